What follows belongs to an exercise in optimizing a design on an open flow for small area, a short achievable clock period and few clock cycles per item; a production flow would make more cautious choices. At most, simulation tests tie the RTL to the original design; equivalence was not proved. Runs are listed by start time; runs that overlapped did not see each other's results, and the first one shown may already differ from the original design. Not every run is shown, and edits may drop behaviour that the tests do not exercise. For runs 1 to 10, 16 and 24, only the layout was checked, not whether the RTL still works.

### config.mk
export PLATFORM = sky130hd
export DESIGN_NAME = systolic_mm_top
export DESIGN_NICKNAME = systolic_mm_top
export VERILOG_FILES = /design/flow/design.v
export SDC_FILE = /design/flow/constraint.sdc
export NUM_CORES = 4
export LEC_CHECK = 0
export CAP_MARGIN = 20
export CORE_MARGIN = 2
export CORE_UTILIZATION = 45
export SLEW_MARGIN = 20
### run.sh
#!/bin/bash
# synth_recipe.tcl (not shown) runs the flow's synth.tcl, then flattens the netlist and writes it again
# the make line also repeats each setting of config.mk as NAME=value (left out here)
make -C /OpenROAD-flow-scripts/flow DESIGN_CONFIG=/design/flow/config.mk WORK_HOME=/design/flow/orfs CLKGATE_MAP_FILE= SYNTH_SCRIPT=/design/flow/synth_recipe.tcl finish
### design.v
package systolic_pkg;
   typedef enum logic [1:0] {
      IDLE  = 2'd0,
      LOAD  = 2'd1,
      DRAIN = 2'd2,
      DONE  = 2'd3
   } state_e;
   function automatic integer clog2(input integer value);
      clog2 = $clog2(value);
   endfunction
   function automatic integer acc_width(input integer data_width, input integer size);
      acc_width = (2 * data_width) + $clog2(size);
   endfunction
endpackage
module systolic_pe_acc (
   input  logic [7:0]  a,
   input  logic [3:0]  one,
   input  logic [3:0]  two,
   input  logic [3:0]  neg,
   input  logic [17:0] acc_in,
   output logic [17:0] sum
);
   logic pp0_0, pp0_1, pp0_2, pp0_3, pp0_4, pp0_5, pp0_6, pp0_7, pp0_8, pp1_0, pp1_1, pp1_2, pp1_3, pp1_4, pp1_5, pp1_6, pp1_7, pp1_8, pp2_0, pp2_1, pp2_2, pp2_3, pp2_4, pp2_5, pp2_6, pp2_7, pp2_8, pp3_0, pp3_1, pp3_2, pp3_3, pp3_4, pp3_5, pp3_6, pp3_7, pp3_8, s1, c2, s3, c4, s5, c6, s7, c8, s9, c10, s11, c12, s13, c14, s15, c16, s17, c18, s19, c20, s21, c22, s23, c24, s25, c26, s27, c28, s29, c30, s31, c32, s33, c34, s35, c36, s37, c38, s39, c40, s41, c42, s43, c44, s45, c46, s47, c48, s49, c50, s51, c52, s53, c54, s55, c56, s57, c58, s59, c60, s61, c62, s63, c64, s65, c66, s67, c68, s69, c70, s71, c72, s73, c74, s75, c76, s77, c78, s79, c80, s81, c82, s83, c84;
   assign pp0_0 = (one[0] & a[0]) ^ neg[0];
   assign pp0_1 = ((one[0] & a[1]) | (two[0] & a[0])) ^ neg[0];
   assign pp0_2 = ((one[0] & a[2]) | (two[0] & a[1])) ^ neg[0];
   assign pp0_3 = ((one[0] & a[3]) | (two[0] & a[2])) ^ neg[0];
   assign pp0_4 = ((one[0] & a[4]) | (two[0] & a[3])) ^ neg[0];
   assign pp0_5 = ((one[0] & a[5]) | (two[0] & a[4])) ^ neg[0];
   assign pp0_6 = ((one[0] & a[6]) | (two[0] & a[5])) ^ neg[0];
   assign pp0_7 = ((one[0] & a[7]) | (two[0] & a[6])) ^ neg[0];
   assign pp0_8 = ~(((one[0] & a[7]) | (two[0] & a[7])) ^ neg[0]);
   assign pp1_0 = (one[1] & a[0]) ^ neg[1];
   assign pp1_1 = ((one[1] & a[1]) | (two[1] & a[0])) ^ neg[1];
   assign pp1_2 = ((one[1] & a[2]) | (two[1] & a[1])) ^ neg[1];
   assign pp1_3 = ((one[1] & a[3]) | (two[1] & a[2])) ^ neg[1];
   assign pp1_4 = ((one[1] & a[4]) | (two[1] & a[3])) ^ neg[1];
   assign pp1_5 = ((one[1] & a[5]) | (two[1] & a[4])) ^ neg[1];
   assign pp1_6 = ((one[1] & a[6]) | (two[1] & a[5])) ^ neg[1];
   assign pp1_7 = ((one[1] & a[7]) | (two[1] & a[6])) ^ neg[1];
   assign pp1_8 = ~(((one[1] & a[7]) | (two[1] & a[7])) ^ neg[1]);
   assign pp2_0 = (one[2] & a[0]) ^ neg[2];
   assign pp2_1 = ((one[2] & a[1]) | (two[2] & a[0])) ^ neg[2];
   assign pp2_2 = ((one[2] & a[2]) | (two[2] & a[1])) ^ neg[2];
   assign pp2_3 = ((one[2] & a[3]) | (two[2] & a[2])) ^ neg[2];
   assign pp2_4 = ((one[2] & a[4]) | (two[2] & a[3])) ^ neg[2];
   assign pp2_5 = ((one[2] & a[5]) | (two[2] & a[4])) ^ neg[2];
   assign pp2_6 = ((one[2] & a[6]) | (two[2] & a[5])) ^ neg[2];
   assign pp2_7 = ((one[2] & a[7]) | (two[2] & a[6])) ^ neg[2];
   assign pp2_8 = ~(((one[2] & a[7]) | (two[2] & a[7])) ^ neg[2]);
   assign pp3_0 = (one[3] & a[0]) ^ neg[3];
   assign pp3_1 = ((one[3] & a[1]) | (two[3] & a[0])) ^ neg[3];
   assign pp3_2 = ((one[3] & a[2]) | (two[3] & a[1])) ^ neg[3];
   assign pp3_3 = ((one[3] & a[3]) | (two[3] & a[2])) ^ neg[3];
   assign pp3_4 = ((one[3] & a[4]) | (two[3] & a[3])) ^ neg[3];
   assign pp3_5 = ((one[3] & a[5]) | (two[3] & a[4])) ^ neg[3];
   assign pp3_6 = ((one[3] & a[6]) | (two[3] & a[5])) ^ neg[3];
   assign pp3_7 = ((one[3] & a[7]) | (two[3] & a[6])) ^ neg[3];
   assign pp3_8 = ~(((one[3] & a[7]) | (two[3] & a[7])) ^ neg[3]);
   assign s1 = acc_in[4] ^ pp0_4;
   assign c2 = acc_in[4] & pp0_4;
   assign s3 = acc_in[5] ^ pp0_5;
   assign c4 = acc_in[5] & pp0_5;
   assign s5 = acc_in[6] ^ pp0_6 ^ pp1_4;
   assign c6 = (acc_in[6] & pp0_6) | (acc_in[6] & pp1_4) | (pp0_6 & pp1_4);
   assign s7 = pp2_2 ^ pp3_0;
   assign c8 = pp2_2 & pp3_0;
   assign s9 = acc_in[7] ^ pp0_7 ^ pp1_5;
   assign c10 = (acc_in[7] & pp0_7) | (acc_in[7] & pp1_5) | (pp0_7 & pp1_5);
   assign s11 = pp2_3 ^ pp3_1;
   assign c12 = pp2_3 & pp3_1;
   assign s13 = acc_in[8] ^ pp0_8 ^ pp1_6;
   assign c14 = (acc_in[8] & pp0_8) | (acc_in[8] & pp1_6) | (pp0_8 & pp1_6);
   assign s15 = pp2_4 ^ pp3_2 ^ 1'b1;
   assign c16 = (pp2_4 & pp3_2) | (pp2_4 & 1'b1) | (pp3_2 & 1'b1);
   assign s17 = acc_in[9] ^ pp1_7 ^ pp2_5;
   assign c18 = (acc_in[9] & pp1_7) | (acc_in[9] & pp2_5) | (pp1_7 & pp2_5);
   assign s19 = pp3_3 ^ 1'b1;
   assign c20 = pp3_3 & 1'b1;
   assign s21 = acc_in[10] ^ pp1_8 ^ pp2_6;
   assign c22 = (acc_in[10] & pp1_8) | (acc_in[10] & pp2_6) | (pp1_8 & pp2_6);
   assign s23 = acc_in[11] ^ pp2_7;
   assign c24 = acc_in[11] & pp2_7;
   assign s25 = acc_in[2] ^ pp0_2;
   assign c26 = acc_in[2] & pp0_2;
   assign s27 = acc_in[3] ^ pp0_3;
   assign c28 = acc_in[3] & pp0_3;
   assign s29 = s1 ^ pp1_2 ^ pp2_0;
   assign c30 = (s1 & pp1_2) | (s1 & pp2_0) | (pp1_2 & pp2_0);
   assign s31 = c2 ^ s3 ^ pp1_3;
   assign c32 = (c2 & s3) | (c2 & pp1_3) | (s3 & pp1_3);
   assign s33 = c4 ^ s5 ^ s7;
   assign c34 = (c4 & s5) | (c4 & s7) | (s5 & s7);
   assign s35 = c6 ^ c8 ^ s9;
   assign c36 = (c6 & c8) | (c6 & s9) | (c8 & s9);
   assign s37 = c10 ^ c12 ^ s13;
   assign c38 = (c10 & c12) | (c10 & s13) | (c12 & s13);
   assign s39 = c14 ^ c16 ^ s17;
   assign c40 = (c14 & c16) | (c14 & s17) | (c16 & s17);
   assign s41 = c18 ^ c20 ^ s21;
   assign c42 = (c18 & c20) | (c18 & s21) | (c20 & s21);
   assign s43 = c22 ^ s23 ^ pp3_5;
   assign c44 = (c22 & s23) | (c22 & pp3_5) | (s23 & pp3_5);
   assign s45 = c24 ^ acc_in[12] ^ pp2_8;
   assign c46 = (c24 & acc_in[12]) | (c24 & pp2_8) | (acc_in[12] & pp2_8);
   assign s47 = acc_in[13] ^ pp3_7;
   assign c48 = acc_in[13] & pp3_7;
   assign s49 = acc_in[0] ^ pp0_0;
   assign c50 = acc_in[0] & pp0_0;
   assign s51 = acc_in[1] ^ pp0_1;
   assign c52 = acc_in[1] & pp0_1;
   assign s53 = s25 ^ pp1_0 ^ neg[1];
   assign c54 = (s25 & pp1_0) | (s25 & neg[1]) | (pp1_0 & neg[1]);
   assign s55 = c26 ^ s27 ^ pp1_1;
   assign c56 = (c26 & s27) | (c26 & pp1_1) | (s27 & pp1_1);
   assign s57 = c28 ^ s29 ^ neg[2];
   assign c58 = (c28 & s29) | (c28 & neg[2]) | (s29 & neg[2]);
   assign s59 = c30 ^ s31 ^ pp2_1;
   assign c60 = (c30 & s31) | (c30 & pp2_1) | (s31 & pp2_1);
   assign s61 = c32 ^ s33 ^ neg[3];
   assign c62 = (c32 & s33) | (c32 & neg[3]) | (s33 & neg[3]);
   assign s63 = c34 ^ s35 ^ s11;
   assign c64 = (c34 & s35) | (c34 & s11) | (s35 & s11);
   assign s65 = c36 ^ s37 ^ s15;
   assign c66 = (c36 & s37) | (c36 & s15) | (s37 & s15);
   assign s67 = c38 ^ s39 ^ s19;
   assign c68 = (c38 & s39) | (c38 & s19) | (s39 & s19);
   assign s69 = c40 ^ s41 ^ pp3_4;
   assign c70 = (c40 & s41) | (c40 & pp3_4) | (s41 & pp3_4);
   assign s71 = c42 ^ s43 ^ 1'b1;
   assign c72 = (c42 & s43) | (c42 & 1'b1) | (s43 & 1'b1);
   assign s73 = c44 ^ s45 ^ pp3_6;
   assign c74 = (c44 & s45) | (c44 & pp3_6) | (s45 & pp3_6);
   assign s75 = c46 ^ s47 ^ 1'b1;
   assign c76 = (c46 & s47) | (c46 & 1'b1) | (s47 & 1'b1);
   assign s77 = c48 ^ acc_in[14] ^ pp3_8;
   assign c78 = (c48 & acc_in[14]) | (c48 & pp3_8) | (acc_in[14] & pp3_8);
   assign s79 = acc_in[15] ^ 1'b1;
   assign c80 = acc_in[15] & 1'b1;
   assign s81 = acc_in[16] ^ 1'b1;
   assign c82 = acc_in[16] & 1'b1;
   assign s83 = acc_in[17] ^ 1'b1;
   assign c84 = acc_in[17] & 1'b1;
   assign sum = {c82, c80, c78, c76, c74, c72, c70, c68, c66, c64, c62, c60, c58, c56, c54, c52, c50, s49} + {s83, s81, s79, s77, s75, s73, s71, s69, s67, s65, s63, s61, s59, s57, s55, s53, s51, neg[0]};
endmodule
module systolic_mm_engine (
   input  logic         clk,
   input  logic         rst,
   input  logic         in_valid,
   output logic         in_ready,
   input  logic [31:0]  a_col,
   input  logic [31:0]  b_row,
   output logic         out_valid,
   input  logic         out_ready,
   output logic [287:0] c,
   output logic         busy
);
   logic [1:0]   kcnt_q;       
   logic         v1_q;         
   logic         first1_q;     
   logic         last1_q;      
   logic         ov_q;         
   logic [31:0]  a1_q;
   logic [31:0]  b1_q;
   logic [287:0] acc_q;
   logic stall, accept, fire;
   assign stall    = v1_q & ov_q & ~out_ready;
   assign in_ready = ~stall;
   assign accept   = in_valid & ~stall;
   assign fire     = v1_q & ~stall;
   always_ff @(posedge clk or negedge rst) begin
      if (!rst) begin
         kcnt_q   <= 2'd0;
         v1_q     <= 1'b0;
         first1_q <= 1'b0;
         last1_q  <= 1'b0;
         ov_q     <= 1'b0;
      end else begin
         if (accept) kcnt_q <= kcnt_q + 2'd1;
         if (!stall) begin
            v1_q     <= accept;
            first1_q <= (kcnt_q == 2'd0);
            last1_q  <= (kcnt_q == 2'd3);
         end
         if (fire && last1_q) ov_q <= 1'b1;
         else if (out_ready)  ov_q <= 1'b0;
      end
   end
   always_ff @(posedge clk) begin
      if (!stall) begin
         a1_q <= a_col;
         b1_q <= b_row;
      end
   end
   logic [3:0] one_s [4];
   logic [3:0] two_s [4];
   logic [3:0] neg_s [4];
   for (genvar j = 0; j < 4; j++) begin : g_enc
      logic [8:0] bx;
      assign bx = {b1_q[j*8 +: 8], 1'b0};
      for (genvar k = 0; k < 4; k++) begin : g_dig
         assign neg_s[j][k] = bx[2*k+2];
         assign one_s[j][k] = bx[2*k+1] ^ bx[2*k];
         assign two_s[j][k] = (bx[2*k+2] & ~bx[2*k+1] & ~bx[2*k]) |
                              (~bx[2*k+2] & bx[2*k+1] & bx[2*k]);
      end
   end
   for (genvar i = 0; i < 4; i++) begin : g_row
      for (genvar j = 0; j < 4; j++) begin : g_col
         localparam int IDX = (i*4 + j) * 18;
         logic [17:0] acc_in, sum;
         assign acc_in = first1_q ? 18'd0 : acc_q[IDX +: 18];
         systolic_pe_acc u_pe (
            .a      (a1_q[i*8 +: 8]),
            .one    (one_s[j]),
            .two    (two_s[j]),
            .neg    (neg_s[j]),
            .acc_in (acc_in),
            .sum    (sum)
         );
         always_ff @(posedge clk) begin
            if (fire) acc_q[IDX +: 18] <= sum;
         end
      end
   end
   assign c         = acc_q;
   assign out_valid = ov_q;
   assign busy      = v1_q | ov_q | (kcnt_q != 2'd0);
endmodule
module systolic_mm_top (
   input  logic         clk,
   input  logic         rst,
   input  logic         in_valid,
   output logic         in_ready,
   input  logic [31:0]  a_col,
   input  logic [31:0]  b_row,
   output logic         out_valid,
   input  logic         out_ready,
   output logic [287:0] c,
   output logic         busy
);
   systolic_mm_engine u_engine (
      .clk       (clk),
      .rst       (rst),
      .in_valid  (in_valid),
      .in_ready  (in_ready),
      .a_col     (a_col),
      .b_row     (b_row),
      .out_valid (out_valid),
      .out_ready (out_ready),
      .c         (c),
      .busy      (busy)
   );
endmodule
### constraint.sdc
create_clock -name core_clock -period 7.0 [get_ports {clk}]
set_input_delay 1.4000 -clock core_clock [delete_from_list [all_inputs] [get_ports {clk}]]
set_output_delay 1.4000 -clock core_clock [all_outputs]
set_load 0.01 [all_outputs]
==> flow_metrics.tcl, run 1 <==
set metrics [dict create \
    status "timing/DRC/antenna clean" \
    antennaDiodeCount 0 \
    clock_tree.buffer_depth 3 \
    netlist_top_cells_count "nor2_1 (670), a21oi_1 (631), inv_1 (600), ha_1 (482), clkbuf_1 (444)" \
    ys_seq_area_frac 0.196 \
    synth_cells 6666 \
    floorplan.initialDensity 0.454 \
    yosysTopAreaCell "edfxtp_1" \
    yosysMostFrequentCell "nor2_1" \
    synth_edf_count 352 \
    coreArea_mm2 0.120 \
    die_h_um 352 \
    htreeDepth 2 \
    tightest_slew_ns 1.15 \
    dieWidth_um 352 \
    async_flop_share 0.0168 \
    drt-initial-drc-count 4729 \
    critPathArrivalTime_ns 6.65 \
    fillers 11512 \
    finClkSkew_ns 0.0320 \
    synth_ff_type "edfxtp_1" \
    crit_path_top_delay_cell "xor2_1" \
    relSlewSlack 0.232 \
    syn_nets 7616 \
    rsz0062_at_grt "false" \
    slew_violations 0 \
    drv_cap 0 \
    finalSetupViolCount 0 \
    hold_viol 0 \
    whs_ns 0.474 \
    rrSetupSlack_ns 0.76 \
    finalCriticalPeriod_ns 6.24 \
    timing.fmax_mhz 160 \
    cts_inserted_buffers 50 \
    num_rows 127 \
    syn_area_mm2 0.0546 \
    grt_max_degree 122 \
    worstPathRequired_ns 7.41 \
    path_cells "buf_4 -> xor2_1 -> and2_1 -> buf_4 -> a22oi_1 -> o21ai_0 -> fa_1 -> fa_1 -> fa_1 -> inv_1 -> ha_1 -> a21oi_1 -> o21ai_0 -> a41o_1 -> a211oi_1 -> o31ai_1 -> a21oi_1 -> xnor2_1" \
    end_kind "flip-flop" \
    post_cts_buffers 0 \
    period_share 0.892 \
    synthTopCellsByArea "edfxtp_1 (19%), fa_1 (15%), ha_1 (11%)" \
    hold_path.class "flip-flop to flip-flop" \
    io_pins 359 \
    cts_root_buf "clkbuf_16" \
    yosys_register_bits 358 \
    num-nets-final 7603 \
    critPathKind "flip-flop to flip-flop" \
    ys_types 80 \
    synth_top_area_share 0.194 \
    ant_nets 0 \
    dpl.hpwl_um 133000 \
    routed_wl_um 184000 \
    cts_hold_buf 0 \
    ys_warn_count 7 \
    grt_pass1_vias 46134 \
    cts-resized-gates 0 \
    numClockSinks 358 \
    clkTransAtPathRegs_ns 0.06 \
    drive_gt1_frac 0.0514 \
    cp_max_fo 25 \
    io_buffers 358 \
    gr-usage-all-layers 0.287 \
    antenna_found_initial 5 \
    startpoint_type "flip-flop" \
    viasPerCell 5.95 \
    fin_tns_setup_ns 0 \
    dr.pass1.iters 7 \
    die_area_mm2 0.124 \
    cp_common_cell "fa_1" \
    drc 0 \
    syn_to_final_growth_pct 12.0 \
    cpPeakStageDelay_ns 0.88 \
    cts_tree "done" \
    vias 49445 \
    utilization 0.509 \
    place_congestion 0.907 \
    clk_latency_ns 0.68 \
    avgRoutedWirePerCell_um 22.1 \
    grt.overflow.total 0 \
    grt_pass1_wl_um 281000 \
    synth_area_per_cell_um2 8.19 \
]
## stage by stage
step	instances	area, µm²	setup slack, ns
2_1_floorplan	6666	54600	1.52
3_3_place_gp	8211	59400	0.908
3_5_place_dp	8213	59500	0.904
4_1_cts	8305	61100	0.876
5_1_grt	8305	61100	0.566
6_report	8305	61100	0.757
## cell families (layout without fill, tap and decap cells)
logic type,Yosys count,count (layout),share of synthesized area
buffers and inverters,1204,1231,0.0830
adder cells (fa/ha/maj),940,940,0.268
flip-flops,358,358,0.196
XOR/XNOR,372,372,0.0597
AO/OA/AOI/OAI,2039,2039,0.235
multiplexers,78,78,0.0149
AND/OR/NAND/NOR,1675,1675,0.143
## sequential cells by signal, indices dropped and copies added (netlist names)
signal	flops
u_engine.a1_q	32
u_engine.acc_q	288
u_engine.b1_q	32
u_engine.first1_q	1
u_engine.kcnt_q	2
u_engine.last1_q	1
u_engine.ov_q	1
u_engine.v1_q	1
## routing by layer
metal,vias to the layer above,share of wire,global-route usage
met5,-,0.00018,0
met4,6,0.036,0.0983
met3,299,0.075,0.0408
met2,1991,0.44,0.444
met1,23825,0.45,0.411
li1,23324,-,-
## layout make-up
type,count,area (µm²),share of cell area
multi-input combinational,5104,39300,0.644
sequential,358,10700,0.175
timing repair buffer,535,5110,0.0837
inverter,604,2270,0.0371
tap,1612,2020,0.0330
clock buffer,63,1430,0.0233
clock inverter,29,239,0.00391
## layout by cell type (no fill, tap or decap), drive strengths merged, types with 15 or more instances in the layout
cell type and n:
o311a 22, o22ai 202, o211ai 47, o21a 41
clkbuf 63, a211oi 74, maj3 58, o21ai 419
a21o 111, clkdlybuf4s50 358, or2 23, o21bai 37
a21oi 634, edfxtp 352, and3 27, nand2 367
nand3 65, xor2 127, fa 400, nor2b 229
nor3 41, inv 605, clkinv 21, nand4 19
mux2i 53, a221oi 158, ha 482, nand2b 137
a31o 15, o31ai 33, a22oi 122, and2 28
mux2 25, xnor2 245, nor2 670, or3 27
a31oi 34, buf 177, o221ai 25
## worst paths after layout
check | from | endpoint | cells past startpoint
min in group asynchronous | rst | u_engine.first1_q$_DFFE_PN0N_ | 1
max in group asynchronous | rst | u_engine.first1_q$_DFFE_PN0N_ | 1
max | u_engine.b1_q[26]$_DFFE_PN_ | u_engine.acc_q[142]$_DFFE_PP_ | 18
min | u_engine.last1_q$_DFFE_PN0N_ | u_engine.ov_q$_DFFE_PN0P_ | 2
min reg2reg | u_engine.last1_q$_DFFE_PN0N_ | u_engine.ov_q$_DFFE_PN0P_ | 2
max reg2reg | u_engine.b1_q[26]$_DFFE_PN_ | u_engine.acc_q[142]$_DFFE_PP_ | 18
## worst max-delay path, delay by kind of cell, from the launching register on
family          cells  cell delay (ns)
compound gates      8             1.45
fa+ha+maj           4             1.80
buf+inv             3             0.69
simple gates        1             0.72
xor+xnor            2             0.97
flops               1             0.35
Power of run 1 is left out: the tool's default activity adds up to more than one toggle a clock period on the data nets, which glitch-free logic cannot reach.
==> run 2, diff against run 1 <==
--- a/config.mk
+++ b/config.mk
@@ -8,4 +8,5 @@
 export CAP_MARGIN = 20
 export CORE_MARGIN = 2
 export CORE_UTILIZATION = 45
+export SETUP_SLACK_MARGIN = 2
 export SLEW_MARGIN = 20
==> run 2 against run 1 <==
Effect of this change: via count grew 2.9%; worst setup slack better by 1.3 ns; clock-buffer cell count down 11; fmax increased by 27%; sequential share of layout area fell by 1.0 points; first-iteration DRC count grew 15%; global-route usage rose by 0.53 points; critical path depth grew 2; area after synthesis stayed put; non-clock buffer count increased by 192; sequential cell count stayed put; critical endpoint is now u_engine.acc_q[160]$_DFFE_PP_; largest cell class unchanged; highest routed layer is now met4.
==> flow_metrics.tcl, run 2 <==
set metrics [dict create \
    grt_pass1_vias 47637 \
    htreeDepth 2 \
    slew_violations 0 \
    largest_reg_flops 288 \
    num_rows 127 \
    rsz0062_at_grt "true" \
    hold_viol 0 \
    numClockSinks 358 \
    coreArea_mm2 0.120 \
    finalCriticalPeriod_ns 4.91 \
    synth_top_area_share 0.194 \
    avgRoutedWirePerCell_um 22.5 \
    floorplan.initialDensity 0.454 \
    whs_endpoint "u_engine.ov_q$_DFFE_PN0P_" \
    r2r.worst_path.cells 20 \
    cts_inserted_buffers 48 \
    drc 0 \
    clkTransAtPathRegs_ns 0.06 \
    largest_registers "u_engine.acc_q (288), u_engine.a1_q (32), u_engine.b1_q (32)" \
    worstPathRequired_ns 7.41 \
    dpl.hpwl_um 133000 \
    yosys.area_share.simple 0.143 \
    clock_tree.buffer_depth 3 \
    synth_comb_area_leader "adder cells" \
    critPathArrivalTime_ns 5.32 \
    die_h_um 352 \
    wl_met3_um 15800 \
    synth_mux_area_frac 0.0149 \
    finClkSkew_ns 0.0262 \
    synth_edf_count 352 \
    whs_path_depth 2 \
    synth_ff_type "edfxtp_1" \
    critPathKind "flip-flop to flip-flop" \
    syn_area_mm2 0.0546 \
    tightest_slew_ns 0.867 \
    vias 50893 \
    yosysMostFrequentCell "nor2_1" \
    drt-initial-drc-count 5452 \
    routed_wl_um 191000 \
    grt.overflow.total 0 \
    clk_latency_ns 0.66 \
    grt_pass1_wl_um 286000 \
    ys_types 80 \
    wl_met2_um 84100 \
    ys_seq_area_frac 0.196 \
    final_cell_mix "nor2_1 (653), a21oi_1 (604), inv_1 (592), ha_1 (448), fa_1 (397)" \
    ant_nets 0 \
    finalSetupViolCount 0 \
    hold_path.class "flip-flop to flip-flop" \
    fin_tns_setup_ns 0 \
    synthAdderAreaFrac 0.268 \
    yosysTopAreaCell "edfxtp_1" \
    synthTopCellsByArea "edfxtp_1 (19%), fa_1 (15%), ha_1 (11%)" \
    yosys_register_bits 358 \
    hold_start "u_engine.last1_q$_DFFE_PN0N_" \
    drt-met1-wl_um 83000 \
    gr-usage-all-layers 0.293 \
    r2r-end "u_engine.acc_q[160]$_DFFE_PP_" \
    io_buffers 358 \
    top_register "u_engine.acc_q" \
    status "timing/DRC/antenna clean" \
    dieWidth_um 352 \
    netlist_top_cells_count "nor2_1 (670), a21oi_1 (631), inv_1 (600), ha_1 (482), clkbuf_1 (444)" \
    relSlewSlack 0.416 \
    synth_compound_area_frac 0.235 \
    place_congestion 0.892 \
    ys_warn_count 7 \
    drv_cap 0 \
    antenna_found_initial 2 \
    rrSetupSlack_ns 2.09 \
    synth-xor-area-share 0.0597 \
    synth_area_per_cell_um2 8.19 \
    die_area_mm2 0.124 \
    grt_max_degree 111 \
    startpoint_type "flip-flop" \
    num-nets-final 7800 \
    timing.fmax_mhz 204 \
    async_flop_share 0.0168 \
    synth_cells 6666 \
    syn_to_final_growth_pct 19.0 \
    cp_max_fo 14 \
    routed.top_layer "met4" \
    io_pins 359 \
    whs_ns 0.484 \
    rr_startpoint "u_engine.b1_q[1]$_DFFE_PN_" \
    cts_tree "done" \
    viasPerCell 5.99 \
    mostFrequentLayoutCell "nor2_1" \
    cts_root_buf "clkbuf_16" \
    drive_gt1_frac 0.111 \
    period_share 0.701 \
    end_kind "flip-flop" \
    syn_nets 7616 \
    dr.pass1.iters 6 \
]
run 2: cell types whose count changed in the layout (fill, tap and decap cells not counted), moves of 12 or more:
cell,previous run,this run
o21ai_0,417,367
a221oi_4,0,12
ha_1,482,448
a21oi_2,3,28
a221oi_1,157,114
buf_12,15,42
a21oi_1,631,604
buf_6,0,41
a221oi_2,1,32
o21ai_1,2,42
ha_2,0,23
buf_4,160,260
run 2: timing repair:
item                                    in CTS  in global routing
hold buffers                                 0                  0
pin swaps                                    9                 60
setup buffers                               85                 84
endpoints found under the setup margin     142                101
cloned                                       6                 14
resized for setup                          138                329
run 2: metal layers:
metal / GRT usage / vias up
li1: - / 23775
met1: 0.415 / 24513
met4: 0.115 / 0
met3: 0.0409 / 356
met5: 0 / -
met2: 0.450 / 2249
run 2: kinds of logic (layout without fill, tap and decap cells):
| family | count (synthesis) | count (layout) |
|---|---|---|
| xor gates and xnor gates | 372 | 372 |
| other | 0 | 1 |
| buffers and inverters | 1204 | 1422 |
| muxes | 78 | 78 |
| DFF | 358 | 358 |
| AOI/OAI and AO/OA | 2039 | 2039 |
| adders and majority gates | 940 | 940 |
| and+or+nand+nor | 1675 | 1680 |
run 2: cell type report:
cell class,instances,area [µm²]
Clock inverter,37,427
Tap cell,1612,2020
Multi-Input combinational cell,5109,40800
Inverter,604,2290
Clock buffer,52,1240
Timing Repair Buffer,727,7350
Sequential cell,358,10700
Fill cell,11242,55200
Timing Repair inverter,2,10.0
Antenna cell,1,2.50
run 2: stage by stage:
step                      setup WS (ns)  cell area (µm²)  instances  utilization
after floorplan                    2.01            54600       6666            -
after CTS                          1.95            62600       8403        0.521
after detailed placement           1.20            59500       8223        0.495
after global placement             1.27            59500       8223        0.495
after global routing               1.92            64900       8501        0.540
final                              2.09            64900       8502        0.540
run 2: worst max-delay path by stage:
| stage | end | slack, ns | cells after the start | start |
|---|---|---|---|---|
| floorplan | u_engine.acc_q[71]$_DFFE_PP_ | 2.01 | 18 | u_engine.b1_q[26]$_DFFE_PN_ |
| global placement | u_engine.acc_q[17]$_DFFE_PP_ | 1.27 | 18 | u_engine.b1_q[2]$_DFFE_PN_ |
| detailed placement | u_engine.acc_q[52]$_DFFE_PP_ | 1.20 | 16 | u_engine.b1_q[18]$_DFFE_PN_ |
| CTS | u_engine.acc_q[52]$_DFFE_PP_ | 1.95 | 17 | u_engine.b1_q[20]$_DFFE_PN_ |
| global route | u_engine.acc_q[52]$_DFFE_PP_ | 1.92 | 18 | u_engine.b1_q[19]$_DFFE_PN_ |
| finish | u_engine.acc_q[160]$_DFFE_PP_ | 2.09 | 20 | u_engine.b1_q[1]$_DFFE_PN_ |
run 2: critical path: stages (launching register included):
cell	delay (ns)
edfxtp_1	0.61
buf_12	0.24
or2_4	0.31
buf_4	0.16
o21ai_0	0.08
nor2_1	0.07
nor2_1	0.13
a221oi_2	0.06
fa_1	0.50
inv_1	0.05
fa_1	0.38
fa_1	0.51
inv_1	0.04
ha_1	0.35
a21oi_1	0.21
a21oi_1	0.10
a211oi_2	0.25
a31oi_2	0.15
a21o_1	0.19
a21oi_1	0.17
xnor2_1	0.08
Power of run 2 is left out for the same reason.
==> run 3, diff against run 2 <==
--- a/config.mk
+++ b/config.mk
@@ -8,5 +8,5 @@
 export CAP_MARGIN = 20
 export CORE_MARGIN = 2
 export CORE_UTILIZATION = 45
-export SETUP_SLACK_MARGIN = 2
+export SETUP_SLACK_MARGIN = 3
 export SLEW_MARGIN = 20
==> run 3 against run 2 <==
Effect of this change: still clean; final cell count grew 5.5%; core utilization grew 8.1 points; wire length grew 12%; hold slack gained 0.0078 ns; die area is the same; area after synthesis is the same; non-clock buffer count grew 461; synthesized cell count is the same; register-to-register slack gained 0.097 ns; critical path type unchanged; largest cell class unchanged; highest routed layer is now met5.
==> flow_metrics.tcl, run 3 <==
set metrics [dict create \
    ys_seq_area_frac 0.196 \
    grt_pass1_vias 51874 \
    mostFrequentLayoutCell "nor2_1" \
    top_register "u_engine.acc_q" \
    gr-usage-all-layers 0.324 \
    num-nets-final 8267 \
    hold_start "u_engine.last1_q$_DFFE_PN0N_" \
    r2r-end "u_engine.acc_q[31]$_DFFE_PP_" \
    syn_to_final_growth_pct 36.8 \
    finalCriticalPeriod_ns 4.81 \
    htreeDepth 2 \
    hold_path.class "flip-flop to flip-flop" \
    ys_warn_count 7 \
    slew_violations 0 \
    syn_area_mm2 0.0546 \
    dpl_worst_slack_ns 1.24 \
    synth_top_area_share 0.194 \
    period_share 0.687 \
    drt-initial-drc-count 5968 \
    cts_inserted_buffers 48 \
    cp_max_fo 5 \
    grt.overflow.total 0 \
    rr_startpoint "u_engine.b1_q[10]$_DFFE_PN_" \
    critPathKind "flip-flop to flip-flop" \
    synth_ff_type "edfxtp_1" \
    critPathArrivalTime_ns 5.23 \
    cts_hold_buf 0 \
    whs_ns 0.492 \
    viasPerCell 6.10 \
    tightest_slew_ns 1.13 \
    fillers 9959 \
    dr.pass1.iters 8 \
    yosysTopAreaCell "edfxtp_1" \
    drv_cap 0 \
    startpoint_type "flip-flop" \
    io_pins 359 \
    finClkSkew_ns 0.0426 \
    clkTransAtPathRegs_ns 0.06 \
    rrSetupSlack_ns 2.19 \
    die_area_mm2 0.124 \
    floorplan.initialDensity 0.454 \
    io_buffers 358 \
    r2r.worst_path.cells 19 \
    synthTopCellsByArea "edfxtp_1 (19%), fa_1 (15%), ha_1 (11%)" \
    fin_tns_setup_ns 0 \
    whs_path_depth 2 \
    end_kind "flip-flop" \
    drc 0 \
    numClockSinks 358 \
    finalSetupViolCount 0 \
    whs_endpoint "u_engine.ov_q$_DFFE_PN0P_" \
    netlist_top_cells_count "nor2_1 (670), a21oi_1 (631), inv_1 (600), ha_1 (482), clkbuf_1 (444)" \
    largest_reg_flops 288 \
    ys_types 80 \
    rsz0062_at_grt "true" \
    antenna_found_initial 6 \
    yosys_register_bits 358 \
    final_cell_mix "nor2_1 (615), inv_1 (522), a21oi_1 (518), buf_4 (501), ha_1 (370)" \
    cts_tree "done" \
    async_flop_share 0.0168 \
    grt_pass1_wl_um 315000 \
    place_congestion 0.882 \
    avgRoutedWirePerCell_um 23.8 \
    fin_ws_ns 2.19 \
    dieWidth_um 352 \
    num_rows 127 \
    synth_cells 6666 \
    routed_wl_um 213000 \
    antennaDiodeCount 0 \
    dpl.hpwl_um 133000 \
    grt_max_degree 89 \
    worstPathRequired_ns 7.41 \
    timing.fmax_mhz 208 \
    largest_registers "u_engine.acc_q (288), u_engine.a1_q (32), u_engine.b1_q (32)" \
    drive_gt1_frac 0.253 \
    ant_nets 0 \
    cp-startpoint "u_engine.b1_q[10]$_DFFE_PN_" \
    yosysMostFrequentCell "nor2_1" \
    status "timing/DRC/antenna clean" \
    clock_tree.buffer_depth 3 \
    syn_nets 7616 \
    relSlewSlack 0.249 \
    vias 54727 \
    cts_root_buf "clkbuf_16" \
    clk_latency_ns 0.68 \
    hold_viol 0 \
    synth_area_per_cell_um2 8.19 \
    final_cells 8968 \
    die_h_um 352 \
    placed_cells_incl_taps 8222 \
    synth_edf_count 352 \
    coreArea_mm2 0.120 \
]
## run 3: through the flow
stage / cell area [µm²] / util
after global routing: 74600 / 0.621
after floorplan: 56100 / -
final: 74600 / 0.621
after global placement: 60600 / 0.504
after detailed placement: 60600 / 0.505
after CTS: 71500 / 0.595
## run 3: worst max-delay path, stage by stage (launching register included)
cell and delay [ns]:
edfxtp_1 0.38, buf_6 0.14, buf_6 0.11, clkinvlp_4 0.13
buf_6 0.14, buf_6 0.12, buf_6 0.12, o311a_1 0.34
o22ai_2 0.13, fa_1 0.44, fa_1 0.53, inv_2 0.04
fa_1 0.58, ha_4 0.22, a21o_1 0.16, a21oi_2 0.13
o21ai_1 0.08, a221o_1 0.43, buf_4 0.16, xor2_1 0.14
## run 3: cell families after synthesis
| family | count (synthesis) | synth area share |
|---|---|---|
| compound gates | 2039 | 0.235 |
| buf+inv | 1204 | 0.0830 |
| xor+xnor | 372 | 0.0597 |
| flops | 358 | 0.196 |
| simple gates | 1675 | 0.143 |
| fa+ha+maj | 940 | 0.268 |
| mux | 78 | 0.0149 |
## run 3: cell type report
type / instances / area, µm² / share of cell area
multi-input combinational: 5115 / 45100 / 0.605
timing repair buffer: 1188 / 12700 / 0.170
sequential: 358 / 10700 / 0.144
inverter: 604 / 2300 / 0.0308
tap: 1612 / 2020 / 0.0270
clock buffer: 54 / 1240 / 0.0167
clock inverter: 35 / 504 / 0.00676
timing repair inverter: 2 / 15.0 / 0.000201
## run 3: repair_timing
action / 4_1_cts / 5_1_grt
setup buffers: 444 / 162
cloned: 45 / 6
pin swaps: 416 / 384
resized for setup: 1000 / 407
setup endpoints to repair: 210 / 189
endpoints found under the hold margin: 0 / 0
## run 3: how the worst max path moves through the flow
stage / endpoint / depth (start not counted)
2_1_floorplan: u_engine.acc_q[17]$_DFFE_PP_ / 18
3_3_place_gp: u_engine.acc_q[174]$_DFFE_PP_ / 18
3_5_place_dp: u_engine.acc_q[233]$_DFFE_PP_ / 15
4_1_cts: u_engine.acc_q[177]$_DFFE_PP_ / 22
5_1_grt: u_engine.acc_q[35]$_DFFE_PP_ / 19
6_report: u_engine.acc_q[31]$_DFFE_PP_ / 19
## run 3: routing by layer
metal	vias to the layer above	global-route usage	routed length, µm
met5	-	0	10
met4	2	0.131	10200
met3	586	0.0639	21000
met2	2860	0.501	94700
met1	26561	0.443	87400
li1	24718	-	-
Power of run 3 is left out for the same reason.
==> run 4, diff against run 3 <==
--- a/design.v
+++ b/design.v
@@ -161,7 +161,6 @@
    logic         last1_q;      
    logic         ov_q;         
    logic [31:0]  a1_q;
-   logic [31:0]  b1_q;
    logic [287:0] acc_q;
    logic stall, accept, fire;
    assign stall    = v1_q & ov_q & ~out_ready;
@@ -186,23 +185,32 @@
          else if (out_ready)  ov_q <= 1'b0;
       end
    end
+   logic [47:0] bd_s;     
+   logic [47:0] bd1_q;
+   for (genvar j = 0; j < 4; j++) begin : g_enc
+      logic [8:0] bx;
+      assign bx = {b_row[j*8 +: 8], 1'b0};
+      for (genvar k = 0; k < 4; k++) begin : g_dig
+         assign bd_s[(j*4+k)*3 + 2] = bx[2*k+2];
+         assign bd_s[(j*4+k)*3 + 0] = bx[2*k+1] ^ bx[2*k];
+         assign bd_s[(j*4+k)*3 + 1] = (bx[2*k+2] & ~bx[2*k+1] & ~bx[2*k]) |
+                                      (~bx[2*k+2] & bx[2*k+1] & bx[2*k]);
+      end
+   end
    always_ff @(posedge clk) begin
       if (!stall) begin
-         a1_q <= a_col;
-         b1_q <= b_row;
+         a1_q  <= a_col;
+         bd1_q <= bd_s;
       end
    end
    logic [3:0] one_s [4];
    logic [3:0] two_s [4];
    logic [3:0] neg_s [4];
-   for (genvar j = 0; j < 4; j++) begin : g_enc
-      logic [8:0] bx;
-      assign bx = {b1_q[j*8 +: 8], 1'b0};
-      for (genvar k = 0; k < 4; k++) begin : g_dig
-         assign neg_s[j][k] = bx[2*k+2];
-         assign one_s[j][k] = bx[2*k+1] ^ bx[2*k];
-         assign two_s[j][k] = (bx[2*k+2] & ~bx[2*k+1] & ~bx[2*k]) |
-                              (~bx[2*k+2] & bx[2*k+1] & bx[2*k]);
+   for (genvar j = 0; j < 4; j++) begin : g_dig1
+      for (genvar k = 0; k < 4; k++) begin : g_k
+         assign one_s[j][k] = bd1_q[(j*4+k)*3 + 0];
+         assign two_s[j][k] = bd1_q[(j*4+k)*3 + 1];
+         assign neg_s[j][k] = bd1_q[(j*4+k)*3 + 2];
       end
    end
    for (genvar i = 0; i < 4; i++) begin : g_row
==> run 4 against run 3 <==
Effect of this change: largest cell class unchanged; core utilization decreased by 1.4 points; first-iteration DRC count decreased by 42%; synthesized cell count decreased by 23%; register-to-register slack improved by 0.29 ns; non-clock buffer count decreased by 280; sequential share of layout area increased by 2.8 points; hold slack got worse by 0.0062 ns; fmax increased by 6.5%.
==> flow_metrics.tcl, run 4 <==
set metrics [dict create \
    startpoint_type "flip-flop" \
    grt.overflow.total 0 \
    drt-initial-drc-count 3446 \
    fin_ws_ns 2.48 \
    synth_cells 5131 \
    yosysMostFrequentCell "inv_1" \
    async_flop_share 0.0160 \
    dieWidth_um 334 \
    ys_types 78 \
    die_area_mm2 0.111 \
    largest_reg_flops 288 \
    fin_tns_setup_ns 0 \
    synth_ff_type "edfxtp_1" \
    floorplan.initialDensity 0.455 \
    status "timing/DRC/antenna clean" \
    avgRoutedWirePerCell_um 23.3 \
    drive_gt1_frac 0.243 \
    num-nets-final 6714 \
    num_rows 120 \
    grt_max_degree 74 \
    htreeDepth 2 \
    clkTransAtPathRegs_ns 0.06 \
    clk_latency_ns 0.68 \
    finalCriticalPeriod_ns 4.52 \
    cts_root_buf "clkbuf_16" \
    yosys_register_bits 374 \
    mostFrequentLayoutCell "inv_1" \
    dpl_worst_slack_ns 1.88 \
    synth_top_area_share 0.226 \
    antenna_found_initial 5 \
    place_congestion 0.884 \
    drc 0 \
    seqCellArea_mm2 0.0112 \
    rr_startpoint "u_engine.first1_q$_DFFE_PN0N_" \
    dr.pass1.iters 6 \
    worstPathRequired_ns 7.39 \
    io_buffers 358 \
    coreArea_mm2 0.108 \
    timing.fmax_mhz 221 \
    slew_violations 0 \
    top_register "u_engine.acc_q" \
    cp_max_fo 5 \
    relSlewSlack 0.413 \
    multi_input_area_mm2 0.0385 \
    ant_nets 0 \
    synth_area_per_cell_um2 9.54 \
    routed_wl_um 168000 \
    cts_tree "done" \
    viasPerCell 5.69 \
    synth_edf_count 368 \
    grt_pass1_wl_um 251000 \
    cp-startpoint "u_engine.first1_q$_DFFE_PN0N_" \
    largest_registers "u_engine.acc_q (288), u_engine.bd1_q (48), u_engine.a1_q (32)" \
    io_pins 359 \
    hold_viol 0 \
    end_kind "flip-flop" \
    hold_path.class "flip-flop to flip-flop" \
    vias 41067 \
    gr-usage-all-layers 0.291 \
    numClockSinks 374 \
    utilization 0.608 \
    drv_cap 0 \
    tightest_slew_ns 0.881 \
    dpl.hpwl_um 109000 \
    yosysTopAreaCell "edfxtp_1" \
    syn_nets 6081 \
    grt_pass1_vias 41183 \
    synthTopCellsByArea "edfxtp_1 (23%), fa_1 (16%), ha_1 (12%)" \
    die_h_um 334 \
    ys_seq_area_frac 0.229 \
    cts_inserted_buffers 50 \
    hold_start "u_engine.last1_q$_DFFE_PN0N_" \
    clock_tree.buffer_depth 3 \
    final_cell_mix "inv_1 (607), xnor2_1 (540), fa_1 (375), edfxtp_1 (368), ha_1 (365)" \
    critPathArrivalTime_ns 4.91 \
    rsz0062_at_grt "true" \
    syn_to_final_growth_pct 33.4 \
    finalSetupViolCount 0 \
    syn_area_mm2 0.0490 \
    critPathKind "flip-flop to flip-flop" \
    period_share 0.646 \
    fillers 8899 \
    finClkSkew_ns 0.0380 \
    ys_warn_count 7 \
    netlist_top_cells_count "inv_1 (670), xnor2_1 (567), ha_1 (482), a22oi_1 (448), fa_1 (400)" \
]
[run 4: changes by cell type after synthesis, moves of 53 or more]
cell | previous run | this run
o22ai_1 | 202 | 4
a221oi_1 | 157 | 2
buf_1 | 148 | 47
clkbuf_1 | 444 | 279
xor2_1 | 127 | 274
xnor2_1 | 245 | 567
maj3_1 | 58 | 0
o21ai_0 | 417 | 182
inv_1 | 600 | 670
mux2i_1 | 53 | 0
a22oi_1 | 122 | 448
nor2_1 | 670 | 135
a21oi_1 | 631 | 203
nand2_1 | 367 | 180
[run 4: timing repair]
action                     4_1_cts  5_1_grt
setup endpoints to repair      201      165
gates resized for setup        615      413
setup buffers                  303      105
hold buffers                     0        0
gates cloned                    15        5
pin swaps                      327      331
[run 4: through the flow]
stage	hold slack (ns)	cells	instance area [µm²]
finish	0.486	7212	65300
global route	0.526	7209	65300
CTS	0.484	7099	62600
detailed placement	0.471	6687	55000
global placement	0.466	6685	55000
floorplan	0.445	5131	50700
[run 4: per-layer routing]
metal  GRT usage  up-vias  part of all wire
met5           0        -                 0
met4      0.0904        0             0.039
met3      0.0418      326             0.069
met2       0.477     1530              0.47
met1       0.398    20496              0.43
li1            -    18715                 -
[run 4: worst max-delay path: stages (launching register included)]
cell      delay (ns)
dfrtp_4         0.50
buf_12          0.17
buf_16          0.15
buf_12          0.13
buf_12          0.14
nor2b_4         0.13
ha_4            0.20
inv_2           0.05
fa_1            0.43
fa_1            0.56
inv_2           0.05
ha_4            0.27
nand2_2         0.06
or3b_4          0.39
nand4_1         0.16
a41o_4          0.25
nand3_4         0.08
a311oi_2        0.35
xor2_1          0.12
[run 4: cell type report]
| class | count | area share |
|---|---|---|
| clock buffer | 67 | 0.0229 |
| multi-input combinational | 3756 | 0.590 |
| tap | 1403 | 0.0269 |
| clock inverter | 27 | 0.00521 |
| antenna | 3 | 0.000115 |
| sequential | 374 | 0.172 |
| timing repair buffer | 908 | 0.145 |
| inverter | 674 | 0.0392 |
[run 4: logic make-up (layout without fill, tap and decap cells)]
| group | after synthesis | count (layout) | share of synthesized area |
|---|---|---|---|
| buffers and inverters | 1001 | 1676 | 0.0768 |
| flip-flops | 374 | 374 | 0.229 |
| XOR/XNOR | 841 | 841 | 0.150 |
| AO/OA/AOI/OAI | 1163 | 1163 | 0.162 |
| AND/OR/NAND/NOR | 851 | 851 | 0.0913 |
| other | 0 | 3 | 0 |
| multiplexers | 19 | 19 | 0.00437 |
| adder cells (fa/ha/maj) | 882 | 882 | 0.287 |
[run 4: worst paths after layout]
| kind | end | slack, ns | cells past startpoint |
|---|---|---|---|
| max | u_engine.acc_q[193]$_DFFE_PP_ | 2.48 | 18 |
| min | u_engine.ov_q$_DFFE_PN0P_ | 0.49 | 2 |
| max in group asynchronous | u_engine.first1_q$_DFFE_PN0N_ | 5.78 | 1 |
| max reg2reg | u_engine.acc_q[193]$_DFFE_PP_ | 2.48 | 18 |
| min reg2reg | u_engine.ov_q$_DFFE_PN0P_ | 0.49 | 2 |
| min in group asynchronous | u_engine.v1_q$_DFFE_PN0N_ | 0.97 | 1 |
Power of run 4 is left out for the same reason.
==> run 5, diff against run 4 <==
--- a/design.v
+++ b/design.v
@@ -18,9 +18,11 @@
    input  logic [3:0]  two,
    input  logic [3:0]  neg,
    input  logic [17:0] acc_in,
-   output logic [17:0] sum
+   input  logic [1:0]  cy_in,
+   output logic [17:0] sum,
+   output logic [1:0]  cy_out
 );
-   logic pp0_0, pp0_1, pp0_2, pp0_3, pp0_4, pp0_5, pp0_6, pp0_7, pp0_8, pp1_0, pp1_1, pp1_2, pp1_3, pp1_4, pp1_5, pp1_6, pp1_7, pp1_8, pp2_0, pp2_1, pp2_2, pp2_3, pp2_4, pp2_5, pp2_6, pp2_7, pp2_8, pp3_0, pp3_1, pp3_2, pp3_3, pp3_4, pp3_5, pp3_6, pp3_7, pp3_8, s1, c2, s3, c4, s5, c6, s7, c8, s9, c10, s11, c12, s13, c14, s15, c16, s17, c18, s19, c20, s21, c22, s23, c24, s25, c26, s27, c28, s29, c30, s31, c32, s33, c34, s35, c36, s37, c38, s39, c40, s41, c42, s43, c44, s45, c46, s47, c48, s49, c50, s51, c52, s53, c54, s55, c56, s57, c58, s59, c60, s61, c62, s63, c64, s65, c66, s67, c68, s69, c70, s71, c72, s73, c74, s75, c76, s77, c78, s79, c80, s81, c82, s83, c84;
+   logic pp0_0, pp0_1, pp0_2, pp0_3, pp0_4, pp0_5, pp0_6, pp0_7, pp0_8, pp1_0, pp1_1, pp1_2, pp1_3, pp1_4, pp1_5, pp1_6, pp1_7, pp1_8, pp2_0, pp2_1, pp2_2, pp2_3, pp2_4, pp2_5, pp2_6, pp2_7, pp2_8, pp3_0, pp3_1, pp3_2, pp3_3, pp3_4, pp3_5, pp3_6, pp3_7, pp3_8, s1, c2, s3, c4, s5, c6, s7, c8, s9, c10, s11, c12, s13, c14, s15, c16, s17, c18, s19, c20, s21, c22, s23, c24, s25, c26, s27, c28, s29, c30, s31, c32, s33, c34, s35, c36, s37, c38, s39, c40, s41, c42, s43, c44, s45, c46, s47, c48, s49, c50, s51, c52, s53, c54, s55, c56, s57, c58, s59, c60, s61, c62, s63, c64, s65, c66, s67, c68, s69, c70, s71, c72, s73, c74, s75, c76, s77, c78, s79, c80, s81, c82, s83, c84, s85, c86;
    assign pp0_0 = (one[0] & a[0]) ^ neg[0];
    assign pp0_1 = ((one[0] & a[1]) | (two[0] & a[0])) ^ neg[0];
    assign pp0_2 = ((one[0] & a[2]) | (two[0] & a[1])) ^ neg[0];
@@ -65,10 +67,10 @@
    assign c6 = (acc_in[6] & pp0_6) | (acc_in[6] & pp1_4) | (pp0_6 & pp1_4);
    assign s7 = pp2_2 ^ pp3_0;
    assign c8 = pp2_2 & pp3_0;
-   assign s9 = acc_in[7] ^ pp0_7 ^ pp1_5;
-   assign c10 = (acc_in[7] & pp0_7) | (acc_in[7] & pp1_5) | (pp0_7 & pp1_5);
-   assign s11 = pp2_3 ^ pp3_1;
-   assign c12 = pp2_3 & pp3_1;
+   assign s9 = acc_in[7] ^ cy_in[0] ^ pp0_7;
+   assign c10 = (acc_in[7] & cy_in[0]) | (acc_in[7] & pp0_7) | (cy_in[0] & pp0_7);
+   assign s11 = pp1_5 ^ pp2_3 ^ pp3_1;
+   assign c12 = (pp1_5 & pp2_3) | (pp1_5 & pp3_1) | (pp2_3 & pp3_1);
    assign s13 = acc_in[8] ^ pp0_8 ^ pp1_6;
    assign c14 = (acc_in[8] & pp0_8) | (acc_in[8] & pp1_6) | (pp0_8 & pp1_6);
    assign s15 = pp2_4 ^ pp3_2 ^ 1'b1;
@@ -81,67 +83,71 @@
    assign c22 = (acc_in[10] & pp1_8) | (acc_in[10] & pp2_6) | (pp1_8 & pp2_6);
    assign s23 = acc_in[11] ^ pp2_7;
    assign c24 = acc_in[11] & pp2_7;
-   assign s25 = acc_in[2] ^ pp0_2;
-   assign c26 = acc_in[2] & pp0_2;
-   assign s27 = acc_in[3] ^ pp0_3;
-   assign c28 = acc_in[3] & pp0_3;
-   assign s29 = s1 ^ pp1_2 ^ pp2_0;
-   assign c30 = (s1 & pp1_2) | (s1 & pp2_0) | (pp1_2 & pp2_0);
-   assign s31 = c2 ^ s3 ^ pp1_3;
-   assign c32 = (c2 & s3) | (c2 & pp1_3) | (s3 & pp1_3);
-   assign s33 = c4 ^ s5 ^ s7;
-   assign c34 = (c4 & s5) | (c4 & s7) | (s5 & s7);
-   assign s35 = c6 ^ c8 ^ s9;
-   assign c36 = (c6 & c8) | (c6 & s9) | (c8 & s9);
-   assign s37 = c10 ^ c12 ^ s13;
-   assign c38 = (c10 & c12) | (c10 & s13) | (c12 & s13);
-   assign s39 = c14 ^ c16 ^ s17;
-   assign c40 = (c14 & c16) | (c14 & s17) | (c16 & s17);
-   assign s41 = c18 ^ c20 ^ s21;
-   assign c42 = (c18 & c20) | (c18 & s21) | (c20 & s21);
-   assign s43 = c22 ^ s23 ^ pp3_5;
-   assign c44 = (c22 & s23) | (c22 & pp3_5) | (s23 & pp3_5);
-   assign s45 = c24 ^ acc_in[12] ^ pp2_8;
-   assign c46 = (c24 & acc_in[12]) | (c24 & pp2_8) | (acc_in[12] & pp2_8);
-   assign s47 = acc_in[13] ^ pp3_7;
-   assign c48 = acc_in[13] & pp3_7;
-   assign s49 = acc_in[0] ^ pp0_0;
-   assign c50 = acc_in[0] & pp0_0;
-   assign s51 = acc_in[1] ^ pp0_1;
-   assign c52 = acc_in[1] & pp0_1;
-   assign s53 = s25 ^ pp1_0 ^ neg[1];
-   assign c54 = (s25 & pp1_0) | (s25 & neg[1]) | (pp1_0 & neg[1]);
-   assign s55 = c26 ^ s27 ^ pp1_1;
-   assign c56 = (c26 & s27) | (c26 & pp1_1) | (s27 & pp1_1);
-   assign s57 = c28 ^ s29 ^ neg[2];
-   assign c58 = (c28 & s29) | (c28 & neg[2]) | (s29 & neg[2]);
-   assign s59 = c30 ^ s31 ^ pp2_1;
-   assign c60 = (c30 & s31) | (c30 & pp2_1) | (s31 & pp2_1);
-   assign s61 = c32 ^ s33 ^ neg[3];
-   assign c62 = (c32 & s33) | (c32 & neg[3]) | (s33 & neg[3]);
-   assign s63 = c34 ^ s35 ^ s11;
-   assign c64 = (c34 & s35) | (c34 & s11) | (s35 & s11);
-   assign s65 = c36 ^ s37 ^ s15;
-   assign c66 = (c36 & s37) | (c36 & s15) | (s37 & s15);
-   assign s67 = c38 ^ s39 ^ s19;
-   assign c68 = (c38 & s39) | (c38 & s19) | (s39 & s19);
-   assign s69 = c40 ^ s41 ^ pp3_4;
-   assign c70 = (c40 & s41) | (c40 & pp3_4) | (s41 & pp3_4);
-   assign s71 = c42 ^ s43 ^ 1'b1;
-   assign c72 = (c42 & s43) | (c42 & 1'b1) | (s43 & 1'b1);
-   assign s73 = c44 ^ s45 ^ pp3_6;
-   assign c74 = (c44 & s45) | (c44 & pp3_6) | (s45 & pp3_6);
-   assign s75 = c46 ^ s47 ^ 1'b1;
-   assign c76 = (c46 & s47) | (c46 & 1'b1) | (s47 & 1'b1);
-   assign s77 = c48 ^ acc_in[14] ^ pp3_8;
-   assign c78 = (c48 & acc_in[14]) | (c48 & pp3_8) | (acc_in[14] & pp3_8);
-   assign s79 = acc_in[15] ^ 1'b1;
-   assign c80 = acc_in[15] & 1'b1;
-   assign s81 = acc_in[16] ^ 1'b1;
-   assign c82 = acc_in[16] & 1'b1;
-   assign s83 = acc_in[17] ^ 1'b1;
-   assign c84 = acc_in[17] & 1'b1;
-   assign sum = {c82, c80, c78, c76, c74, c72, c70, c68, c66, c64, c62, c60, c58, c56, c54, c52, c50, s49} + {s83, s81, s79, s77, s75, s73, s71, s69, s67, s65, s63, s61, s59, s57, s55, s53, s51, neg[0]};
+   assign s25 = acc_in[12] ^ cy_in[1];
+   assign c26 = acc_in[12] & cy_in[1];
+   assign s27 = acc_in[2] ^ pp0_2;
+   assign c28 = acc_in[2] & pp0_2;
+   assign s29 = acc_in[3] ^ pp0_3;
+   assign c30 = acc_in[3] & pp0_3;
+   assign s31 = s1 ^ pp1_2 ^ pp2_0;
+   assign c32 = (s1 & pp1_2) | (s1 & pp2_0) | (pp1_2 & pp2_0);
+   assign s33 = c2 ^ s3 ^ pp1_3;
+   assign c34 = (c2 & s3) | (c2 & pp1_3) | (s3 & pp1_3);
+   assign s35 = c4 ^ s5 ^ s7;
+   assign c36 = (c4 & s5) | (c4 & s7) | (s5 & s7);
+   assign s37 = c6 ^ c8 ^ s9;
+   assign c38 = (c6 & c8) | (c6 & s9) | (c8 & s9);
+   assign s39 = c10 ^ c12 ^ s13;
+   assign c40 = (c10 & c12) | (c10 & s13) | (c12 & s13);
+   assign s41 = c14 ^ c16 ^ s17;
+   assign c42 = (c14 & c16) | (c14 & s17) | (c16 & s17);
+   assign s43 = c18 ^ c20 ^ s21;
+   assign c44 = (c18 & c20) | (c18 & s21) | (c20 & s21);
+   assign s45 = c22 ^ s23 ^ pp3_5;
+   assign c46 = (c22 & s23) | (c22 & pp3_5) | (s23 & pp3_5);
+   assign s47 = c24 ^ s25 ^ pp2_8;
+   assign c48 = (c24 & s25) | (c24 & pp2_8) | (s25 & pp2_8);
+   assign s49 = c26 ^ acc_in[13] ^ pp3_7;
+   assign c50 = (c26 & acc_in[13]) | (c26 & pp3_7) | (acc_in[13] & pp3_7);
+   assign s51 = acc_in[0] ^ pp0_0;
+   assign c52 = acc_in[0] & pp0_0;
+   assign s53 = acc_in[1] ^ pp0_1;
+   assign c54 = acc_in[1] & pp0_1;
+   assign s55 = s27 ^ pp1_0 ^ neg[1];
+   assign c56 = (s27 & pp1_0) | (s27 & neg[1]) | (pp1_0 & neg[1]);
+   assign s57 = c28 ^ s29 ^ pp1_1;
+   assign c58 = (c28 & s29) | (c28 & pp1_1) | (s29 & pp1_1);
+   assign s59 = c30 ^ s31 ^ neg[2];
+   assign c60 = (c30 & s31) | (c30 & neg[2]) | (s31 & neg[2]);
+   assign s61 = c32 ^ s33 ^ pp2_1;
+   assign c62 = (c32 & s33) | (c32 & pp2_1) | (s33 & pp2_1);
+   assign s63 = c34 ^ s35 ^ neg[3];
+   assign c64 = (c34 & s35) | (c34 & neg[3]) | (s35 & neg[3]);
+   assign s65 = c36 ^ s37 ^ s11;
+   assign c66 = (c36 & s37) | (c36 & s11) | (s37 & s11);
+   assign s67 = c38 ^ s39 ^ s15;
+   assign c68 = (c38 & s39) | (c38 & s15) | (s39 & s15);
+   assign s69 = c40 ^ s41 ^ s19;
+   assign c70 = (c40 & s41) | (c40 & s19) | (s41 & s19);
+   assign s71 = c42 ^ s43 ^ pp3_4;
+   assign c72 = (c42 & s43) | (c42 & pp3_4) | (s43 & pp3_4);
+   assign s73 = c44 ^ s45 ^ 1'b1;
+   assign c74 = (c44 & s45) | (c44 & 1'b1) | (s45 & 1'b1);
+   assign s75 = c46 ^ s47 ^ pp3_6;
+   assign c76 = (c46 & s47) | (c46 & pp3_6) | (s47 & pp3_6);
+   assign s77 = c48 ^ s49 ^ 1'b1;
+   assign c78 = (c48 & s49) | (c48 & 1'b1) | (s49 & 1'b1);
+   assign s79 = c50 ^ acc_in[14] ^ pp3_8;
+   assign c80 = (c50 & acc_in[14]) | (c50 & pp3_8) | (acc_in[14] & pp3_8);
+   assign s81 = acc_in[15] ^ 1'b1;
+   assign c82 = acc_in[15] & 1'b1;
+   assign s83 = acc_in[16] ^ 1'b1;
+   assign c84 = acc_in[16] & 1'b1;
+   assign s85 = acc_in[17] ^ 1'b1;
+   assign c86 = acc_in[17] & 1'b1;
+   assign {cy_out[0], sum[6:0]} = 8'({c62, c60, c58, c56, c54, c52, s51}) + 8'({s63, s61, s59, s57, s55, s53, neg[0]});
+   assign {cy_out[1], sum[11:7]} = 6'({c72, c70, c68, c66, c64}) + 6'({s73, s71, s69, s67, s65});
+   assign sum[17:12] = {c84, c82, c80, c78, c76, c74} + {s85, s83, s81, s79, s77, s75};
 endmodule
 module systolic_mm_engine (
    input  logic         clk,
@@ -217,21 +223,28 @@
       for (genvar j = 0; j < 4; j++) begin : g_col
          localparam int IDX = (i*4 + j) * 18;
          logic [17:0] acc_in, sum;
+         logic [1:0]  cy_q, cy_in, cy_out;
          assign acc_in = first1_q ? 18'd0 : acc_q[IDX +: 18];
+         assign cy_in  = first1_q ? 2'd0  : cy_q;
          systolic_pe_acc u_pe (
             .a      (a1_q[i*8 +: 8]),
             .one    (one_s[j]),
             .two    (two_s[j]),
             .neg    (neg_s[j]),
             .acc_in (acc_in),
-            .sum    (sum)
+            .cy_in  (cy_in),
+            .sum    (sum),
+            .cy_out (cy_out)
          );
          always_ff @(posedge clk) begin
-            if (fire) acc_q[IDX +: 18] <= sum;
+            if (fire) begin
+               acc_q[IDX +: 18] <= sum;
+               cy_q             <= cy_out;
+            end
          end
-      end
-   end
-   assign c         = acc_q;
+         assign c[IDX +: 18] = acc_q[IDX +: 18] + {5'd0, cy_q[1], 4'd0, cy_q[0], 7'd0};
+      end
+   end
    assign out_valid = ov_q;
    assign busy      = v1_q | ov_q | (kcnt_q != 2'd0);
 endmodule
--- a/config.mk
+++ b/config.mk
@@ -8,5 +8,5 @@
 export CAP_MARGIN = 20
 export CORE_MARGIN = 2
 export CORE_UTILIZATION = 45
-export SETUP_SLACK_MARGIN = 3
+export SETUP_SLACK_MARGIN = 2
 export SLEW_MARGIN = 20
==> run 5 against run 4 <==
Effect of this change: sequential share of layout area grew 4.0 points; design area shrank 12%; highest routed layer is now met5; final cell count shrank 5.9%; critical endpoint is now u_engine.acc_q[281]$_DFFE_PP_; register-to-register slack lost 0.22 ns; clock-buffer cell count is the same; first-iteration DRC count shrank 25%; via count shrank 9.1%; area after synthesis grew 5.1%; core utilization shrank 10 points; worst setup slack lost 0.22 ns; global-route usage shrank 3.6 points.
==> flow_metrics.tcl, run 5 <==
set metrics [dict create \
    io_pins 359 \
    grt_busiest_layer "met2" \
    yosys_register_bits 406 \
    synth_top_area_share 0.234 \
    crit_path_top_delay_cell "edfxtp_1" \
    path_cells "buf_4 -> a22oi_1 -> xor2_1 -> fa_1 -> fa_1 -> inv_1 -> fa_1 -> ha_1 -> inv_1 -> fa_1 -> inv_1 -> a21o_1 -> a21oi_1 -> xnor2_1" \
    period_share 0.677 \
    critPathKind "flip-flop to flip-flop" \
    synth_cells 5126 \
    hold_start "u_engine.last1_q$_DFFE_PN0N_" \
    ant_nets 0 \
    clkTransAtPathRegs_ns 0.06 \
    timing.fmax_mhz 211 \
    ys_warn_count 7 \
    met3_usage 0.0315 \
    synth_ff_type "edfxtp_1" \
    gr-usage-all-layers 0.255 \
    cp-startpoint "u_engine.a1_q[30]$_DFFE_PN_" \
    finClkSkew_ns 0.0231 \
    final_cell_mix "inv_1 (688), xnor2_1 (604), ha_1 (514), fa_1 (464), a22oi_1 (448)" \
    yosysMostFrequentCell "inv_1" \
    fin_ws_ns 2.26 \
    grt.overflow.total 0 \
    tightest_slew_ns 1.21 \
    async_flop_share 0.0148 \
    floorplan.initialDensity 0.452 \
    synth_area_per_cell_um2 10.0 \
    dpl.hpwl_um 104000 \
    drv_cap 0 \
    syn_nets 6172 \
    finalSetupViolCount 0 \
    htreeDepth 2 \
    netlist_top_cells_count "inv_1 (688), xnor2_1 (604), ha_1 (514), fa_1 (464), a22oi_1 (448)" \
    grt_use_met2 0.439 \
    synthTopCellsByArea "edfxtp_1 (23%), fa_1 (18%), ha_1 (13%)" \
    postPlaceCellArea_mm2 0.0556 \
    grt_pass1_wl_um 229000 \
    hold_viol 0 \
    num-nets-final 6272 \
    die_h_um 342 \
    critPathArrivalTime_ns 5.16 \
    finalCriticalPeriod_ns 4.74 \
    dpl_worst_slack_ns 2.34 \
    fin_area_mm2 0.0575 \
    grt_use_met1 0.329 \
    slew_violations 0 \
    cts-resized-gates 0 \
    mostFrequentLayoutCell "inv_1" \
    clock_tree.buffer_depth 3 \
    avgRoutedWirePerCell_um 22.0 \
    end_kind "flip-flop" \
    drt-initial-drc-count 2578 \
    hold_path.class "flip-flop to flip-flop" \
    clk_latency_ns 0.66 \
    post_cts_buffers 0 \
    io_buffers 358 \
    routed_wl_um 149000 \
    fin_tns_setup_ns 0 \
    rr_startpoint "u_engine.a1_q[30]$_DFFE_PN_" \
    rrSetupSlack_ns 2.26 \
    dieWidth_um 342 \
    die_area_mm2 0.117 \
    relSlewSlack 0.191 \
    worstPathRequired_ns 7.42 \
    ys_seq_area_frac 0.236 \
    cp_common_cell "fa_1" \
    viasPerCell 5.50 \
    syn_to_final_growth_pct 11.8 \
    num_rows 124 \
    drive_gt1_frac 0.0438 \
    grt_pass1_vias 38844 \
    synth_edf_count 400 \
    cts_hold_buf 0 \
    vias 37328 \
    syn_area_mm2 0.0514 \
    coreArea_mm2 0.114 \
    antenna_found_initial 3 \
    top_register "u_engine.acc_q" \
    cts_root_buf "clkbuf_16" \
    largest_registers "u_engine.acc_q (288), u_engine.bd1_q (48)" \
    rsz0062_at_grt "false" \
    fillers 10522 \
    drc 0 \
    yosysTopAreaCell "edfxtp_1" \
    startpoint_type "flip-flop" \
    largest_reg_flops 288 \
    status "timing/DRC/antenna clean" \
    cts_tree "done" \
    cpPeakStageDelay_ns 1.15 \
    place_congestion 0.862 \
    grt_max_degree 109 \
    numClockSinks 406 \
    dr.pass1.iters 6 \
    cts_inserted_buffers 55 \
    cp_max_fo 18 \
    ys_types 41 \
]
[run 5: cell families (layout without fill, tap and decap cells)]
kind of cell    after synthesis  count (layout)  synth area share
compound gates              978             978             0.128
xor+xnor                    925             925             0.158
fa+ha+maj                   978             978             0.306
buf+inv                    1108            1253            0.0921
flops                       406             406             0.236
mux                          19              19           0.00416
other cells                   0               1                 0
simple gates                712             712            0.0764
[run 5: cell type report]
cell class              instances  area [µm²]  area share
clock inverters                35         434     0.00755
repair buffers                461        4430      0.0770
multi-input cells            3612       34500       0.601
clock buffers                  67        1460      0.0255
flip-flops and latches        406       12200       0.212
diodes                          1        2.50   0.0000435
inverters                     690        2590      0.0450
well taps                    1512        1890      0.0329
[run 5: layer usage]
| layer | part of all wire | vias up |
|---|---|---|
| met4 | 0.037 | 6 |
| met5 | 0.00019 | - |
| met2 | 0.49 | 1305 |
| met1 | 0.41 | 18532 |
| li1 | - | 17208 |
| met3 | 0.064 | 277 |
[run 5: path summary, 6_finish.rpt]
path	end	cells after the start
max	u_engine.acc_q[281]$_DFFE_PP_	14
min	u_engine.ov_q$_DFFE_PN0P_	2
max reg2reg	u_engine.acc_q[281]$_DFFE_PP_	14
min reg2reg	u_engine.ov_q$_DFFE_PN0P_	2
max in group asynchronous	u_engine.first1_q$_DFFE_PN0N_	1
min in group asynchronous	u_engine.first1_q$_DFFE_PN0N_	1
[run 5: stage by stage]
stage | std cells | util | hold WS, ns
6_report | 6784 | 0.505 | 0.480
5_1_grt | 6783 | 0.505 | 0.532
4_1_cts | 6782 | 0.505 | 0.485
3_5_place_dp | 6680 | 0.488 | 0.472
3_3_place_gp | 6680 | 0.488 | 0.461
2_1_floorplan | 5126 | - | 0.445
[run 5: worst max-delay path, delay by kind of cell, from the launching register on]
kind / cells / cell delay, ns
AOI/OAI and AO/OA: 3 / 0.31
buffers and inverters: 4 / 0.61
xor gates and xnor gates: 2 / 0.32
DFF: 1 / 1.15
adders and majority gates: 5 / 2.07
Power of run 5 is left out for the same reason.
==> run 6, diff against run 5 <==
--- a/config.mk
+++ b/config.mk
@@ -7,6 +7,6 @@
 export LEC_CHECK = 0
 export CAP_MARGIN = 20
 export CORE_MARGIN = 2
-export CORE_UTILIZATION = 45
-export SETUP_SLACK_MARGIN = 2
+export CORE_UTILIZATION = 60
+export SETUP_SLACK_MARGIN = 3
 export SLEW_MARGIN = 20
==> run 6 against run 5 <==
Effect of this change: still clean; core utilization grew 20 points; die area down 25%; global-route usage grew 8.2 points; hold slack better by 0.023 ns; synthesized cell count unchanged; clock skew is 0.0010 ns lower; first-iteration DRC count is 17% higher; sequential cell count is the same; wire length grew 0.50%; critical endpoint is now c[264]; largest cell class unchanged.
==> flow_metrics.tcl, run 6 <==
set metrics [dict create \
    async_flop_share 0.0148 \
    synth_cells 5126 \
    tightest_slew_ns 0.987 \
    die_area_mm2 0.0881 \
    ys_types 41 \
    cpPeakStageDelay_ns 0.64 \
    dieWidth_um 297 \
    antennaDiodeCount 0 \
    hold_path.class "flip-flop to flip-flop" \
    grt_pass1_wl_um 231000 \
    drt-initial-drc-count 3015 \
    routed_wl_um 150000 \
    grt_pass1_vias 40419 \
    period_share 0.571 \
    critPathArrivalTime_ns 2.60 \
    grt.overflow.total 0 \
    floorplan.initialDensity 0.605 \
    hold_viol 0 \
    fin_tns_setup_ns 0 \
    relSlewSlack 0.342 \
    avgRoutedWirePerCell_um 23.0 \
    ys_seq_area_frac 0.236 \
    antenna_found_initial 5 \
    finalSetupViolCount 0 \
    yosys_register_bits 406 \
    synth_edf_count 400 \
    worstPathRequired_ns 5.60 \
    synth_ff_type "edfxtp_1" \
    yosysMostFrequentCell "inv_1" \
    mostFrequentLayoutCell "inv_1" \
    status "timing/DRC/antenna clean" \
    clkTransAtPathRegs_ns 0.06 \
    crit_family "buffers and inverters" \
    cp_max_fo 5 \
    dr.pass1.iters 6 \
    gr-usage-all-layers 0.337 \
    ant_nets 0 \
    fillers 6629 \
    drive_gt1_frac 0.106 \
    syn_to_final_growth_pct 15.8 \
    syn_area_mm2 0.0514 \
    num-nets-final 6380 \
    drv_cap 0 \
    path_cells "and3_1 -> nand3_1 -> xnor2_2 -> clkdlybuf4s50_1" \
    clock_tree.buffer_depth 3 \
    coreArea_mm2 0.0850 \
    crit_buf_inv 1 \
    io_pins 359 \
    grt_max_degree 110 \
    netlist_top_cells_count "inv_1 (688), xnor2_1 (604), ha_1 (514), fa_1 (464), a22oi_1 (448)" \
    viasPerCell 5.89 \
    io_buffers 358 \
    clk_latency_ns 0.64 \
    synth_top_area_share 0.234 \
    cts_root_buf "clkbuf_16" \
    startpoint_type "flip-flop" \
    num_rows 107 \
    end_kind "primary output" \
    slew_violations 0 \
    timing.fmax_mhz 250 \
    top_register "u_engine.acc_q" \
    vias 38424 \
    dpl.hpwl_um 98300 \
    finClkSkew_ns 0.0220 \
    largest_registers "u_engine.acc_q (288), u_engine.bd1_q (48)" \
    crit_path_top_delay_cell "clkdlybuf4s50_1" \
    cts_inserted_buffers 53 \
    drc 0 \
    largest_reg_flops 288 \
    yosysTopAreaCell "edfxtp_1" \
    place_congestion 0.866 \
    finalCriticalPeriod_ns 4.00 \
    synth_area_per_cell_um2 10.0 \
    rsz0062_at_grt "true" \
    cts_hold_buf 0 \
    ys_warn_count 7 \
    final_cell_mix "inv_1 (678), xnor2_1 (590), ha_1 (465), fa_1 (431), a22oi_1 (410)" \
    htreeDepth 2 \
    synthTopCellsByArea "edfxtp_1 (23%), fa_1 (18%), ha_1 (13%)" \
    syn_nets 6172 \
    numClockSinks 406 \
    critPathKind "flip-flop to primary output" \
    cts_tree "done" \
    die_h_um 297 \
]
-- run 6: layout make-up --
cell class	instances	area (µm²)	share of cell area
Sequential cell	406	12200	0.204
Inverter	690	2600	0.0437
Clock buffer	65	1430	0.0241
Clock inverter	35	357	0.00599
Timing Repair Buffer	571	5820	0.0976
Multi-Input combinational cell	3612	35800	0.600
Tap cell	1144	1430	0.0240
-- run 6: routing by layer --
| layer | routed length (µm) | vias to the layer above | GRT usage |
|---|---|---|---|
| met4 | 7880 | 8 | 0.164 |
| met1 | 56300 | 19029 | 0.407 |
| met3 | 10700 | 411 | 0.0546 |
| li1 | - | 17417 | - |
| met2 | 74900 | 1559 | 0.585 |
| met5 | 46 | - | 0 |
-- run 6: final timing paths --
path                                               startpoint  slack, ns  depth (start not counted)                       endpoint
worst max-delay path            u_engine.acc_q[261]$_DFFE_PP_       3.00                          4                         c[264]
worst min-delay path             u_engine.last1_q$_DFFE_PN0N_       0.50                          2      u_engine.ov_q$_DFFE_PN0P_
worst max register to register    u_engine.a1_q[22]$_DFFE_PN_       3.05                         14  u_engine.acc_q[160]$_DFFE_PP_
worst min register to register   u_engine.last1_q$_DFFE_PN0N_       0.50                          2      u_engine.ov_q$_DFFE_PN0P_
max in group asynchronous                                 rst       5.73                          1  u_engine.first1_q$_DFFE_PN0N_
min in group asynchronous                                 rst       1.02                          1      u_engine.v1_q$_DFFE_PN0N_
-- run 6: repair_timing --
action / 4_1_cts / 5_1_grt
gates cloned: 3 / 3
pin swaps: 15 / 83
setup buffers: 84 / 25
resized for setup: 177 / 255
setup endpoints to repair: 252 / 78
-- run 6: worst reg2reg max path: cells and delay by family, from the launching register on --
| kind | cells | cell delay, ns |
|---|---|---|
| AOI/OAI and AO/OA | 3 | 0.59 |
| DFF | 1 | 0.57 |
| buffers and inverters | 4 | 0.47 |
| adders and majority gates | 5 | 1.83 |
| xor gates and xnor gates | 2 | 0.23 |
-- run 6: through the flow --
stage	std cells	setup slack, ns	hold WS [ns]	util	instance area [µm²]
floorplan	5126	2.20	0.445	-	51400
global placement	6308	2.44	0.470	0.648	55100
detailed placement	6308	2.31	0.483	0.648	55100
CTS	6495	2.93	0.499	0.686	58300
global route	6523	2.91	0.535	0.701	59600
finish	6523	3.00	0.503	0.701	59600
-- run 6: cell families (layout without fill, tap and decap cells) --
kind of cell,after synthesis,count (layout),share of synthesized area
DFF,406,406,0.236
AOI/OAI and AO/OA,978,978,0.128
and+or+nand+nor,712,712,0.0764
adders and majority gates,978,978,0.306
buffers and inverters,1108,1361,0.0921
muxes,19,19,0.00416
xor gates and xnor gates,925,925,0.158
Power of run 6 is left out for the same reason.
==> run 7, diff against run 6 <==
--- a/config.mk
+++ b/config.mk
@@ -7,6 +7,6 @@
 export LEC_CHECK = 0
 export CAP_MARGIN = 20
 export CORE_MARGIN = 2
-export CORE_UTILIZATION = 60
+export CORE_UTILIZATION = 45
 export SETUP_SLACK_MARGIN = 3
 export SLEW_MARGIN = 20
==> run 7 against run 6 <==
Effect of this change: still clean; design area rose by 0.67%; hold slack worse by 0.021 ns; area after synthesis unchanged; synthesized cell count stayed put; highest routed layer unchanged.
==> flow_metrics.tcl, run 7 <==
set metrics [dict create \
    drt-initial-drc-count 2759 \
    multi_input_area_mm2 0.0356 \
    num_rows 124 \
    seqCellArea_mm2 0.0122 \
    critPathKind "flip-flop to flip-flop" \
    crit_family "adder cells" \
    cts_tree "done" \
    critPathArrivalTime_ns 4.41 \
    place_congestion 0.876 \
    cts_inserted_buffers 56 \
    clock_tree.buffer_depth 3 \
    largest_reg_flops 288 \
    status "timing/DRC/antenna clean" \
    startpoint_type "flip-flop" \
    die_h_um 342 \
    drive_gt1_frac 0.0961 \
    io_buffers 358 \
    gr-usage-all-layers 0.262 \
    fin_ws_ns 3.01 \
    fillers 10119 \
    coreArea_mm2 0.114 \
    synth_area_per_cell_um2 10.0 \
    drc 0 \
    cts_hold_buf 0 \
    grt_pass1_wl_um 235000 \
    rsz0062_at_grt "true" \
    yosysTopAreaCell "edfxtp_1" \
    fin_tns_setup_ns 0 \
    routed_wl_um 156000 \
    num-nets-final 6383 \
    numClockSinks 406 \
    wl_met3_um 10200 \
    grt.overflow.total 0 \
    cts_root_buf "clkbuf_16" \
    timing.fmax_mhz 251 \
    antennaDiodeCount 0 \
    viasPerCell 5.53 \
    end_kind "flip-flop" \
    largest_registers "u_engine.acc_q (288), u_engine.bd1_q (48)" \
    wl_met2_um 77600 \
    whs_ns 0.482 \
    synth_top_area_share 0.234 \
    worstPathRequired_ns 7.42 \
    period_share 0.570 \
    ys_warn_count 7 \
    syn_to_final_growth_pct 16.6 \
    io_pins 359 \
    yosys_register_bits 406 \
    path_cells "buf_12 -> buf_12 -> buf_4 -> a22oi_2 -> xnor2_1 -> fa_1 -> inv_1 -> fa_1 -> inv_1 -> fa_1 -> ha_2 -> inv_1 -> fa_2 -> inv_1 -> a21o_1 -> a21oi_1 -> xnor2_1" \
    finalCriticalPeriod_ns 3.99 \
    crit_buf_inv 7 \
    slew_violations 0 \
    routed.top_layer "met5" \
    dr.pass1.iters 6 \
    antenna_found_initial 9 \
    clk_latency_ns 0.67 \
    tightest_slew_ns 0.986 \
    placed_cells_incl_taps 6677 \
    ys_types 41 \
    dieWidth_um 342 \
    netlist_top_cells_count "inv_1 (688), xnor2_1 (604), ha_1 (514), fa_1 (464), a22oi_1 (448)" \
    syn_nets 6172 \
    synth_ff_type "edfxtp_1" \
    hold_viol 0 \
    grt_max_degree 113 \
    vias 38103 \
    dpl_worst_slack_ns 2.41 \
    drt-met1-wl_um 62600 \
    ys_seq_area_frac 0.236 \
    synthTopCellsByArea "edfxtp_1 (23%), fa_1 (18%), ha_1 (13%)" \
    cp_common_cell "inv_1" \
    yosysMostFrequentCell "inv_1" \
    finClkSkew_ns 0.0124 \
    mostFrequentLayoutCell "inv_1" \
    relSlewSlack 0.343 \
    htreeDepth 2 \
    finalSetupViolCount 0 \
    final_cell_mix "inv_1 (686), xnor2_1 (592), ha_1 (475), fa_1 (447), a22oi_1 (417)" \
    hold_path.class "flip-flop to flip-flop" \
    avgRoutedWirePerCell_um 22.7 \
    cp_max_fo 8 \
    die_area_mm2 0.117 \
    dpl.hpwl_um 104000 \
    clkTransAtPathRegs_ns 0.06 \
    ant_nets 0 \
    grt_pass1_vias 39674 \
    syn_area_mm2 0.0514 \
    floorplan.initialDensity 0.452 \
    crit_path_top_delay_cell "fa_1" \
    final_cells 6894 \
    drv_cap 0 \
    cpPeakStageDelay_ns 0.51 \
    synth_edf_count 400 \
    synth_cells 5126 \
    async_flop_share 0.0148 \
    top_register "u_engine.acc_q" \
]
==> run 7: cell types whose count changed in the layout (fill, tap and decap cells not counted), sizes merged <==
cell	delta
buf	+1
clkbuf	+12
clkdlybuf4s15	+4
clkdlybuf4s50	-10
clkinv	+1
clkinvlp	-5
dlygate4sd2	+5
dlymetal6s2s	-4
inv	-1
==> run 7: what timing repair did <==
| action | CTS | global route |
|---|---|---|
| hold endpoints to repair | 0 | 0 |
| resized for setup | 216 | 210 |
| setup buffers | 63 | 43 |
| cloned | 3 | 5 |
| pin swaps | 25 | 29 |
| setup endpoints to repair | 269 | 104 |
==> run 7: worst register-to-register path: stages (launching register included) <==
cell and delay [ns]:
edfxtp_1 0.43, buf_12 0.17, buf_12 0.13, buf_4 0.16, a22oi_2 0.19, xnor2_1 0.10
fa_1 0.51, inv_1 0.06, fa_1 0.47, inv_1 0.05, fa_1 0.51, ha_2 0.19
inv_1 0.06, fa_2 0.34, inv_1 0.06, a21o_1 0.12, a21oi_1 0.07, xnor2_1 0.12
==> run 7: routing by layer <==
layer  GRT usage  up-vias
met1       0.327    19104
met3      0.0373      283
li1            -    17433
met2       0.461     1277
met4      0.0908        6
met5           0        -
==> run 7: through the flow <==
| stage | instance area [µm²] | utilization |
|---|---|---|
| global placement | 55600 | 0.488 |
| detailed placement | 55600 | 0.488 |
| floorplan | 51400 | - |
| finish | 60000 | 0.527 |
| global route | 60000 | 0.527 |
| CTS | 58700 | 0.516 |
==> run 7: final timing paths <==
kind                            cells past startpoint                             to  slack [ns]                         start
worst max-delay path                               17  u_engine.acc_q[281]$_DFFE_PP_        3.01   u_engine.a1_q[31]$_DFFE_PN_
worst min-delay path                                2      u_engine.ov_q$_DFFE_PN0P_        0.48  u_engine.last1_q$_DFFE_PN0N_
worst max register to register                     17  u_engine.acc_q[281]$_DFFE_PP_        3.01   u_engine.a1_q[31]$_DFFE_PN_
worst min register to register                      2      u_engine.ov_q$_DFFE_PN0P_        0.48  u_engine.last1_q$_DFFE_PN0N_
max in group asynchronous                           1  u_engine.first1_q$_DFFE_PN0N_        5.78                           rst
min in group asynchronous                           1      u_engine.ov_q$_DFFE_PN0P_        0.98                           rst
==> run 7: cell type report <==
type                       count  share of cell area
timing repair buffer         571              0.0982
sequential                   406               0.203
clock inverter                30             0.00524
tap                         1512              0.0315
multi-input combinational   3612               0.594
inverter                     690              0.0434
clock buffer                  73              0.0248
==> run 7: cells by family after synthesis <==
family	share of synthesized area
xor+xnor	0.158
compound gates	0.128
flops	0.236
buf+inv	0.0921
fa+ha+maj	0.306
simple gates	0.0764
mux	0.00416
Power of run 7 is left out for the same reason.
==> run 8, diff against run 7 <==
--- a/config.mk
+++ b/config.mk
@@ -7,6 +7,6 @@
 export LEC_CHECK = 0
 export CAP_MARGIN = 20
 export CORE_MARGIN = 2
-export CORE_UTILIZATION = 45
-export SETUP_SLACK_MARGIN = 3
+export CORE_UTILIZATION = 60
+export SETUP_SLACK_MARGIN = 3.5
 export SLEW_MARGIN = 20
==> run 8 against run 7 <==
Effect of this change: core utilization increased by 26 points; die area decreased by 25%; register-to-register slack better by 0.11 ns; wire length rose by 12%; final cell count is 1.1% lower; non-clock buffer count rose by 295; highest routed layer unchanged; first-iteration DRC count is 25% higher; via count grew 9.3%; largest cell class unchanged; synthesized cell count unchanged; sequential cell count unchanged.
==> flow_metrics.tcl, run 8 <==
set metrics [dict create \
    status "timing/DRC/antenna clean" \
    die_area_mm2 0.0881 \
    final_cell_mix "inv_1 (568), xnor2_1 (547), edfxtp_1 (400), fa_1 (343), ha_1 (339)" \
    die_h_um 297 \
    finalCriticalPeriod_ns 3.88 \
    fillers 5395 \
    cts_tree "done" \
    crit_buf_inv 4 \
    timing.fmax_mhz 258 \
    critPathKind "flip-flop to flip-flop" \
    num-nets-final 6676 \
    grt_pass1_wl_um 254000 \
    cpPeakStageDelay_ns 0.57 \
    synthTopCellsByArea "edfxtp_1 (23%), fa_1 (18%), ha_1 (13%)" \
    clk_latency_ns 0.65 \
    syn_nets 6172 \
    critPathArrivalTime_ns 4.27 \
    hold_path.class "flip-flop to flip-flop" \
    cts_hold_buf 0 \
    dpl_worst_slack_ns 2.35 \
    rr_startpoint "u_engine.a1_q[12]$_DFFE_PN_" \
    clkTransAtPathRegs_ns 0.06 \
    clock_tree.buffer_depth 3 \
    fin_tns_setup_ns 0 \
    antennaDiodeCount 0 \
    ys_seq_area_frac 0.236 \
    syn_to_final_growth_pct 30.7 \
    crit_family "adder cells" \
    yosysMostFrequentCell "inv_1" \
    viasPerCell 6.11 \
    numClockSinks 406 \
    antenna_found_initial 9 \
    cts_inserted_buffers 54 \
    floorplan.initialDensity 0.605 \
    coreArea_mm2 0.0850 \
    avgRoutedWirePerCell_um 25.7 \
    ys_types 41 \
    dpl.hpwl_um 97300 \
    vias 41639 \
    drv_cap 0 \
    finClkSkew_ns 0.0227 \
    ant_nets 0 \
    hold_viol 0 \
    r2r-end "u_engine.g_row[1].g_col[0].cy_q[1]$_DFFE_PP_" \
    routed_wl_um 175000 \
    startpoint_type "flip-flop" \
    drive_gt1_frac 0.296 \
    path_cells "buf_6 -> buf_8 -> buf_16 -> a22oi_2 -> xnor2_2 -> fa_1 -> fa_1 -> fa_1 -> inv_1 -> ha_4 -> o21ai_2 -> nor2_2 -> o21ai_1 -> nand2b_1" \
    grt_pass1_vias 42683 \
    io_buffers 358 \
    worstPathRequired_ns 7.39 \
    synth_cells 5126 \
    yosys_register_bits 406 \
    slew_violations 0 \
    cp_common_cell "fa_1" \
    whs_path_depth 2 \
    dieWidth_um 297 \
    tightest_slew_ns 0.959 \
    period_share 0.554 \
    end_kind "flip-flop" \
    rsz0062_at_grt "true" \
    hold_start "u_engine.last1_q$_DFFE_PN0N_" \
    io_pins 359 \
    synth_edf_count 400 \
    async_flop_share 0.0148 \
    largest_reg_flops 288 \
    crit_path_top_delay_cell "fa_1" \
    grt.overflow.total 0 \
    gr-usage-all-layers 0.376 \
    rrSetupSlack_ns 3.12 \
    synth_ff_type "edfxtp_1" \
    place_congestion 0.854 \
    cp-startpoint "u_engine.a1_q[12]$_DFFE_PN_" \
    synth_top_area_share 0.234 \
    ys_warn_count 7 \
    top_register "u_engine.acc_q" \
    mostFrequentLayoutCell "inv_1" \
    cts_root_buf "clkbuf_16" \
    dr.pass1.iters 6 \
    grt_max_degree 116 \
    synth_area_per_cell_um2 10.0 \
    whs_endpoint "u_engine.ov_q$_DFFE_PN0P_" \
    relSlewSlack 0.360 \
    syn_area_mm2 0.0514 \
    netlist_top_cells_count "inv_1 (688), xnor2_1 (604), ha_1 (514), fa_1 (464), a22oi_1 (448)" \
    htreeDepth 2 \
    r2r.worst_path.cells 14 \
    drc 0 \
    crit_cells 14 \
    yosysTopAreaCell "edfxtp_1" \
    drt-initial-drc-count 3435 \
    fin_ws_ns 3.12 \
    cp_max_fo 5 \
    largest_registers "u_engine.acc_q (288), u_engine.bd1_q (48)" \
    num_rows 107 \
    finalSetupViolCount 0 \
]
## run 8: final cells by class
type	count	area, µm²	area share
flip-flops and latches	406	12200	0.181
well taps	1144	1430	0.0213
multi-input cells	3612	40100	0.596
inverters	690	2610	0.0388
clock inverters	31	303	0.00451
clock buffers	69	1470	0.0219
repair buffers	866	9150	0.136
## run 8: logic make-up (layout without fill, tap and decap cells)
kind of cell             count (synthesis)  in the layout  synth area share
multiplexers                            19             19           0.00416
AND/OR/NAND/NOR                        712            712            0.0764
flip-flops                             406            406             0.236
adder cells (fa/ha/maj)                978            978             0.306
AO/OA/AOI/OAI                          978            978             0.128
XOR/XNOR                               925            925             0.158
buffers and inverters                 1108           1656            0.0921
## run 8: how the worst max path moves through the flow
stage | end | slack (ns)
finish | u_engine.g_row[1].g_col[0].cy_q[1]$_DFFE_PP_ | 3.12
CTS | u_engine.acc_q[29]$_DFFE_PP_ | 3.19
global route | u_engine.g_row[0].g_col[0].cy_q[1]$_DFFE_PP_ | 3.01
global placement | u_engine.acc_q[101]$_DFFE_PP_ | 2.42
detailed placement | u_engine.acc_q[101]$_DFFE_PP_ | 2.35
floorplan | in_ready | 2.20
## run 8: layer usage
metal | global-route usage | wire (µm) | vias up
met5 | 0 | 91 | -
met4 | 0.211 | 13000 | 14
met3 | 0.0743 | 17700 | 709
met2 | 0.635 | 83000 | 2222
met1 | 0.448 | 61200 | 20665
li1 | - | - | 18029
## run 8: worst register-to-register path: stages (launching register included)
cell	delay (ns)
edfxtp_1	0.46
buf_6	0.16
buf_8	0.14
buf_16	0.16
a22oi_2	0.22
xnor2_2	0.14
fa_1	0.47
fa_1	0.47
fa_1	0.57
inv_1	0.11
ha_4	0.26
o21ai_2	0.19
nor2_2	0.08
o21ai_1	0.14
nand2b_1	0.07
## run 8: repair_timing
action                                   CTS  global route
pin swaps                                314           483
gates cloned                              33             8
resized for setup                       1237           567
endpoints found under the setup margin   412           298
setup buffers                            246           128
## run 8: per-stage QoR
stage	cells	hold slack, ns	utilization	instance area (µm²)
2_1_floorplan	5126	0.445	-	52300
3_3_place_gp	6303	0.473	0.653	55500
3_5_place_dp	6303	0.479	0.653	55500
4_1_cts	6682	0.490	0.749	63700
5_1_grt	6818	0.511	0.791	67200
6_report	6818	0.484	0.791	67200
Power of run 8 is left out for the same reason.
==> run 9, diff against run 8 <==
--- a/config.mk
+++ b/config.mk
@@ -8,5 +8,5 @@
 export CAP_MARGIN = 20
 export CORE_MARGIN = 2
 export CORE_UTILIZATION = 60
-export SETUP_SLACK_MARGIN = 3.5
+export SETUP_SLACK_MARGIN = 4
 export SLEW_MARGIN = 20
==> run 9 against run 8 <==
Effect of this change: register-to-register slack worse by 0.13 ns; core utilization is 3.1 points higher; global-route usage is 0.49 points higher.
==> flow_metrics.tcl, run 9 <==
set metrics [dict create \
    finalCriticalPeriod_ns 4.01 \
    drive_gt1_frac 0.359 \
    final_cell_mix "inv_1 (550), xnor2_1 (529), edfxtp_1 (400), fa_1 (330), buf_4 (321)" \
    slew_violations 0 \
    ys_types 41 \
    fin_ws_ns 2.99 \
    syn_to_final_growth_pct 35.8 \
    num_rows 107 \
    antenna_found_initial 3 \
    netlist_top_cells_count "inv_1 (688), xnor2_1 (604), ha_1 (514), fa_1 (464), a22oi_1 (448)" \
    mostFrequentLayoutCell "inv_1" \
    clkTransAtPathRegs_ns 0.06 \
    ys_warn_count 7 \
    cp_max_fo 6 \
    dpl_worst_slack_ns 2.34 \
    cts_hold_buf 0 \
    grt_max_degree 138 \
    place_congestion 0.876 \
    async_flop_share 0.0148 \
    largest_reg_flops 288 \
    hold_viol 0 \
    period_share 0.573 \
    num-nets-final 6821 \
    die_area_mm2 0.0881 \
    ant_nets 0 \
    floorplan.initialDensity 0.605 \
    startpoint_type "flip-flop" \
    syn_area_mm2 0.0514 \
    clock_tree.buffer_depth 3 \
    routed_wl_um 177000 \
    critPathArrivalTime_ns 4.37 \
    synth_mux_area_frac 0.00416 \
    fillers 4877 \
    synth_area_per_cell_um2 10.0 \
    synth_edf_count 400 \
    end_kind "flip-flop" \
    io_pins 359 \
    cts_tree "done" \
    grt_pass1_wl_um 258000 \
    io_buffers 358 \
    drc 0 \
    finalSetupViolCount 0 \
    synth_cells 5126 \
    drv_cap 0 \
    critPathKind "flip-flop to flip-flop" \
    viasPerCell 6.09 \
    yosysMostFrequentCell "inv_1" \
    top_register "u_engine.acc_q" \
    numClockSinks 406 \
    whs_ns 0.474 \
    synthAdderAreaFrac 0.306 \
    largest_registers "u_engine.acc_q (288), u_engine.bd1_q (48)" \
    synth-xor-area-share 0.158 \
    yosys_register_bits 406 \
    clk_latency_ns 0.65 \
    gr-usage-all-layers 0.380 \
    yosys.area_share.simple 0.0764 \
    hold_path.class "flip-flop to flip-flop" \
    die_h_um 297 \
    fin_tns_setup_ns 0 \
    dieWidth_um 297 \
    timing.fmax_mhz 249 \
    worstPathRequired_ns 7.36 \
    grt_pass1_vias 43104 \
    relSlewSlack 0.329 \
    synth_compound_area_frac 0.128 \
    grt.overflow.total 0 \
    rsz0062_at_grt "true" \
    syn_nets 6172 \
    finClkSkew_ns 0.0237 \
    synth_comb_area_leader "adder cells" \
    cts_inserted_buffers 53 \
    yosysTopAreaCell "edfxtp_1" \
    synth_top_area_share 0.234 \
    synthTopCellsByArea "edfxtp_1 (23%), fa_1 (18%), ha_1 (13%)" \
    htreeDepth 2 \
    avgRoutedWirePerCell_um 25.5 \
    dr.pass1.iters 6 \
    r2r.worst_path.cells 16 \
    whs_path_depth 2 \
    ys_seq_area_frac 0.236 \
    drt-initial-drc-count 3898 \
    vias 42362 \
    coreArea_mm2 0.0850 \
    cts_root_buf "clkbuf_16" \
    tightest_slew_ns 1.01 \
    synth_ff_type "edfxtp_1" \
    status "timing/DRC/antenna clean" \
    dpl.hpwl_um 94200 \
]
run 9: cell counts after synthesis:
Identical to the previous run, type by type.
run 9: cells by family after synthesis:
family,Yosys count
AO/OA/AOI/OAI,978
XOR/XNOR,925
adder cells (fa/ha/maj),978
buffers and inverters,1108
flip-flops,406
multiplexers,19
AND/OR/NAND/NOR,712
run 9: worst paths after layout:
check	end	start	slack [ns]
max	u_engine.g_row[2].g_col[0].cy_q[1]$_DFFE_PP_	u_engine.a1_q[22]$_DFFE_PN_	2.99
min	u_engine.ov_q$_DFFE_PN0P_	u_engine.last1_q$_DFFE_PN0N_	0.47
max reg2reg	u_engine.g_row[2].g_col[0].cy_q[1]$_DFFE_PP_	u_engine.a1_q[22]$_DFFE_PN_	2.99
min reg2reg	u_engine.ov_q$_DFFE_PN0P_	u_engine.last1_q$_DFFE_PN0N_	0.47
max in group asynchronous	u_engine.first1_q$_DFFE_PN0N_	rst	5.77
min in group asynchronous	u_engine.first1_q$_DFFE_PN0N_	rst	1.00
run 9: repair_timing:
item,4_1_cts,5_1_grt
setup buffers,355,154
endpoints found under the setup margin,549,430
hold endpoints to repair,0,0
gates cloned,42,4
gates resized for setup,1874,553
pin swaps,505,515
run 9: stage by stage:
step,utilization,instance area [µm²],std cells
final,0.821,69800,6961
after global routing,0.821,69800,6961
after CTS,0.776,66000,6802
after detailed placement,0.657,55800,6309
after global placement,0.657,55800,6309
after floorplan,-,52800,5126
run 9: metal layers:
layer	track usage	wire length, µm
met2	0.606	80700
met1	0.480	65500
met5	0	10
met3	0.0973	19100
met4	0.193	12200
run 9: cell type report:
cell class	count	area (µm²)	area share
Sequential cell	406	12200	0.174
Tap cell	1144	1430	0.0205
Antenna cell	1	2.50	0.0000358
Timing Repair Buffer	1012	10500	0.151
Inverter	690	2610	0.0373
Clock inverter	30	234	0.00335
Multi-Input combinational cell	3612	41400	0.594
Clock buffer	66	1420	0.0203
run 9: critical path: stages (launching register included):
cell and delay, ns:
edfxtp_1 0.43, buf_6 0.17, buf_12 0.13, clkbuf_16 0.16, buf_4 0.13, a22oi_2 0.21, xnor2_2 0.12, fa_2 0.55
inv_1 0.05, fa_1 0.50, inv_2 0.04, fa_1 0.56, ha_4 0.23, o21ai_1 0.09, nor2_1 0.08, o21ai_1 0.17
nand2b_1 0.12
Power of run 9 is left out for the same reason.
==> run 10, diff against run 9 <==
==> flow/run.sh (new file) <==
#!/bin/bash
# Own layout flow: the standard ORFS flow, with the port buffers that
# placement inserts on every input and output made plain buf_2 cells instead
# of the delay buffers the standard choice picks. Every tool's output goes to
# a log file of its own here (ORFS's per-step logs stay under orfs/logs).
set -euo pipefail
export BUFFER_PORTS_ARGS="-buffer_cell sky130_fd_sc_hd__buf_2"
bash standard.sh synth > synth.log 2>&1
bash standard.sh > layout.log 2>&1
==> standard.sh (new file) <==
#!/bin/bash
# synth_recipe.tcl (not shown) runs the flow's synth.tcl, then flattens the netlist and writes it again
# the make line also repeats each setting of config.mk as NAME=value (left out here)
make -C /OpenROAD-flow-scripts/flow DESIGN_CONFIG=/design/flow/config.mk WORK_HOME=/design/flow/orfs CLKGATE_MAP_FILE= SYNTH_SCRIPT=/design/flow/synth_recipe.tcl "${@:-finish}"
--- a/config.mk
+++ b/config.mk
@@ -8,5 +8,5 @@
 export CAP_MARGIN = 20
 export CORE_MARGIN = 2
 export CORE_UTILIZATION = 60
-export SETUP_SLACK_MARGIN = 4
+export SETUP_SLACK_MARGIN = 3
 export SLEW_MARGIN = 20
removed: run.sh
==> run 10 against run 9 <==
Effect of this change: still clean; worst setup slack improved by 0.059 ns; clock skew increased by 0.018 ns; first-iteration DRC count decreased by 29%; design area decreased by 18%; final cell count decreased by 6.6%; register-to-register slack improved by 0.11 ns; global-route usage decreased by 5.1 points; critical path depth decreased by 10; critical path type is now flip-flop to primary output.
==> flow_metrics.tcl, run 10 <==
set metrics [dict create \
    status "timing/DRC/antenna clean" \
    io_pins 359 \
    yosysTopAreaCell "edfxtp_1" \
    synth_edf_count 400 \
    yosysMostFrequentCell "inv_1" \
    netlist_top_cells_count "inv_1 (688), xnor2_1 (604), ha_1 (514), fa_1 (464), a22oi_1 (448)" \
    ys_warn_count 7 \
    antenna_found_initial 5 \
    period_share 0.564 \
    finalCriticalPeriod_ns 3.95 \
    slew_violations 0 \
    synth_cells 5126 \
    die_h_um 297 \
    gr-usage-all-layers 0.330 \
    tightest_slew_ns 1.15 \
    syn_area_mm2 0.0514 \
    mostFrequentLayoutCell "inv_1" \
    io_buffers 358 \
    cp_max_fo 4 \
    fin_area_mm2 0.0572 \
    viasPerCell 5.86 \
    clk_latency_ns 0.65 \
    ant_nets 0 \
    yosys_register_bits 406 \
    relSlewSlack 0.234 \
    numClockSinks 406 \
    drc 0 \
    startpoint_type "flip-flop" \
    ys_seq_area_frac 0.236 \
    grt.overflow.total 0 \
    num-nets-final 6361 \
    largest_registers "u_engine.acc_q (288), u_engine.bd1_q (48)" \
    drive_gt1_frac 0.150 \
    drt-initial-drc-count 2773 \
    timing.fmax_mhz 253 \
    syn_to_final_growth_pct 11.2 \
    routed_wl_um 147000 \
    syn_nets 6172 \
    drv_cap 0 \
    hold_viol 0 \
    synth_top_area_share 0.234 \
    grt_max_degree 116 \
    rsz0062_at_grt "true" \
    finalSetupViolCount 0 \
    die_area_mm2 0.0881 \
    postPlaceCellArea_mm2 0.0533 \
    clkTransAtPathRegs_ns 0.07 \
    num_rows 107 \
    vias 38087 \
    cts_inserted_buffers 53 \
    worstPathRequired_ns 5.60 \
    coreArea_mm2 0.0850 \
    htreeDepth 2 \
    clock_tree.buffer_depth 3 \
    cts_hold_buf 0 \
    grt_pass1_vias 39353 \
    dieWidth_um 297 \
    async_flop_share 0.0148 \
    synth_area_per_cell_um2 10.0 \
    floorplan.initialDensity 0.605 \
    cts_root_buf "clkbuf_16" \
    ys_types 41 \
    dr.pass1.iters 6 \
    final_cell_mix "inv_1 (686), xnor2_1 (601), ha_1 (493), fa_1 (434), a22oi_1 (417)" \
    synth_ff_type "edfxtp_1" \
    critPathArrivalTime_ns 2.55 \
    top_register "u_engine.acc_q" \
    avgRoutedWirePerCell_um 22.6 \
    synthTopCellsByArea "edfxtp_1 (23%), fa_1 (18%), ha_1 (13%)" \
    end_kind "primary output" \
    dpl.hpwl_um 97800 \
    grt_pass1_wl_um 226000 \
    place_congestion 0.858 \
    cts_tree "done" \
    critPathKind "flip-flop to primary output" \
    finClkSkew_ns 0.0413 \
    hold_path.class "flip-flop to flip-flop" \
    fin_tns_setup_ns 0 \
    fillers 6947 \
    largest_reg_flops 288 \
]
==> run 10: cells by family after synthesis <==
group / share of synthesized area
xor+xnor: 0.158
fa+ha+maj: 0.306
flops: 0.236
mux: 0.00416
buf+inv: 0.0921
simple gates: 0.0764
compound gates: 0.128
==> run 10: layout make-up <==
class	instances	area (µm²)	area share
antenna	1	2.50	0.0000438
clock buffer	65	1430	0.0251
clock inverter	32	338	0.00591
inverter	690	2610	0.0456
multi-input combinational	3612	35200	0.615
sequential	406	12200	0.213
tap	1144	1430	0.0250
timing repair buffer	552	4040	0.0706
==> run 10: metrics by stage <==
step | worst slack [ns] | hold slack, ns | instances | utilization
after floorplan | 2.20 | 0.445 | 5126 | -
after global placement | 2.37 | 0.465 | 6312 | 0.628
after detailed placement | 2.33 | 0.478 | 6312 | 0.628
after CTS | 2.97 | 0.479 | 6478 | 0.660
after global routing | 2.92 | 0.513 | 6501 | 0.673
final | 3.05 | 0.474 | 6502 | 0.673
==> run 10: critical path, cell delays in order, from the launching register on <==
cell and delay [ns]:
edfxtp_1 0.41, ha_2 0.28, ha_2 0.25, a31oi_4 0.12, nor3_1 0.21, xor2_1 0.44, buf_2 0.23
==> run 10: what timing repair did <==
item / CTS / global route
setup buffers: 67 / 19
endpoints found under the setup margin: 189 / 62
gates resized for setup: 43 / 203
cloned: 2 / 4
pin swaps: 3 / 27
==> run 10: path summary, 6_finish.rpt <==
check / from / cells past startpoint / slack (ns) / to
min in group asynchronous: rst / 1 / 0.57 / u_engine.ov_q$_DFFE_PN0P_
min reg2reg: u_engine.last1_q$_DFFE_PN0N_ / 2 / 0.47 / u_engine.ov_q$_DFFE_PN0P_
max in group asynchronous: rst / 1 / 6.26 / u_engine.first1_q$_DFFE_PN0N_
min: u_engine.last1_q$_DFFE_PN0N_ / 2 / 0.47 / u_engine.ov_q$_DFFE_PN0P_
max: u_engine.acc_q[259]$_DFFE_PP_ / 6 / 3.05 / c[269]
max reg2reg: u_engine.first1_q$_DFFE_PN0N_ / 15 / 3.10 / u_engine.acc_q[137]$_DFFE_PP_
==> run 10: routing by layer <==
| layer | routed length [µm] | share of wire | up-vias | GRT usage |
|---|---|---|---|---|
| li1 | - | - | 17393 | - |
| met1 | 56900 | 0.39 | 19025 | 0.403 |
| met2 | 73800 | 0.50 | 1347 | 0.582 |
| met3 | 9980 | 0.068 | 312 | 0.0516 |
| met4 | 6030 | 0.041 | 10 | 0.132 |
| met5 | 57 | 0.00039 | - | 0 |
Power of run 10 is left out for the same reason.
==> run 11, diff against run 10 <==
--- a/design.v
+++ b/design.v
@@ -17,12 +17,17 @@
    input  logic [3:0]  one,
    input  logic [3:0]  two,
    input  logic [3:0]  neg,
-   input  logic [17:0] acc_in,
-   input  logic [1:0]  cy_in,
+   input  logic        first,
+   input  logic [17:0] acc,
+   input  logic [1:0]  cy,
    output logic [17:0] sum,
    output logic [1:0]  cy_out
 );
-   logic pp0_0, pp0_1, pp0_2, pp0_3, pp0_4, pp0_5, pp0_6, pp0_7, pp0_8, pp1_0, pp1_1, pp1_2, pp1_3, pp1_4, pp1_5, pp1_6, pp1_7, pp1_8, pp2_0, pp2_1, pp2_2, pp2_3, pp2_4, pp2_5, pp2_6, pp2_7, pp2_8, pp3_0, pp3_1, pp3_2, pp3_3, pp3_4, pp3_5, pp3_6, pp3_7, pp3_8, s1, c2, s3, c4, s5, c6, s7, c8, s9, c10, s11, c12, s13, c14, s15, c16, s17, c18, s19, c20, s21, c22, s23, c24, s25, c26, s27, c28, s29, c30, s31, c32, s33, c34, s35, c36, s37, c38, s39, c40, s41, c42, s43, c44, s45, c46, s47, c48, s49, c50, s51, c52, s53, c54, s55, c56, s57, c58, s59, c60, s61, c62, s63, c64, s65, c66, s67, c68, s69, c70, s71, c72, s73, c74, s75, c76, s77, c78, s79, c80, s81, c82, s83, c84, s85, c86;
+   logic pp0_0, pp0_1, pp0_2, pp0_3, pp0_4, pp0_5, pp0_6, pp0_7, pp0_8, pp1_0, pp1_1, pp1_2, pp1_3, pp1_4, pp1_5, pp1_6, pp1_7, pp1_8, pp2_0, pp2_1, pp2_2, pp2_3, pp2_4, pp2_5, pp2_6, pp2_7, pp2_8, pp3_0, pp3_1, pp3_2, pp3_3, pp3_4, pp3_5, pp3_6, pp3_7, pp3_8, s1, c2, s3, c4, s5, c6, s7, c8, s9, c10, s11, c12, s13, c14, s15, c16, s17, c18, s19, c20, s21, c22, s23, c24, s25, c26, s27, c28, s29, c30, s31, c32, s33, c34, s35, c36, s37, c38, s39, c40, s41, c42, s43, c44, s45, c46, s47, c48, s49, c50, s51, c52, s53, c54, s55, c56, s57, c58, s59, c60, s61, c62, s63, c64, s65, c66, s67, c68, s69, c70, s71, c72;
+   logic [17:0] acc_in;
+   logic [1:0]  cy_in;
+   assign acc_in = first ? 18'd175104 : acc;
+   assign cy_in  = first ? 2'd0 : cy;
    assign pp0_0 = (one[0] & a[0]) ^ neg[0];
    assign pp0_1 = ((one[0] & a[1]) | (two[0] & a[0])) ^ neg[0];
    assign pp0_2 = ((one[0] & a[2]) | (two[0] & a[1])) ^ neg[0];
@@ -73,81 +78,67 @@
    assign c12 = (pp1_5 & pp2_3) | (pp1_5 & pp3_1) | (pp2_3 & pp3_1);
    assign s13 = acc_in[8] ^ pp0_8 ^ pp1_6;
    assign c14 = (acc_in[8] & pp0_8) | (acc_in[8] & pp1_6) | (pp0_8 & pp1_6);
-   assign s15 = pp2_4 ^ pp3_2 ^ 1'b1;
-   assign c16 = (pp2_4 & pp3_2) | (pp2_4 & 1'b1) | (pp3_2 & 1'b1);
+   assign s15 = pp2_4 ^ pp3_2;
+   assign c16 = pp2_4 & pp3_2;
    assign s17 = acc_in[9] ^ pp1_7 ^ pp2_5;
    assign c18 = (acc_in[9] & pp1_7) | (acc_in[9] & pp2_5) | (pp1_7 & pp2_5);
-   assign s19 = pp3_3 ^ 1'b1;
-   assign c20 = pp3_3 & 1'b1;
-   assign s21 = acc_in[10] ^ pp1_8 ^ pp2_6;
-   assign c22 = (acc_in[10] & pp1_8) | (acc_in[10] & pp2_6) | (pp1_8 & pp2_6);
-   assign s23 = acc_in[11] ^ pp2_7;
-   assign c24 = acc_in[11] & pp2_7;
-   assign s25 = acc_in[12] ^ cy_in[1];
-   assign c26 = acc_in[12] & cy_in[1];
-   assign s27 = acc_in[2] ^ pp0_2;
-   assign c28 = acc_in[2] & pp0_2;
-   assign s29 = acc_in[3] ^ pp0_3;
-   assign c30 = acc_in[3] & pp0_3;
-   assign s31 = s1 ^ pp1_2 ^ pp2_0;
-   assign c32 = (s1 & pp1_2) | (s1 & pp2_0) | (pp1_2 & pp2_0);
-   assign s33 = c2 ^ s3 ^ pp1_3;
-   assign c34 = (c2 & s3) | (c2 & pp1_3) | (s3 & pp1_3);
-   assign s35 = c4 ^ s5 ^ s7;
-   assign c36 = (c4 & s5) | (c4 & s7) | (s5 & s7);
-   assign s37 = c6 ^ c8 ^ s9;
-   assign c38 = (c6 & c8) | (c6 & s9) | (c8 & s9);
-   assign s39 = c10 ^ c12 ^ s13;
-   assign c40 = (c10 & c12) | (c10 & s13) | (c12 & s13);
-   assign s41 = c14 ^ c16 ^ s17;
-   assign c42 = (c14 & c16) | (c14 & s17) | (c16 & s17);
-   assign s43 = c18 ^ c20 ^ s21;
-   assign c44 = (c18 & c20) | (c18 & s21) | (c20 & s21);
-   assign s45 = c22 ^ s23 ^ pp3_5;
-   assign c46 = (c22 & s23) | (c22 & pp3_5) | (s23 & pp3_5);
-   assign s47 = c24 ^ s25 ^ pp2_8;
-   assign c48 = (c24 & s25) | (c24 & pp2_8) | (s25 & pp2_8);
-   assign s49 = c26 ^ acc_in[13] ^ pp3_7;
-   assign c50 = (c26 & acc_in[13]) | (c26 & pp3_7) | (acc_in[13] & pp3_7);
-   assign s51 = acc_in[0] ^ pp0_0;
-   assign c52 = acc_in[0] & pp0_0;
-   assign s53 = acc_in[1] ^ pp0_1;
-   assign c54 = acc_in[1] & pp0_1;
-   assign s55 = s27 ^ pp1_0 ^ neg[1];
-   assign c56 = (s27 & pp1_0) | (s27 & neg[1]) | (pp1_0 & neg[1]);
-   assign s57 = c28 ^ s29 ^ pp1_1;
-   assign c58 = (c28 & s29) | (c28 & pp1_1) | (s29 & pp1_1);
-   assign s59 = c30 ^ s31 ^ neg[2];
-   assign c60 = (c30 & s31) | (c30 & neg[2]) | (s31 & neg[2]);
-   assign s61 = c32 ^ s33 ^ pp2_1;
-   assign c62 = (c32 & s33) | (c32 & pp2_1) | (s33 & pp2_1);
-   assign s63 = c34 ^ s35 ^ neg[3];
-   assign c64 = (c34 & s35) | (c34 & neg[3]) | (s35 & neg[3]);
-   assign s65 = c36 ^ s37 ^ s11;
-   assign c66 = (c36 & s37) | (c36 & s11) | (s37 & s11);
-   assign s67 = c38 ^ s39 ^ s15;
-   assign c68 = (c38 & s39) | (c38 & s15) | (s39 & s15);
-   assign s69 = c40 ^ s41 ^ s19;
-   assign c70 = (c40 & s41) | (c40 & s19) | (s41 & s19);
-   assign s71 = c42 ^ s43 ^ pp3_4;
-   assign c72 = (c42 & s43) | (c42 & pp3_4) | (s43 & pp3_4);
-   assign s73 = c44 ^ s45 ^ 1'b1;
-   assign c74 = (c44 & s45) | (c44 & 1'b1) | (s45 & 1'b1);
-   assign s75 = c46 ^ s47 ^ pp3_6;
-   assign c76 = (c46 & s47) | (c46 & pp3_6) | (s47 & pp3_6);
-   assign s77 = c48 ^ s49 ^ 1'b1;
-   assign c78 = (c48 & s49) | (c48 & 1'b1) | (s49 & 1'b1);
-   assign s79 = c50 ^ acc_in[14] ^ pp3_8;
-   assign c80 = (c50 & acc_in[14]) | (c50 & pp3_8) | (acc_in[14] & pp3_8);
-   assign s81 = acc_in[15] ^ 1'b1;
-   assign c82 = acc_in[15] & 1'b1;
-   assign s83 = acc_in[16] ^ 1'b1;
-   assign c84 = acc_in[16] & 1'b1;
-   assign s85 = acc_in[17] ^ 1'b1;
-   assign c86 = acc_in[17] & 1'b1;
-   assign {cy_out[0], sum[6:0]} = 8'({c62, c60, c58, c56, c54, c52, s51}) + 8'({s63, s61, s59, s57, s55, s53, neg[0]});
-   assign {cy_out[1], sum[11:7]} = 6'({c72, c70, c68, c66, c64}) + 6'({s73, s71, s69, s67, s65});
-   assign sum[17:12] = {c84, c82, c80, c78, c76, c74} + {s85, s83, s81, s79, s77, s75};
+   assign s19 = acc_in[10] ^ pp1_8;
+   assign c20 = acc_in[10] & pp1_8;
+   assign s21 = acc_in[2] ^ pp0_2;
+   assign c22 = acc_in[2] & pp0_2;
+   assign s23 = acc_in[3] ^ pp0_3;
+   assign c24 = acc_in[3] & pp0_3;
+   assign s25 = s1 ^ pp1_2 ^ pp2_0;
+   assign c26 = (s1 & pp1_2) | (s1 & pp2_0) | (pp1_2 & pp2_0);
+   assign s27 = c2 ^ s3 ^ pp1_3;
+   assign c28 = (c2 & s3) | (c2 & pp1_3) | (s3 & pp1_3);
+   assign s29 = c4 ^ s5 ^ s7;
+   assign c30 = (c4 & s5) | (c4 & s7) | (s5 & s7);
+   assign s31 = c6 ^ c8 ^ s9;
+   assign c32 = (c6 & c8) | (c6 & s9) | (c8 & s9);
+   assign s33 = c10 ^ c12 ^ s13;
+   assign c34 = (c10 & c12) | (c10 & s13) | (c12 & s13);
+   assign s35 = c14 ^ c16 ^ s17;
+   assign c36 = (c14 & c16) | (c14 & s17) | (c16 & s17);
+   assign s37 = c18 ^ s19 ^ pp2_6;
+   assign c38 = (c18 & s19) | (c18 & pp2_6) | (s19 & pp2_6);
+   assign s39 = c20 ^ acc_in[11] ^ pp2_7;
+   assign c40 = (c20 & acc_in[11]) | (c20 & pp2_7) | (acc_in[11] & pp2_7);
+   assign s41 = acc_in[12] ^ cy_in[1] ^ pp2_8;
+   assign c42 = (acc_in[12] & cy_in[1]) | (acc_in[12] & pp2_8) | (cy_in[1] & pp2_8);
+   assign s43 = acc_in[0] ^ pp0_0;
+   assign c44 = acc_in[0] & pp0_0;
+   assign s45 = acc_in[1] ^ pp0_1;
+   assign c46 = acc_in[1] & pp0_1;
+   assign s47 = s21 ^ pp1_0 ^ neg[1];
+   assign c48 = (s21 & pp1_0) | (s21 & neg[1]) | (pp1_0 & neg[1]);
+   assign s49 = c22 ^ s23 ^ pp1_1;
+   assign c50 = (c22 & s23) | (c22 & pp1_1) | (s23 & pp1_1);
+   assign s51 = c24 ^ s25 ^ neg[2];
+   assign c52 = (c24 & s25) | (c24 & neg[2]) | (s25 & neg[2]);
+   assign s53 = c26 ^ s27 ^ pp2_1;
+   assign c54 = (c26 & s27) | (c26 & pp2_1) | (s27 & pp2_1);
+   assign s55 = c28 ^ s29 ^ neg[3];
+   assign c56 = (c28 & s29) | (c28 & neg[3]) | (s29 & neg[3]);
+   assign s57 = c30 ^ s31 ^ s11;
+   assign c58 = (c30 & s31) | (c30 & s11) | (s31 & s11);
+   assign s59 = c32 ^ s33 ^ s15;
+   assign c60 = (c32 & s33) | (c32 & s15) | (s33 & s15);
+   assign s61 = c34 ^ s35 ^ pp3_3;
+   assign c62 = (c34 & s35) | (c34 & pp3_3) | (s35 & pp3_3);
+   assign s63 = c36 ^ s37 ^ pp3_4;
+   assign c64 = (c36 & s37) | (c36 & pp3_4) | (s37 & pp3_4);
+   assign s65 = c38 ^ s39 ^ pp3_5;
+   assign c66 = (c38 & s39) | (c38 & pp3_5) | (s39 & pp3_5);
+   assign s67 = c40 ^ s41 ^ pp3_6;
+   assign c68 = (c40 & s41) | (c40 & pp3_6) | (s41 & pp3_6);
+   assign s69 = c42 ^ acc_in[13] ^ pp3_7;
+   assign c70 = (c42 & acc_in[13]) | (c42 & pp3_7) | (acc_in[13] & pp3_7);
+   assign s71 = acc_in[14] ^ pp3_8;
+   assign c72 = acc_in[14] & pp3_8;
+   assign {cy_out[0], sum[6:0]} = 8'({c54, c52, c50, c48, c46, c44, s43}) + 8'({s55, s53, s51, s49, s47, s45, neg[0]});
+   assign {cy_out[1], sum[11:7]} = 6'({c64, c62, c60, c58, c56}) + 6'({s65, s63, s61, s59, s57});
+   assign sum[17:12] = {acc_in[17], acc_in[16], c72, c70, c68, c66} + {1'b0, 1'b0, acc_in[15], s71, s69, s67};
 endmodule
 module systolic_mm_engine (
    input  logic         clk,
@@ -222,17 +213,16 @@
    for (genvar i = 0; i < 4; i++) begin : g_row
       for (genvar j = 0; j < 4; j++) begin : g_col
          localparam int IDX = (i*4 + j) * 18;
-         logic [17:0] acc_in, sum;
-         logic [1:0]  cy_q, cy_in, cy_out;
-         assign acc_in = first1_q ? 18'd0 : acc_q[IDX +: 18];
-         assign cy_in  = first1_q ? 2'd0  : cy_q;
+         logic [17:0] sum;
+         logic [1:0]  cy_q, cy_out;
          systolic_pe_acc u_pe (
             .a      (a1_q[i*8 +: 8]),
             .one    (one_s[j]),
             .two    (two_s[j]),
             .neg    (neg_s[j]),
-            .acc_in (acc_in),
-            .cy_in  (cy_in),
+            .first  (first1_q),
+            .acc    (acc_q[IDX +: 18]),
+            .cy     (cy_q),
             .sum    (sum),
             .cy_out (cy_out)
          );
==> run.sh (new file) <==
#!/bin/bash
# synth_recipe.tcl (not shown) runs the flow's synth.tcl, then flattens the netlist and writes it again
# the make line also repeats each setting of config.mk as NAME=value (left out here)
make -C /OpenROAD-flow-scripts/flow DESIGN_CONFIG=/design/flow/config.mk WORK_HOME=/design/flow/orfs CLKGATE_MAP_FILE= SYNTH_SCRIPT=/design/flow/synth_recipe.tcl finish
removed: flow/run.sh
removed: standard.sh
==> run 11 against run 10 <==
Effect of this change: still clean; final cell count is 3.2% lower; clock skew is 0.019 ns lower; non-clock buffer count is 21 higher; first-iteration DRC count is 36% higher; area after synthesis is 2.9% lower; hold slack better by 0.020 ns; worst setup slack worse by 0.091 ns; register-to-register slack worse by 0.04 ns; die area is 2.9% lower; synthesized cell count is 3.0% lower; via count is 0.66% lower; global-route usage is 1.3 points higher; highest routed layer is now met4.
==> flow_metrics.tcl, run 11 <==
set metrics [dict create \
    timing.fmax_mhz 248 \
    cts_root_buf "clkbuf_16" \
    largest_registers "u_engine.acc_q (288), u_engine.bd1_q (48)" \
    yosys_register_bits 406 \
    grt_pass1_vias 37708 \
    fin_tns_setup_ns 0 \
    drv_cap 0 \
    gr-usage-all-layers 0.342 \
    syn_nets 5954 \
    largest_reg_flops 288 \
    slew_violations 0 \
    ys_seq_area_frac 0.243 \
    antenna_found_initial 5 \
    avgRoutedWirePerCell_um 23.7 \
    fillers 6328 \
    clk_latency_ns 0.62 \
    numClockSinks 406 \
    finalCriticalPeriod_ns 4.04 \
    synth_compound_area_frac 0.129 \
    htreeDepth 2 \
    rsz0062_at_grt "true" \
    synth_ff_type "edfxtp_1" \
    critPathArrivalTime_ns 2.64 \
    num-nets-final 6162 \
    floorplan.initialDensity 0.607 \
    period_share 0.577 \
    multi_input_area_mm2 0.0344 \
    ys_types 46 \
    dieWidth_um 293 \
    vias 37836 \
    syn_to_final_growth_pct 15.6 \
    io_pins 359 \
    mostFrequentLayoutCell "xnor2_1" \
    top_register "u_engine.acc_q" \
    die_h_um 293 \
    yosys.area_share.simple 0.0829 \
    synthAdderAreaFrac 0.296 \
    synth_edf_count 400 \
    syn_area_mm2 0.0499 \
    synth_top_area_share 0.240 \
    synth_cells 4972 \
    end_kind "primary output" \
    placed_cells_incl_taps 6072 \
    finalSetupViolCount 0 \
    synth_comb_area_leader "adder cells" \
    whs_ns 0.494 \
    cpPeakStageDelay_ns 0.56 \
    drive_gt1_frac 0.107 \
    yosysTopAreaCell "edfxtp_1" \
    cts_inserted_buffers 52 \
    startpoint_type "flip-flop" \
    yosysMostFrequentCell "xnor2_1" \
    worstPathRequired_ns 5.60 \
    die_area_mm2 0.0856 \
    final_cell_mix "xnor2_1 (623), inv_1 (577), ha_1 (431), a22oi_1 (421), fa_1 (415)" \
    num_rows 105 \
    place_congestion 0.889 \
    synthTopCellsByArea "edfxtp_1 (24%), fa_1 (18%), ha_1 (12%)" \
    relSlewSlack 0.349 \
    path_cells "ha_1 -> and4_2 -> a21oi_4 -> nor3_1 -> xor2_1 -> clkdlybuf4s50_1" \
    status "timing/DRC/antenna clean" \
    dpl.hpwl_um 95800 \
    grt_pass1_wl_um 225000 \
    seqCellArea_mm2 0.0122 \
    critPathKind "flip-flop to primary output" \
    drt-initial-drc-count 3774 \
    ant_nets 0 \
    hold_path.class "flip-flop to flip-flop" \
    cts_tree "done" \
    async_flop_share 0.0148 \
    grt_max_degree 129 \
    clock_tree.buffer_depth 3 \
    netlist_top_cells_count "xnor2_1 (626), inv_1 (577), ha_1 (471), a22oi_1 (448), fa_1 (443)" \
    routed_wl_um 149000 \
    synth-xor-area-share 0.159 \
    hold_viol 0 \
    viasPerCell 6.01 \
    grt.overflow.total 0 \
    cp_max_fo 3 \
    crit_path_top_delay_cell "clkdlybuf4s50_1" \
    coreArea_mm2 0.0822 \
    clkTransAtPathRegs_ns 0.06 \
    dr.pass1.iters 6 \
    synth_mux_area_frac 0.00428 \
    final_cells 6291 \
    drc 0 \
    synth_area_per_cell_um2 10.0 \
    tightest_slew_ns 0.977 \
    finClkSkew_ns 0.0224 \
    ys_warn_count 7 \
    io_buffers 358 \
]
run 11: cell types whose count changed in the layout (fill, tap and decap cells not counted), sizes merged, moves of 43 or more:
cell           previous run  this run
buf                     546       203
clkdlybuf4s50             0       298
inv                     689       583
or2                       0        55
nand2b                  136        85
ha                      514       471
xor2                    321       278
run 11: area by class of cell:
| type | instances | share of cell area |
|---|---|---|
| multi-input cells | 3566 | 0.596 |
| well taps | 1070 | 0.0232 |
| clock buffers | 62 | 0.0237 |
| flip-flops and latches | 406 | 0.211 |
| inverters | 581 | 0.0379 |
| diodes | 1 | 0.0000433 |
| clock inverters | 32 | 0.00479 |
| repair buffers | 573 | 0.104 |
run 11: path summary, 6_finish.rpt:
path / startpoint / to / slack, ns / cells past startpoint
worst max register to register: u_engine.bd1_q[15]$_DFFE_PN_ / u_engine.acc_q[173]$_DFFE_PP_ / 3.06 / 15
worst max-delay path: u_engine.acc_q[228]$_DFFE_PP_ / c[233] / 2.96 / 6
min in group asynchronous: rst / u_engine.kcnt_q[0]$_DFFE_PN0P_ / 1.02 / 1
worst min register to register: u_engine.last1_q$_DFFE_PN0N_ / u_engine.ov_q$_DFFE_PN0P_ / 0.49 / 2
worst min-delay path: u_engine.last1_q$_DFFE_PN0N_ / u_engine.ov_q$_DFFE_PN0P_ / 0.49 / 2
max in group asynchronous: rst / u_engine.first1_q$_DFFE_PN0N_ / 5.74 / 1
run 11: what timing repair did:
| action | in CTS | in global routing |
|---|---|---|
| cloned | 5 | 6 |
| setup endpoints to repair | 213 | 104 |
| gates resized for setup | 127 | 261 |
| hold buffers | 0 | 0 |
| setup buffers | 90 | 23 |
| pin swaps | 8 | 23 |
run 11: through the flow:
stage / utilization / setup WS [ns] / cell area [µm²]
floorplan: - / 2.20 / 50000
global placement: 0.650 / 2.48 / 53500
detailed placement: 0.650 / 2.37 / 53500
CTS: 0.687 / 2.81 / 56500
global route: 0.702 / 2.82 / 57700
finish: 0.702 / 2.96 / 57700
run 11: logic make-up after synthesis:
group / count (synthesis)
buffers and inverters: 1000
AOI/OAI and AO/OA: 958
adders and majority gates: 914
xor gates and xnor gates: 904
and+or+nand+nor: 771
DFF: 406
muxes: 19
run 11: metal layers:
metal / up-vias / global-route usage / wire [µm]
li1: 17061 / - / -
met3: 216 / 0.0926 / 17300
met1: 18646 / 0.494 / 63100
met5: - / 0 / 0
met4: 0 / 0.0951 / 4370
met2: 1913 / 0.507 / 64200
run 11: critical path, delay by kind of cell, from the launching register on:
family / cells / cell delay, ns
AO/OA/AOI/OAI: 1 / 0.08
adder cells (fa/ha/maj): 1 / 0.34
flip-flops: 1 / 0.42
buffers and inverters: 1 / 0.56
AND/OR/NAND/NOR: 2 / 0.46
XOR/XNOR: 1 / 0.17
Testbench counts for the RTL of run 11, summed over its fixed seeds: cycles 1,552, matrices 384.
Power of run 11 is left out for the same reason.
==> run 12, diff against run 11 <==
==> flow/run.sh (new file) <==
#!/bin/bash
# Own layout flow: the standard ORFS flow with two changes.
# - The port buffers that placement puts on every input and output are plain
#   buf_2 cells instead of the delay buffers the default choice picks.
# - After global routing, gates off the critical paths are downsized
#   (ORFS's RECOVER_POWER step).
# Every tool's output goes to a log file of its own here; ORFS's per-step logs
# stay under orfs/logs.
set -euo pipefail
export BUFFER_PORTS_ARGS="-buffer_cell sky130_fd_sc_hd__buf_2"
export RECOVER_POWER=100
bash standard.sh synth > synth.log 2>&1
bash standard.sh > layout.log 2>&1
==> standard.sh (new file) <==
#!/bin/bash
# synth_recipe.tcl (not shown) runs the flow's synth.tcl, then flattens the netlist and writes it again
# the make line also repeats each setting of config.mk as NAME=value (left out here)
make -C /OpenROAD-flow-scripts/flow DESIGN_CONFIG=/design/flow/config.mk WORK_HOME=/design/flow/orfs CLKGATE_MAP_FILE= SYNTH_SCRIPT=/design/flow/synth_recipe.tcl "${@:-finish}"
removed: run.sh
==> run 12 against run 11 <==
Effect of this change: the layout now fails its checks (capacitance limit, slew limit); global-route usage is 0.54 points lower; fmax is 23% lower; sequential cell count stayed put; clock-buffer cell count is 3 higher; largest cell class unchanged; clock skew is 0.0038 ns higher; area after synthesis stayed put; register-to-register slack worse by 1.3 ns.
==> flow_metrics.tcl, run 12 <==
set metrics [dict create \
    relSlewSlack -1.97 \
    r2r.worst_path.cells 14 \
    syn_nets 5954 \
    avgRoutedWirePerCell_um 23.3 \
    whs_path_depth 2 \
    status "complete, but fails checks" \
    hold_path.class "flip-flop to flip-flop" \
    cts_root_buf "clkbuf_16" \
    slew_violations 483 \
    crit_buf_inv 2 \
    clock_tree.buffer_depth 3 \
    die_h_um 293 \
    cp_max_fo 150 \
    cts_tree "done" \
    clkTransAtPathRegs_ns 0.06 \
    mostFrequentLayoutCell "xnor2_1" \
    drive_gt1_frac 0.0903 \
    yosysTopAreaCell "edfxtp_1" \
    die_area_mm2 0.0856 \
    cts_inserted_buffers 53 \
    io_buffers 358 \
    fin_area_mm2 0.0546 \
    num_rows 105 \
    crit_path_top_delay_cell "clkbuf_2" \
    dr.pass1.iters 6 \
    gr-usage-all-layers 0.337 \
    coreArea_mm2 0.0822 \
    whs_ns 0.469 \
    num-nets-final 6157 \
    htreeDepth 2 \
    startpoint_type "input pin" \
    synthTopCellsByArea "edfxtp_1 (24%), fa_1 (18%), ha_1 (12%)" \
    async_flop_share 0.0148 \
    largest_reg_flops 288 \
    place_congestion 0.871 \
    final_cell_mix "xnor2_1 (624), inv_1 (574), ha_1 (466), fa_1 (425), a22oi_1 (419)" \
    drv_cap 7 \
    grt.overflow.total 0 \
    top_register "u_engine.acc_q" \
    grt_pass1_vias 36607 \
    io_pins 359 \
    fin_tns_setup_ns 0 \
    dpl.hpwl_um 95900 \
    ys_warn_count 7 \
    antenna_found_initial 1 \
    synth_area_per_cell_um2 10.0 \
    ys_types 46 \
    critPathKind "input pin to flip-flop" \
    hold_viol 0 \
    critPathArrivalTime_ns 5.36 \
    dieWidth_um 293 \
    cts_hold_buf 0 \
    tightest_slew_ns 4.45 \
    largest_registers "u_engine.acc_q (288), u_engine.bd1_q (48)" \
    postPlaceCellArea_mm2 0.0518 \
    finClkSkew_ns 0.0262 \
    check.faults "capacitance limit, slew limit" \
    worstPathRequired_ns 7.11 \
    finalCriticalPeriod_ns 5.25 \
    period_share 0.750 \
    syn_area_mm2 0.0499 \
    viasPerCell 6.00 \
    timing.fmax_mhz 191 \
    ys_seq_area_frac 0.243 \
    drc 0 \
    finalSetupViolCount 0 \
    netlist_top_cells_count "xnor2_1 (626), inv_1 (577), ha_1 (471), a22oi_1 (448), fa_1 (443)" \
    crit_family "buffers and inverters" \
    drt-initial-drc-count 3685 \
    routed_wl_um 146000 \
    numClockSinks 406 \
    synth_cells 4972 \
    grt_pass1_wl_um 221000 \
    crit_cells 4 \
    syn_to_final_growth_pct 9.36 \
    end_kind "flip-flop" \
    vias 37707 \
    path_cells "buf_2 -> nand2b_1 -> and2_0 -> clkbuf_2" \
    synth_ff_type "edfxtp_1" \
    yosysMostFrequentCell "xnor2_1" \
    clk_latency_ns 0.64 \
    floorplan.initialDensity 0.607 \
    cpPeakStageDelay_ns 3.02 \
    synth_edf_count 400 \
    grt_max_degree 151 \
    ant_nets 0 \
    yosys_register_bits 406 \
    synth_top_area_share 0.240 \
    rsz0062_at_grt "true" \
]
-- run 12: through the flow --
stage / util / worst slack (ns) / instances
global route: 0.664 / 1.57 / 6287
detailed placement: 0.629 / 2.33 / 6081
global placement: 0.629 / 2.40 / 6081
finish: 0.664 / 1.75 / 6288
CTS: 0.663 / 2.98 / 6266
floorplan: - / 2.20 / 4972
-- run 12: area by class of cell --
cell class,instances,area [µm²]
diodes,1,2.50
clock buffers,65,1430
clock inverters,32,340
fillers,6856,27600
inverters,581,2190
multi-input cells,3566,33700
flip-flops and latches,406,12200
well taps,1070,1340
repair buffers,567,3470
-- run 12: worst paths after layout --
| path | slack [ns] | startpoint | to |
|---|---|---|---|
| setup / recovery | 1.75 | out_ready | u_engine.acc_q[172]$_DFFE_PP_ |
| hold reg to reg | 0.47 | u_engine.last1_q$_DFFE_PN0N_ | u_engine.ov_q$_DFFE_PN0P_ |
| setup reg to reg | 1.80 | u_engine.first1_q$_DFFE_PN0N_ | u_engine.g_row[0].g_col[0].cy_q[0]$_DFFE_PP_ |
| max in group asynchronous | 6.14 | rst | u_engine.kcnt_q[0]$_DFFE_PN0P_ |
| min in group asynchronous | 0.62 | rst | u_engine.v1_q$_DFFE_PN0N_ |
| hold / removal | 0.47 | u_engine.last1_q$_DFFE_PN0N_ | u_engine.ov_q$_DFFE_PN0P_ |
-- run 12: repair_timing --
item                                    in CTS  in global routing
gates resized for setup                     33                161
gates cloned                                 1                  5
setup buffers                               87                 16
pin swaps                                    0                 24
endpoints found under the setup margin     146                 63
endpoints found under the hold margin        0                  0
-- run 12: logic make-up after synthesis --
group / Yosys count / share of synthesized area
adders and majority gates: 914 / 0.296
DFF: 406 / 0.243
xor gates and xnor gates: 904 / 0.159
muxes: 19 / 0.00428
buffers and inverters: 1000 / 0.0867
AOI/OAI and AO/OA: 958 / 0.129
and+or+nand+nor: 771 / 0.0829
-- run 12: layer usage --
layer	wire, µm	share of wire	global-route usage
met2	62600	0.43	0.502
met5	0	0	0
met4	3910	0.027	0.0822
met1	64300	0.44	0.504
met3	15500	0.11	0.0673
-- run 12: tightest hold or removal path, delay by kind of cell (launching register included) --
kind             cells  cell delay (ns)
flip-flops           1             0.34
AND/OR/NAND/NOR      2             0.10
Power of run 12 is left out for the same reason.
==> run 13, diff against run 12 <==
==> flow/run.sh (replaced) <==
#!/bin/bash
# Own layout flow: the standard ORFS flow, with the port buffers that
# placement inserts on every input and output made plain buf_2 cells instead
# of the delay buffers the standard choice picks. Every tool's output goes to
# a log file of its own here (ORFS's per-step logs stay under orfs/logs).
set -euo pipefail
export BUFFER_PORTS_ARGS="-buffer_cell sky130_fd_sc_hd__buf_2"
bash standard.sh synth > synth.log 2>&1
bash standard.sh > layout.log 2>&1
--- a/config.mk
+++ b/config.mk
@@ -7,6 +7,6 @@
 export LEC_CHECK = 0
 export CAP_MARGIN = 20
 export CORE_MARGIN = 2
-export CORE_UTILIZATION = 60
+export CORE_UTILIZATION = 75
 export SETUP_SLACK_MARGIN = 3
 export SLEW_MARGIN = 20
==> run 13 against run 12 <==
Effect of this change: area after synthesis stayed put; largest cell class unchanged; die area is 20% lower; worst setup slack better by 1.2 ns; now clean on timing, DRC and antenna; design area is 0.33% higher.
==> flow_metrics.tcl, run 13 <==
set metrics [dict create \
    status "timing/DRC/antenna clean" \
    fillers 3970 \
    async_flop_share 0.0148 \
    die_area_mm2 0.0687 \
    utilization 0.832 \
    largest_reg_flops 288 \
    cp_max_fo 22 \
    postPlaceCellArea_mm2 0.0515 \
    die_h_um 262 \
    grt_pass1_wl_um 214000 \
    synth_edf_count 400 \
    grt.overflow.total 0 \
    clock_tree.buffer_depth 3 \
    worstPathRequired_ns 7.37 \
    syn_area_mm2 0.0499 \
    end_kind "flip-flop" \
    ant_nets 0 \
    clkTransAtPathRegs_ns 0.06 \
    drc 0 \
    ys_warn_count 7 \
    num_rows 94 \
    num-nets-final 6129 \
    yosysMostFrequentCell "xnor2_1" \
    mostFrequentLayoutCell "xnor2_1" \
    hold_viol 0 \
    fin_area_mm2 0.0548 \
    timing.fmax_mhz 249 \
    yosys_register_bits 406 \
    drt-initial-drc-count 4872 \
    crit_family "adder cells" \
    viasPerCell 6.37 \
    vias 38574 \
    yosysTopAreaCell "edfxtp_1" \
    cp_common_cell "inv_1" \
    io_pins 359 \
    finalCriticalPeriod_ns 4.01 \
    gr-usage-all-layers 0.407 \
    ys_seq_area_frac 0.243 \
    path_cells "buf_4 -> buf_12 -> nand2b_1 -> fa_2 -> inv_1 -> fa_2 -> fa_1 -> ha_2 -> inv_1 -> fa_1 -> inv_1 -> a21o_1 -> a21oi_1 -> xnor2_1" \
    grt_pass1_vias 38275 \
    hold_path.class "flip-flop to flip-flop" \
    top_register "u_engine.acc_q" \
    startpoint_type "flip-flop" \
    slew_violations 0 \
    syn_nets 5954 \
    rsz0062_at_grt "true" \
    placed_cells_incl_taps 5873 \
    numClockSinks 406 \
    drive_gt1_frac 0.156 \
    htreeDepth 2 \
    floorplan.initialDensity 0.758 \
    finalSetupViolCount 0 \
    syn_to_final_growth_pct 9.73 \
    cts_root_buf "clkbuf_16" \
    crit_path_top_delay_cell "dfrtp_4" \
    fin_tns_setup_ns 0 \
    clk_latency_ns 0.64 \
    crit_buf_inv 5 \
    dpl.hpwl_um 91900 \
    avgRoutedWirePerCell_um 23.4 \
    tightest_slew_ns 0.948 \
    coreArea_mm2 0.0659 \
    ys_types 46 \
    synthTopCellsByArea "edfxtp_1 (24%), fa_1 (18%), ha_1 (12%)" \
    io_buffers 358 \
    cts_tree "done" \
    final_cells 6058 \
    finClkSkew_ns 0.0357 \
    cts_inserted_buffers 51 \
    synth_area_per_cell_um2 10.0 \
    synth_ff_type "edfxtp_1" \
    antenna_found_initial 6 \
    dieWidth_um 262 \
    drv_cap 0 \
    final_cell_mix "xnor2_1 (625), inv_1 (576), ha_1 (451), a22oi_1 (431), fa_1 (407)" \
    netlist_top_cells_count "xnor2_1 (626), inv_1 (577), ha_1 (471), a22oi_1 (448), fa_1 (443)" \
    routed_wl_um 142000 \
    synth_top_area_share 0.240 \
    place_congestion 0.913 \
    relSlewSlack 0.368 \
    grt_max_degree 138 \
    dr.pass1.iters 8 \
    cts_hold_buf 0 \
    period_share 0.573 \
    synth_cells 4972 \
    largest_registers "u_engine.acc_q (288), u_engine.bd1_q (48)" \
    cpPeakStageDelay_ns 0.59 \
    critPathArrivalTime_ns 4.39 \
    critPathKind "flip-flop to flip-flop" \
]
==> run 13: cell types whose count changed in the layout (fill, tap and decap cells not counted), sizes merged <==
| cell | delta |
|---|---|
| buf | +300 |
| clkinv | -3 |
| inv | +4 |
| clkbuf | -324 |
| bufbuf | -1 |
| bufinv | -2 |
| diode | +4 |
| clkinvlp | -2 |
==> run 13: area by class of cell <==
type,count,area [µm²],area share
Antenna cell,5,12.5,0.000228
Clock buffer,66,1360,0.0249
Clock inverter,29,280,0.00511
Inverter,581,2190,0.0400
Multi-Input combinational cell,3566,33900,0.619
Sequential cell,406,12200,0.222
Tap cell,864,1080,0.0197
Timing Repair Buffer,541,3800,0.0694
==> run 13: through the flow <==
stage,worst slack (ns),hold slack [ns]
finish,2.99,0.477
global route,2.88,0.499
CTS,2.95,0.479
detailed placement,2.27,0.468
global placement,2.39,0.463
floorplan,2.20,0.445
==> run 13: final timing paths <==
| kind | slack [ns] | cells after the start | startpoint | to |
|---|---|---|---|---|
| worst max-delay path | 2.99 | 14 | u_engine.first1_q$_DFFE_PN0N_ | u_engine.acc_q[11]$_DFFE_PP_ |
| worst min-delay path | 0.48 | 2 | u_engine.last1_q$_DFFE_PN0N_ | u_engine.ov_q$_DFFE_PN0P_ |
| worst max register to register | 2.99 | 14 | u_engine.first1_q$_DFFE_PN0N_ | u_engine.acc_q[11]$_DFFE_PP_ |
| worst min register to register | 0.48 | 2 | u_engine.last1_q$_DFFE_PN0N_ | u_engine.ov_q$_DFFE_PN0P_ |
| max in group asynchronous | 6.25 | 1 | rst | u_engine.first1_q$_DFFE_PN0N_ |
| min in group asynchronous | 0.59 | 1 | rst | u_engine.ov_q$_DFFE_PN0P_ |
==> run 13: worst register-to-register path, cell delays in order, from the launching register on <==
cell      delay, ns
dfrtp_4        0.59
buf_4          0.19
buf_12         0.17
nand2b_1       0.21
fa_2           0.56
inv_1          0.05
fa_2           0.37
fa_1           0.57
ha_2           0.21
inv_1          0.06
fa_1           0.40
inv_1          0.08
a21o_1         0.11
a21oi_1        0.07
xnor2_1        0.12
==> run 13: layer usage <==
| metal | share of wire | vias up | track usage |
|---|---|---|---|
| met3 | 0.15 | 433 | 0.125 |
| met1 | 0.37 | 18610 | 0.564 |
| met5 | 0.000049 | - | 0 |
| met2 | 0.43 | 2540 | 0.599 |
| met4 | 0.045 | 2 | 0.167 |
| li1 | - | 16989 | - |
==> run 13: kinds of logic after synthesis <==
group / synth area share
AO/OA/AOI/OAI: 0.129
adder cells (fa/ha/maj): 0.296
XOR/XNOR: 0.159
AND/OR/NAND/NOR: 0.0829
flip-flops: 0.243
multiplexers: 0.00428
buffers and inverters: 0.0867
==> run 13: repair_timing <==
action / in CTS / in global routing
resized for setup: 31 / 182
pin swaps: 0 / 11
setup buffers: 64 / 17
gates cloned: 1 / 3
endpoints found under the setup margin: 159 / 71
Power of run 13 is left out for the same reason.
==> run 14, diff against run 13 <==
--- a/config.mk
+++ b/config.mk
@@ -7,6 +7,6 @@
 export LEC_CHECK = 0
 export CAP_MARGIN = 20
 export CORE_MARGIN = 2
-export CORE_UTILIZATION = 75
+export CORE_UTILIZATION = 60
 export SETUP_SLACK_MARGIN = 3
 export SLEW_MARGIN = 20
==> run 14 against run 13 <==
Effect of this change: first-iteration DRC count down 26%; synthesized cell count unchanged; sequential share of layout area down 0.26 points; wire length up 3.1%; critical endpoint is now u_engine.acc_q[276]$_DFFE_PP_; die area up 25%; design area up 1.2%; hold slack worse by 0.0078 ns; global-route usage down 7.0 points.
==> flow_metrics.tcl, run 14 <==
set metrics [dict create \
    drv_cap 0 \
    cts_inserted_buffers 53 \
    cp_max_fo 12 \
    grt_use_met2 0.502 \
    rsz0062_at_grt "true" \
    cts_tree "done" \
    netlist_top_cells_count "xnor2_1 (626), inv_1 (577), ha_1 (471), a22oi_1 (448), fa_1 (443)" \
    num_rows 105 \
    floorplan.initialDensity 0.607 \
    met3_usage 0.0673 \
    grt.overflow.total 0 \
    ys_warn_count 7 \
    synth_cells 4972 \
    syn_to_final_growth_pct 11.0 \
    clock_tree.buffer_depth 3 \
    relSlewSlack 0.208 \
    synth_area_per_cell_um2 10.0 \
    tightest_slew_ns 1.19 \
    final_cell_mix "xnor2_1 (624), inv_1 (574), ha_1 (454), a22oi_1 (419), fa_1 (414)" \
    ys_seq_area_frac 0.243 \
    vias 37606 \
    synthTopCellsByArea "edfxtp_1 (24%), fa_1 (18%), ha_1 (12%)" \
    htreeDepth 2 \
    async_flop_share 0.0148 \
    whs_path_depth 2 \
    startpoint_type "flip-flop" \
    dr.pass1.iters 9 \
    avgRoutedWirePerCell_um 23.3 \
    die_h_um 293 \
    io_pins 359 \
    yosysMostFrequentCell "xnor2_1" \
    synth_edf_count 400 \
    antenna_found_initial 1 \
    dieWidth_um 293 \
    ant_nets 0 \
    grt_max_degree 151 \
    fin_tns_setup_ns 0 \
    grt_busiest_layer "met1" \
    top_register "u_engine.acc_q" \
    timing.fmax_mhz 251 \
    grt_pass1_vias 36607 \
    ys_types 46 \
    yosysTopAreaCell "edfxtp_1" \
    die_area_mm2 0.0856 \
    clk_latency_ns 0.64 \
    cts_hold_buf 0 \
    status "timing/DRC/antenna clean" \
    dpl.hpwl_um 95900 \
    largest_reg_flops 288 \
    hold_path.class "flip-flop to flip-flop" \
    period_share 0.570 \
    viasPerCell 5.98 \
    fillers 6624 \
    cts_root_buf "clkbuf_16" \
    largest_registers "u_engine.acc_q (288), u_engine.bd1_q (48)" \
    postPlaceCellArea_mm2 0.0518 \
    coreArea_mm2 0.0822 \
    drive_gt1_frac 0.163 \
    critPathArrivalTime_ns 4.35 \
    seqCellArea_mm2 0.0122 \
    end_kind "flip-flop" \
    gr-usage-all-layers 0.337 \
    finalSetupViolCount 0 \
    r2r.worst_path.cells 15 \
    critPathKind "flip-flop to flip-flop" \
    multi_input_area_mm2 0.0339 \
    synth_top_area_share 0.240 \
    worstPathRequired_ns 7.37 \
    io_buffers 358 \
    synth_ff_type "edfxtp_1" \
    hold_viol 0 \
    numClockSinks 406 \
    syn_area_mm2 0.0499 \
    syn_nets 5954 \
    slew_violations 0 \
    clkTransAtPathRegs_ns 0.06 \
    finClkSkew_ns 0.0264 \
    grt_use_met1 0.504 \
    num-nets-final 6157 \
    drt-initial-drc-count 3587 \
    fin_area_mm2 0.0555 \
    drc 0 \
    finalCriticalPeriod_ns 3.99 \
    place_congestion 0.871 \
    yosys_register_bits 406 \
    grt_pass1_wl_um 221000 \
    mostFrequentLayoutCell "xnor2_1" \
    routed_wl_um 146000 \
]
run 14: cell counts after synthesis:
No cell type changed its count.
run 14: stage by stage:
step                      hold WS, ns  utilization  setup slack (ns)  std cells
after detailed placement        0.461        0.629              2.33       6081
after floorplan                 0.445            -              2.20       4972
after global routing            0.507        0.674              2.91       6287
final                           0.469        0.674              3.01       6288
after global placement          0.454        0.629              2.40       6081
after CTS                       0.475        0.663              2.98       6266
run 14: worst max-delay path, cell delays in order (launching register included):
cell	delay, ns
edfxtp_1	0.35
buf_4	0.19
buf_4	0.16
clkbuf_16	0.17
a22oi_1	0.22
xnor2_1	0.16
ha_1	0.28
fa_1	0.58
inv_1	0.08
fa_1	0.52
inv_1	0.05
ha_1	0.33
o21ai_0	0.10
o21bai_1	0.21
a21oi_1	0.14
xnor2_1	0.17
run 14: cell type report:
class,instances,share of cell area
Sequential cell,406,0.219
Antenna cell,1,0.0000451
Multi-Input combinational cell,3566,0.612
Clock inverter,32,0.00614
Inverter,581,0.0395
Clock buffer,65,0.0258
Tap cell,1070,0.0241
Timing Repair Buffer,567,0.0729
run 14: metal layers:
metal	share of wire	routed length (µm)
met1	0.44	64300
met2	0.43	62500
met3	0.11	15500
met4	0.027	3960
met5	0	0
run 14: worst paths after layout:
check                                        startpoint                            end  slack [ns]
setup / recovery           u_engine.bd1_q[36]$_DFFE_PN_  u_engine.acc_q[276]$_DFFE_PP_        3.01
hold / removal             u_engine.last1_q$_DFFE_PN0N_      u_engine.ov_q$_DFFE_PN0P_        0.47
setup reg to reg           u_engine.bd1_q[36]$_DFFE_PN_  u_engine.acc_q[276]$_DFFE_PP_        3.01
hold reg to reg            u_engine.last1_q$_DFFE_PN0N_      u_engine.ov_q$_DFFE_PN0P_        0.47
max in group asynchronous                           rst  u_engine.first1_q$_DFFE_PN0N_        6.26
min in group asynchronous                           rst      u_engine.v1_q$_DFFE_PN0N_        0.57
run 14: kinds of logic (layout without fill, tap and decap cells):
| logic type | count (synthesis) | count (layout) | synth area share |
|---|---|---|---|
| buffers and inverters | 1000 | 1245 | 0.0867 |
| DFF | 406 | 406 | 0.243 |
| adders and majority gates | 914 | 914 | 0.296 |
| muxes | 19 | 19 | 0.00428 |
| and+or+nand+nor | 771 | 771 | 0.0829 |
| AOI/OAI and AO/OA | 958 | 958 | 0.129 |
| other | 0 | 1 | 0 |
| xor gates and xnor gates | 904 | 904 | 0.159 |
run 14: timing repair:
item,CTS,global route
setup buffers,87,16
endpoints found under the setup margin,146,63
resized for setup,33,161
pin swaps,0,24
gates cloned,1,5
Power of run 14 is left out for the same reason.
==> run 15, diff against run 14 <==
--- a/config.mk
+++ b/config.mk
@@ -5,8 +5,8 @@
 export SDC_FILE = /design/flow/constraint.sdc
 export NUM_CORES = 4
 export LEC_CHECK = 0
-export CAP_MARGIN = 20
+export CAP_MARGIN = 5
 export CORE_MARGIN = 2
-export CORE_UTILIZATION = 60
+export CORE_UTILIZATION = 75
 export SETUP_SLACK_MARGIN = 3
-export SLEW_MARGIN = 20
+export SLEW_MARGIN = 5
==> run 15 against run 14 <==
Effect of this change: register-to-register slack got worse by 0.02 ns; design area fell by 1.2%; global-route usage rose by 7.0 points; non-clock buffer count fell by 26; hold slack improved by 0.0078 ns; synthesized cell count did not move.
==> flow_metrics.tcl, run 15 <==
set metrics [dict create \
    yosysMostFrequentCell "xnor2_1" \
    num-nets-final 6129 \
    synth_ff_type "edfxtp_1" \
    cpPeakStageDelay_ns 0.59 \
    period_share 0.573 \
    yosysTopAreaCell "edfxtp_1" \
    status "timing/DRC/antenna clean" \
    drive_gt1_frac 0.156 \
    grt_pass1_wl_um 214000 \
    r2r.worst_path.cells 14 \
    top_register "u_engine.acc_q" \
    ys_types 46 \
    floorplan.initialDensity 0.758 \
    worstPathRequired_ns 7.37 \
    fin_tns_setup_ns 0 \
    rsz0062_at_grt "true" \
    htreeDepth 2 \
    syn_nets 5954 \
    mostFrequentLayoutCell "xnor2_1" \
    dpl_worst_slack_ns 2.27 \
    routed_wl_um 142000 \
    grt_pass1_vias 38275 \
    viasPerCell 6.37 \
    drt-initial-drc-count 4872 \
    synth_area_per_cell_um2 10.0 \
    cts_inserted_buffers 51 \
    ant_nets 0 \
    final_cell_mix "xnor2_1 (625), inv_1 (576), ha_1 (451), a22oi_1 (431), fa_1 (407)" \
    syn_to_final_growth_pct 9.73 \
    yosys_register_bits 406 \
    clk_latency_ns 0.64 \
    rrSetupSlack_ns 2.99 \
    clock_tree.buffer_depth 3 \
    grt_max_degree 138 \
    slew_violations 0 \
    largest_reg_flops 288 \
    hold_viol 0 \
    cp-startpoint "u_engine.first1_q$_DFFE_PN0N_" \
    critPathKind "flip-flop to flip-flop" \
    cp_max_fo 22 \
    timing.fmax_mhz 249 \
    startpoint_type "flip-flop" \
    finalSetupViolCount 0 \
    drc 0 \
    die_area_mm2 0.0687 \
    io_buffers 358 \
    drv_cap 0 \
    dieWidth_um 262 \
    clkTransAtPathRegs_ns 0.06 \
    synthTopCellsByArea "edfxtp_1 (24%), fa_1 (18%), ha_1 (12%)" \
    cp_common_cell "inv_1" \
    synth_edf_count 400 \
    cts_root_buf "clkbuf_16" \
    tightest_slew_ns 0.948 \
    critical_path.endpoint "u_engine.acc_q[11]$_DFFE_PP_" \
    finalCriticalPeriod_ns 4.01 \
    num_rows 94 \
    path_cells "buf_4 -> buf_12 -> nand2b_1 -> fa_2 -> inv_1 -> fa_2 -> fa_1 -> ha_2 -> inv_1 -> fa_1 -> inv_1 -> a21o_1 -> a21oi_1 -> xnor2_1" \
    placed_cells_incl_taps 5873 \
    r2r-end "u_engine.acc_q[11]$_DFFE_PP_" \
    synth_top_area_share 0.240 \
    final_cells 6058 \
    dr.pass1.iters 8 \
    vias 38574 \
    async_flop_share 0.0148 \
    fin_ws_ns 2.99 \
    end_kind "flip-flop" \
    place_congestion 0.913 \
    netlist_top_cells_count "xnor2_1 (626), inv_1 (577), ha_1 (471), a22oi_1 (448), fa_1 (443)" \
    cts_tree "done" \
    numClockSinks 406 \
    largest_registers "u_engine.acc_q (288), u_engine.bd1_q (48)" \
    dpl.hpwl_um 91900 \
    grt.overflow.total 0 \
    die_h_um 262 \
    gr-usage-all-layers 0.407 \
    synth_cells 4972 \
    finClkSkew_ns 0.0357 \
    avgRoutedWirePerCell_um 23.4 \
    critPathArrivalTime_ns 4.39 \
    fillers 3970 \
    hold_path.class "flip-flop to flip-flop" \
    ys_seq_area_frac 0.243 \
    relSlewSlack 0.368 \
    syn_area_mm2 0.0499 \
    crit_path_top_delay_cell "dfrtp_4" \
    ys_warn_count 7 \
    rr_startpoint "u_engine.first1_q$_DFFE_PN0N_" \
    coreArea_mm2 0.0659 \
    utilization 0.832 \
    io_pins 359 \
    antenna_found_initial 6 \
]
run 15: cell counts after synthesis:
No cell type changed its count.
run 15: how the worst min path moves through the flow:
stage,start,to,slack [ns],cells past startpoint
finish,u_engine.last1_q$_DFFE_PN0N_,u_engine.ov_q$_DFFE_PN0P_,0.48,2
global route,u_engine.last1_q$_DFFE_PN0N_,u_engine.ov_q$_DFFE_PN0P_,0.50,2
CTS,u_engine.last1_q$_DFFE_PN0N_,u_engine.ov_q$_DFFE_PN0P_,0.48,2
detailed placement,u_engine.last1_q$_DFFE_PN0N_,u_engine.ov_q$_DFFE_PN0P_,0.47,2
global placement,u_engine.last1_q$_DFFE_PN0N_,u_engine.ov_q$_DFFE_PN0P_,0.46,2
floorplan,u_engine.last1_q$_DFFE_PN0N_,u_engine.ov_q$_DFFE_PN0P_,0.45,2
run 15: layout make-up:
cell class                 count  area (µm²)  area share
multi-input combinational   3566       33900       0.619
inverter                     581        2190      0.0400
tap                          864        1080      0.0197
clock buffer                  66        1360      0.0249
sequential                   406       12200       0.222
antenna                        5        12.5    0.000228
timing repair buffer         541        3800      0.0694
clock inverter                29         280     0.00511
run 15: cells by family (layout without fill, tap and decap cells):
group	after synthesis	count (layout)	synth area share
AOI/OAI and AO/OA	958	958	0.129
xor gates and xnor gates	904	904	0.159
adders and majority gates	914	914	0.296
buffers and inverters	1000	1217	0.0867
DFF	406	406	0.243
muxes	19	19	0.00428
other	0	5	0
and+or+nand+nor	771	771	0.0829
run 15: metrics by stage:
stage	hold WS (ns)	area, µm²
2_1_floorplan	0.445	50000
3_3_place_gp	0.463	51500
3_5_place_dp	0.468	51500
4_1_cts	0.479	53900
5_1_grt	0.499	54800
6_report	0.477	54800
run 15: repair_timing:
action | 4_1_cts | 5_1_grt
cloned | 1 | 3
setup buffers | 64 | 17
endpoints found under the hold margin | 0 | 0
pin swaps | 0 | 11
gates resized for setup | 31 | 182
hold buffers | 0 | 0
setup endpoints to repair | 159 | 71
run 15: per-layer routing:
layer / vias to the layer above / global-route usage / share of wire / wire [µm]
li1: 16989 / - / - / -
met1: 18610 / 0.564 / 0.37 / 53000
met2: 2540 / 0.599 / 0.43 / 61700
met3: 433 / 0.125 / 0.15 / 20700
met4: 2 / 0.167 / 0.045 / 6400
met5: - / 0 / 0.000049 / 7
run 15: critical path, delay by kind of cell (launching register included):
family / cells / cell delay, ns
buffers and inverters: 5 / 0.55
XOR/XNOR: 1 / 0.12
flip-flops: 1 / 0.59
AO/OA/AOI/OAI: 2 / 0.18
adder cells (fa/ha/maj): 5 / 2.11
AND/OR/NAND/NOR: 1 / 0.20
Power of run 15 is left out for the same reason.
==> run 16, diff against run 15 <==
--- a/design.v
+++ b/design.v
@@ -19,15 +19,11 @@
    input  logic [3:0]  neg,
    input  logic        first,
    input  logic [17:0] acc,
-   input  logic [1:0]  cy,
-   output logic [17:0] sum,
-   output logic [1:0]  cy_out
+   output logic [17:0] sum
 );
    logic pp0_0, pp0_1, pp0_2, pp0_3, pp0_4, pp0_5, pp0_6, pp0_7, pp0_8, pp1_0, pp1_1, pp1_2, pp1_3, pp1_4, pp1_5, pp1_6, pp1_7, pp1_8, pp2_0, pp2_1, pp2_2, pp2_3, pp2_4, pp2_5, pp2_6, pp2_7, pp2_8, pp3_0, pp3_1, pp3_2, pp3_3, pp3_4, pp3_5, pp3_6, pp3_7, pp3_8, s1, c2, s3, c4, s5, c6, s7, c8, s9, c10, s11, c12, s13, c14, s15, c16, s17, c18, s19, c20, s21, c22, s23, c24, s25, c26, s27, c28, s29, c30, s31, c32, s33, c34, s35, c36, s37, c38, s39, c40, s41, c42, s43, c44, s45, c46, s47, c48, s49, c50, s51, c52, s53, c54, s55, c56, s57, c58, s59, c60, s61, c62, s63, c64, s65, c66, s67, c68, s69, c70, s71, c72;
    logic [17:0] acc_in;
-   logic [1:0]  cy_in;
    assign acc_in = first ? 18'd175104 : acc;
-   assign cy_in  = first ? 2'd0 : cy;
    assign pp0_0 = (one[0] & a[0]) ^ neg[0];
    assign pp0_1 = ((one[0] & a[1]) | (two[0] & a[0])) ^ neg[0];
    assign pp0_2 = ((one[0] & a[2]) | (two[0] & a[1])) ^ neg[0];
@@ -72,10 +68,10 @@
    assign c6 = (acc_in[6] & pp0_6) | (acc_in[6] & pp1_4) | (pp0_6 & pp1_4);
    assign s7 = pp2_2 ^ pp3_0;
    assign c8 = pp2_2 & pp3_0;
-   assign s9 = acc_in[7] ^ cy_in[0] ^ pp0_7;
-   assign c10 = (acc_in[7] & cy_in[0]) | (acc_in[7] & pp0_7) | (cy_in[0] & pp0_7);
-   assign s11 = pp1_5 ^ pp2_3 ^ pp3_1;
-   assign c12 = (pp1_5 & pp2_3) | (pp1_5 & pp3_1) | (pp2_3 & pp3_1);
+   assign s9 = acc_in[7] ^ pp0_7 ^ pp1_5;
+   assign c10 = (acc_in[7] & pp0_7) | (acc_in[7] & pp1_5) | (pp0_7 & pp1_5);
+   assign s11 = pp2_3 ^ pp3_1;
+   assign c12 = pp2_3 & pp3_1;
    assign s13 = acc_in[8] ^ pp0_8 ^ pp1_6;
    assign c14 = (acc_in[8] & pp0_8) | (acc_in[8] & pp1_6) | (pp0_8 & pp1_6);
    assign s15 = pp2_4 ^ pp3_2;
@@ -104,8 +100,8 @@
    assign c38 = (c18 & s19) | (c18 & pp2_6) | (s19 & pp2_6);
    assign s39 = c20 ^ acc_in[11] ^ pp2_7;
    assign c40 = (c20 & acc_in[11]) | (c20 & pp2_7) | (acc_in[11] & pp2_7);
-   assign s41 = acc_in[12] ^ cy_in[1] ^ pp2_8;
-   assign c42 = (acc_in[12] & cy_in[1]) | (acc_in[12] & pp2_8) | (cy_in[1] & pp2_8);
+   assign s41 = acc_in[12] ^ pp2_8;
+   assign c42 = acc_in[12] & pp2_8;
    assign s43 = acc_in[0] ^ pp0_0;
    assign c44 = acc_in[0] & pp0_0;
    assign s45 = acc_in[1] ^ pp0_1;
@@ -136,9 +132,7 @@
    assign c70 = (c42 & acc_in[13]) | (c42 & pp3_7) | (acc_in[13] & pp3_7);
    assign s71 = acc_in[14] ^ pp3_8;
    assign c72 = acc_in[14] & pp3_8;
-   assign {cy_out[0], sum[6:0]} = 8'({c54, c52, c50, c48, c46, c44, s43}) + 8'({s55, s53, s51, s49, s47, s45, neg[0]});
-   assign {cy_out[1], sum[11:7]} = 6'({c64, c62, c60, c58, c56}) + 6'({s65, s63, s61, s59, s57});
-   assign sum[17:12] = {acc_in[17], acc_in[16], c72, c70, c68, c66} + {1'b0, 1'b0, acc_in[15], s71, s69, s67};
+   assign sum[17:0] = {acc_in[17], acc_in[16], c72, c70, c68, c66, c64, c62, c60, c58, c56, c54, c52, c50, c48, c46, c44, s43} + {1'b0, 1'b0, acc_in[15], s71, s69, s67, s65, s63, s61, s59, s57, s55, s53, s51, s49, s47, s45, neg[0]};
 endmodule
 module systolic_mm_engine (
    input  logic         clk,
@@ -214,7 +208,6 @@
       for (genvar j = 0; j < 4; j++) begin : g_col
          localparam int IDX = (i*4 + j) * 18;
          logic [17:0] sum;
-         logic [1:0]  cy_q, cy_out;
          systolic_pe_acc u_pe (
             .a      (a1_q[i*8 +: 8]),
             .one    (one_s[j]),
@@ -222,19 +215,14 @@
             .neg    (neg_s[j]),
             .first  (first1_q),
             .acc    (acc_q[IDX +: 18]),
-            .cy     (cy_q),
-            .sum    (sum),
-            .cy_out (cy_out)
+            .sum    (sum)
          );
          always_ff @(posedge clk) begin
-            if (fire) begin
-               acc_q[IDX +: 18] <= sum;
-               cy_q             <= cy_out;
-            end
+            if (fire) acc_q[IDX +: 18] <= sum;
          end
-         assign c[IDX +: 18] = acc_q[IDX +: 18] + {5'd0, cy_q[1], 4'd0, cy_q[0], 7'd0};
-      end
-   end
+      end
+   end
+   assign c         = acc_q;
    assign out_valid = ov_q;
    assign busy      = v1_q | ov_q | (kcnt_q != 2'd0);
 endmodule
--- a/config.mk
+++ b/config.mk
@@ -5,8 +5,8 @@
 export SDC_FILE = /design/flow/constraint.sdc
 export NUM_CORES = 4
 export LEC_CHECK = 0
-export CAP_MARGIN = 5
+export CAP_MARGIN = 20
 export CORE_MARGIN = 2
 export CORE_UTILIZATION = 75
 export SETUP_SLACK_MARGIN = 3
-export SLEW_MARGIN = 5
+export SLEW_MARGIN = 20
==> run 16 against run 15 <==
Effect of this change: the run now fails in global routing; synthesized cell count decreased by 0.70%; area after synthesis decreased by 5.3%.
==> flow_metrics.tcl, run 16 <==
set metrics [dict create \
    status "did not finish" \
    stop_stage "global routing" \
    stop_error "[ERROR DPL-0038] Utilization greater than 100%, impossible to legalize" \
    dieWidth_um 255 \
    yosys_register_bits 374 \
    yosys.area_share.simple 0.0898 \
    async_flop_share 0.0160 \
    htreeDepth 2 \
    netlist_top_cells_count "inv_1 (611), xnor2_1 (603), a22oi_1 (452), ha_1 (450), fa_1 (384)" \
    synth-xor-area-share 0.149 \
    synth_top_area_share 0.234 \
    synth_cells 4937 \
    place_congestion 0.937 \
    synth_mux_area_frac 0.00534 \
    synth_compound_area_frac 0.163 \
    grt_max_degree 147 \
    synth_edf_count 368 \
    yosysTopAreaCell "edfxtp_1" \
    numClockSinks 374 \
    io_buffers 358 \
    cts_hold_buf 0 \
    ys_warn_count 7 \
    synth_area_per_cell_um2 9.58 \
    floorplan.initialDensity 0.754 \
    postPlaceCellArea_mm2 0.0509 \
    synthTopCellsByArea "edfxtp_1 (23%), fa_1 (16%), ha_1 (12%)" \
    yosysMostFrequentCell "inv_1" \
    io_pins 359 \
    synth_comb_area_leader "adder cells" \
    num_rows 92 \
    placed_cells_incl_taps 5938 \
    synthAdderAreaFrac 0.282 \
    cts_inserted_buffers 46 \
    syn_nets 5839 \
    ys_seq_area_frac 0.237 \
    syn_area_mm2 0.0473 \
    worst-ep-kind "sequential cell input" \
    synth_ff_type "edfxtp_1" \
    clock_tree.buffer_depth 3 \
    die_h_um 255 \
    dpl.hpwl_um 96400 \
    cts_root_buf "clkbuf_16" \
    crit_endpoint "u_engine.acc_q[179]$_DFFE_PP_/D" \
    ys_types 78 \
]
run 16: worst min path at each step:
| stage | endpoint | slack [ns] | startpoint |
|---|---|---|---|
| floorplan | u_engine.ov_q$_DFFE_PN0P_ | 0.45 | u_engine.last1_q$_DFFE_PN0N_ |
| global placement | u_engine.ov_q$_DFFE_PN0P_ | 0.47 | u_engine.last1_q$_DFFE_PN0N_ |
| detailed placement | u_engine.ov_q$_DFFE_PN0P_ | 0.47 | u_engine.last1_q$_DFFE_PN0N_ |
| CTS | u_engine.ov_q$_DFFE_PN0P_ | 0.50 | u_engine.last1_q$_DFFE_PN0N_ |
run 16: per-stage QoR:
step | util | setup WS (ns)
4_1_cts | 0.953 | 2.58
3_3_place_gp | 0.811 | 2.03
2_1_floorplan | - | 2.19
3_5_place_dp | 0.812 | 1.91
run 16: kinds of logic after synthesis:
kind of cell,Yosys count
flops,374
xor+xnor,807
fa+ha+maj,834
buf+inv,935
mux,23
compound gates,1130
simple gates,834
run 16: timing repair:
item | in CTS
resized for setup | 688
setup buffers | 395
gates cloned | 26
hold endpoints to repair | 0
pin swaps | 367
endpoints found under the setup margin | 202
==> run 17, diff against run 16 <==
==> design.v: back to that of run 11 <==
==> flow/run.sh (replaced) <==
#!/bin/bash
# Own layout flow: the standard ORFS flow, with the port buffers that
# placement inserts on every input and output made plain buf_1 cells instead
# of the delay buffers the standard choice picks. Every tool's output goes to
# a log file of its own here (ORFS's per-step logs stay under orfs/logs).
set -euo pipefail
export BUFFER_PORTS_ARGS="-buffer_cell sky130_fd_sc_hd__buf_1"
bash standard.sh synth > synth.log 2>&1
bash standard.sh > layout.log 2>&1
==> run 17 against run 16 <==
Effect of this change: now clean on timing, DRC and antenna; synthesized cell count up 0.71%; area after synthesis is 5.6% higher.
==> flow_metrics.tcl, run 17 <==
set metrics [dict create \
    viasPerCell 6.40 \
    rrSetupSlack_ns 2.99 \
    io_buffers 358 \
    floorplan.initialDensity 0.758 \
    grt_max_degree 95 \
    netlist_top_cells_count "xnor2_1 (626), inv_1 (577), ha_1 (471), a22oi_1 (448), fa_1 (443)" \
    synth_cells 4972 \
    drv_cap 0 \
    worstPathRequired_ns 7.37 \
    die_area_mm2 0.0687 \
    yosys_register_bits 406 \
    dpl_worst_slack_ns 2.35 \
    rsz0062_at_grt "true" \
    hold_start "u_engine.last1_q$_DFFE_PN0N_" \
    status "timing/DRC/antenna clean" \
    syn_to_final_growth_pct 9.39 \
    cts_root_buf "clkbuf_16" \
    path_cells "buf_6 -> buf_4 -> a22oi_1 -> xnor2_1 -> ha_1 -> inv_1 -> fa_1 -> fa_1 -> inv_1 -> ha_1 -> a21oi_1 -> nand2_1 -> a31oi_1 -> o21ai_0" \
    synthTopCellsByArea "edfxtp_1 (24%), fa_1 (18%), ha_1 (12%)" \
    numClockSinks 406 \
    finalSetupViolCount 0 \
    slew_violations 0 \
    htreeDepth 2 \
    tightest_slew_ns 0.908 \
    drive_gt1_frac 0.0942 \
    syn_nets 5954 \
    syn_area_mm2 0.0499 \
    crit_path_top_delay_cell "edfxtp_1" \
    fin_tns_setup_ns 0 \
    finalCriticalPeriod_ns 4.01 \
    critical_path.endpoint "u_engine.g_row[0].g_col[1].cy_q[0]$_DFFE_PP_" \
    gr-usage-all-layers 0.402 \
    dieWidth_um 262 \
    cts_inserted_buffers 50 \
    antenna_found_initial 5 \
    wl_met3_um 19900 \
    fin_ws_ns 2.99 \
    ant_nets 0 \
    synth_area_per_cell_um2 10.0 \
    yosysMostFrequentCell "xnor2_1" \
    synth_top_area_share 0.240 \
    coreArea_mm2 0.0659 \
    drc 0 \
    grt_pass1_vias 38015 \
    hold_viol 0 \
    dr.pass1.iters 6 \
    critPathKind "flip-flop to flip-flop" \
    ys_warn_count 7 \
    routed_wl_um 142000 \
    wl_met2_um 61600 \
    yosysTopAreaCell "edfxtp_1" \
    largest_reg_flops 288 \
    async_flop_share 0.0148 \
    synth_ff_type "edfxtp_1" \
    critPathArrivalTime_ns 4.39 \
    crit_family "adder cells" \
    relSlewSlack 0.395 \
    place_congestion 0.927 \
    grt_pass1_wl_um 213000 \
    end_kind "flip-flop" \
    cp_max_fo 5 \
    cp-startpoint "u_engine.bd1_q[13]$_DFFE_PN_" \
    timing.fmax_mhz 249 \
    num-nets-final 6156 \
    startpoint_type "flip-flop" \
    ys_seq_area_frac 0.243 \
    drt-met1-wl_um 54000 \
    cts_tree "done" \
    cpPeakStageDelay_ns 0.56 \
    clkTransAtPathRegs_ns 0.07 \
    top_register "u_engine.acc_q" \
    rr_startpoint "u_engine.bd1_q[13]$_DFFE_PN_" \
    routed.top_layer "met4" \
    clk_latency_ns 0.64 \
    crit_cells 14 \
    crit_buf_inv 4 \
    finClkSkew_ns 0.0435 \
    largest_registers "u_engine.acc_q (288), u_engine.bd1_q (48)" \
    avgRoutedWirePerCell_um 23.4 \
    io_pins 359 \
    dpl.hpwl_um 92600 \
    die_h_um 262 \
    synth_edf_count 400 \
    drt-initial-drc-count 5363 \
    ys_types 46 \
    num_rows 94 \
    cts_hold_buf 0 \
    r2r.worst_path.cells 14 \
    vias 38916 \
    grt.overflow.total 0 \
    hold_path.class "flip-flop to flip-flop" \
    mostFrequentLayoutCell "xnor2_1" \
    clock_tree.buffer_depth 3 \
    period_share 0.573 \
    final_cell_mix "xnor2_1 (625), inv_1 (577), ha_1 (453), a22oi_1 (426), fa_1 (411)" \
    r2r-end "u_engine.g_row[0].g_col[1].cy_q[0]$_DFFE_PP_" \
]
-- run 17: cell count changes after synthesis, sizes merged, moves of 32 or more --
| cell | previous run | this run |
|---|---|---|
| buf | 41 | 230 |
| clkbuf | 279 | 189 |
| xor2 | 204 | 278 |
| nand2 | 210 | 148 |
| fa | 384 | 443 |
| nand2b | 33 | 85 |
| a21oi | 192 | 148 |
| nor2 | 155 | 113 |
| nor2b | 193 | 231 |
| o21ai | 189 | 153 |
| inv | 615 | 581 |
| edfxtp | 368 | 400 |
-- run 17: cells by family after synthesis --
kind of cell    synth area share
buf+inv                   0.0867
compound gates             0.129
fa+ha+maj                  0.296
xor+xnor                   0.159
simple gates              0.0829
flops                      0.243
mux                      0.00428
-- run 17: layout make-up --
| cell class | count | area, µm² |
|---|---|---|
| inverter | 581 | 2190 |
| clock inverter | 35 | 417 |
| tap | 864 | 1080 |
| clock buffer | 57 | 1300 |
| timing repair buffer | 569 | 3530 |
| fill | 4022 | 11200 |
| antenna | 4 | 10.0 |
| multi-input combinational | 3566 | 33900 |
| sequential | 406 | 12200 |
-- run 17: worst register-to-register path, stage by stage (launching register included) --
cell and delay, ns:
edfxtp_1 0.56, buf_6 0.22, buf_4 0.14, a22oi_1 0.21, xnor2_1 0.11, ha_1 0.30
inv_1 0.05, fa_1 0.52, fa_1 0.53, inv_1 0.06, ha_1 0.36, a21oi_1 0.20
nand2_1 0.07, a31oi_1 0.25, o21ai_0 0.17
-- run 17: metal layers --
metal,global-route usage,vias to the layer above
met2,0.598,2693
met5,0,-
met1,0.566,18759
met3,0.106,416
li1,-,17048
met4,0.158,0
-- run 17: through the flow --
stage	instances	cell area [µm²]	hold slack [ns]	utilization
3_3_place_gp	5871	51000	0.473	0.775
5_1_grt	6082	54600	0.535	0.830
4_1_cts	6037	53500	0.492	0.812
2_1_floorplan	4972	50000	0.445	-
3_5_place_dp	5871	51000	0.475	0.775
6_report	6082	54600	0.486	0.830
-- run 17: timing repair --
action | CTS | global route
endpoints found under the setup margin | 144 | 62
pin swaps | 0 | 17
cloned | 0 | 6
setup buffers | 74 | 35
gates resized for setup | 35 | 187
hold endpoints to repair | 0 | 0
-- run 17: worst min path at each step --
stage | cells after the start | slack, ns | to
finish | 2 | 0.49 | u_engine.ov_q$_DFFE_PN0P_
global route | 2 | 0.53 | u_engine.ov_q$_DFFE_PN0P_
CTS | 2 | 0.49 | u_engine.ov_q$_DFFE_PN0P_
detailed placement | 2 | 0.48 | u_engine.ov_q$_DFFE_PN0P_
global placement | 2 | 0.47 | u_engine.ov_q$_DFFE_PN0P_
floorplan | 2 | 0.45 | u_engine.ov_q$_DFFE_PN0P_
Testbench counts for the RTL of run 17, summed over its fixed seeds: cycles 1,552, matrices 384.
Power of run 17 is left out for the same reason.
==> run 18, diff against run 17 <==
==> flow/run.sh (replaced) <==
#!/bin/bash
# Own layout flow: the standard ORFS flow, with the port buffers that
# placement inserts on every input and output made plain buf_2 cells instead
# of the delay buffers the standard choice picks. Every tool's output goes to
# a log file of its own here (ORFS's per-step logs stay under orfs/logs).
set -euo pipefail
export BUFFER_PORTS_ARGS="-buffer_cell sky130_fd_sc_hd__buf_2"
bash standard.sh synth > synth.log 2>&1
bash standard.sh > layout.log 2>&1
--- a/config.mk
+++ b/config.mk
@@ -8,5 +8,7 @@
 export CAP_MARGIN = 20
 export CORE_MARGIN = 2
 export CORE_UTILIZATION = 75
+export CTS_BUF_LIST = sky130_fd_sc_hd__clkbuf_8
+export CTS_CLUSTER_SIZE = 30
 export SETUP_SLACK_MARGIN = 3
 export SLEW_MARGIN = 20
==> run 18 against run 17 <==
Effect of this change: final cell count increased by 0.21%; worst setup slack got worse by 0.0036 ns; highest routed layer unchanged; area after synthesis unchanged; still clean on timing, DRC and antenna; critical path depth decreased by 2; critical path type unchanged; via count decreased by 0.50%; die area unchanged; clock skew decreased by 0.0049 ns; sequential share of layout area about the same.
==> flow_metrics.tcl, run 18 <==
set metrics [dict create \
    whs_path_depth 2 \
    hold_viol 0 \
    seqCellArea_mm2 0.0122 \
    grt_pass1_wl_um 214000 \
    synth_area_per_cell_um2 10.0 \
    ant_nets 0 \
    critPathArrivalTime_ns 4.43 \
    drc 0 \
    async_flop_share 0.0148 \
    final_cell_mix "xnor2_1 (625), inv_1 (591), ha_1 (454), a22oi_1 (427), fa_1 (414)" \
    cts_inserted_buffers 81 \
    numClockSinks 406 \
    synth_edf_count 400 \
    r2r.worst_path.cells 12 \
    antenna_found_initial 6 \
    critPathKind "flip-flop to flip-flop" \
    num_rows 94 \
    largest_reg_flops 288 \
    timing.fmax_mhz 249 \
    synth_top_area_share 0.240 \
    finClkSkew_ns 0.0386 \
    syn_to_final_growth_pct 9.26 \
    startpoint_type "flip-flop" \
    netlist_top_cells_count "xnor2_1 (626), inv_1 (577), ha_1 (471), a22oi_1 (448), fa_1 (443)" \
    drive_gt1_frac 0.157 \
    finalSetupViolCount 0 \
    finalCriticalPeriod_ns 4.02 \
    synth_cells 4972 \
    avgRoutedWirePerCell_um 23.2 \
    synth_ff_type "edfxtp_1" \
    num-nets-final 6151 \
    drt-initial-drc-count 4561 \
    largest_registers "u_engine.acc_q (288), u_engine.bd1_q (48)" \
    yosysTopAreaCell "edfxtp_1" \
    yosysMostFrequentCell "xnor2_1" \
    gr-usage-all-layers 0.408 \
    dieWidth_um 262 \
    syn_area_mm2 0.0499 \
    clk_latency_ns 0.69 \
    io_pins 359 \
    ys_types 46 \
    ys_warn_count 7 \
    fin_tns_setup_ns 0 \
    vias 38720 \
    top_register "u_engine.acc_q" \
    drv_cap 0 \
    syn_nets 5954 \
    hold_path.class "flip-flop to flip-flop" \
    dpl.hpwl_um 91900 \
    end_kind "flip-flop" \
    cp_max_fo 16 \
    viasPerCell 6.35 \
    htreeDepth 3 \
    grt_pass1_vias 38369 \
    routed_wl_um 141000 \
    ys_seq_area_frac 0.243 \
    worstPathRequired_ns 7.41 \
    coreArea_mm2 0.0659 \
    clkTransAtPathRegs_ns 0.07 \
    fillers 4045 \
    relSlewSlack 0.362 \
    status "timing/DRC/antenna clean" \
    yosys_register_bits 406 \
    grt_max_degree 138 \
    period_share 0.574 \
    die_h_um 262 \
    place_congestion 0.913 \
    clock_tree.buffer_depth 3 \
    grt.overflow.total 0 \
    die_area_mm2 0.0687 \
    slew_violations 0 \
    synthTopCellsByArea "edfxtp_1 (24%), fa_1 (18%), ha_1 (12%)" \
    io_buffers 358 \
    dr.pass1.iters 7 \
    tightest_slew_ns 0.957 \
    rsz0062_at_grt "true" \
    cts_tree "done" \
    mostFrequentLayoutCell "xnor2_1" \
    multi_input_area_mm2 0.0338 \
    cts_root_buf "clkbuf_8" \
    floorplan.initialDensity 0.758 \
]
[run 18: cell counts after synthesis]
No cell type changed its count.
[run 18: path summary, 6_finish.rpt]
kind	from	endpoint	slack, ns
worst min-delay path	u_engine.last1_q$_DFFE_PN0N_	u_engine.ov_q$_DFFE_PN0P_	0.47
max in group asynchronous	rst	u_engine.first1_q$_DFFE_PN0N_	6.32
worst min register to register	u_engine.last1_q$_DFFE_PN0N_	u_engine.ov_q$_DFFE_PN0P_	0.47
worst max-delay path	u_engine.a1_q[30]$_DFFE_PN_	u_engine.acc_q[263]$_DFFE_PP_	2.98
min in group asynchronous	rst	u_engine.ov_q$_DFFE_PN0P_	0.52
worst max register to register	u_engine.a1_q[30]$_DFFE_PN_	u_engine.acc_q[263]$_DFFE_PP_	2.98
[run 18: final cells by class]
class	instances	share of cell area
multi-input cells	3566	0.620
flip-flops and latches	406	0.223
repair buffers	533	0.0688
inverters	581	0.0402
clock buffers	84	0.0212
well taps	864	0.0198
clock inverters	56	0.00672
diodes	5	0.000229
[run 18: critical path, cell delays in order, from the launching register on]
cell	delay, ns
edfxtp_1	0.47
buf_6	0.22
a22oi_1	0.20
xor2_1	0.22
fa_1	0.47
fa_1	0.52
inv_1	0.05
fa_1	0.41
ha_1	0.26
fa_1	0.42
a21o_1	0.18
a21oi_1	0.19
xnor2_1	0.10
[run 18: kinds of logic after synthesis]
family	share of synthesized area
muxes	0.00428
xor gates and xnor gates	0.159
AOI/OAI and AO/OA	0.129
DFF	0.243
and+or+nand+nor	0.0829
adders and majority gates	0.296
buffers and inverters	0.0867
[run 18: layer usage]
layer / vias to the layer above / GRT usage / wire length [µm]
li1: 17046 / - / -
met1: 18663 / 0.563 / 53700
met2: 2555 / 0.594 / 60900
met3: 456 / 0.135 / 20500
met4: 0 / 0.167 / 6300
met5: - / 0 / 0
[run 18: repair_timing]
item,4_1_cts,5_1_grt
setup buffers,63,10
hold buffers,0,0
setup endpoints to repair,160,66
gates cloned,1,3
pin swaps,0,14
resized for setup,23,185
[run 18: through the flow]
| step | util | hold WS, ns | instances | setup WS, ns | cell area (µm²) |
|---|---|---|---|---|---|
| after global placement | 0.781 | 0.463 | 5873 | 2.39 | 51500 |
| after detailed placement | 0.781 | 0.468 | 5873 | 2.27 | 51500 |
| after global routing | 0.829 | 0.498 | 6095 | 2.92 | 54600 |
| final | 0.829 | 0.475 | 6095 | 2.98 | 54600 |
| after CTS | 0.816 | 0.476 | 6077 | 2.99 | 53800 |
| after floorplan | - | 0.445 | 4972 | 2.20 | 50000 |
Power of run 18 is left out for the same reason.
==> run 19, diff against run 18 <==
==> design.v (replaced) <==
package systolic_pkg;
   typedef enum logic [1:0] {
      IDLE  = 2'd0,
      LOAD  = 2'd1,
      DRAIN = 2'd2,
      DONE  = 2'd3
   } state_e;
   function automatic integer clog2(input integer value);
      clog2 = $clog2(value);
   endfunction
   function automatic integer acc_width(input integer data_width, input integer size);
      acc_width = (2 * data_width) + $clog2(size);
   endfunction
endpackage
module systolic_pe_acc (
   input  logic [7:0]  a,
   input  logic [3:0]  one,
   input  logic [3:0]  two,
   input  logic [3:0]  neg,
   input  logic        first,
   input  logic [17:0] acc,
   input  logic [1:0]  cy,
   output logic [17:0] sum,
   output logic [1:0]  cy_out
);
   logic pp0_0, pp0_1, pp0_2, pp0_3, pp0_4, pp0_5, pp0_6, pp0_7, pp0_8, nc0, pp1_0, pp1_1, pp1_2, pp1_3, pp1_4, pp1_5, pp1_6, pp1_7, pp1_8, nc1, pp2_0, pp2_1, pp2_2, pp2_3, pp2_4, pp2_5, pp2_6, pp2_7, pp2_8, nc2, pp3_0, pp3_1, pp3_2, pp3_3, pp3_4, pp3_5, pp3_6, pp3_7, pp3_8, nc3, s1, c2, s3, c4, s5, c6, s7, c8, s9, c10, s11, c12, s13, c14, s15, c16, s17, c18, s19, c20, s21, c22, s23, c24, s25, c26, s27, c28, s29, c30, s31, c32, s33, c34, s35, c36, s37, c38, s39, c40, s41, c42, s43, c44, s45, c46, s47, c48, s49, c50, s51, c52, s53, c54, s55, c56, s57, c58, s59, c60, s61, c62, s63, c64, s65, c66;
   logic [17:0] acc_in;
   logic [1:0]  cy_in;
   assign acc_in = first ? 18'd175104 : acc;
   assign cy_in  = first ? 2'd0 : cy;
   assign pp0_0 = one[0] & a[0];
   assign pp0_1 = ((one[0] & a[1]) | (two[0] & a[0])) ^ neg[0];
   assign pp0_2 = ((one[0] & a[2]) | (two[0] & a[1])) ^ neg[0];
   assign pp0_3 = ((one[0] & a[3]) | (two[0] & a[2])) ^ neg[0];
   assign pp0_4 = ((one[0] & a[4]) | (two[0] & a[3])) ^ neg[0];
   assign pp0_5 = ((one[0] & a[5]) | (two[0] & a[4])) ^ neg[0];
   assign pp0_6 = ((one[0] & a[6]) | (two[0] & a[5])) ^ neg[0];
   assign pp0_7 = ((one[0] & a[7]) | (two[0] & a[6])) ^ neg[0];
   assign pp0_8 = ~(((one[0] & a[7]) | (two[0] & a[7])) ^ neg[0]);
   assign nc0 = neg[0] & ~pp0_0;
   assign pp1_0 = one[1] & a[0];
   assign pp1_1 = ((one[1] & a[1]) | (two[1] & a[0])) ^ neg[1];
   assign pp1_2 = ((one[1] & a[2]) | (two[1] & a[1])) ^ neg[1];
   assign pp1_3 = ((one[1] & a[3]) | (two[1] & a[2])) ^ neg[1];
   assign pp1_4 = ((one[1] & a[4]) | (two[1] & a[3])) ^ neg[1];
   assign pp1_5 = ((one[1] & a[5]) | (two[1] & a[4])) ^ neg[1];
   assign pp1_6 = ((one[1] & a[6]) | (two[1] & a[5])) ^ neg[1];
   assign pp1_7 = ((one[1] & a[7]) | (two[1] & a[6])) ^ neg[1];
   assign pp1_8 = ~(((one[1] & a[7]) | (two[1] & a[7])) ^ neg[1]);
   assign nc1 = neg[1] & ~pp1_0;
   assign pp2_0 = one[2] & a[0];
   assign pp2_1 = ((one[2] & a[1]) | (two[2] & a[0])) ^ neg[2];
   assign pp2_2 = ((one[2] & a[2]) | (two[2] & a[1])) ^ neg[2];
   assign pp2_3 = ((one[2] & a[3]) | (two[2] & a[2])) ^ neg[2];
   assign pp2_4 = ((one[2] & a[4]) | (two[2] & a[3])) ^ neg[2];
   assign pp2_5 = ((one[2] & a[5]) | (two[2] & a[4])) ^ neg[2];
   assign pp2_6 = ((one[2] & a[6]) | (two[2] & a[5])) ^ neg[2];
   assign pp2_7 = ((one[2] & a[7]) | (two[2] & a[6])) ^ neg[2];
   assign pp2_8 = ~(((one[2] & a[7]) | (two[2] & a[7])) ^ neg[2]);
   assign nc2 = neg[2] & ~pp2_0;
   assign pp3_0 = one[3] & a[0];
   assign pp3_1 = ((one[3] & a[1]) | (two[3] & a[0])) ^ neg[3];
   assign pp3_2 = ((one[3] & a[2]) | (two[3] & a[1])) ^ neg[3];
   assign pp3_3 = ((one[3] & a[3]) | (two[3] & a[2])) ^ neg[3];
   assign pp3_4 = ((one[3] & a[4]) | (two[3] & a[3])) ^ neg[3];
   assign pp3_5 = ((one[3] & a[5]) | (two[3] & a[4])) ^ neg[3];
   assign pp3_6 = ((one[3] & a[6]) | (two[3] & a[5])) ^ neg[3];
   assign pp3_7 = ((one[3] & a[7]) | (two[3] & a[6])) ^ neg[3];
   assign pp3_8 = ~(((one[3] & a[7]) | (two[3] & a[7])) ^ neg[3]);
   assign nc3 = neg[3] & ~pp3_0;
   assign s1 = acc_in[5] ^ pp0_5;
   assign c2 = acc_in[5] & pp0_5;
   assign s3 = acc_in[6] ^ pp0_6 ^ pp1_4;
   assign c4 = (acc_in[6] & pp0_6) | (acc_in[6] & pp1_4) | (pp0_6 & pp1_4);
   assign s5 = acc_in[7] ^ pp0_7 ^ pp1_5;
   assign c6 = (acc_in[7] & pp0_7) | (acc_in[7] & pp1_5) | (pp0_7 & pp1_5);
   assign s7 = pp2_3 ^ pp3_1;
   assign c8 = pp2_3 & pp3_1;
   assign s9 = acc_in[8] ^ cy_in[0] ^ pp0_8;
   assign c10 = (acc_in[8] & cy_in[0]) | (acc_in[8] & pp0_8) | (cy_in[0] & pp0_8);
   assign s11 = pp1_6 ^ pp2_4 ^ pp3_2;
   assign c12 = (pp1_6 & pp2_4) | (pp1_6 & pp3_2) | (pp2_4 & pp3_2);
   assign s13 = acc_in[9] ^ pp1_7 ^ pp2_5;
   assign c14 = (acc_in[9] & pp1_7) | (acc_in[9] & pp2_5) | (pp1_7 & pp2_5);
   assign s15 = acc_in[10] ^ pp1_8;
   assign c16 = acc_in[10] & pp1_8;
   assign s17 = acc_in[3] ^ pp0_3;
   assign c18 = acc_in[3] & pp0_3;
   assign s19 = acc_in[4] ^ pp0_4 ^ pp1_2;
   assign c20 = (acc_in[4] & pp0_4) | (acc_in[4] & pp1_2) | (pp0_4 & pp1_2);
   assign s21 = s1 ^ pp1_3 ^ pp2_1;
   assign c22 = (s1 & pp1_3) | (s1 & pp2_1) | (pp1_3 & pp2_1);
   assign s23 = c2 ^ s3 ^ pp2_2;
   assign c24 = (c2 & s3) | (c2 & pp2_2) | (s3 & pp2_2);
   assign s25 = c4 ^ s5 ^ s7;
   assign c26 = (c4 & s5) | (c4 & s7) | (s5 & s7);
   assign s27 = c6 ^ c8 ^ s9;
   assign c28 = (c6 & c8) | (c6 & s9) | (c8 & s9);
   assign s29 = c10 ^ c12 ^ s13;
   assign c30 = (c10 & c12) | (c10 & s13) | (c12 & s13);
   assign s31 = c14 ^ s15 ^ pp2_6;
   assign c32 = (c14 & s15) | (c14 & pp2_6) | (s15 & pp2_6);
   assign s33 = c16 ^ acc_in[11] ^ pp2_7;
   assign c34 = (c16 & acc_in[11]) | (c16 & pp2_7) | (acc_in[11] & pp2_7);
   assign s35 = acc_in[12] ^ pp2_8;
   assign c36 = acc_in[12] & pp2_8;
   assign s37 = acc_in[13] ^ cy_in[1];
   assign c38 = acc_in[13] & cy_in[1];
   assign s39 = acc_in[1] ^ pp0_1;
   assign c40 = acc_in[1] & pp0_1;
   assign s41 = acc_in[2] ^ pp0_2 ^ pp1_0;
   assign c42 = (acc_in[2] & pp0_2) | (acc_in[2] & pp1_0) | (pp0_2 & pp1_0);
   assign s43 = s17 ^ pp1_1 ^ nc1;
   assign c44 = (s17 & pp1_1) | (s17 & nc1) | (pp1_1 & nc1);
   assign s45 = c18 ^ s19 ^ pp2_0;
   assign c46 = (c18 & s19) | (c18 & pp2_0) | (s19 & pp2_0);
   assign s47 = c20 ^ s21 ^ nc2;
   assign c48 = (c20 & s21) | (c20 & nc2) | (s21 & nc2);
   assign s49 = c22 ^ s23 ^ pp3_0;
   assign c50 = (c22 & s23) | (c22 & pp3_0) | (s23 & pp3_0);
   assign s51 = c24 ^ s25 ^ nc3;
   assign c52 = (c24 & s25) | (c24 & nc3) | (s25 & nc3);
   assign s53 = c26 ^ s27 ^ s11;
   assign c54 = (c26 & s27) | (c26 & s11) | (s27 & s11);
   assign s55 = c28 ^ s29 ^ pp3_3;
   assign c56 = (c28 & s29) | (c28 & pp3_3) | (s29 & pp3_3);
   assign s57 = c30 ^ s31 ^ pp3_4;
   assign c58 = (c30 & s31) | (c30 & pp3_4) | (s31 & pp3_4);
   assign s59 = c32 ^ s33 ^ pp3_5;
   assign c60 = (c32 & s33) | (c32 & pp3_5) | (s33 & pp3_5);
   assign s61 = c34 ^ s35 ^ pp3_6;
   assign c62 = (c34 & s35) | (c34 & pp3_6) | (s35 & pp3_6);
   assign s63 = c36 ^ s37 ^ pp3_7;
   assign c64 = (c36 & s37) | (c36 & pp3_7) | (s37 & pp3_7);
   assign s65 = c38 ^ acc_in[14] ^ pp3_8;
   assign c66 = (c38 & acc_in[14]) | (c38 & pp3_8) | (acc_in[14] & pp3_8);
   assign {cy_out[0], sum[7:0]} = 9'({c50, c48, c46, c44, c42, c40, s39, acc_in[0]}) + 9'({s51, s49, s47, s45, s43, s41, nc0, pp0_0});
   assign {cy_out[1], sum[12:8]} = 6'({c60, c58, c56, c54, c52}) + 6'({s61, s59, s57, s55, s53});
   assign sum[17:13] = {acc_in[17], acc_in[16], c66, c64, c62} + {1'b0, 1'b0, acc_in[15], s65, s63};
endmodule
module systolic_mm_engine (
   input  logic         clk,
   input  logic         rst,
   input  logic         in_valid,
   output logic         in_ready,
   input  logic [31:0]  a_col,
   input  logic [31:0]  b_row,
   output logic         out_valid,
   input  logic         out_ready,
   output logic [287:0] c,
   output logic         busy
);
   logic [1:0]   kcnt_q;       
   logic         v1_q;         
   logic         first1_q;     
   logic         last1_q;      
   logic         ov_q;         
   logic [31:0]  a1_q;
   logic [287:0] acc_q;
   logic stall, accept, fire;
   assign stall    = v1_q & ov_q & ~out_ready;
   assign in_ready = ~stall;
   assign accept   = in_valid & ~stall;
   assign fire     = v1_q & ~stall;
   always_ff @(posedge clk or negedge rst) begin
      if (!rst) begin
         kcnt_q   <= 2'd0;
         v1_q     <= 1'b0;
         first1_q <= 1'b0;
         last1_q  <= 1'b0;
         ov_q     <= 1'b0;
      end else begin
         if (accept) kcnt_q <= kcnt_q + 2'd1;
         if (!stall) begin
            v1_q     <= accept;
            first1_q <= (kcnt_q == 2'd0);
            last1_q  <= (kcnt_q == 2'd3);
         end
         if (fire && last1_q) ov_q <= 1'b1;
         else if (out_ready)  ov_q <= 1'b0;
      end
   end
   logic [47:0] bd_s;     
   logic [47:0] bd1_q;
   for (genvar j = 0; j < 4; j++) begin : g_enc
      logic [8:0] bx;
      assign bx = {b_row[j*8 +: 8], 1'b0};
      for (genvar k = 0; k < 4; k++) begin : g_dig
         assign bd_s[(j*4+k)*3 + 2] = bx[2*k+2];
         assign bd_s[(j*4+k)*3 + 0] = bx[2*k+1] ^ bx[2*k];
         assign bd_s[(j*4+k)*3 + 1] = (bx[2*k+2] & ~bx[2*k+1] & ~bx[2*k]) |
                                      (~bx[2*k+2] & bx[2*k+1] & bx[2*k]);
      end
   end
   always_ff @(posedge clk) begin
      if (!stall) begin
         a1_q  <= a_col;
         bd1_q <= bd_s;
      end
   end
   logic [3:0] one_s [4];
   logic [3:0] two_s [4];
   logic [3:0] neg_s [4];
   for (genvar j = 0; j < 4; j++) begin : g_dig1
      for (genvar k = 0; k < 4; k++) begin : g_k
         assign one_s[j][k] = bd1_q[(j*4+k)*3 + 0];
         assign two_s[j][k] = bd1_q[(j*4+k)*3 + 1];
         assign neg_s[j][k] = bd1_q[(j*4+k)*3 + 2];
      end
   end
   for (genvar i = 0; i < 4; i++) begin : g_row
      for (genvar j = 0; j < 4; j++) begin : g_col
         localparam int IDX = (i*4 + j) * 18;
         logic [17:0] sum;
         logic [1:0]  cy_q, cy_out;
         systolic_pe_acc u_pe (
            .a      (a1_q[i*8 +: 8]),
            .one    (one_s[j]),
            .two    (two_s[j]),
            .neg    (neg_s[j]),
            .first  (first1_q),
            .acc    (acc_q[IDX +: 18]),
            .cy     (cy_q),
            .sum    (sum),
            .cy_out (cy_out)
         );
         always_ff @(posedge clk) begin
            if (fire) begin
               acc_q[IDX +: 18] <= sum;
               cy_q             <= cy_out;
            end
         end
         assign c[IDX +: 18] = acc_q[IDX +: 18] + {4'd0, cy_q[1], 4'd0, cy_q[0], 8'd0};
      end
   end
   assign out_valid = ov_q;
   assign busy      = v1_q | ov_q | (kcnt_q != 2'd0);
endmodule
module systolic_mm_top (
   input  logic         clk,
   input  logic         rst,
   input  logic         in_valid,
   output logic         in_ready,
   input  logic [31:0]  a_col,
   input  logic [31:0]  b_row,
   output logic         out_valid,
   input  logic         out_ready,
   output logic [287:0] c,
   output logic         busy
);
   systolic_mm_engine u_engine (
      .clk       (clk),
      .rst       (rst),
      .in_valid  (in_valid),
      .in_ready  (in_ready),
      .a_col     (a_col),
      .b_row     (b_row),
      .out_valid (out_valid),
      .out_ready (out_ready),
      .c         (c),
      .busy      (busy)
   );
endmodule
--- a/config.mk
+++ b/config.mk
@@ -8,7 +8,5 @@
 export CAP_MARGIN = 20
 export CORE_MARGIN = 2
 export CORE_UTILIZATION = 75
-export CTS_BUF_LIST = sky130_fd_sc_hd__clkbuf_8
-export CTS_CLUSTER_SIZE = 30
 export SETUP_SLACK_MARGIN = 3
 export SLEW_MARGIN = 20
==> run 19 against run 18 <==
Effect of this change: largest cell class unchanged; final cell count is 2.0% lower; clock-buffer cell count decreased by 23; synthesized cell count shrank 0.97%; first-iteration DRC count shrank 22%; via count fell by 5.7%; highest routed layer is now met5; worst setup slack gained 0.072 ns; register-to-register slack gained 0.07 ns; still clean.
==> flow_metrics.tcl, run 19 <==
set metrics [dict create \
    status "timing/DRC/antenna clean" \
    grt_pass1_vias 36986 \
    slew_violations 0 \
    dr.pass1.iters 7 \
    tightest_slew_ns 0.967 \
    clk_latency_ns 0.62 \
    finalCriticalPeriod_ns 3.94 \
    final_cell_mix "inv_1 (692), fa_1 (455), xnor2_1 (446), a22oi_1 (432), ha_1 (415)" \
    syn_to_final_growth_pct 8.40 \
    hold_viol 0 \
    vias 36508 \
    synth_cells 4924 \
    yosysTopAreaCell "edfxtp_1" \
    num-nets-final 6016 \
    drc 0 \
    syn_area_mm2 0.0494 \
    clkTransAtPathRegs_ns 0.06 \
    end_kind "flip-flop" \
    cts_hold_buf 0 \
    die_area_mm2 0.0679 \
    viasPerCell 6.11 \
    synth_area_per_cell_um2 10.0 \
    synthTopCellsByArea "edfxtp_1 (24%), fa_1 (19%), ha_1 (11%)" \
    netlist_top_cells_count "inv_1 (692), fa_1 (464), a22oi_1 (448), xnor2_1 (446), ha_1 (418)" \
    cts_root_buf "clkbuf_16" \
    rsz0062_at_grt "true" \
    whs_ns 0.481 \
    startpoint_type "flip-flop" \
    grt_max_degree 136 \
    drt-initial-drc-count 3546 \
    avgRoutedWirePerCell_um 21.6 \
    syn_nets 5874 \
    largest_registers "u_engine.acc_q (288), u_engine.bd1_q (48)" \
    largest_reg_flops 288 \
    relSlewSlack 0.355 \
    gr-usage-all-layers 0.380 \
    finClkSkew_ns 0.0159 \
    drive_gt1_frac 0.137 \
    hold_path.class "flip-flop to flip-flop" \
    cts_inserted_buffers 51 \
    timing.fmax_mhz 254 \
    cts_tree "done" \
    critPathArrivalTime_ns 4.31 \
    clock_tree.buffer_depth 3 \
    period_share 0.563 \
    io_pins 359 \
    routed_wl_um 129000 \
    mostFrequentLayoutCell "inv_1" \
    worstPathRequired_ns 7.36 \
    dpl.hpwl_um 86300 \
    htreeDepth 2 \
    finalSetupViolCount 0 \
    die_h_um 261 \
    grt_pass1_wl_um 201000 \
    drv_cap 0 \
    num_rows 94 \
    antenna_found_initial 6 \
    async_flop_share 0.0148 \
    floorplan.initialDensity 0.754 \
    placed_cells_incl_taps 5815 \
    yosysMostFrequentCell "inv_1" \
    fin_tns_setup_ns 0 \
    io_buffers 358 \
    final_cells 5971 \
    top_register "u_engine.acc_q" \
    utilization 0.817 \
    yosys_register_bits 406 \
    cp_max_fo 18 \
    synth_edf_count 400 \
    ys_seq_area_frac 0.246 \
    dieWidth_um 261 \
    ys_types 44 \
    synth_top_area_share 0.243 \
    ant_nets 0 \
    coreArea_mm2 0.0655 \
    ys_warn_count 7 \
    place_congestion 0.895 \
    synth_ff_type "edfxtp_1" \
    grt.overflow.total 0 \
    critPathKind "flip-flop to flip-flop" \
    numClockSinks 406 \
]
==> run 19: cell count changes after synthesis, moves of 45 or more <==
| cell | change |
|---|---|
| or2_2 | -54 |
| or2_1 | +56 |
| o21ai_0 | -112 |
| nor2b_1 | +49 |
| ha_1 | -53 |
| xor2_1 | +121 |
| o21ai_1 | +99 |
| a211oi_1 | -48 |
| and2_1 | +45 |
| inv_1 | +115 |
| xnor2_1 | -180 |
==> run 19: final cells by class <==
class,instances,area (µm²)
well taps,864,1080
inverters,692,2600
fillers,4102,12000
repair buffers,524,3430
multi-input cells,3391,32600
diodes,1,2.50
clock buffers,61,1380
clock inverters,32,275
flip-flops and latches,406,12200
==> run 19: what timing repair did <==
action | CTS | global route
resized for setup | 15 | 124
pin swaps | 0 | 10
setup buffers | 55 | 5
endpoints found under the setup margin | 103 | 36
gates cloned | 0 | 2
==> run 19: cell families (layout without fill, tap and decap cells) <==
family,count (synthesis),count (layout),synth area share
DFF,406,406,0.246
buffers and inverters,1127,1309,0.0989
adders and majority gates,882,882,0.294
xor gates and xnor gates,845,845,0.150
and+or+nand+nor,813,813,0.0934
other,0,1,0
AOI/OAI and AO/OA,848,848,0.117
muxes,3,3,0.000684
==> run 19: metal layers <==
layer	up-vias	part of all wire	wire length, µm	global-route usage
met1	17897	0.39	49800	0.514
met3	334	0.10	13200	0.0665
met5	-	0.00023	30	0
met4	6	0.044	5630	0.154
li1	16380	-	-	-
met2	1891	0.47	60300	0.613
==> run 19: final timing paths <==
path / startpoint / to / slack, ns / cells past startpoint
min reg2reg: u_engine.last1_q$_DFFE_PN0N_ / u_engine.ov_q$_DFFE_PN0P_ / 0.48 / 2
max: u_engine.first1_q$_DFFE_PN0N_ / u_engine.acc_q[84]$_DFFE_PP_ / 3.06 / 16
max in group asynchronous: rst / u_engine.first1_q$_DFFE_PN0N_ / 6.25 / 1
min: u_engine.last1_q$_DFFE_PN0N_ / u_engine.ov_q$_DFFE_PN0P_ / 0.48 / 2
max reg2reg: u_engine.first1_q$_DFFE_PN0N_ / u_engine.acc_q[84]$_DFFE_PP_ / 3.06 / 16
min in group asynchronous: rst / u_engine.ov_q$_DFFE_PN0P_ / 0.60 / 1
==> run 19: critical path, stage by stage (launching register included) <==
cell	delay [ns]
dfrtp_4	0.46
buf_12	0.17
buf_4	0.14
buf_8	0.15
nor2b_1	0.08
fa_1	0.53
inv_1	0.05
fa_1	0.48
inv_1	0.06
fa_1	0.54
ha_1	0.19
inv_1	0.06
fa_1	0.39
inv_1	0.07
a21o_1	0.10
a21oi_1	0.07
xnor2_1	0.12
==> run 19: per-stage QoR <==
step           instance area, µm²  setup slack [ns]
3_5_place_dp                50800              2.42
5_1_grt                     53500              2.89
4_1_cts                     53000              2.99
2_1_floorplan               49400              2.20
6_report                    53500              3.06
3_3_place_gp                50800              2.47
Testbench counts for the RTL of run 19, summed over its fixed seeds: cycles 1,552, matrices 384.
Power of run 19 is left out for the same reason.
==> run 20, diff against run 19 <==
--- a/config.mk
+++ b/config.mk
@@ -8,5 +8,5 @@
 export CAP_MARGIN = 20
 export CORE_MARGIN = 2
 export CORE_UTILIZATION = 75
-export SETUP_SLACK_MARGIN = 3
+export SETUP_SLACK_MARGIN = 3.25
 export SLEW_MARGIN = 20
==> run 20 against run 19 <==
Effect of this change: worst setup slack better by 0.042 ns; area after synthesis unchanged; design area grew 8.1%; die area unchanged; clock-buffer cell count unchanged; non-clock buffer count grew 169; wire length increased by 19%; first-iteration DRC count increased by 47%; global-route usage rose by 3.5 points; core utilization grew 6.6 points; hold slack improved by 0.0052 ns; fmax increased by 1.1%; critical path type unchanged; highest routed layer unchanged.
==> flow_metrics.tcl, run 20 <==
set metrics [dict create \
    status "timing/DRC/antenna clean" \
    hold_start "u_engine.last1_q$_DFFE_PN0N_" \
    critPathArrivalTime_ns 4.27 \
    floorplan.initialDensity 0.754 \
    synth_top_area_share 0.243 \
    fin_ws_ns 3.10 \
    routed_wl_um 153000 \
    avgRoutedWirePerCell_um 24.9 \
    relSlewSlack 0.369 \
    fin_tns_setup_ns 0 \
    largest_registers "u_engine.acc_q (288), u_engine.bd1_q (48)" \
    htreeDepth 2 \
    cts_inserted_buffers 51 \
    yosysMostFrequentCell "inv_1" \
    coreArea_mm2 0.0655 \
    synth_compound_area_frac 0.117 \
    period_share 0.557 \
    synth_comb_area_leader "adder cells" \
    gr-usage-all-layers 0.415 \
    tightest_slew_ns 0.947 \
    yosysTopAreaCell "edfxtp_1" \
    die_h_um 261 \
    r2r.worst_path.cells 11 \
    rr_startpoint "u_engine.first1_q$_DFFE_PN0N_" \
    critPathKind "flip-flop to flip-flop" \
    synthTopCellsByArea "edfxtp_1 (24%), fa_1 (19%), ha_1 (11%)" \
    cpPeakStageDelay_ns 0.54 \
    drv_cap 0 \
    async_flop_share 0.0148 \
    synth_edf_count 400 \
    ys_warn_count 7 \
    synth_mux_area_frac 0.000684 \
    whs_path_depth 2 \
    die_area_mm2 0.0679 \
    synth-xor-area-share 0.150 \
    clock_tree.buffer_depth 3 \
    grt_use_met2 0.662 \
    dieWidth_um 261 \
    end_kind "flip-flop" \
    drt-initial-drc-count 5202 \
    netlist_top_cells_count "inv_1 (692), fa_1 (464), a22oi_1 (448), xnor2_1 (446), ha_1 (418)" \
    hold_path.class "flip-flop to flip-flop" \
    cp-startpoint "u_engine.first1_q$_DFFE_PN0N_" \
    rsz0062_at_grt "true" \
    dpl_worst_slack_ns 2.42 \
    antenna_found_initial 11 \
    slew_violations 0 \
    crit_path_top_delay_cell "dfrtp_4" \
    finalSetupViolCount 0 \
    cp_max_fo 8 \
    hold_viol 0 \
    ys_seq_area_frac 0.246 \
    grt_pass1_vias 38744 \
    syn_area_mm2 0.0494 \
    vias 39628 \
    clkTransAtPathRegs_ns 0.06 \
    largest_reg_flops 288 \
    num_rows 94 \
    io_pins 359 \
    cts_tree "done" \
    met3_usage 0.105 \
    synthAdderAreaFrac 0.294 \
    synth_area_per_cell_um2 10.0 \
    grt.overflow.total 0 \
    drc 0 \
    finalCriticalPeriod_ns 3.90 \
    startpoint_type "flip-flop" \
    syn_nets 5874 \
    dpl.hpwl_um 86300 \
    ys_types 44 \
    timing.fmax_mhz 256 \
    grt_pass1_wl_um 216000 \
    ant_nets 0 \
    drive_gt1_frac 0.224 \
    num-nets-final 6185 \
    io_buffers 358 \
    numClockSinks 406 \
    dr.pass1.iters 8 \
    syn_to_final_growth_pct 17.2 \
    grt_busiest_layer "met2" \
    path_cells "buf_12 -> buf_16 -> nor2b_1 -> fa_2 -> fa_1 -> fa_1 -> ha_2 -> fa_2 -> a21o_1 -> a21oi_2 -> xnor2_1" \
    place_congestion 0.895 \
    clk_latency_ns 0.64 \
    cts_hold_buf 0 \
    grt_use_met1 0.532 \
    final_cell_mix "inv_1 (670), xnor2_1 (426), fa_1 (420), edfxtp_1 (400), xor2_1 (382)" \
    yosys.area_share.simple 0.0934 \
    yosys_register_bits 406 \
    top_register "u_engine.acc_q" \
    cts_root_buf "clkbuf_16" \
    mostFrequentLayoutCell "inv_1" \
    finClkSkew_ns 0.0201 \
    worstPathRequired_ns 7.37 \
    synth_cells 4924 \
    viasPerCell 6.45 \
    grt_max_degree 136 \
    synth_ff_type "edfxtp_1" \
]
run 20: kinds of logic after synthesis:
| family | after synthesis |
|---|---|
| muxes | 3 |
| adders and majority gates | 882 |
| DFF | 406 |
| and+or+nand+nor | 813 |
| buffers and inverters | 1127 |
| xor gates and xnor gates | 845 |
| AOI/OAI and AO/OA | 848 |
run 20: final timing paths:
check                                           endpoint  slack, ns
min                            u_engine.ov_q$_DFFE_PN0P_       0.49
max in group asynchronous  u_engine.first1_q$_DFFE_PN0N_       6.26
max reg2reg                u_engine.acc_q[192]$_DFFE_PP_       3.10
min in group asynchronous      u_engine.ov_q$_DFFE_PN0P_       0.58
min reg2reg                    u_engine.ov_q$_DFFE_PN0P_       0.49
max                        u_engine.acc_q[192]$_DFFE_PP_       3.10
run 20: timing repair:
action	4_1_cts	5_1_grt
endpoints found under the setup margin	159	102
setup buffers	118	76
resized for setup	277	336
pin swaps	66	172
cloned	24	13
run 20: area by class of cell:
type	instances	area, µm²
Multi-Input combinational cell	3391	34400
Inverter	692	2600
Antenna cell	5	12.5
Timing Repair Buffer	693	6010
Clock buffer	61	1380
Sequential cell	406	12200
Tap cell	864	1080
Fill cell	3082	7640
Clock inverter	32	275
run 20: through the flow:
| step | util | area (µm²) | hold slack [ns] | cells |
|---|---|---|---|---|
| floorplan | - | 49400 | 0.445 | 4924 |
| global placement | 0.776 | 50800 | 0.463 | 5815 |
| detailed placement | 0.776 | 50800 | 0.474 | 5815 |
| CTS | 0.845 | 55300 | 0.479 | 6050 |
| global route | 0.883 | 57900 | 0.504 | 6140 |
| finish | 0.883 | 57900 | 0.486 | 6144 |
run 20: routing by layer:
layer / vias to the layer above / wire (µm)
li1: 16717 / -
met4: 8 / 11100
met3: 748 / 20000
met1: 19270 / 53100
met2: 2885 / 68900
met5: - / 57
run 20: critical path: cells and delay by family (launching register included):
family                   cells  cell delay [ns]
XOR/XNOR                     1             0.09
AND/OR/NAND/NOR              1             0.24
flip-flops                   1             0.54
buffers and inverters        2             0.36
AO/OA/AOI/OAI                2             0.34
adder cells (fa/ha/maj)      5             2.03
Power of run 20 is left out for the same reason.
==> run 21, diff against run 20 <==
--- a/config.mk
+++ b/config.mk
@@ -7,6 +7,6 @@
 export LEC_CHECK = 0
 export CAP_MARGIN = 20
 export CORE_MARGIN = 2
-export CORE_UTILIZATION = 75
-export SETUP_SLACK_MARGIN = 3.25
+export CORE_UTILIZATION = 85
+export SETUP_SLACK_MARGIN = 3
 export SLEW_MARGIN = 20
==> run 21 against run 20 <==
Effect of this change: critical path depth grew 4; critical endpoint is now u_engine.acc_q[48]$_DFFE_PP_; via count grew 9.4%; sequential share of layout area is 1.5 points higher; die area shrank 12%; synthesized cell count is the same; wire length rose by 13%; final cell count decreased by 3.9%.
==> flow_metrics.tcl, run 21 <==
set metrics [dict create \
    synth_top_area_share 0.243 \
    critPathKind "flip-flop to flip-flop" \
    clock_tree.buffer_depth 3 \
    grt_pass1_vias 41816 \
    startpoint_type "flip-flop" \
    synth_cells 4924 \
    netlist_top_cells_count "inv_1 (692), fa_1 (464), a22oi_1 (448), xnor2_1 (446), ha_1 (418)" \
    ys_seq_area_frac 0.246 \
    wl_met2_um 72400 \
    drv_cap 0 \
    clk_latency_ns 0.66 \
    timing.fmax_mhz 218 \
    cp_common_cell "inv_1" \
    mostFrequentLayoutCell "inv_1" \
    ant_nets 0 \
    ys_warn_count 7 \
    coreArea_mm2 0.0576 \
    hold_start "u_engine.last1_q$_DFFE_PN0N_" \
    wl_met3_um 30100 \
    drc 0 \
    crit_family "adder cells" \
    routed.top_layer "met5" \
    grt_max_degree 156 \
    num-nets-final 6045 \
    cpPeakStageDelay_ns 0.55 \
    clkTransAtPathRegs_ns 0.07 \
    dr.pass1.iters 15 \
    syn_nets 5874 \
    antenna_found_initial 23 \
    status "timing/DRC/antenna clean" \
    hold_viol 0 \
    cts_tree "done" \
    end_kind "flip-flop" \
    rsz0062_at_grt "true" \
    floorplan.initialDensity 0.858 \
    path_cells "buf_12 -> buf_16 -> nor2b_1 -> fa_1 -> inv_1 -> fa_1 -> inv_1 -> fa_1 -> ha_1 -> inv_1 -> fa_2 -> inv_1 -> a21o_1 -> a21oi_1 -> xnor2_1" \
    cts_root_buf "clkbuf_16" \
    tightest_slew_ns 1.04 \
    yosys_register_bits 406 \
    synth_ff_type "edfxtp_1" \
    async_flop_share 0.0148 \
    die_area_mm2 0.0601 \
    finalCriticalPeriod_ns 4.59 \
    fillers 1814 \
    whs_ns 0.474 \
    drt-initial-drc-count 8132 \
    syn_to_final_growth_pct 9.46 \
    syn_area_mm2 0.0494 \
    gr-usage-all-layers 0.485 \
    synthTopCellsByArea "edfxtp_1 (24%), fa_1 (19%), ha_1 (11%)" \
    finalSetupViolCount 0 \
    hold_path.class "flip-flop to flip-flop" \
    yosysTopAreaCell "edfxtp_1" \
    largest_reg_flops 288 \
    cp_max_fo 40 \
    largest_registers "u_engine.acc_q (288), u_engine.bd1_q (48)" \
    cts_hold_buf 0 \
    cp-startpoint "u_engine.first1_q$_DFFE_PN0N_" \
    fin_tns_setup_ns 0 \
    finClkSkew_ns 0.0373 \
    vias 43348 \
    slew_violations 0 \
    drt-met1-wl_um 50600 \
    routed_wl_um 173000 \
    grt.overflow.total 0 \
    final_cell_mix "inv_1 (692), fa_1 (452), xnor2_1 (445), a22oi_1 (420), ha_1 (413)" \
    period_share 0.656 \
    synth_area_per_cell_um2 10.0 \
    htreeDepth 2 \
    io_buffers 358 \
    top_register "u_engine.acc_q" \
    relSlewSlack 0.305 \
    ys_types 44 \
    rr_startpoint "u_engine.first1_q$_DFFE_PN0N_" \
    io_pins 359 \
    viasPerCell 7.34 \
    grt_pass1_wl_um 225000 \
    numClockSinks 406 \
    crit_buf_inv 6 \
    crit_path_top_delay_cell "fa_1" \
    die_h_um 245 \
    place_congestion 0.930 \
    worstPathRequired_ns 7.38 \
    yosysMostFrequentCell "inv_1" \
    dpl.hpwl_um 88500 \
    dieWidth_um 245 \
    cts_inserted_buffers 48 \
    avgRoutedWirePerCell_um 29.3 \
    synth_edf_count 400 \
    drive_gt1_frac 0.144 \
    critPathArrivalTime_ns 4.97 \
    num_rows 88 \
]
run 21: cell types whose count changed in the layout (fill, tap and decap cells not counted), sizes merged:
cell      delta
clkinvlp     -3
clkinv      -10
bufbuf      -15
inv          +2
bufinv       +1
clkbuf       -1
diode        +9
buf        -121
run 21: layer usage:
layer / vias to the layer above / track usage
met2: 5030 / 0.752
met4: 27 / 0.345
li1: 16423 / -
met3: 1998 / 0.143
met5: - / 0
met1: 19870 / 0.581
run 21: per-stage QoR:
| step | cell area (µm²) | setup slack, ns | util | cells |
|---|---|---|---|---|
| floorplan | 49400 | 2.20 | - | 4924 |
| finish | 54100 | 2.41 | 0.939 | 5907 |
| CTS | 52800 | 2.95 | 0.918 | 5851 |
| global route | 54000 | 2.41 | 0.938 | 5894 |
| detailed placement | 50600 | 2.49 | 0.879 | 5705 |
| global placement | 50600 | 2.66 | 0.879 | 5705 |
run 21: repair_timing:
item	4_1_cts	5_1_grt
setup buffers	60	30
setup endpoints to repair	101	50
gates resized for setup	25	165
pin swaps	2	31
cloned	3	12
run 21: cell type report:
class	instances	area [µm²]	area share
Antenna cell	14	35.0	0.000648
Clock buffer	61	1290	0.0239
Clock inverter	22	243	0.00449
Inverter	692	2600	0.0480
Multi-Input combinational cell	3391	32700	0.606
Sequential cell	406	12200	0.225
Tap cell	765	957	0.0177
Timing Repair Buffer	556	4040	0.0746
run 21: worst paths after layout:
kind,end,depth (start not counted),slack (ns)
worst max-delay path,u_engine.acc_q[48]$_DFFE_PP_,15,2.41
worst min-delay path,u_engine.ov_q$_DFFE_PN0P_,2,0.47
worst max register to register,u_engine.acc_q[48]$_DFFE_PP_,15,2.41
worst min register to register,u_engine.ov_q$_DFFE_PN0P_,2,0.47
max in group asynchronous,u_engine.first1_q$_DFFE_PN0N_,1,6.26
min in group asynchronous,u_engine.ov_q$_DFFE_PN0P_,1,0.57
run 21: cells by family (layout without fill, tap and decap cells):
family	after synthesis	count (layout)	share of synthesized area
buf+inv	1127	1331	0.0989
fa+ha+maj	882	882	0.294
compound gates	848	848	0.117
xor+xnor	845	845	0.150
simple gates	813	813	0.0934
flops	406	406	0.246
mux	3	3	0.000684
other cells	0	14	0
run 21: worst reg2reg max path, cell delays in order (launching register included):
cell and delay, ns:
dfrtp_4 0.49, buf_12 0.17, buf_16 0.20, nor2b_1 0.54, fa_1 0.55, inv_1 0.12, fa_1 0.46, inv_1 0.12
fa_1 0.44, ha_1 0.25, inv_1 0.11, fa_2 0.23, inv_1 0.05, a21o_1 0.23, a21oi_1 0.28, xnor2_1 0.11
Power of run 21 is left out for the same reason.
==> run 22, diff against run 21 <==
--- a/config.mk
+++ b/config.mk
@@ -7,6 +7,6 @@
 export LEC_CHECK = 0
 export CAP_MARGIN = 20
 export CORE_MARGIN = 2
-export CORE_UTILIZATION = 85
-export SETUP_SLACK_MARGIN = 3
+export CORE_UTILIZATION = 75
+export SETUP_SLACK_MARGIN = 2.75
 export SLEW_MARGIN = 20
==> run 22 against run 21 <==
Effect of this change: design area decreased by 1.2%; wire length decreased by 25%; clock skew decreased by 0.015 ns; die area increased by 13%; hold slack improved by 0.0056 ns; clock-buffer cell count increased by 5; critical path depth decreased by 3; global-route usage decreased by 11 points; sequential share of layout area increased by 0.27 points; worst setup slack improved by 0.36 ns; area after synthesis unchanged; still clean; largest cell class unchanged; register-to-register slack improved by 0.36 ns.
==> flow_metrics.tcl, run 22 <==
set metrics [dict create \
    viasPerCell 6.08 \
    yosysMostFrequentCell "inv_1" \
    coreArea_mm2 0.0655 \
    critPathArrivalTime_ns 4.60 \
    place_congestion 0.906 \
    top_register "u_engine.acc_q" \
    grt_max_degree 133 \
    synth_edf_count 400 \
    period_share 0.605 \
    clk_latency_ns 0.62 \
    ys_types 44 \
    io_buffers 358 \
    status "timing/DRC/antenna clean" \
    hold_start "u_engine.last1_q$_DFFE_PN0N_" \
    worstPathRequired_ns 7.37 \
    dpl_worst_slack_ns 2.37 \
    dieWidth_um 261 \
    critPathKind "flip-flop to flip-flop" \
    yosysTopAreaCell "edfxtp_1" \
    rr_startpoint "u_engine.bd1_q[26]$_DFFE_PN_" \
    async_flop_share 0.0148 \
    synth_area_per_cell_um2 10.0 \
    fin_tns_setup_ns 0 \
    drv_cap 0 \
    netlist_top_cells_count "inv_1 (692), fa_1 (464), a22oi_1 (448), xnor2_1 (446), ha_1 (418)" \
    synthTopCellsByArea "edfxtp_1 (24%), fa_1 (19%), ha_1 (11%)" \
    rsz0062_at_grt "true" \
    syn_area_mm2 0.0494 \
    fillers 4218 \
    end_kind "flip-flop" \
    finalCriticalPeriod_ns 4.24 \
    drive_gt1_frac 0.132 \
    finalSetupViolCount 0 \
    htreeDepth 2 \
    slew_violations 0 \
    syn_nets 5874 \
    synth_ff_type "edfxtp_1" \
    numClockSinks 406 \
    die_h_um 261 \
    rrSetupSlack_ns 2.76 \
    largest_registers "u_engine.acc_q (288), u_engine.bd1_q (48)" \
    tightest_slew_ns 0.935 \
    vias 36567 \
    mostFrequentLayoutCell "inv_1" \
    dr.pass1.iters 8 \
    clock_tree.buffer_depth 3 \
    whs_endpoint "u_engine.ov_q$_DFFE_PN0P_" \
    routed_wl_um 129000 \
    cts_tree "done" \
    avgRoutedWirePerCell_um 21.5 \
    antenna_found_initial 3 \
    grt_pass1_wl_um 200000 \
    dpl.hpwl_um 88200 \
    hold_viol 0 \
    ant_nets 0 \
    num_rows 94 \
    fin_ws_ns 2.76 \
    r2r-end "u_engine.acc_q[192]$_DFFE_PP_" \
    startpoint_type "flip-flop" \
    cp-startpoint "u_engine.bd1_q[26]$_DFFE_PN_" \
    drc 0 \
    cp_max_fo 29 \
    die_area_mm2 0.0679 \
    hold_path.class "flip-flop to flip-flop" \
    num-nets-final 6057 \
    largest_reg_flops 288 \
    ys_warn_count 7 \
    timing.fmax_mhz 236 \
    grt.overflow.total 0 \
    finClkSkew_ns 0.0225 \
    cts_root_buf "clkbuf_16" \
    grt_pass1_vias 37200 \
    whs_path_depth 2 \
    drt-initial-drc-count 3934 \
    io_pins 359 \
    cts_hold_buf 0 \
    r2r.worst_path.cells 12 \
    synth_cells 4924 \
    yosys_register_bits 406 \
    relSlewSlack 0.376 \
    cts_inserted_buffers 50 \
    final_cell_mix "inv_1 (692), fa_1 (464), a22oi_1 (448), xnor2_1 (446), ha_1 (418)" \
    floorplan.initialDensity 0.754 \
    ys_seq_area_frac 0.246 \
    synth_top_area_share 0.243 \
    clkTransAtPathRegs_ns 0.06 \
    syn_to_final_growth_pct 8.15 \
    gr-usage-all-layers 0.379 \
]
run 22: cell families after synthesis:
family,synth area share
xor+xnor,0.150
fa+ha+maj,0.294
compound gates,0.117
simple gates,0.0934
flops,0.246
buf+inv,0.0989
mux,0.000684
run 22: timing repair:
action                     4_1_cts  5_1_grt
setup buffers                   48       59
gates cloned                     0        1
resized for setup                0        8
setup endpoints to repair       47       41
run 22: final cells by class:
type / instances / area, µm² / area share
Multi-Input combinational cell: 3391 / 32400 / 0.606
Sequential cell: 406 / 12200 / 0.228
Timing Repair Buffer: 566 / 3560 / 0.0666
Inverter: 692 / 2600 / 0.0486
Clock buffer: 66 / 1400 / 0.0261
Tap cell: 864 / 1080 / 0.0202
Clock inverter: 27 / 270 / 0.00506
Antenna cell: 1 / 2.50 / 0.0000468
run 22: stage by stage:
stage	hold slack, ns	cell area [µm²]	instances	utilization
final	0.480	53400	6013	0.816
after global placement	0.454	50800	5810	0.775
after CTS	0.483	52900	5952	0.807
after floorplan	0.445	49400	4924	-
after global routing	0.531	53400	6012	0.816
after detailed placement	0.470	50800	5811	0.775
run 22: critical path, stage by stage, from the launching register on:
cell	delay [ns]
edfxtp_1	0.67
buf_6	0.41
xor2_1	0.26
fa_1	0.49
fa_1	0.49
inv_1	0.05
fa_1	0.50
inv_1	0.04
ha_1	0.20
fa_1	0.42
a21o_1	0.18
a21oi_1	0.17
xnor2_1	0.07
run 22: worst max-delay path by stage:
stage	end	slack, ns	cells past startpoint
after floorplan	in_ready	2.20	1
after global placement	u_engine.acc_q[120]$_DFFE_PP_	2.44	12
after detailed placement	u_engine.acc_q[210]$_DFFE_PP_	2.37	13
after CTS	u_engine.acc_q[192]$_DFFE_PP_	2.66	13
after global routing	u_engine.acc_q[192]$_DFFE_PP_	2.63	12
final	u_engine.acc_q[192]$_DFFE_PP_	2.76	12
run 22: per-layer routing:
layer / up-vias / global-route usage / wire [µm]
li1: 16450 / - / -
met1: 17910 / 0.506 / 50100
met2: 1890 / 0.607 / 60100
met3: 315 / 0.0899 / 14200
met4: 2 / 0.139 / 4940
met5: - / 0 / 11
Power of run 22 is left out for the same reason.
==> run 23, diff against run 22 <==
--- a/config.mk
+++ b/config.mk
@@ -8,5 +8,6 @@
 export CAP_MARGIN = 20
 export CORE_MARGIN = 2
 export CORE_UTILIZATION = 75
-export SETUP_SLACK_MARGIN = 2.75
+export SETUP_SLACK_MARGIN = 3
 export SLEW_MARGIN = 20
+export TNS_END_PERCENT = 30
==> run 23 against run 22 <==
Effect of this change: sequential share of layout area down 0.22 points; global-route usage up 1.8 points; critical path type is now flip-flop to primary output; register-to-register slack better by 0.27 ns; area after synthesis unchanged; non-clock buffer count down 9; critical path depth down 5; wire length up 6.2%; worst setup slack better by 0.21 ns; core utilization up 0.80 points.
==> flow_metrics.tcl, run 23 <==
set metrics [dict create \
    vias 37633 \
    top_register "u_engine.acc_q" \
    mostFrequentLayoutCell "inv_1" \
    drv_cap 0 \
    critPathKind "flip-flop to primary output" \
    synthTopCellsByArea "edfxtp_1 (24%), fa_1 (19%), ha_1 (11%)" \
    cts_hold_buf 0 \
    finalCriticalPeriod_ns 4.03 \
    io_buffers 358 \
    die_area_mm2 0.0679 \
    syn_nets 5874 \
    numClockSinks 406 \
    critPathArrivalTime_ns 2.63 \
    hold_path.class "flip-flop to flip-flop" \
    cts_inserted_buffers 50 \
    end_kind "primary output" \
    cts_root_buf "clkbuf_16" \
    grt.overflow.total 0 \
    period_share 0.575 \
    io_pins 359 \
    synth_edf_count 400 \
    clkTransAtPathRegs_ns 0.06 \
    yosys_register_bits 406 \
    slew_violations 0 \
    ys_types 44 \
    drive_gt1_frac 0.138 \
    drc 0 \
    dpl.hpwl_um 89000 \
    synth_top_area_share 0.243 \
    fin_tns_setup_ns 0 \
    viasPerCell 6.27 \
    drt-initial-drc-count 4343 \
    timing.fmax_mhz 248 \
    hold_viol 0 \
    crit_path_top_delay_cell "edfxtp_1" \
    rsz0062_at_grt "true" \
    synth_ff_type "edfxtp_1" \
    cp_max_fo 3 \
    dieWidth_um 261 \
    startpoint_type "flip-flop" \
    synth_area_per_cell_um2 10.0 \
    fillers 4018 \
    clock_tree.buffer_depth 3 \
    coreArea_mm2 0.0655 \
    async_flop_share 0.0148 \
    cts_tree "done" \
    largest_registers "u_engine.acc_q (288), u_engine.bd1_q (48)" \
    dr.pass1.iters 6 \
    grt_pass1_vias 37741 \
    finalSetupViolCount 0 \
    relSlewSlack 0.304 \
    syn_area_mm2 0.0494 \
    die_h_um 261 \
    grt_pass1_wl_um 208000 \
    worstPathRequired_ns 5.60 \
    final_cell_mix "inv_1 (692), fa_1 (457), xnor2_1 (444), a22oi_1 (437), ha_1 (414)" \
    floorplan.initialDensity 0.754 \
    path_cells "ha_2 -> ha_1 -> and3_1 -> a31oi_4 -> nor2_1 -> xor2_2 -> buf_2" \
    antenna_found_initial 9 \
    routed_wl_um 137000 \
    ys_seq_area_frac 0.246 \
    yosysMostFrequentCell "inv_1" \
    htreeDepth 2 \
    num_rows 94 \
    finClkSkew_ns 0.0199 \
    yosysTopAreaCell "edfxtp_1" \
    ant_nets 0 \
    avgRoutedWirePerCell_um 22.9 \
    synth_cells 4924 \
    syn_to_final_growth_pct 9.22 \
    status "timing/DRC/antenna clean" \
    ys_warn_count 7 \
    clk_latency_ns 0.63 \
    grt_max_degree 114 \
    largest_reg_flops 288 \
    tightest_slew_ns 1.04 \
    netlist_top_cells_count "inv_1 (692), fa_1 (464), a22oi_1 (448), xnor2_1 (446), ha_1 (418)" \
    num-nets-final 6048 \
    cpPeakStageDelay_ns 0.44 \
    gr-usage-all-layers 0.397 \
    place_congestion 0.895 \
]
run 23: final cells by class:
cell class	count	area [µm²]	share of cell area
Timing Repair Buffer	557	3860	0.0716
Inverter	692	2600	0.0481
Clock buffer	64	1400	0.0259
Sequential cell	406	12200	0.225
Clock inverter	25	293	0.00543
Tap cell	864	1080	0.0200
Antenna cell	2	5.00	0.0000928
Multi-Input combinational cell	3391	32600	0.603
run 23: stage by stage:
stage / hold slack (ns) / setup slack (ns) / std cells / utilization / cell area, µm²
3_5_place_dp: 0.501 / 2.55 / 5807 / 0.776 / 50800
4_1_cts: 0.508 / 2.91 / 5971 / 0.814 / 53300
3_3_place_gp: 0.476 / 2.38 / 5805 / 0.775 / 50800
5_1_grt: 0.541 / 2.90 / 5999 / 0.824 / 53900
2_1_floorplan: 0.445 / 2.20 / 4924 / - / 49400
6_report: 0.508 / 2.97 / 6001 / 0.824 / 54000
run 23: logic make-up (layout without fill, tap and decap cells):
kind of cell / count (synthesis) / after routing / synth area share
flip-flops: 406 / 406 / 0.246
multiplexers: 3 / 3 / 0.000684
XOR/XNOR: 845 / 845 / 0.150
AO/OA/AOI/OAI: 848 / 848 / 0.117
other: 0 / 2 / 0
buffers and inverters: 1127 / 1338 / 0.0989
adder cells (fa/ha/maj): 882 / 882 / 0.294
AND/OR/NAND/NOR: 813 / 813 / 0.0934
run 23: final timing paths:
| check | from | to | slack [ns] | cells past startpoint |
|---|---|---|---|---|
| worst max-delay path | u_engine.g_row[3].g_col[3].cy_q[0]$_DFFE_PP_ | c[286] | 2.97 | 7 |
| worst min-delay path | u_engine.kcnt_q[0]$_DFFE_PN0P_ | u_engine.kcnt_q[0]$_DFFE_PN0P_ | 0.51 | 1 |
| worst max register to register | u_engine.a1_q[23]$_DFFE_PN_ | u_engine.g_row[2].g_col[3].cy_q[1]$_DFFE_PP_ | 3.03 | 15 |
| worst min register to register | u_engine.kcnt_q[0]$_DFFE_PN0P_ | u_engine.kcnt_q[0]$_DFFE_PN0P_ | 0.51 | 1 |
| max in group asynchronous | rst | u_engine.first1_q$_DFFE_PN0N_ | 6.26 | 1 |
| min in group asynchronous | rst | u_engine.v1_q$_DFFE_PN0N_ | 0.59 | 1 |
run 23: worst max-delay path: cells and delay by family, from the launching register on:
kind | cells | cell delay (ns)
XOR/XNOR | 1 | 0.36
buffers and inverters | 1 | 0.21
adder cells (fa/ha/maj) | 2 | 0.44
AO/OA/AOI/OAI | 1 | 0.21
AND/OR/NAND/NOR | 2 | 0.33
flip-flops | 1 | 0.44
run 23: what timing repair did:
item,4_1_cts,5_1_grt
gates cloned,2,6
gates resized for setup,20,79
setup buffers,73,22
setup endpoints to repair,108,57
pin swaps,1,10
run 23: layer usage:
metal,part of all wire,vias to the layer above,global-route usage
met2,0.46,2336,0.626
met5,0.00016,-,0
met4,0.044,4,0.172
met3,0.13,422,0.0890
met1,0.37,18449,0.531
li1,-,16422,-
Power of run 23 is left out for the same reason.
==> run 24, diff against run 23 <==
--- a/design.v
+++ b/design.v
@@ -19,15 +19,15 @@
    input  logic [3:0]  neg,
    input  logic        first,
    input  logic [17:0] acc,
-   input  logic [1:0]  cy,
+   input  logic [2:0]  cy,
    output logic [17:0] sum,
-   output logic [1:0]  cy_out
+   output logic [2:0]  cy_out
 );
-   logic pp0_0, pp0_1, pp0_2, pp0_3, pp0_4, pp0_5, pp0_6, pp0_7, pp0_8, nc0, pp1_0, pp1_1, pp1_2, pp1_3, pp1_4, pp1_5, pp1_6, pp1_7, pp1_8, nc1, pp2_0, pp2_1, pp2_2, pp2_3, pp2_4, pp2_5, pp2_6, pp2_7, pp2_8, nc2, pp3_0, pp3_1, pp3_2, pp3_3, pp3_4, pp3_5, pp3_6, pp3_7, pp3_8, nc3, s1, c2, s3, c4, s5, c6, s7, c8, s9, c10, s11, c12, s13, c14, s15, c16, s17, c18, s19, c20, s21, c22, s23, c24, s25, c26, s27, c28, s29, c30, s31, c32, s33, c34, s35, c36, s37, c38, s39, c40, s41, c42, s43, c44, s45, c46, s47, c48, s49, c50, s51, c52, s53, c54, s55, c56, s57, c58, s59, c60, s61, c62, s63, c64, s65, c66;
+   logic pp0_0, pp0_1, pp0_2, pp0_3, pp0_4, pp0_5, pp0_6, pp0_7, pp0_8, nc0, pp1_0, pp1_1, pp1_2, pp1_3, pp1_4, pp1_5, pp1_6, pp1_7, pp1_8, nc1, pp2_0, pp2_1, pp2_2, pp2_3, pp2_4, pp2_5, pp2_6, pp2_7, pp2_8, nc2, pp3_0, pp3_1, pp3_2, pp3_3, pp3_4, pp3_5, pp3_6, pp3_7, pp3_8, nc3, s1, c2, s3, c4, s5, c6, s7, c8, s9, c10, s11, c12, s13, c14, s15, c16, s17, c18, s19, c20, s21, c22, s23, c24, s25, c26, s27, c28, s29, c30, s31, c32, s33, c34, s35, c36, s37, c38, s39, c40, s41, c42, s43, c44, s45, c46, s47, c48, s49, c50, s51, c52, s53, c54, s55, c56, s57, c58, s59, c60, s61, c62, s63, c64, s65, c66, s67, c68;
    logic [17:0] acc_in;
-   logic [1:0]  cy_in;
+   logic [2:0]  cy_in;
    assign acc_in = first ? 18'd175104 : acc;
-   assign cy_in  = first ? 2'd0 : cy;
+   assign cy_in  = first ? 3'd0 : cy;
    assign pp0_0 = one[0] & a[0];
    assign pp0_1 = ((one[0] & a[1]) | (two[0] & a[0])) ^ neg[0];
    assign pp0_2 = ((one[0] & a[2]) | (two[0] & a[1])) ^ neg[0];
@@ -84,59 +84,62 @@
    assign c14 = (acc_in[9] & pp1_7) | (acc_in[9] & pp2_5) | (pp1_7 & pp2_5);
    assign s15 = acc_in[10] ^ pp1_8;
    assign c16 = acc_in[10] & pp1_8;
-   assign s17 = acc_in[3] ^ pp0_3;
-   assign c18 = acc_in[3] & pp0_3;
-   assign s19 = acc_in[4] ^ pp0_4 ^ pp1_2;
-   assign c20 = (acc_in[4] & pp0_4) | (acc_in[4] & pp1_2) | (pp0_4 & pp1_2);
-   assign s21 = s1 ^ pp1_3 ^ pp2_1;
-   assign c22 = (s1 & pp1_3) | (s1 & pp2_1) | (pp1_3 & pp2_1);
-   assign s23 = c2 ^ s3 ^ pp2_2;
-   assign c24 = (c2 & s3) | (c2 & pp2_2) | (s3 & pp2_2);
-   assign s25 = c4 ^ s5 ^ s7;
-   assign c26 = (c4 & s5) | (c4 & s7) | (s5 & s7);
-   assign s27 = c6 ^ c8 ^ s9;
-   assign c28 = (c6 & c8) | (c6 & s9) | (c8 & s9);
-   assign s29 = c10 ^ c12 ^ s13;
-   assign c30 = (c10 & c12) | (c10 & s13) | (c12 & s13);
-   assign s31 = c14 ^ s15 ^ pp2_6;
-   assign c32 = (c14 & s15) | (c14 & pp2_6) | (s15 & pp2_6);
-   assign s33 = c16 ^ acc_in[11] ^ pp2_7;
-   assign c34 = (c16 & acc_in[11]) | (c16 & pp2_7) | (acc_in[11] & pp2_7);
-   assign s35 = acc_in[12] ^ pp2_8;
-   assign c36 = acc_in[12] & pp2_8;
-   assign s37 = acc_in[13] ^ cy_in[1];
-   assign c38 = acc_in[13] & cy_in[1];
-   assign s39 = acc_in[1] ^ pp0_1;
-   assign c40 = acc_in[1] & pp0_1;
-   assign s41 = acc_in[2] ^ pp0_2 ^ pp1_0;
-   assign c42 = (acc_in[2] & pp0_2) | (acc_in[2] & pp1_0) | (pp0_2 & pp1_0);
-   assign s43 = s17 ^ pp1_1 ^ nc1;
-   assign c44 = (s17 & pp1_1) | (s17 & nc1) | (pp1_1 & nc1);
-   assign s45 = c18 ^ s19 ^ pp2_0;
-   assign c46 = (c18 & s19) | (c18 & pp2_0) | (s19 & pp2_0);
-   assign s47 = c20 ^ s21 ^ nc2;
-   assign c48 = (c20 & s21) | (c20 & nc2) | (s21 & nc2);
-   assign s49 = c22 ^ s23 ^ pp3_0;
-   assign c50 = (c22 & s23) | (c22 & pp3_0) | (s23 & pp3_0);
-   assign s51 = c24 ^ s25 ^ nc3;
-   assign c52 = (c24 & s25) | (c24 & nc3) | (s25 & nc3);
-   assign s53 = c26 ^ s27 ^ s11;
-   assign c54 = (c26 & s27) | (c26 & s11) | (s27 & s11);
-   assign s55 = c28 ^ s29 ^ pp3_3;
-   assign c56 = (c28 & s29) | (c28 & pp3_3) | (s29 & pp3_3);
-   assign s57 = c30 ^ s31 ^ pp3_4;
-   assign c58 = (c30 & s31) | (c30 & pp3_4) | (s31 & pp3_4);
-   assign s59 = c32 ^ s33 ^ pp3_5;
-   assign c60 = (c32 & s33) | (c32 & pp3_5) | (s33 & pp3_5);
-   assign s61 = c34 ^ s35 ^ pp3_6;
-   assign c62 = (c34 & s35) | (c34 & pp3_6) | (s35 & pp3_6);
-   assign s63 = c36 ^ s37 ^ pp3_7;
-   assign c64 = (c36 & s37) | (c36 & pp3_7) | (s37 & pp3_7);
-   assign s65 = c38 ^ acc_in[14] ^ pp3_8;
-   assign c66 = (c38 & acc_in[14]) | (c38 & pp3_8) | (acc_in[14] & pp3_8);
-   assign {cy_out[0], sum[7:0]} = 9'({c50, c48, c46, c44, c42, c40, s39, acc_in[0]}) + 9'({s51, s49, s47, s45, s43, s41, nc0, pp0_0});
-   assign {cy_out[1], sum[12:8]} = 6'({c60, c58, c56, c54, c52}) + 6'({s61, s59, s57, s55, s53});
-   assign sum[17:13] = {acc_in[17], acc_in[16], c66, c64, c62} + {1'b0, 1'b0, acc_in[15], s65, s63};
+   assign s17 = acc_in[11] ^ cy_in[1];
+   assign c18 = acc_in[11] & cy_in[1];
+   assign s19 = acc_in[3] ^ pp0_3;
+   assign c20 = acc_in[3] & pp0_3;
+   assign s21 = acc_in[4] ^ pp0_4 ^ pp1_2;
+   assign c22 = (acc_in[4] & pp0_4) | (acc_in[4] & pp1_2) | (pp0_4 & pp1_2);
+   assign s23 = s1 ^ pp1_3 ^ pp2_1;
+   assign c24 = (s1 & pp1_3) | (s1 & pp2_1) | (pp1_3 & pp2_1);
+   assign s25 = c2 ^ s3 ^ pp2_2;
+   assign c26 = (c2 & s3) | (c2 & pp2_2) | (s3 & pp2_2);
+   assign s27 = c4 ^ s5 ^ s7;
+   assign c28 = (c4 & s5) | (c4 & s7) | (s5 & s7);
+   assign s29 = c6 ^ c8 ^ s9;
+   assign c30 = (c6 & c8) | (c6 & s9) | (c8 & s9);
+   assign s31 = c10 ^ c12 ^ s13;
+   assign c32 = (c10 & c12) | (c10 & s13) | (c12 & s13);
+   assign s33 = c14 ^ s15 ^ pp2_6;
+   assign c34 = (c14 & s15) | (c14 & pp2_6) | (s15 & pp2_6);
+   assign s35 = c16 ^ s17 ^ pp2_7;
+   assign c36 = (c16 & s17) | (c16 & pp2_7) | (s17 & pp2_7);
+   assign s37 = c18 ^ acc_in[12] ^ pp2_8;
+   assign c38 = (c18 & acc_in[12]) | (c18 & pp2_8) | (acc_in[12] & pp2_8);
+   assign s39 = acc_in[13] ^ cy_in[2];
+   assign c40 = acc_in[13] & cy_in[2];
+   assign s41 = acc_in[1] ^ pp0_1;
+   assign c42 = acc_in[1] & pp0_1;
+   assign s43 = acc_in[2] ^ pp0_2 ^ pp1_0;
+   assign c44 = (acc_in[2] & pp0_2) | (acc_in[2] & pp1_0) | (pp0_2 & pp1_0);
+   assign s45 = s19 ^ pp1_1 ^ nc1;
+   assign c46 = (s19 & pp1_1) | (s19 & nc1) | (pp1_1 & nc1);
+   assign s47 = c20 ^ s21 ^ pp2_0;
+   assign c48 = (c20 & s21) | (c20 & pp2_0) | (s21 & pp2_0);
+   assign s49 = c22 ^ s23 ^ nc2;
+   assign c50 = (c22 & s23) | (c22 & nc2) | (s23 & nc2);
+   assign s51 = c24 ^ s25 ^ pp3_0;
+   assign c52 = (c24 & s25) | (c24 & pp3_0) | (s25 & pp3_0);
+   assign s53 = c26 ^ s27 ^ nc3;
+   assign c54 = (c26 & s27) | (c26 & nc3) | (s27 & nc3);
+   assign s55 = c28 ^ s29 ^ s11;
+   assign c56 = (c28 & s29) | (c28 & s11) | (s29 & s11);
+   assign s57 = c30 ^ s31 ^ pp3_3;
+   assign c58 = (c30 & s31) | (c30 & pp3_3) | (s31 & pp3_3);
+   assign s59 = c32 ^ s33 ^ pp3_4;
+   assign c60 = (c32 & s33) | (c32 & pp3_4) | (s33 & pp3_4);
+   assign s61 = c34 ^ s35 ^ pp3_5;
+   assign c62 = (c34 & s35) | (c34 & pp3_5) | (s35 & pp3_5);
+   assign s63 = c36 ^ s37 ^ pp3_6;
+   assign c64 = (c36 & s37) | (c36 & pp3_6) | (s37 & pp3_6);
+   assign s65 = c38 ^ s39 ^ pp3_7;
+   assign c66 = (c38 & s39) | (c38 & pp3_7) | (s39 & pp3_7);
+   assign s67 = c40 ^ acc_in[14] ^ pp3_8;
+   assign c68 = (c40 & acc_in[14]) | (c40 & pp3_8) | (acc_in[14] & pp3_8);
+   assign {cy_out[0], sum[7:0]} = 9'({c52, c50, c48, c46, c44, c42, s41, acc_in[0]}) + 9'({s53, s51, s49, s47, s45, s43, nc0, pp0_0});
+   assign {cy_out[1], sum[10:8]} = 4'({c58, c56, c54}) + 4'({s59, s57, s55});
+   assign {cy_out[2], sum[12:11]} = 3'({c62, c60}) + 3'({s63, s61});
+   assign sum[17:13] = {acc_in[17], acc_in[16], c68, c66, c64} + {1'b0, 1'b0, acc_in[15], s67, s65};
 endmodule
 module systolic_mm_engine (
    input  logic         clk,
@@ -212,7 +215,7 @@
       for (genvar j = 0; j < 4; j++) begin : g_col
          localparam int IDX = (i*4 + j) * 18;
          logic [17:0] sum;
-         logic [1:0]  cy_q, cy_out;
+         logic [2:0]  cy_q, cy_out;
          systolic_pe_acc u_pe (
             .a      (a1_q[i*8 +: 8]),
             .one    (one_s[j]),
@@ -230,7 +233,7 @@
                cy_q             <= cy_out;
             end
          end
-         assign c[IDX +: 18] = acc_q[IDX +: 18] + {4'd0, cy_q[1], 4'd0, cy_q[0], 8'd0};
+         assign c[IDX +: 18] = acc_q[IDX +: 18] + {4'd0, cy_q[2], 1'd0, cy_q[1], 2'd0, cy_q[0], 8'd0};
       end
    end
    assign out_valid = ov_q;
--- a/config.mk
+++ b/config.mk
@@ -10,4 +10,3 @@
 export CORE_UTILIZATION = 75
 export SETUP_SLACK_MARGIN = 3
 export SLEW_MARGIN = 20
-export TNS_END_PERCENT = 30
==> run 24 against run 23 <==
Effect of this change: global-route usage down 0.28 points; register-to-register slack improved by 0.02 ns; critical path depth unchanged; sequential cell count rose by 16; still clean; largest cell class unchanged; core utilization down 0.90 points; die area about the same; worst setup slack better by 0.012 ns.
==> flow_metrics.tcl, run 24 <==
set metrics [dict create \
    clock_tree.buffer_depth 3 \
    postPlaceCellArea_mm2 0.0508 \
    gr-usage-all-layers 0.394 \
    wl_met3_um 16700 \
    synth_ff_type "edfxtp_1" \
    antenna_found_initial 4 \
    grt.overflow.total 0 \
    wl_met2_um 59700 \
    fin_area_mm2 0.0534 \
    synth_edf_count 416 \
    routed_wl_um 134000 \
    async_flop_share 0.0142 \
    hold_path.class "flip-flop to flip-flop" \
    clk_latency_ns 0.62 \
    synth_area_per_cell_um2 10.4 \
    grt_pass1_wl_um 206000 \
    mostFrequentLayoutCell "inv_1" \
    critPathKind "flip-flop to primary output" \
    place_congestion 0.912 \
    die_h_um 261 \
    fillers 4138 \
    yosysMostFrequentCell "inv_1" \
    drt-initial-drc-count 4207 \
    floorplan.initialDensity 0.754 \
    finalSetupViolCount 0 \
    status "timing/DRC/antenna clean" \
    largest_reg_flops 288 \
    slew_violations 0 \
    ys_types 45 \
    avgRoutedWirePerCell_um 23.2 \
    syn_area_mm2 0.0494 \
    synth_comb_area_leader "adder cells" \
    io_pins 359 \
    synth_top_area_share 0.253 \
    grt_max_degree 152 \
    period_share 0.574 \
    syn_to_final_growth_pct 8.03 \
    num_rows 94 \
    htreeDepth 2 \
    drc 0 \
    die_area_mm2 0.0679 \
    clkTransAtPathRegs_ns 0.06 \
    viasPerCell 6.30 \
    yosysTopAreaCell "edfxtp_1" \
    drt-met1-wl_um 50900 \
    grt_pass1_vias 37259 \
    dieWidth_um 261 \
    ys_warn_count 7 \
    vias 36377 \
    cts_tree "done" \
    ant_nets 0 \
    dpl.hpwl_um 88100 \
    cts_inserted_buffers 52 \
    finClkSkew_ns 0.0230 \
    largest_registers "u_engine.acc_q (288), u_engine.bd1_q (48), u_engine.g_row.g_col.cy_q (48)" \
    startpoint_type "flip-flop" \
    syn_nets 5715 \
    finalCriticalPeriod_ns 4.02 \
    synth_cells 4733 \
    synthTopCellsByArea "edfxtp_1 (25%), fa_1 (20%), ha_1 (11%)" \
    fin_tns_setup_ns 0 \
    final_cell_mix "inv_1 (540), fa_1 (496), xnor2_1 (469), a22oi_1 (446), edfxtp_1 (416)" \
    relSlewSlack 0.348 \
    netlist_top_cells_count "inv_1 (540), fa_1 (496), xnor2_1 (471), a22oi_1 (448), ha_1 (418)" \
    synth-xor-area-share 0.144 \
    numClockSinks 422 \
    synth_compound_area_frac 0.117 \
    num-nets-final 5852 \
    hold_viol 0 \
    io_buffers 358 \
    cts_root_buf "clkbuf_16" \
    critPathArrivalTime_ns 2.62 \
    end_kind "primary output" \
    cp_max_fo 3 \
    coreArea_mm2 0.0655 \
    top_register "u_engine.acc_q" \
    dr.pass1.iters 6 \
    yosys_register_bits 422 \
    timing.fmax_mhz 249 \
    drv_cap 0 \
    worstPathRequired_ns 5.60 \
    drive_gt1_frac 0.145 \
    routed.top_layer "met5" \
    ys_seq_area_frac 0.256 \
    synthAdderAreaFrac 0.307 \
    synth_mux_area_frac 0.000684 \
    tightest_slew_ns 0.978 \
    rsz0062_at_grt "true" \
    yosys.area_share.simple 0.0902 \
]
-- run 24: cell types whose count changed after synthesis, moves of 32 or more --
cell,before,now
or2_2,0,67
buf_2,123,78
or2_1,57,0
o21ai_1,99,1
inv_1,692,540
fa_1,464,496
nand2_1,132,82
xor2_1,399,340
clkbuf_1,167,214
o21ai_0,41,96
-- run 24: layer usage --
layer  vias up  GRT usage
li1      15990          -
met4         6      0.169
met5         -          0
met2      2213      0.602
met1     17781      0.543
met3       387     0.0923
-- run 24: worst max-delay path, stage by stage, from the launching register on --
cell and delay (ns):
edfxtp_1 0.41, ha_1 0.37, a41oi_1 0.18, nor2_2 0.20, o21a_1 0.21, nand3_1 0.14
xnor2_2 0.29, buf_2 0.19
-- run 24: stage by stage --
step	setup slack [ns]	utilization	cells	hold WS [ns]
finish	2.98	0.815	5776	0.475
global route	2.93	0.815	5775	0.496
detailed placement	2.63	0.776	5612	0.460
CTS	3.01	0.809	5758	0.473
global placement	2.66	0.776	5611	0.455
floorplan	2.20	-	4733	0.445
-- run 24: worst paths after layout --
check / end / cells after the start / slack (ns) / start
setup / recovery: c[89] / 7 / 2.98 / u_engine.acc_q[83]$_DFFE_PP_
hold / removal: u_engine.ov_q$_DFFE_PN0P_ / 2 / 0.47 / u_engine.last1_q$_DFFE_PN0N_
setup reg to reg: u_engine.acc_q[136]$_DFFE_PP_ / 12 / 3.05 / u_engine.bd1_q[37]$_DFFE_PN_
hold reg to reg: u_engine.ov_q$_DFFE_PN0P_ / 2 / 0.47 / u_engine.last1_q$_DFFE_PN0N_
max in group asynchronous: u_engine.first1_q$_DFFE_PN0N_ / 1 / 6.22 / rst
min in group asynchronous: u_engine.first1_q$_DFFE_PN0N_ / 1 / 0.61 / rst
-- run 24: cells by family after synthesis --
| group | count (synthesis) |
|---|---|
| buffers and inverters | 977 |
| adder cells (fa/ha/maj) | 914 |
| AO/OA/AOI/OAI | 820 |
| XOR/XNOR | 811 |
| AND/OR/NAND/NOR | 786 |
| flip-flops | 422 |
| multiplexers | 3 |
-- run 24: layout make-up --
class / count / area, µm² / share of cell area
Multi-Input combinational cell: 3334 / 32700 / 0.612
Clock buffer: 56 / 1340 / 0.0251
Timing Repair Buffer: 520 / 3230 / 0.0606
Antenna cell: 1 / 2.50 / 0.0000469
Tap cell: 864 / 1080 / 0.0203
Clock inverter: 39 / 375 / 0.00703
Inverter: 540 / 2030 / 0.0380
Sequential cell: 422 / 12600 / 0.237
-- run 24: repair_timing --
action,CTS,global route
hold buffers,0,0
gates cloned,0,2
pin swaps,1,2
setup buffers,51,15
gates resized for setup,9,26
setup endpoints to repair,109,54
endpoints found under the hold margin,0,0
Power of run 24 is left out for the same reason.
==> run 25, diff against run 24 <==
==> design.v: back to that of run 19 <==
--- a/config.mk
+++ b/config.mk
@@ -7,6 +7,6 @@
 export LEC_CHECK = 0
 export CAP_MARGIN = 20
 export CORE_MARGIN = 2
-export CORE_UTILIZATION = 75
+export CORE_UTILIZATION = 80
 export SETUP_SLACK_MARGIN = 3
 export SLEW_MARGIN = 20
==> run 25 against run 24 <==
Effect of this change: area after synthesis is essentially flat; fmax increased by 0.40%; non-clock buffer count grew 18; clock-buffer cell count rose by 4; sequential cell count decreased by 16; critical path depth up 8; hold slack improved by 0.0054 ns; worst setup slack better by 0.016 ns; clock skew rose by 0.0047 ns; via count grew 4.7%; first-iteration DRC count is 16% higher; synthesized cell count rose by 4.0%; critical path type is now flip-flop to flip-flop; highest routed layer unchanged.
==> flow_metrics.tcl, run 25 <==
set metrics [dict create \
    ys_types 44 \
    hold_viol 0 \
    avgRoutedWirePerCell_um 23.0 \
    floorplan.initialDensity 0.805 \
    period_share 0.571 \
    cts_hold_buf 0 \
    ant_nets 0 \
    finalCriticalPeriod_ns 4.00 \
    cp_max_fo 25 \
    cts_root_buf "clkbuf_16" \
    placed_cells_incl_taps 5729 \
    grt.overflow.total 0 \
    mostFrequentLayoutCell "inv_1" \
    die_h_um 252 \
    grt_pass1_vias 38324 \
    cp-startpoint "u_engine.bd1_q[3]$_DFFE_PN_" \
    vias 38087 \
    dr.pass1.iters 9 \
    hold_start "u_engine.last1_q$_DFFE_PN0N_" \
    async_flop_share 0.0148 \
    io_buffers 358 \
    ys_seq_area_frac 0.246 \
    syn_to_final_growth_pct 8.70 \
    synthTopCellsByArea "edfxtp_1 (24%), fa_1 (19%), ha_1 (11%)" \
    num_rows 91 \
    final_cells 5913 \
    tightest_slew_ns 1.02 \
    hold_path.class "flip-flop to flip-flop" \
    yosysTopAreaCell "edfxtp_1" \
    whs_path_depth 2 \
    io_pins 359 \
    synth_ff_type "edfxtp_1" \
    cts_tree "done" \
    worstPathRequired_ns 7.35 \
    routed_wl_um 136000 \
    clkTransAtPathRegs_ns 0.06 \
    grt_pass1_wl_um 207000 \
    critPathKind "flip-flop to flip-flop" \
    cts_inserted_buffers 50 \
    rsz0062_at_grt "true" \
    viasPerCell 6.44 \
    clock_tree.buffer_depth 3 \
    synth_cells 4924 \
    final_cell_mix "inv_1 (691), fa_1 (454), xnor2_1 (445), a22oi_1 (431), ha_1 (412)" \
    syn_nets 5874 \
    netlist_top_cells_count "inv_1 (692), fa_1 (464), a22oi_1 (448), xnor2_1 (446), ha_1 (418)" \
    die_area_mm2 0.0638 \
    ys_warn_count 7 \
    startpoint_type "flip-flop" \
    fin_tns_setup_ns 0 \
    fillers 3149 \
    synth_edf_count 400 \
    yosysMostFrequentCell "inv_1" \
    top_register "u_engine.acc_q" \
    yosys_register_bits 406 \
    finalSetupViolCount 0 \
    finClkSkew_ns 0.0277 \
    largest_reg_flops 288 \
    dpl_worst_slack_ns 2.47 \
    synth_area_per_cell_um2 10.0 \
    coreArea_mm2 0.0614 \
    drv_cap 0 \
    critPathArrivalTime_ns 4.35 \
    utilization 0.875 \
    drt-initial-drc-count 4894 \
    slew_violations 0 \
    numClockSinks 406 \
    status "timing/DRC/antenna clean" \
    grt_max_degree 159 \
    num-nets-final 6029 \
    antenna_found_initial 7 \
    largest_registers "u_engine.acc_q (288), u_engine.bd1_q (48)" \
    relSlewSlack 0.322 \
    htreeDepth 2 \
    timing.fmax_mhz 250 \
    fin_ws_ns 3.00 \
    dpl.hpwl_um 86000 \
    dieWidth_um 252 \
    drive_gt1_frac 0.139 \
    syn_area_mm2 0.0494 \
    rr_startpoint "u_engine.bd1_q[3]$_DFFE_PN_" \
    end_kind "flip-flop" \
    r2r.worst_path.cells 15 \
    place_congestion 0.915 \
    clk_latency_ns 0.63 \
    gr-usage-all-layers 0.415 \
    synth_top_area_share 0.243 \
    drc 0 \
]
-- run 25: cell count changes after synthesis, moves of 26 or more --
cell	previous run	this run
inv_1	540	692
o21ai_1	1	99
or2_2	67	0
xor2_1	340	399
or2_1	0	57
o21ai_0	96	41
nand2_1	82	132
clkbuf_1	214	167
buf_2	78	123
fa_1	496	464
a21oi_1	81	107
-- run 25: logic make-up (layout without fill, tap and decap cells) --
logic type / count (synthesis) / after routing / synth area share
AO/OA/AOI/OAI: 848 / 848 / 0.117
flip-flops: 406 / 406 / 0.246
buffers and inverters: 1127 / 1321 / 0.0989
AND/OR/NAND/NOR: 813 / 813 / 0.0934
adder cells (fa/ha/maj): 882 / 882 / 0.294
multiplexers: 3 / 3 / 0.000684
XOR/XNOR: 845 / 845 / 0.150
other: 0 / 5 / 0
-- run 25: per-stage QoR --
| stage | area, µm² | hold slack, ns |
|---|---|---|
| finish | 53700 | 0.480 |
| detailed placement | 50600 | 0.466 |
| floorplan | 49400 | 0.445 |
| CTS | 52900 | 0.482 |
| global placement | 50600 | 0.457 |
| global route | 53700 | 0.521 |
-- run 25: path summary, 6_finish.rpt --
check | to | slack [ns]
setup / recovery | u_engine.acc_q[12]$_DFFE_PP_ | 3.00
hold / removal | u_engine.ov_q$_DFFE_PN0P_ | 0.48
setup reg to reg | u_engine.acc_q[12]$_DFFE_PP_ | 3.00
hold reg to reg | u_engine.ov_q$_DFFE_PN0P_ | 0.48
max in group asynchronous | u_engine.first1_q$_DFFE_PN0N_ | 6.26
min in group asynchronous | u_engine.first1_q$_DFFE_PN0N_ | 0.59
-- run 25: area by class of cell --
cell class	instances	area [µm²]	area share
Antenna cell	5	12.5	0.000233
Clock buffer	60	1350	0.0252
Clock inverter	31	275	0.00513
Inverter	692	2600	0.0484
Multi-Input combinational cell	3391	32600	0.608
Sequential cell	406	12200	0.227
Tap cell	790	988	0.0184
Timing Repair Buffer	538	3670	0.0683
-- run 25: worst max-delay path: stages, from the launching register on --
cell,delay (ns)
edfxtp_1,0.48
buf_6,0.29
a22oi_1,0.14
xnor2_1,0.17
fa_1,0.52
inv_1,0.08
fa_1,0.51
inv_1,0.06
fa_1,0.43
ha_1,0.24
inv_1,0.08
fa_1,0.21
inv_1,0.05
a21o_1,0.18
a21oi_2,0.18
xnor2_1,0.10
-- run 25: per-layer routing --
| metal | vias up | GRT usage | routed length, µm |
|---|---|---|---|
| met5 | - | 0 | 36 |
| li1 | 16409 | - | - |
| met2 | 2574 | 0.649 | 61600 |
| met4 | 6 | 0.215 | 8500 |
| met1 | 18520 | 0.551 | 48200 |
| met3 | 578 | 0.0876 | 17500 |
-- run 25: repair_timing --
action	in CTS	in global routing
hold endpoints to repair	0	0
pin swaps	0	6
setup endpoints to repair	106	39
resized for setup	19	130
gates cloned	1	6
setup buffers	62	19
Testbench counts for the RTL of run 25, summed over its fixed seeds: cycles 1,552, matrices 384.
Power of run 25 is left out for the same reason.
==> run 26, diff against run 25 <==
==> flow/run.sh (replaced) <==
#!/bin/bash
# Own layout flow: the standard ORFS flow, with the port buffers that
# placement inserts on every input and output made plain buf_1 cells instead
# of the delay buffers the standard choice picks. Every tool's output goes to
# a log file of its own here (ORFS's per-step logs stay under orfs/logs).
set -euo pipefail
export BUFFER_PORTS_ARGS="-buffer_cell sky130_fd_sc_hd__buf_1"
bash standard.sh synth > synth.log 2>&1
bash standard.sh > layout.log 2>&1
--- a/config.mk
+++ b/config.mk
@@ -7,6 +7,8 @@
 export LEC_CHECK = 0
 export CAP_MARGIN = 20
 export CORE_MARGIN = 2
-export CORE_UTILIZATION = 80
+export CORE_UTILIZATION = 75
+export CTS_BUF_LIST = sky130_fd_sc_hd__clkbuf_8
+export CTS_CLUSTER_SIZE = 30
 export SETUP_SLACK_MARGIN = 3
 export SLEW_MARGIN = 20
==> run 26 against run 25 <==
Effect of this change: die area grew 6.6%; clock skew grew 0.027 ns; non-clock buffer count grew 25; still clean; design area shrank 0.75%; via count shrank 2.1%; first-iteration DRC count shrank 19%; area after synthesis is the same; sequential share of layout area grew 0.17 points; global-route usage shrank 2.8 points; clock-buffer cell count grew 18; worst setup slack gained 0.052 ns; highest routed layer unchanged; synthesized cell count is the same.
==> flow_metrics.tcl, run 26 <==
set metrics [dict create \
    avgRoutedWirePerCell_um 22.1 \
    finClkSkew_ns 0.0550 \
    drc 0 \
    worstPathRequired_ns 5.60 \
    io_pins 359 \
    fin_tns_setup_ns 0 \
    grt_max_degree 131 \
    vias 37304 \
    multi_input_area_mm2 0.0326 \
    synth_top_area_share 0.243 \
    dpl_worst_slack_ns 2.53 \
    seqCellArea_mm2 0.0122 \
    ys_seq_area_frac 0.246 \
    grt.overflow.total 0 \
    netlist_top_cells_count "inv_1 (692), fa_1 (464), a22oi_1 (448), xnor2_1 (446), ha_1 (418)" \
    grt_pass1_wl_um 203000 \
    relSlewSlack 0.449 \
    cts_root_buf "clkbuf_8" \
    timing.fmax_mhz 253 \
    synth_cells 4924 \
    io_buffers 358 \
    dpl.hpwl_um 87900 \
    hold_viol 0 \
    syn_area_mm2 0.0494 \
    startpoint_type "flip-flop" \
    synth_ff_type "edfxtp_1" \
    clkTransAtPathRegs_ns 0.07 \
    cts_inserted_buffers 77 \
    hold_path.class "flip-flop to flip-flop" \
    ys_types 44 \
    syn_to_final_growth_pct 7.89 \
    ys_warn_count 7 \
    tightest_slew_ns 0.827 \
    rsz0062_at_grt "true" \
    whs_path_depth 2 \
    place_congestion 0.911 \
    dr.pass1.iters 8 \
    fin_ws_ns 3.05 \
    num-nets-final 6081 \
    slew_violations 0 \
    die_area_mm2 0.0679 \
    end_kind "primary output" \
    drt-initial-drc-count 3949 \
    gr-usage-all-layers 0.387 \
    synth_edf_count 400 \
    viasPerCell 6.16 \
    mostFrequentLayoutCell "inv_1" \
    antenna_found_initial 5 \
    async_flop_share 0.0148 \
    yosysTopAreaCell "edfxtp_1" \
    largest_reg_flops 288 \
    floorplan.initialDensity 0.754 \
    drive_gt1_frac 0.0773 \
    clk_latency_ns 0.72 \
    finalSetupViolCount 0 \
    fillers 4300 \
    yosysMostFrequentCell "inv_1" \
    routed_wl_um 134000 \
    syn_nets 5874 \
    grt_pass1_vias 37186 \
    clock_tree.buffer_depth 3 \
    die_h_um 261 \
    r2r.worst_path.cells 14 \
    synth_area_per_cell_um2 10.0 \
    cts_tree "done" \
    finalCriticalPeriod_ns 3.95 \
    critPathArrivalTime_ns 2.55 \
    yosys_register_bits 406 \
    num_rows 94 \
    period_share 0.564 \
    drv_cap 0 \
    synthTopCellsByArea "edfxtp_1 (24%), fa_1 (19%), ha_1 (11%)" \
    ant_nets 0 \
    numClockSinks 406 \
    htreeDepth 3 \
    coreArea_mm2 0.0655 \
    largest_registers "u_engine.acc_q (288), u_engine.bd1_q (48)" \
    critPathKind "flip-flop to primary output" \
    utilization 0.814 \
    cp_max_fo 3 \
    final_cell_mix "inv_1 (714), fa_1 (457), xnor2_1 (446), a22oi_1 (437), ha_1 (414)" \
    top_register "u_engine.acc_q" \
    dieWidth_um 261 \
    status "timing/DRC/antenna clean" \
]
-- run 26: what timing repair did --
action / in CTS / in global routing
endpoints found under the setup margin: 108 / 51
resized for setup: 17 / 116
hold buffers: 0 / 0
cloned: 2 / 6
pin swaps: 3 / 7
setup buffers: 69 / 32
-- run 26: path summary, 6_finish.rpt --
path	startpoint	to	slack [ns]
setup / recovery	u_engine.g_row[3].g_col[3].cy_q[0]$_DFFE_PP_	c[284]	3.05
hold / removal	u_engine.last1_q$_DFFE_PN0N_	u_engine.ov_q$_DFFE_PN0P_	0.47
setup reg to reg	u_engine.a1_q[23]$_DFFE_PN_	u_engine.g_row[2].g_col[3].cy_q[1]$_DFFE_PP_	3.06
hold reg to reg	u_engine.last1_q$_DFFE_PN0N_	u_engine.ov_q$_DFFE_PN0P_	0.47
max in group asynchronous	rst	u_engine.first1_q$_DFFE_PN0N_	6.18
min in group asynchronous	rst	u_engine.kcnt_q[0]$_DFFE_PN0P_	0.56
-- run 26: cell type report --
| cell class | count | area share |
|---|---|---|
| Tap cell | 864 | 0.0203 |
| Antenna cell | 2 | 0.0000939 |
| Clock inverter | 56 | 0.00538 |
| Sequential cell | 406 | 0.228 |
| Multi-Input combinational cell | 3391 | 0.612 |
| Timing Repair Buffer | 563 | 0.0648 |
| Clock buffer | 78 | 0.0201 |
| Inverter | 692 | 0.0487 |
-- run 26: through the flow --
stage	cell area, µm²	cells	hold slack (ns)
2_1_floorplan	49400	4924	0.445
3_3_place_gp	50300	5807	0.457
5_1_grt	53300	6051	0.512
3_5_place_dp	50300	5807	0.468
4_1_cts	52400	6012	0.472
6_report	53300	6052	0.471
-- run 26: per-layer routing --
layer  up-vias  wire, µm  track usage
li1      16491         -            -
met1     18229     51400        0.532
met2      2167     61400        0.606
met3       415     14200       0.0696
met4         2      6870        0.169
met5         -        12            0
-- run 26: logic make-up (layout without fill, tap and decap cells) --
group / Yosys count / count (layout) / synth area share
XOR/XNOR: 845 / 845 / 0.150
flip-flops: 406 / 406 / 0.246
AND/OR/NAND/NOR: 813 / 813 / 0.0934
AO/OA/AOI/OAI: 848 / 848 / 0.117
multiplexers: 3 / 3 / 0.000684
adder cells (fa/ha/maj): 882 / 882 / 0.294
other: 0 / 2 / 0
buffers and inverters: 1127 / 1389 / 0.0989
-- run 26: critical path, stage by stage, from the launching register on --
cell      delay [ns]
edfxtp_1        0.43
ha_4            0.18
ha_2            0.19
and3_4          0.21
a31oi_4         0.10
xnor2_1         0.50
buf_1           0.21
Power of run 26 is left out for the same reason.

[afterwards: timing with drivers on the ports]
How much do the figures lean on ideal ports? The routed layouts below were timed once more, with nothing changed but the port constraints. Step 1 sets driving cells, clkbuf_16 on the clock port and buf_2 on the other inputs (assumed; they add their load-dependent delay and slew). Step 2 moves the port delays by t, midway between the first and last clock arrival at a register: inputs arrive t later, outputs are due t later. That takes back most of the time a late clock gives input paths. a / b / c = no drivers / after step 1 / after step 2; a / b = the first two.
| run | shift t [ns] | setup slack, ns | hold slack, ns | clock arrival spread, ns | worst data-port slew with drivers (ns) |
|---|---|---|---|---|---|
| run 1 | 0.736 | 0.757 / 0.757 / 0.757 | 0.474 / 0.474 / 0.474 | 0.033 / 0.033 | 0.10 |
| run 2 | 0.727 | 2.092 / 2.092 / 2.092 | 0.484 / 0.484 / 0.484 | 0.029 / 0.028 | 0.09 |
| run 3 | 0.739 | 2.189 / 2.189 / 2.189 | 0.492 / 0.492 / 0.492 | 0.043 / 0.042 | 0.07 |
| run 4 | 0.738 | 2.481 / 2.481 / 2.481 | 0.486 / 0.486 / 0.486 | 0.042 / 0.042 | 0.05 |
| run 5 | 0.725 | 2.259 / 2.259 / 2.259 | 0.480 / 0.480 / 0.480 | 0.025 / 0.026 | 0.08 |
| run 6 | 0.698 | 3.003 / 2.932 / 3.048 | 0.503 / 0.503 / 0.503 | 0.027 / 0.026 | 0.09 |
| run 7 | 0.734 | 3.013 / 2.980 / 3.013 | 0.482 / 0.482 / 0.482 | 0.013 / 0.013 | 0.10 |
| run 8 | 0.712 | 3.122 / 3.101 / 3.122 | 0.484 / 0.484 / 0.484 | 0.022 / 0.023 | 0.09 |
| run 9 | 0.704 | 2.992 / 2.992 / 2.992 | 0.474 / 0.474 / 0.474 | 0.029 / 0.028 | 0.06 |
| run 10 | 0.698 | 3.051 / 2.981 / 3.097 | 0.474 / 0.474 / 0.474 | 0.041 / 0.041 | 0.10 |
| run 11 | 0.679 | 2.960 / 2.888 / 3.063 | 0.494 / 0.494 / 0.494 | 0.024 / 0.024 | 0.09 |
| run 12 | 0.700 | 1.751 / 1.801 / 1.101 | 0.469 / 0.469 / 0.469 | 0.031 / 0.031 | 0.12 |
| run 13 | 0.691 | 2.989 / 2.979 / 2.989 | 0.477 / 0.477 / 0.477 | 0.036 / 0.036 | 0.11 |
| run 14 | 0.697 | 3.011 / 3.011 / 3.011 | 0.469 / 0.469 / 0.469 | 0.028 / 0.029 | 0.12 |
| run 15 | 0.691 | 2.989 / 2.979 / 2.989 | 0.477 / 0.477 / 0.477 | 0.036 / 0.036 | 0.11 |
| run 17 | 0.689 | 2.988 / 2.988 / 2.988 | 0.486 / 0.486 / 0.486 | 0.044 / 0.043 | 0.10 |
| run 18 | 0.738 | 2.985 / 2.985 / 2.985 | 0.475 / 0.473 / 0.475 | 0.039 / 0.038 | 0.09 |
| run 19 | 0.680 | 3.056 / 3.016 / 3.056 | 0.481 / 0.481 / 0.481 | 0.016 / 0.016 | 0.09 |
| run 20 | 0.695 | 3.099 / 3.053 / 3.099 | 0.486 / 0.486 / 0.486 | 0.020 / 0.020 | 0.10 |
| run 21 | 0.705 | 2.407 / 2.407 / 2.407 | 0.474 / 0.474 / 0.474 | 0.039 / 0.038 | 0.12 |
| run 22 | 0.682 | 2.764 / 2.764 / 2.764 | 0.480 / 0.480 / 0.480 | 0.026 / 0.026 | 0.08 |
| run 23 | 0.685 | 2.973 / 2.904 / 3.031 | 0.508 / 0.508 / 0.508 | 0.020 / 0.020 | 0.17 |
| run 24 | 0.679 | 2.985 / 2.916 / 3.048 | 0.475 / 0.475 / 0.475 | 0.024 / 0.024 | 0.12 |
| run 25 | 0.681 | 3.001 / 2.978 / 3.001 | 0.480 / 0.480 / 0.480 | 0.030 / 0.030 | 0.08 |
| run 26 | 0.764 | 3.053 / 2.986 / 3.059 | 0.471 / 0.471 / 0.471 | 0.056 / 0.055 | 0.15 |
For run 12, which loses most, drivers alone change the setup slack by +0.050 ns; drivers and shift together by -0.650 ns.
